Background: an optimization exercise with open tools, aiming at small area, a short achievable clock period and few clock cycles. Do not read the settings as production practice.
At most, simulation tests tie the RTL to the original design; equivalence was not proved.
The runs stand in the order in which they began. Some may have run side by side, so a run need not build on the results above it, and the first need not be the original design.
The series may have gaps, and a smaller design here may also do less where the tests do not look.
Only the layout flow was run in runs 2, 3, 6, 7, 11 to 13, 19 and 21 to 24; the RTL was not checked for function there.

`design/flow/design.v`:
```
package phi_copy_sequencer_pkg;
    localparam int unsigned DEF_ID_W = 16;
    localparam logic [DEF_ID_W-1:0] DEF_TEMP_ID = 16'hFFFF;
    typedef enum logic [2:0] {
        ST_COLLECT = 3'd0,
        ST_SCAN    = 3'd1,
        ST_EMIT    = 3'd2,
        ST_SAVE    = 3'd3,
        ST_FLUSH   = 3'd4
    } state_t;
    typedef struct packed {
        logic                valid;
        logic [DEF_ID_W-1:0] dest;
        logic [DEF_ID_W-1:0] src;
    } copy_entry_t;
endpackage
module copy_ready_picker #(
    parameter int unsigned N     = 8,
    parameter int unsigned ID_W  = 16,
    parameter int unsigned IDX_W = 3
) (
    input  logic [N-1:0]           pend,
    input  logic [N-1:0][ID_W-1:0] dest,
    input  logic [N-1:0][ID_W-1:0] src,
    output logic                   rdy_found,
    output logic [IDX_W-1:0]       rdy_idx,
    output logic                   pend_found,
    output logic [IDX_W-1:0]       pend_idx
);
    logic [N-1:0] blocked;
    logic [N-1:0] ready;
    always_comb begin
        blocked = '0;
        for (int i = 0; i < int'(N); i++) begin
            for (int j = 0; j < int'(N); j++) begin
                if (i != j && pend[j] && src[j] == dest[i]) begin
                    blocked[i] = 1'b1;
                end
            end
        end
        ready = pend & ~blocked;
    end
    always_comb begin
        rdy_found  = 1'b0;
        rdy_idx    = '0;
        pend_found = 1'b0;
        pend_idx   = '0;
        for (int i = int'(N) - 1; i >= 0; i--) begin
            if (ready[i]) begin
                rdy_found = 1'b1;
                rdy_idx   = IDX_W'(i);
            end
            if (pend[i]) begin
                pend_found = 1'b1;
                pend_idx   = IDX_W'(i);
            end
        end
    end
endmodule
module phi_copy_sequencer
#(
    parameter int unsigned     ID_W       = phi_copy_sequencer_pkg::DEF_ID_W,
    parameter int unsigned     MAX_COPIES = 8,
    parameter logic [ID_W-1:0] TEMP_ID    = ID_W'(phi_copy_sequencer_pkg::DEF_TEMP_ID)
) (
    input  logic            clk,
    input  logic            rst,
    input  logic            in_valid,
    output logic            in_ready,
    input  logic [ID_W-1:0] in_dest,
    input  logic [ID_W-1:0] in_src,
    input  logic            in_last,
    output logic            out_valid,
    input  logic            out_ready,
    output logic [ID_W-1:0] out_dest,
    output logic [ID_W-1:0] out_src,
    output logic            out_last,
    output logic            out_nop,
    output logic            err_overflow,
    output logic            err_dup
);
    localparam int unsigned IDX_W = (MAX_COPIES > 1) ? $clog2(MAX_COPIES) : 1;
    localparam int unsigned CNT_W = $clog2(MAX_COPIES + 1);
    phi_copy_sequencer_pkg::state_t                          state, state_nxt;
    logic [MAX_COPIES-1:0]           ent_vld;
    logic [MAX_COPIES-1:0][ID_W-1:0] ent_dest;
    logic [MAX_COPIES-1:0][ID_W-1:0] ent_src;
    logic [CNT_W-1:0]                fill_cnt, pend_cnt, pend_after;
    logic                            first_pair;
    logic [IDX_W-1:0]                sel_idx;
    logic             rdy_found, pend_found;
    logic [IDX_W-1:0] rdy_idx, pend_idx, dup_idx;
    logic             accept, out_fire, last_pend;
    logic             self_copy, dup_hit, full, add_new, add_dup, add_ovf;
    logic             out_valid_nxt, out_last_nxt, out_nop_nxt;
    logic [ID_W-1:0]  out_dest_nxt, out_src_nxt;
    assign in_ready  = (state == phi_copy_sequencer_pkg::ST_COLLECT);
    assign accept    = in_valid && in_ready;
    assign out_fire  = out_valid && out_ready;
    assign last_pend = (pend_cnt == CNT_W'(1));
    copy_ready_picker #(
        .N     (MAX_COPIES),
        .ID_W  (ID_W),
        .IDX_W (IDX_W)
    ) u_picker (
        .pend       (ent_vld),
        .dest       (ent_dest),
        .src        (ent_src),
        .rdy_found  (rdy_found),
        .rdy_idx    (rdy_idx),
        .pend_found (pend_found),
        .pend_idx   (pend_idx)
    );
    always_comb begin
        dup_hit = 1'b0;
        dup_idx = '0;
        for (int i = 0; i < int'(MAX_COPIES); i++) begin
            if (ent_vld[i] && ent_dest[i] == in_dest) begin
                dup_hit = 1'b1;
                dup_idx = IDX_W'(i);
            end
        end
        self_copy  = (in_dest == in_src);
        full       = (fill_cnt == CNT_W'(MAX_COPIES));
        add_new    = accept && !self_copy && !dup_hit && !full;
        add_dup    = accept && !self_copy && dup_hit;
        add_ovf    = accept && !self_copy && !dup_hit && full;
        pend_after = pend_cnt + CNT_W'(add_new);
    end
    always_ff @(posedge clk or posedge rst) begin
        if (rst) state <= phi_copy_sequencer_pkg::ST_COLLECT;
        else     state <= state_nxt;
    end
    always_comb begin
        state_nxt = state;
        case (state)
            phi_copy_sequencer_pkg::ST_COLLECT: if (accept && in_last)
                            state_nxt = (pend_after == '0) ? phi_copy_sequencer_pkg::ST_FLUSH : phi_copy_sequencer_pkg::ST_SCAN;
            phi_copy_sequencer_pkg::ST_SCAN:    if (rdy_found)       state_nxt = phi_copy_sequencer_pkg::ST_EMIT;
                        else if (pend_found) state_nxt = phi_copy_sequencer_pkg::ST_SAVE;
                        else                 state_nxt = phi_copy_sequencer_pkg::ST_COLLECT;
            phi_copy_sequencer_pkg::ST_EMIT:    if (out_fire) state_nxt = last_pend ? phi_copy_sequencer_pkg::ST_COLLECT : phi_copy_sequencer_pkg::ST_SCAN;
            phi_copy_sequencer_pkg::ST_SAVE:    if (out_fire) state_nxt = phi_copy_sequencer_pkg::ST_SCAN;
            phi_copy_sequencer_pkg::ST_FLUSH:   if (out_fire) state_nxt = phi_copy_sequencer_pkg::ST_COLLECT;
            default:    state_nxt = phi_copy_sequencer_pkg::ST_COLLECT;
        endcase
    end
    always_comb begin
        out_valid_nxt = out_valid;
        out_dest_nxt  = out_dest;
        out_src_nxt   = out_src;
        out_last_nxt  = out_last;
        out_nop_nxt   = out_nop;
        case (state)
            phi_copy_sequencer_pkg::ST_COLLECT: if (accept && in_last && pend_after == '0) begin
                out_valid_nxt = 1'b1;
                out_dest_nxt  = '0;
                out_src_nxt   = '0;
                out_last_nxt  = 1'b1;
                out_nop_nxt   = 1'b1;
            end
            phi_copy_sequencer_pkg::ST_SCAN: if (rdy_found) begin
                out_valid_nxt = 1'b1;
                out_dest_nxt  = ent_dest[rdy_idx];
                out_src_nxt   = ent_src[rdy_idx];
                out_last_nxt  = last_pend;
                out_nop_nxt   = 1'b0;
            end else if (pend_found) begin
                out_valid_nxt = 1'b1;
                out_dest_nxt  = TEMP_ID;
                out_src_nxt   = ent_dest[pend_idx];
                out_last_nxt  = 1'b0;
                out_nop_nxt   = 1'b0;
            end
            phi_copy_sequencer_pkg::ST_EMIT, phi_copy_sequencer_pkg::ST_SAVE, phi_copy_sequencer_pkg::ST_FLUSH: if (out_fire) begin
                out_valid_nxt = 1'b0;
                out_dest_nxt  = '0;
                out_src_nxt   = '0;
                out_last_nxt  = 1'b0;
                out_nop_nxt   = 1'b0;
            end
            default: ;
        endcase
    end
    always_ff @(posedge clk or posedge rst) begin
        if (rst) begin
            out_valid <= 1'b0;
            out_dest  <= '0;
            out_src   <= '0;
            out_last  <= 1'b0;
            out_nop   <= 1'b0;
        end else begin
            out_valid <= out_valid_nxt;
            out_dest  <= out_dest_nxt;
            out_src   <= out_src_nxt;
            out_last  <= out_last_nxt;
            out_nop   <= out_nop_nxt;
        end
    end
    always_ff @(posedge clk or posedge rst) begin
        if (rst) begin
            ent_vld      <= '0;
            ent_dest     <= '0;
            ent_src      <= '0;
            fill_cnt     <= '0;
            pend_cnt     <= '0;
            first_pair   <= 1'b1;
            sel_idx      <= '0;
            err_overflow <= 1'b0;
            err_dup      <= 1'b0;
        end else begin
            case (state)
                phi_copy_sequencer_pkg::ST_COLLECT: if (accept) begin
                    first_pair   <= in_last;
                    err_dup      <= (err_dup & ~first_pair) | add_dup;
                    err_overflow <= (err_overflow & ~first_pair) | add_ovf;
                    if (add_new) begin
                        ent_vld[IDX_W'(fill_cnt)]  <= 1'b1;
                        ent_dest[IDX_W'(fill_cnt)] <= in_dest;
                        ent_src[IDX_W'(fill_cnt)]  <= in_src;
                        fill_cnt <= fill_cnt + CNT_W'(1);
                        pend_cnt <= pend_cnt + CNT_W'(1);
                    end
                    if (add_dup) ent_src[dup_idx] <= in_src;
                end
                phi_copy_sequencer_pkg::ST_SCAN: sel_idx <= rdy_idx;
                phi_copy_sequencer_pkg::ST_EMIT: if (out_fire) begin
                    ent_vld[sel_idx] <= 1'b0;
                    pend_cnt         <= pend_cnt - CNT_W'(1);
                    if (last_pend) fill_cnt <= '0;
                end
                phi_copy_sequencer_pkg::ST_SAVE: if (out_fire) begin
                    for (int i = 0; i < int'(MAX_COPIES); i++) begin
                        if (ent_vld[i] && ent_src[i] == out_src) ent_src[i] <= TEMP_ID;
                    end
                end
                phi_copy_sequencer_pkg::ST_FLUSH: if (out_fire) fill_cnt <= '0;
                default: ;
            endcase
        end
    end
endmodule
```
`design/flow/run.sh`:
```
#!/bin/bash
# synth_recipe.tcl (not shown) runs the flow's synth.tcl, then flattens the netlist and writes it again
# the make line also repeats each setting of config.mk as NAME=value (left out here)
make -C /OpenROAD-flow-scripts/flow DESIGN_CONFIG=/design/flow/config.mk WORK_HOME=/design/flow/orfs CLKGATE_MAP_FILE= SYNTH_SCRIPT=/design/flow/synth_recipe.tcl finish
```
`design/flow/config.mk`:
```
export PLATFORM = sky130hd
export DESIGN_NAME = phi_copy_sequencer
export DESIGN_NICKNAME = phi_copy_sequencer
export VERILOG_FILES = /design/flow/design.v
export SDC_FILE = /design/flow/constraint.sdc
export NUM_CORES = 4
export LEC_CHECK = 0
export CAP_MARGIN = 20
export CORE_MARGIN = 2
export CORE_UTILIZATION = 30
export SLEW_MARGIN = 20
```
`design/flow/constraint.sdc`:
```
create_clock -name core_clock -period 7.0 [get_ports {clk}]
set_input_delay 1.4000 -clock core_clock [delete_from_list [all_inputs] [get_ports {clk}]]
set_output_delay 1.4000 -clock core_clock [all_outputs]
set_load 0.01 [all_outputs]
```
==> summary.md, run 1 <==
| Metric | Value |
|---|---|
| Synth top area share | 0.237 |
| Syn Inst Count | 4028 |
| Routed len/inst | 40.7 um |
| Fill cell count | 11500 |
| Worst Skew | 0.0569 ns |
| Core area | 110000 um^2 |
| Critical path class | in -> reg |
| CTS H-Tree Depth | 2 |
| Crit path capture type | flop |
| Most frequent cells in the layout | xnor2_1, xor2_1, dfrtp_1, nand2_1, buf_4 |
| Syn Std Cell Area | 33300 um^2 |
| Post-layout util | 0.337 |
| Clk sinks | 316 |
| Final Instance Count excl. Fillers | 5445 |
| Commonest non-fill, non-tap cell in the layout | xnor2_1 |
| Syn Nets | 4082 |
| # nets final | 3971 |
| TritonCTS clock tree | built |
| Die height | 337 um |
| Max Clk Rate | 161 MHz |
| Largest net degree at the start of global routing | 164 |
| Total area of sequential cells | 7920 um^2 |
| Cts repair resizes | 0 |
| Worst-path clk slew | 0.06 ns |
| Worst hold path type | reg -> reg |
| First-pass GRT wire length | 298000 um |
| Synth top area cells | dfrtp_1, xnor2_1, xor2_1, buf_2, nand2_1 |
| All-layer global routing usage | 0.381 |
| PortBufs | 74 |
| DR vias | 36500 |
| Num CTS Buffers | 41 |
| Slew HR | 0.0861 |
| Vias in the first global route | 34000 |
| Post-synth EDFFs | 0 |
| Top FF cell, synth | dfrtp_1 |
| TNS Setup | 0 ns |
| Die width | 337 um |
| Placed Instances | 5362 |
| Mean Syn Cell Area | 8.27 um^2 |
| Cts hold-fix bufs | 0 |
| Synth area leader | dfrtp_1 |
| Gr ovfl total | 0 |
| Sequential share of the synthesized area | 0.237 |
| Ys async rst share | 1.00 |
| Status | finished clean |
| Crit path required time | 7.44 ns |
| Initial antenna violation count | 15 |
| Synth unique cells | 72 |
| Number of DRC markers in iteration 0 | 7073 |
| Setup violations, final | 0 |
| RSZ-0062 raised after global routing | false |
| Initial core utilization | 0.302 |
| Crit start category | input pin |
| Gpl congestion | 1.15 |
| Final Cycle Share | 0.888 |
| Clock Tree Buf Depth | 3 |
| Multi-input logic area | 23000 um^2 |
| # Post-CTS Setup Buffers | 0 |
| Endpoints failing hold | 0 |
| Final wirelength | 222000 um |
| DRT Pass-1 Iters | 7 |
| Arrival @ worst endpoint | 6.66 ns |
| Vias per std cell | 6.70 |
| Max-slew violations | 0 |
| Worst-Margin Slew | 1.37 ns |
| P&R area growth vs syn | 11.8% |
| Die ar. | 114000 um^2 |
| I/O Pins | 75 |
| # Max-Cap Violations | 0 |
| Remaining antenna violation count after routing | 0 |
| Hpwl dp | 156000 um |
| Share of cells above drive strength 1 | 0.107 |
| Largest fanout on the critical path | 17 |
| Clk latency of the worst-skew pair | 0.65 ns |
| # rows | 122 |
| Clk Tree Root Cell | clkbuf_16 |
| Final Critical Period | 6.22 ns |
| Ys Warns | 2 |
| DRC | 0 |
| #FFs+latches synth | 316 |
[cells in the mapped netlist (109+ instances only)]
master    instances
xnor2_1         634
xor2_1          541
dfrtp_1         315
buf_2           302
nand2_1         289
o21ai_0         205
nor4_1          163
clkbuf_1        160
nand4_1         145
a21oi_1         138
nor2_1          121
nand3_1         109
[per-layer routing]
layer / share of wire / up-vias / wire [um] / global-route usage
met3: 0.17 / 1278 / 37700 / 0.207
met4: 0.11 / 27 / 24200 / 0.313
li1: - / 13900 / - / -
met1: 0.34 / 17600 / 75200 / 0.436
met5: 0.0014 / - / 315 / 0.00511
met2: 0.38 / 3671 / 84300 / 0.516
[worst paths after layout]
check	start	end	slack [ns]	depth (start not counted)
worst max-delay path	in_dest[13]	ent_dest[51]	0.78	14
worst min-delay path	first_pair	first_pair	0.47	2
worst max register to register	ent_src[1]	out_src[7]	0.97	13
worst min register to register	first_pair	first_pair	0.47	2
max in group asynchronous	rst	ent_dest[126]	4.22	3
min in group asynchronous	rst	ent_src[9]	1.28	2
[critical path, cell delays in order]
cell and delay, ns:
clkdlybuf4s50_1 0.90, buf_4 0.28, xor2_1 0.18, nor4_1 0.09, nand4_1 0.14, nand2_1 0.10
nor3_1 0.72, nand2_1 0.19, buf_4 0.29, nor3_1 0.63, nand3_1 0.96, buf_4 0.55
nand2_1 0.10, o21ai_0 0.10
[cell type report]
type / count / share of cell area
Inverter: 65 / 0.00665
Timing Repair Buffer: 336 / 0.0740
Multi-Input combinational cell: 3157 / 0.619
Tap cell: 1488 / 0.0500
Clock buffer: 60 / 0.0319
Sequential cell: 316 / 0.213
Clock inverter: 13 / 0.00527
Antenna cell: 10 / 0.000672
[stage by stage]
| step | instance area [um^2] | hold WS, ns | setup WS (ns) |
|---|---|---|---|
| floorplan | 33300 | 0.439 | 1.39 |
| global placement | 35800 | 0.450 | 0.591 |
| detailed placement | 35800 | 0.455 | 0.580 |
| CTS | 37200 | 0.464 | 1.19 |
| global route | 37200 | 0.481 | 0.643 |
| finish | 37200 | 0.466 | 0.782 |
[flip-flops by register name (all words and copies together) (netlist names)]
name          cells
out_src          16
err_overflow      1
out_dest         16
err_dup           1
fill_cnt          4
sel_idx           3
out_nop           1
ent_vld           8
ent_src         128
state             3
out_last          1
ent_dest        128
pend_cnt          4
first_pair        1
out_valid         1
[logic make-up (layout without fill, tap and decap cells)]
group / after synthesis / count (layout) / synth area share
compound gates: 835 / 835 / 0.168
flops: 316 / 316 / 0.237
other cells: 0 / 10 / 0
mux: 112 / 112 / 0.0461
fa+ha+maj: 17 / 17 / 0.00639
simple gates: 1018 / 1018 / 0.157
xor+xnor: 1175 / 1175 / 0.309
buf+inv: 555 / 474 / 0.0764
Testbench counts, summed over its fixed seeds: cycles 103,337.
Power of run 1 is not shown: the default activity estimate is doubtful for this run.
==> inputs of run 2 (changes only) <==
==> design/flow/design.v (replaced) <==
package phi_copy_sequencer_pkg;
    localparam int unsigned DEF_ID_W = 16;
    localparam logic [DEF_ID_W-1:0] DEF_TEMP_ID = 16'hFFFF;
endpackage
module copy_ready_picker #(
    parameter int unsigned N = 8
) (
    input  logic [N-1:0]        req,
    input  logic [N-1:0][N-1:0] older,
    output logic [N-1:0]        gnt,
    output logic                any
);
    always_comb begin
        for (int s = 0; s < int'(N); s++)
            gnt[s] = req[s] && !(|(req & older[s]));
        any = |req;
    end
endmodule
module phi_copy_sequencer
#(
    parameter int unsigned     ID_W       = phi_copy_sequencer_pkg::DEF_ID_W,
    parameter int unsigned     MAX_COPIES = 8,
    parameter logic [ID_W-1:0] TEMP_ID    = ID_W'(phi_copy_sequencer_pkg::DEF_TEMP_ID)
) (
    input  logic            clk,
    input  logic            rst,
    input  logic            in_valid,
    output logic            in_ready,
    input  logic [ID_W-1:0] in_dest,
    input  logic [ID_W-1:0] in_src,
    input  logic            in_last,
    output logic            out_valid,
    input  logic            out_ready,
    output logic [ID_W-1:0] out_dest,
    output logic [ID_W-1:0] out_src,
    output logic            out_last,
    output logic            out_nop,
    output logic            err_overflow,
    output logic            err_dup
);
    localparam int unsigned S    = MAX_COPIES;           
    localparam int unsigned TW   = 2;                    
    localparam int unsigned NCTX = 1 << TW;
    localparam int unsigned CW   = $clog2(MAX_COPIES + 1);
    localparam int unsigned OW   = $clog2(S + 3);
    logic            r_v, r_last;
    logic [TW-1:0]   r_tag, in_tag;
    logic [ID_W-1:0] r_dest, r_src;
    logic [S-1:0]                 v;         
    logic [S-1:0]                 sv;        
    logic [S-1:0]                 tmp;       
    logic [S-1:0][TW-1:0]         tg;        
    logic [S-1:0][ID_W-1:0]       dest, src;
    logic [S-1:0][S-1:0]          rd;        
    logic [S-1:0][S-1:0]          yng;       
    logic [NCTX-1:0]              done;      
    logic [NCTX-1:0][CW-1:0]      cnt;       
    logic [NCTX-1:0]              f_ovf, f_dup;
    logic [TW-1:0]                e_tag;     
    logic [OW-1:0]                occ;       
    logic            p_v, p_save, p_last, p_nop, p_ovf, p_dup;
    logic [S-1:0]    p_sel;
    logic [S-1:0] same_c, eq_dd, eq_sd, eq_ds, dupm, hold, freev, alloc;
    logic         self_cp, dup_hit, full, ins, dupw, ovf_set;
    always_comb begin
        for (int s = 0; s < int'(S); s++) begin
            same_c[s] = v[s] && (tg[s] == r_tag);
            eq_dd[s]  = (dest[s] == r_dest);
            eq_sd[s]  = (src[s]  == r_dest);
            eq_ds[s]  = (dest[s] == r_src);
        end
        dupm    = same_c & eq_dd;
        dup_hit = |dupm;
        self_cp = (r_dest == r_src);
        full    = (cnt[r_tag] == CW'(MAX_COPIES));
        ins     = r_v && !self_cp && !dup_hit && !full;
        dupw    = r_v && !self_cp && dup_hit;
        ovf_set = r_v && !self_cp && !dup_hit && full;
        hold    = (p_v && !p_save && !p_nop) ? p_sel : '0;
        freev   = ~v & ~hold;
        alloc   = freev & (~freev + S'(1));
    end
    logic [S-1:0]        em, blocked, ready, sel_r, sel_v, sel;
    logic [S-1:0][S-1:0] older;
    logic                any_r, any_v, act, is_nop, is_last, adv_o, adv_e;
    logic                fire, mv, sav, fin;
    always_comb begin
        for (int s = 0; s < int'(S); s++) begin
            em[s]      = v[s] && (tg[s] == e_tag);
            blocked[s] = !sv[s] && |(rd[s] & v);
            for (int r = 0; r < int'(S); r++)
                older[s][r] = (r < s) ? yng[r][s] : (r > s) ? !yng[s][r] : 1'b0;
        end
        ready = em & ~blocked;
    end
    copy_ready_picker #(.N(S)) u_pick_r (.req(ready), .older(older), .gnt(sel_r), .any(any_r));
    copy_ready_picker #(.N(S)) u_pick_v (.req(em),    .older(older), .gnt(sel_v), .any(any_v));
    assign act     = done[e_tag];
    assign is_nop  = (cnt[e_tag] == '0);
    assign is_last = (cnt[e_tag] == CW'(1));
    assign adv_o   = !out_valid || out_ready;
    assign adv_e   = !p_v || adv_o;
    assign fire    = act && adv_e;
    assign mv      = fire && !is_nop && any_r;
    assign sav     = fire && !is_nop && !any_r;
    assign fin     = fire && (is_nop || (any_r && is_last));
    assign sel     = any_r ? sel_r : sel_v;
    logic            acc;
    logic [TW-1:0]   in_tag_nxt;
    logic [NCTX-1:0] done_nxt;
    logic            rel;
    assign acc        = in_valid && in_ready;
    assign in_tag_nxt = (acc && in_last) ? in_tag + TW'(1) : in_tag;
    assign rel        = adv_o && p_v && !p_save && !p_nop;
    always_comb begin
        for (int k = 0; k < int'(NCTX); k++)
            done_nxt[k] = (done[k] || (r_v && r_last && r_tag == TW'(k))) && !(fin && e_tag == TW'(k));
    end
    always_ff @(posedge clk) begin
        r_dest <= in_dest;
        r_src  <= in_src;
        r_last <= in_last;
        r_tag  <= in_tag;
    end
    always_ff @(posedge clk or posedge rst) begin
        if (rst) begin
            r_v      <= 1'b0;
            in_tag   <= '0;
            in_ready <= 1'b1;
            occ      <= '0;
        end else begin
            r_v      <= acc;
            in_tag   <= in_tag_nxt;
            occ      <= occ + OW'(ins) - OW'(rel);
            in_ready <= !done_nxt[in_tag_nxt] &&
                        ((occ + OW'(r_v) + OW'(acc) - OW'(rel) <= OW'(S - 1)) ||
                         (cnt[in_tag_nxt] == CW'(MAX_COPIES)));
        end
    end
    always_ff @(posedge clk or posedge rst) begin
        if (rst) v <= '0;
        else     v <= (v & ~(mv ? sel_r : '0)) | (ins ? alloc : '0);
    end
    always_ff @(posedge clk) begin
        for (int s = 0; s < int'(S); s++) begin
            if (alloc[s]) begin
                tg[s]   <= r_tag;
                dest[s] <= r_dest;
                sv[s]   <= 1'b0;
                tmp[s]  <= 1'b0;
            end else if (sav) begin
                if (sel_v[s]) sv[s] <= 1'b1;
                if (|(sel_v & rd_col(s)) && v[s]) tmp[s] <= 1'b1;
            end
            if (alloc[s] || (dupw && dupm[s])) src[s] <= r_src;
            for (int j = 0; j < int'(S); j++) begin
                if (j != s) begin
                    if (alloc[j] || (dupw && dupm[j])) rd[s][j] <= eq_ds[s] && same_c[s];
                    else if (alloc[s])                 rd[s][j] <= eq_sd[j] && same_c[j];
                    if (j > s) begin
                        if (alloc[j])      yng[s][j] <= 1'b1;
                        else if (alloc[s]) yng[s][j] <= 1'b0;
                    end
                end
            end
        end
    end
    function automatic logic [S-1:0] rd_col(input int j);
        for (int i = 0; i < int'(S); i++) rd_col[i] = rd[i][j];
    endfunction
    always_ff @(posedge clk or posedge rst) begin
        if (rst) begin
            done  <= '0;
            cnt   <= '0;
            f_ovf <= '0;
            f_dup <= '0;
            e_tag <= '0;
        end else begin
            done <= done_nxt;
            for (int k = 0; k < int'(NCTX); k++) begin
                cnt[k] <= cnt[k] + CW'(ins && r_tag == TW'(k)) - CW'(mv && e_tag == TW'(k));
                if (fin && e_tag == TW'(k)) begin
                    f_ovf[k] <= 1'b0;
                    f_dup[k] <= 1'b0;
                end else begin
                    if (ovf_set && r_tag == TW'(k)) f_ovf[k] <= 1'b1;
                    if (dupw    && r_tag == TW'(k)) f_dup[k] <= 1'b1;
                end
            end
            if (fin) e_tag <= e_tag + TW'(1);
        end
    end
    always_ff @(posedge clk or posedge rst) begin
        if (rst) p_v <= 1'b0;
        else if (adv_e) p_v <= act;
    end
    always_ff @(posedge clk) begin
        if (adv_e) begin
            p_sel  <= is_nop ? '0 : sel;
            p_save <= !is_nop && !any_r;
            p_last <= is_nop || (any_r && is_last);
            p_nop  <= is_nop;
            p_ovf  <= f_ovf[e_tag];
            p_dup  <= f_dup[e_tag];
        end
    end
    logic [ID_W-1:0] d_mux, s_mux;
    logic            t_mux;
    always_comb begin
        d_mux = '0;
        s_mux = '0;
        t_mux = 1'b0;
        for (int s = 0; s < int'(S); s++) begin
            d_mux |= p_sel[s] ? dest[s] : '0;
            s_mux |= p_sel[s] ? src[s]  : '0;
            t_mux |= p_sel[s] & tmp[s];
        end
    end
    always_ff @(posedge clk or posedge rst) begin
        if (rst) out_valid <= 1'b0;
        else if (adv_o) out_valid <= p_v;
    end
    always_ff @(posedge clk) begin
        if (adv_o) begin
            out_dest     <= p_save ? TEMP_ID : d_mux;
            out_src      <= p_save ? d_mux : (t_mux ? TEMP_ID : s_mux);
            out_last     <= p_last;
            out_nop      <= p_nop;
            err_overflow <= p_ovf;
            err_dup      <= p_dup;
        end
    end
endmodule
==> run 2 against run 1 <==
  * Global-route usage down 17 points
  * Synthesized cell count down 48%
  * Flip-flop and latch count rose by 188
  * Wire length fell by 58%
  * Core utilization up 1.1 points
  * Via count fell by 48%
  * Register-to-register slack improved by 1.5 ns
  * Maximum frequency is 36% higher
  * First-iteration DRC count down 59%
  * Cell area fell by 22%
==> summary.md, run 2 <==
| Metric | Value |
|---|---|
| Status | finished clean |
| P&R area growth vs syn | 14.8% |
| Clk latency of the worst-skew pair | 0.65 ns (about the same) |
| Max Clk Rate | 219 MHz (+36%) |
| Multi-input logic area | 10400 um^2 (-55%) |
| Number of DRC markers in iteration 0 | 2889 (-59%) |
| Max-slew violations | 0 (unchanged) |
| Slew HR | 0.183 (+0.0972) |
| Xor and xnor area share after synthesis | 0.156 (-0.153) |
| DRC | 0 (unchanged) |
| Final wirelength | 92100 um (-58%) |
| Share of cells above drive strength 1 | 0.0912 (-0.0158) |
| Post-synth EDFFs | 377 (+377) |
| Hpwl dp | 62800 um (-60%) |
| Most common cell in the synthesized netlist | edfxtp_1 |
| Worst Min Path Start | in_tag[1] |
| Setup violations, final | 0 (unchanged) |
| # Max-Cap Violations | 0 (unchanged) |
| TNS Setup | 0 ns (unchanged) |
| Routed len/inst | 27.8 um (-32%) |
| Combinational family with the most area after synthesis | XOR/XNOR gates |
| Critical path class | reg -> reg |
| RSZ-0062 raised after global routing | false |
| Final Critical Period | 4.56 ns (-1.65 ns) |
| Final Instance Count excl. Fillers | 3317 (-39%) |
| Top Registers | dest (128), src (128), rd (56) |
| First-pass GRT wire length | 133000 um (-55%) |
| Most frequent cells in the layout | edfxtp_1, xnor2_1, nand2_1, xor2_1, a22oi_1 |
| Ys Warns | 10 (+8) |
| Clock Tree Buf Depth | 3 (unchanged) |
| Die width | 295 um (-12%) |
| Total area of sequential cells | 14100 um^2 (+78%) |
| Final Cycle Share | 0.652 (-0.236) |
| Endpoints failing hold | 0 (unchanged) |
| Top post-synthesis cells by count | edfxtp_1, xnor2_1, nand2_1, xor2_1, a22oi_1 |
| Die ar. | 87200 um^2 (-23%) |
| Sequential share of the synthesized area | 0.554 (+0.317) |
| Post-synthesis simple-gate area fraction | 0.102 (-0.0549) |
| Crit path required time | 7.26 ns (-0.18 ns) |
| PortBufs | 74 (unchanged) |
| Synth unique cells | 75 (+4.2%) |
| # nets final | 2204 (-44%) |
| Gr ovfl total | 0 (unchanged) |
| Gpl congestion | 0.931 (-19%) |
| Syn Std Cell Area | 25500 um^2 (-24%) |
| N_diodes | 0 (-10) |
| WHS Path Cells | 0 (-2) |
| CTS H-Tree Depth | 2 (unchanged) |
| # Post-CTS Setup Buffers | 0 (unchanged) |
| Synth top area cells | edfxtp_1, xnor2_1, dfxtp_1, dfrtp_1, xor2_1 |
| DR vias | 18900 (-48%) |
| Crit path capture type | flop |
| DRT Pass-1 Iters | 6 (-1) |
| Clk Tree Root Cell | clkbuf_16 |
| Fill cell count | 8358 (-27%) |
| Synth top area share | 0.445 (+0.208) |
| TritonCTS clock tree | built |
| Ys async rst share | 0.0952 (-0.905) |
| All-layer global routing usage | 0.208 (-0.173) |
| Cts hold-fix bufs | 0 (unchanged) |
| I/O Pins | 75 (unchanged) |
| Arrival @ worst endpoint | 4.82 ns (-1.84 ns) |
| Vias per std cell | 5.69 (-15%) |
| Worst reg2reg endpoint | src[85] |
| Hold Path End | r_tag[1] |
| Clk sinks | 504 (+59%) |
| Mean Syn Cell Area | 12.2 um^2 (+48%) |
| Top FF cell, synth | edfxtp_1 |
| #FFs+latches synth | 504 (+59%) |
| Post-synthesis adder-cell area fraction | 0.0172 (+0.0108) |
| Synth area leader | edfxtp_1 |
| Multiplexer share of the synthesized area | 0.00619 (-0.0399) |
| Placed Instances | 3211 (-40%) |
| Remaining antenna violation count after routing | 0 (unchanged) |
| Commonest non-fill, non-tap cell in the layout | edfxtp_1 |
| # rows | 106 (-13%) |
| Crit start category | flop |
| Syn Nets | 2156 (-47%) |
| Core area | 83800 um^2 (-24%) |
| Largest fanout on the critical path | 34 (+17) |
| Worst-Margin Slew | 1.22 ns (-0.152 ns) |
| Cts repair resizes | 0 (unchanged) |
| Vias in the first global route | 18700 (-45%) |
| Worst-path clk slew | 0.06 ns (about the same) |
| R2r startpoint | p_sel[1] |
| Worst Skew | 0.0360 ns (-0.0209 ns) |
| Die height | 295 um (-12%) |
| Largest net degree at the start of global routing | 49 (-70%) |
| Initial core utilization | 0.304 (+0.00196) |
| Compound-Gate Fraction of Synth Area | 0.125 (-0.0428) |
| Worst hold path type | reg -> reg |
| Initial antenna violation count | 0 (-15) |
| R2R depth | 9 (-4) |
| Syn Inst Count | 2087 (-48%) |
| Reg2reg setup slack | 2.44 ns (+1.47 ns) |
| Num CTS Buffers | 56 (+37%) |
==> run 2: cell count changes after synthesis, sizes merged, moves of 106 or more <==
| cell | previous run | this run |
|---|---|---|
| clkbuf | 161 | 55 |
| nor4 | 165 | 56 |
| nand2 | 290 | 129 |
| dfrtp | 315 | 47 |
| edfxtp | 0 | 377 |
| o21ai | 226 | 79 |
| buf | 329 | 84 |
| xor2 | 541 | 125 |
| xnor2 | 634 | 326 |
==> run 2: logic make-up (layout without fill, tap and decap cells) <==
family / after synthesis / in the layout
XOR/XNOR: 451 / 451
flip-flops: 504 / 504
adder cells (fa/ha/maj): 32 / 32
AO/OA/AOI/OAI: 423 / 423
multiplexers: 7 / 7
AND/OR/NAND/NOR: 463 / 463
buffers and inverters: 207 / 303
==> run 2: worst max path at each step <==
| stage | from | end | slack [ns] | cells past startpoint |
|---|---|---|---|---|
| after global routing | p_save | src[119] | 2.18 | 8 |
| final | p_sel[1] | src[85] | 2.44 | 9 |
| after global placement | out_ready | cnt[1] | 2.24 | 12 |
| after CTS | p_sel[0] | src[85] | 2.51 | 9 |
| after detailed placement | out_ready | cnt[6] | 2.16 | 12 |
| after floorplan | out_ready | cnt[2] | 3.26 | 12 |
==> run 2: cell type report <==
type | count | share of cell area
Timing Repair Buffer | 129 | 0.0395
Inverter | 68 | 0.00878
Multi-Input combinational cell | 1376 | 0.354
Sequential cell | 504 | 0.483
Clock inverter | 29 | 0.0141
Tap cell | 1134 | 0.0486
Clock buffer | 77 | 0.0520
==> run 2: worst max-delay path, stage by stage (launching register included) <==
cell and delay (ns):
edfxtp_1 0.33, buf_4 0.50, nor4bb_1 0.44, o22a_2 0.26
nand4bb_1 0.14, nand2b_1 0.71, inv_2 0.70, a21oi_1 0.20
buf_4 0.24, inv_1 0.63
==> run 2: through the flow <==
stage	hold WS, ns	setup WS [ns]	area, um^2	util
CTS	0.400	2.51	29200	0.349
detailed placement	0.385	2.16	27300	0.326
finish	0.398	2.44	29200	0.349
floorplan	0.365	3.26	25500	-
global placement	0.378	2.24	27300	0.326
global route	0.412	2.18	29200	0.349
==> run 2: metal layers <==
layer / wire length, um / GRT usage
met3: 9340 / 0.0411
met2: 41600 / 0.325
met1: 37200 / 0.282
met5: 0 / 0
met4: 3980 / 0.0852
Power of run 2 is not shown: the default activity estimate is doubtful for this run.
==> inputs of run 3 (changes only) <==
--- a/design/flow/design.v
+++ b/design/flow/design.v
@@ -44,6 +44,2 @@
     localparam int unsigned CW   = $clog2(MAX_COPIES + 1);
-    localparam int unsigned OW   = $clog2(S + 3);
-    logic            r_v, r_last;
-    logic [TW-1:0]   r_tag, in_tag;
-    logic [ID_W-1:0] r_dest, r_src;
     logic [S-1:0]                 v;         
@@ -55,2 +51,5 @@
     logic [S-1:0][S-1:0]          yng;       
+    logic [S-1:0]                 occ;       
+    logic [TW-1:0]                in_tag;    
+    logic [TW-1:0]                e_tag;     
     logic [NCTX-1:0]              done;      
@@ -58,14 +57,11 @@
     logic [NCTX-1:0]              f_ovf, f_dup;
-    logic [TW-1:0]                e_tag;     
-    logic [OW-1:0]                occ;       
-    logic            p_v, p_save, p_last, p_nop, p_ovf, p_dup;
-    logic [S-1:0]    p_sel;
-    logic [S-1:0] same_c, eq_dd, eq_sd, eq_ds, dupm, hold, freev, alloc;
-    logic         self_cp, dup_hit, full, ins, dupw, ovf_set;
-    always_comb begin
-        for (int s = 0; s < int'(S); s++) begin
-            same_c[s] = v[s] && (tg[s] == r_tag);
-            eq_dd[s]  = (dest[s] == r_dest);
-            eq_sd[s]  = (src[s]  == r_dest);
-            eq_ds[s]  = (dest[s] == r_src);
+    logic [S-1:0] same_c, eq_dd, eq_sd, eq_ds, dupm, alloc;
+    logic         acc, self_cp, dup_hit, full, ins, dupw, ovf_set;
+    assign acc = in_valid && in_ready;
+    always_comb begin
+        for (int s = 0; s < int'(S); s++) begin
+            same_c[s] = v[s] && (tg[s] == in_tag);
+            eq_dd[s]  = (dest[s] == in_dest);
+            eq_sd[s]  = (src[s]  == in_dest);
+            eq_ds[s]  = (dest[s] == in_src);
         end
@@ -73,10 +69,8 @@
         dup_hit = |dupm;
-        self_cp = (r_dest == r_src);
-        full    = (cnt[r_tag] == CW'(MAX_COPIES));
-        ins     = r_v && !self_cp && !dup_hit && !full;
-        dupw    = r_v && !self_cp && dup_hit;
-        ovf_set = r_v && !self_cp && !dup_hit && full;
-        hold    = (p_v && !p_save && !p_nop) ? p_sel : '0;
-        freev   = ~v & ~hold;
-        alloc   = freev & (~freev + S'(1));
+        self_cp = (in_dest == in_src);
+        full    = (cnt[in_tag] == CW'(MAX_COPIES));
+        ins     = acc && !self_cp && !dup_hit && !full;
+        dupw    = acc && !self_cp && dup_hit;
+        ovf_set = acc && !self_cp && !dup_hit && full;
+        alloc   = ~v & (v + S'(1));            
     end
@@ -84,3 +78,3 @@
     logic [S-1:0][S-1:0] older;
-    logic                any_r, any_v, act, is_nop, is_last, adv_o, adv_e;
+    logic                any_r, any_v, act, is_nop, is_last, adv;
     logic                fire, mv, sav, fin;
@@ -100,5 +94,4 @@
     assign is_last = (cnt[e_tag] == CW'(1));
-    assign adv_o   = !out_valid || out_ready;
-    assign adv_e   = !p_v || adv_o;
-    assign fire    = act && adv_e;
+    assign adv     = !out_valid || out_ready;
+    assign fire    = act && adv;
     assign mv      = fire && !is_nop && any_r;
@@ -107,18 +100,12 @@
     assign sel     = any_r ? sel_r : sel_v;
-    logic            acc;
     logic [TW-1:0]   in_tag_nxt;
     logic [NCTX-1:0] done_nxt;
-    logic            rel;
-    assign acc        = in_valid && in_ready;
+    logic [S-1:0]    occ_nxt;
     assign in_tag_nxt = (acc && in_last) ? in_tag + TW'(1) : in_tag;
-    assign rel        = adv_o && p_v && !p_save && !p_nop;
     always_comb begin
         for (int k = 0; k < int'(NCTX); k++)
-            done_nxt[k] = (done[k] || (r_v && r_last && r_tag == TW'(k))) && !(fin && e_tag == TW'(k));
-    end
-    always_ff @(posedge clk) begin
-        r_dest <= in_dest;
-        r_src  <= in_src;
-        r_last <= in_last;
-        r_tag  <= in_tag;
+            done_nxt[k] = (done[k] || (acc && in_last && in_tag == TW'(k))) && !(fin && e_tag == TW'(k));
+        if (ins && !mv)      occ_nxt = {occ[S-2:0], 1'b1};
+        else if (mv && !ins) occ_nxt = {1'b0, occ[S-1:1]};
+        else                 occ_nxt = occ;
     end
@@ -126,3 +113,2 @@
         if (rst) begin
-            r_v      <= 1'b0;
             in_tag   <= '0;
@@ -131,10 +117,11 @@
         end else begin
-            r_v      <= acc;
             in_tag   <= in_tag_nxt;
-            occ      <= occ + OW'(ins) - OW'(rel);
+            occ      <= occ_nxt;
             in_ready <= !done_nxt[in_tag_nxt] &&
-                        ((occ + OW'(r_v) + OW'(acc) - OW'(rel) <= OW'(S - 1)) ||
-                         (cnt[in_tag_nxt] == CW'(MAX_COPIES)));
-        end
-    end
+                        (!occ_nxt[S-1] || cnt[in_tag_nxt] == CW'(MAX_COPIES));
+        end
+    end
+    function automatic logic [S-1:0] rd_col(input int j);
+        for (int i = 0; i < int'(S); i++) rd_col[i] = rd[i][j];
+    endfunction
     always_ff @(posedge clk or posedge rst) begin
@@ -146,4 +133,4 @@
             if (alloc[s]) begin
-                tg[s]   <= r_tag;
-                dest[s] <= r_dest;
+                tg[s]   <= in_tag;
+                dest[s] <= in_dest;
                 sv[s]   <= 1'b0;
@@ -154,3 +141,3 @@
             end
-            if (alloc[s] || (dupw && dupm[s])) src[s] <= r_src;
+            if (alloc[s] || (dupw && dupm[s])) src[s] <= in_src;
             for (int j = 0; j < int'(S); j++) begin
@@ -167,5 +154,2 @@
     end
-    function automatic logic [S-1:0] rd_col(input int j);
-        for (int i = 0; i < int'(S); i++) rd_col[i] = rd[i][j];
-    endfunction
     always_ff @(posedge clk or posedge rst) begin
@@ -180,3 +164,3 @@
             for (int k = 0; k < int'(NCTX); k++) begin
-                cnt[k] <= cnt[k] + CW'(ins && r_tag == TW'(k)) - CW'(mv && e_tag == TW'(k));
+                cnt[k] <= cnt[k] + CW'(ins && in_tag == TW'(k)) - CW'(mv && e_tag == TW'(k));
                 if (fin && e_tag == TW'(k)) begin
@@ -185,4 +169,4 @@
                 end else begin
-                    if (ovf_set && r_tag == TW'(k)) f_ovf[k] <= 1'b1;
-                    if (dupw    && r_tag == TW'(k)) f_dup[k] <= 1'b1;
+                    if (ovf_set && in_tag == TW'(k)) f_ovf[k] <= 1'b1;
+                    if (dupw    && in_tag == TW'(k)) f_dup[k] <= 1'b1;
                 end
@@ -192,16 +176,2 @@
     end
-    always_ff @(posedge clk or posedge rst) begin
-        if (rst) p_v <= 1'b0;
-        else if (adv_e) p_v <= act;
-    end
-    always_ff @(posedge clk) begin
-        if (adv_e) begin
-            p_sel  <= is_nop ? '0 : sel;
-            p_save <= !is_nop && !any_r;
-            p_last <= is_nop || (any_r && is_last);
-            p_nop  <= is_nop;
-            p_ovf  <= f_ovf[e_tag];
-            p_dup  <= f_dup[e_tag];
-        end
-    end
     logic [ID_W-1:0] d_mux, s_mux;
@@ -213,5 +183,5 @@
         for (int s = 0; s < int'(S); s++) begin
-            d_mux |= p_sel[s] ? dest[s] : '0;
-            s_mux |= p_sel[s] ? src[s]  : '0;
-            t_mux |= p_sel[s] & tmp[s];
+            d_mux |= sel[s] ? dest[s] : '0;
+            s_mux |= sel[s] ? src[s]  : '0;
+            t_mux |= sel[s] & tmp[s];
         end
@@ -220,12 +190,12 @@
         if (rst) out_valid <= 1'b0;
-        else if (adv_o) out_valid <= p_v;
+        else if (adv) out_valid <= act;
     end
     always_ff @(posedge clk) begin
-        if (adv_o) begin
-            out_dest     <= p_save ? TEMP_ID : d_mux;
-            out_src      <= p_save ? d_mux : (t_mux ? TEMP_ID : s_mux);
-            out_last     <= p_last;
-            out_nop      <= p_nop;
-            err_overflow <= p_ovf;
-            err_dup      <= p_dup;
+        if (adv) begin
+            out_dest     <= (is_nop || any_r) ? d_mux : TEMP_ID;
+            out_src      <= (is_nop || any_r) ? (t_mux ? TEMP_ID : s_mux) : d_mux;
+            out_last     <= is_nop || (any_r && is_last);
+            out_nop      <= is_nop;
+            err_overflow <= f_ovf[e_tag];
+            err_dup      <= f_dup[e_tag];
         end
--- a/design/flow/config.mk
+++ b/design/flow/config.mk
@@ -10,2 +10,3 @@
 export CORE_UTILIZATION = 30
+export SETUP_SLACK_MARGIN = 4.5
 export SLEW_MARGIN = 20
==> run 3 against run 2 <==
  * Global-route usage grew 5.5 points
  * Hold slack gained 0.086 ns
  * Core utilization grew 8.9 points
  * Critical path depth grew 2
  * Setup slack gained 0.91 ns
  * Synthesized area shrank 5.1%
  * Critical path type unchanged
  * Critical endpoint is now out_src[0]
==> summary.md, run 3 <==
| Metric | Value |
|---|---|
| Combinational family with the most area after synthesis | XOR/XNOR gates |
| Final Cycle Share | 0.522 (-0.130) |
| # Max-Cap Violations | 0 (unchanged) |
| Worst-path clk slew | 0.06 ns (about the same) |
| Worst path buffer plus inverter count | 3 (-1) |
| Cts hold-fix bufs | 0 (unchanged) |
| P&R area growth vs syn | 45.1% |
| Worst Skew | 0.0617 ns (+0.0257 ns) |
| Synth top area share | 0.452 (+0.00763) |
| Ys async rst share | 0.109 (+0.0139) |
| Final Critical Period | 3.66 ns (-0.907 ns) |
| Initial core utilization | 0.301 (-0.00224) |
| # rows | 104 (-1.9%) |
| Clk Tree Root Cell | clkbuf_16 |
| Ys Warns | 10 (unchanged) |
| Die ar. | 82800 um^2 (-5.0%) |
| Gpl congestion | 0.995 (+6.8%) |
| Final wirelength | 114000 um (+24%) |
| Xor and xnor area share after synthesis | 0.164 (+0.00748) |
| Synth top area cells | edfxtp_1, xnor2_1, dfrtp_1, a22oi_1, dfxtp_1 |
| Sequential share of the synthesized area | 0.541 (-0.0134) |
| First-pass GRT wire length | 156000 um (+17%) |
| #FFs+latches synth | 458 (-9.1%) |
| Clock Tree Buf Depth | 3 (unchanged) |
| All-layer global routing usage | 0.263 (+0.0553) |
| Synth area leader | edfxtp_1 |
| Routed len/inst | 32.3 um (+16%) |
| Crit start category | flop |
| Syn Nets | 2104 (-2.4%) |
| Most common cell in the synthesized netlist | edfxtp_1 |
| Max stage delay on crit path | 0.46 ns (-0.25 ns) |
| Vias per std cell | 6.04 (+6.1%) |
| Max Clk Rate | 273 MHz (+25%) |
| Mean Syn Cell Area | 11.9 um^2 (-2.7%) |
| Multi-input logic area | 13100 um^2 (+26%) |
| DRC | 0 (unchanged) |
| Post-layout util | 0.438 (+0.0889) |
| Compound-Gate Fraction of Synth Area | 0.129 (+0.00368) |
| Die width | 288 um (-2.5%) |
| Most frequent cells in the layout | edfxtp_1, xnor2_1, buf_4, nand4_1, a22oi_1 |
| Top Registers | dest (128), src (128), rd (56) |
| Slew HR | 0.431 (+0.248) |
| Gr ovfl total | 0 (unchanged) |
| Setup violations, final | 0 (unchanged) |
| Worst-Margin Slew | 0.847 ns (-0.372 ns) |
| Top post-synthesis cells by count | edfxtp_1, xnor2_1, a22oi_1, nand2_1, nand4_1 |
| Crit path required time | 7.33 ns (+0.07 ns) |
| TritonCTS clock tree | built |
| Max-slew violations | 0 (unchanged) |
| Post-synthesis adder-cell area fraction | 0.0168 (-0.000426) |
| Post-synth EDFFs | 364 (-3.4%) |
| Core area | 80200 um^2 (-4.4%) |
| Status | finished clean |
| Fill cell count | 7236 (-13%) |
| Number of DRC markers in iteration 0 | 3409 (+18%) |
| Cell family with most CP delay | compound AO/OA/AOI/OAI gates |
| CTS H-Tree Depth | 2 (unchanged) |
| Post-synthesis simple-gate area fraction | 0.106 (+0.00452) |
| Worst path most repeated cell | buf_12 |
| TNS Setup | 0 ns (unchanged) |
| PortBufs | 74 (unchanged) |
| DR vias | 21300 (+13%) |
| Arrival @ worst endpoint | 3.98 ns (-0.84 ns) |
| Worst hold path type | reg -> reg |
| Crit path capture type | flop |
| # nets final | 2495 (+13%) |
| DRT Pass-1 Iters | 6 (unchanged) |
| Largest fanout on the critical path | 32 (-5.9%) |
| Initial antenna violation count | 5 (+5) |
| Die height | 288 um (-2.5%) |
| Clk latency of the worst-skew pair | 0.66 ns (about the same) |
| Top FF cell, synth | edfxtp_1 |
| Remaining antenna violation count after routing | 0 (unchanged) |
| Slowest-stage cell, CP | a222oi_1 |
| Total area of sequential cells | 13100 um^2 (-7.2%) |
| Syn Std Cell Area | 24200 um^2 (-5.1%) |
| RSZ-0062 raised after global routing | true |
| Largest net degree at the start of global routing | 33 (-33%) |
| Num CTS Buffers | 50 (-11%) |
| Critical path class | reg -> reg |
| Multiplexer share of the synthesized area | 0.00601 (-0.000187) |
| I/O Pins | 75 (unchanged) |
| Share of cells above drive strength 1 | 0.400 (+0.309) |
| Critical-path cell list | buf_12 -> a222oi_1 -> a31o_2 -> buf_6 -> nand2_4 -> o221a_4 -> a32o_2 -> buf_12 -> a22o_1 -> a221o_1 -> o32a_1 |
| Commonest non-fill, non-tap cell in the layout | edfxtp_1 |
| Syn Inst Count | 2037 (-2.4%) |
| Endpoints failing hold | 0 (unchanged) |
| Clk sinks | 458 (-9.1%) |
| Vias in the first global route | 21000 (+12%) |
| Hpwl dp | 67200 um (+7.0%) |
| Synth unique cells | 81 (+8.0%) |
==> run 3: cells by family after synthesis <==
| kind of cell | Yosys count |
|---|---|
| simple gates | 480 |
| flops | 458 |
| xor+xnor | 446 |
| compound gates | 415 |
| buf+inv | 201 |
| fa+ha+maj | 30 |
| mux | 7 |
==> run 3: path summary, 6_finish.rpt <==
check	depth (start not counted)	endpoint	slack [ns]	startpoint
setup reg to reg	11	out_src[0]	3.34	v[0]
max in group asynchronous	3	in_ready	5.23	rst
min in group asynchronous	2	cnt[5]	1.18	rst
setup / recovery	11	out_src[0]	3.34	v[0]
hold reg to reg	2	sv[4]	0.48	sv[4]
hold / removal	2	sv[4]	0.48	sv[4]
==> run 3: timing repair <==
action / 4_1_cts / 5_1_grt
setup buffers: 218 / 76
setup endpoints to repair: 499 / 458
resized for setup: 815 / 201
cloned: 38 / 4
pin swaps: 152 / 84
==> run 3: metrics by stage <==
| stage | cells | setup WS (ns) | area [um^2] | hold slack (ns) |
|---|---|---|---|---|
| floorplan | 2037 | 3.42 | 25800 | 0.437 |
| CTS | 3448 | 3.36 | 33600 | 0.475 |
| global route | 3529 | 3.33 | 35100 | 0.500 |
| finish | 3529 | 3.34 | 35100 | 0.484 |
| detailed placement | 3100 | 1.18 | 26800 | 0.460 |
| global placement | 3099 | 1.37 | 26800 | 0.451 |
==> run 3: worst register-to-register path, stage by stage (launching register included) <==
cell	delay, ns
dfrtp_1	0.41
buf_12	0.16
a222oi_1	0.46
a31o_2	0.33
buf_6	0.14
nand2_4	0.08
o221a_4	0.29
a32o_2	0.30
buf_12	0.22
a22o_1	0.27
a221o_1	0.27
o32a_1	0.41
==> run 3: layout make-up <==
type | count | area share
inverters | 71 | 0.0101
repair buffers | 461 | 0.158
multi-input cells | 1386 | 0.372
clock buffers | 59 | 0.0369
clock inverters | 33 | 0.0116
diodes | 1 | 0.0000714
flip-flops and latches | 458 | 0.373
well taps | 1060 | 0.0378
==> run 3: layer usage <==
layer	part of all wire	track usage	routed length, um
met3	0.13	0.0891	14300
met4	0.079	0.158	9000
met1	0.36	0.320	41200
met2	0.43	0.404	49400
met5	0.00033	0	38
Power of run 3 is not shown: the default activity estimate is doubtful for this run.
==> inputs of run 4 (changes only) <==
--- a/design/flow/design.v
+++ b/design/flow/design.v
@@ -44,2 +44,7 @@
     localparam int unsigned CW   = $clog2(MAX_COPIES + 1);
+    logic            r_v, r_last;
+    logic [TW-1:0]   r_tag;
+    logic [ID_W-1:0] r_dest, r_src;
+    logic [S-1:0]    r_slot;
+    logic [S-1:0]    alloc;       
     logic [S-1:0]                 v;         
@@ -51,3 +56,3 @@
     logic [S-1:0][S-1:0]          yng;       
-    logic [S-1:0]                 occ;       
+    logic [S-1:0]                 busy;      
     logic [TW-1:0]                in_tag;    
@@ -55,13 +60,22 @@
     logic [NCTX-1:0]              done;      
-    logic [NCTX-1:0][CW-1:0]      cnt;       
+    logic [NCTX-1:0][S-1:0]       cnt;       
     logic [NCTX-1:0]              f_ovf, f_dup;
-    logic [S-1:0] same_c, eq_dd, eq_sd, eq_ds, dupm, alloc;
-    logic         acc, self_cp, dup_hit, full, ins, dupw, ovf_set;
-    assign acc = in_valid && in_ready;
-    always_comb begin
-        for (int s = 0; s < int'(S); s++) begin
-            same_c[s] = v[s] && (tg[s] == in_tag);
-            eq_dd[s]  = (dest[s] == in_dest);
-            eq_sd[s]  = (src[s]  == in_dest);
-            eq_ds[s]  = (dest[s] == in_src);
+    logic            p_v, p_save, p_last, p_nop, p_ovf, p_dup;
+    logic [S-1:0]    p_sel;
+    logic [S-1:0] p_hold, freev, free_nxt, alloc_nxt;
+    logic         acc, rel;
+    assign acc       = in_valid && in_ready;
+    assign rel       = adv_o && p_v && !p_save && !p_nop;
+    assign p_hold    = (p_v && !p_save && !p_nop) ? p_sel : '0;
+    assign freev     = ~v & ~(r_v ? r_slot : '0) & ~p_hold;
+    assign free_nxt  = (freev & ~(acc ? alloc : '0)) | (rel ? p_hold : '0);
+    assign alloc_nxt = free_nxt & (~free_nxt + S'(1));
+    logic [S-1:0] same_c, eq_dd, eq_sd, eq_ds, dupm;
+    logic         self_cp, dup_hit, full, ins, dupw, ovf_set;
+    always_comb begin
+        for (int s = 0; s < int'(S); s++) begin
+            same_c[s] = v[s] && (tg[s] == r_tag);
+            eq_dd[s]  = (dest[s] == r_dest);
+            eq_sd[s]  = (src[s]  == r_dest);
+            eq_ds[s]  = (dest[s] == r_src);
         end
@@ -69,12 +83,11 @@
         dup_hit = |dupm;
-        self_cp = (in_dest == in_src);
-        full    = (cnt[in_tag] == CW'(MAX_COPIES));
-        ins     = acc && !self_cp && !dup_hit && !full;
-        dupw    = acc && !self_cp && dup_hit;
-        ovf_set = acc && !self_cp && !dup_hit && full;
-        alloc   = ~v & (v + S'(1));            
-    end
-    logic [S-1:0]        em, blocked, ready, sel_r, sel_v, sel;
+        self_cp = (r_dest == r_src);
+        full    = cnt[r_tag][MAX_COPIES-1];
+        ins     = r_v && !self_cp && !dup_hit && !full;
+        dupw    = r_v && !self_cp && dup_hit;
+        ovf_set = r_v && !self_cp && !dup_hit && full;
+    end
+    logic [S-1:0]        em, blocked, ready, sel_r, sel_v;
     logic [S-1:0][S-1:0] older;
-    logic                any_r, any_v, act, is_nop, is_last, adv;
+    logic                any_r, any_v, act, is_nop, is_last, adv_o, adv_e;
     logic                fire, mv, sav, fin;
@@ -83,3 +96,3 @@
             em[s]      = v[s] && (tg[s] == e_tag);
-            blocked[s] = !sv[s] && |(rd[s] & v);
+            blocked[s] = !sv[s] && |(rd[s] & v & ~(S'(1) << s));
             for (int r = 0; r < int'(S); r++)
@@ -92,6 +105,7 @@
     assign act     = done[e_tag];
-    assign is_nop  = (cnt[e_tag] == '0);
-    assign is_last = (cnt[e_tag] == CW'(1));
-    assign adv     = !out_valid || out_ready;
-    assign fire    = act && adv;
+    assign is_nop  = !cnt[e_tag][0];
+    assign is_last = cnt[e_tag][0] && !cnt[e_tag][1];
+    assign adv_o   = !out_valid || out_ready;
+    assign adv_e   = !p_v || adv_o;
+    assign fire    = act && adv_e;
     assign mv      = fire && !is_nop && any_r;
@@ -99,6 +113,6 @@
     assign fin     = fire && (is_nop || (any_r && is_last));
-    assign sel     = any_r ? sel_r : sel_v;
     logic [TW-1:0]   in_tag_nxt;
     logic [NCTX-1:0] done_nxt;
-    logic [S-1:0]    occ_nxt;
+    logic [S-1:0]    busy_nxt;
+    logic            room;
     assign in_tag_nxt = (acc && in_last) ? in_tag + TW'(1) : in_tag;
@@ -106,6 +120,23 @@
         for (int k = 0; k < int'(NCTX); k++)
-            done_nxt[k] = (done[k] || (acc && in_last && in_tag == TW'(k))) && !(fin && e_tag == TW'(k));
-        if (ins && !mv)      occ_nxt = {occ[S-2:0], 1'b1};
-        else if (mv && !ins) occ_nxt = {1'b0, occ[S-1:1]};
-        else                 occ_nxt = occ;
+            done_nxt[k] = (done[k] || (r_v && r_last && r_tag == TW'(k))) && !(fin && e_tag == TW'(k));
+        if (ins && !rel)      busy_nxt = {busy[S-2:0], 1'b1};
+        else if (rel && !ins) busy_nxt = {1'b0, busy[S-1:1]};
+        else                  busy_nxt = busy;
+        case ({r_v, acc, rel})
+            3'b110:                room = !busy[S-3];
+            3'b100, 3'b010, 3'b111: room = !busy[S-2];
+            3'b000, 3'b101, 3'b011: room = !busy[S-1];
+            default:               room = 1'b1;
+        endcase
+    end
+    always_ff @(posedge clk) begin
+        r_dest <= in_dest;
+        r_src  <= in_src;
+        r_last <= in_last;
+        r_tag  <= in_tag;
+        r_slot <= alloc;
+    end
+    always_ff @(posedge clk or posedge rst) begin
+        if (rst) alloc <= S'(1);
+        else     alloc <= alloc_nxt;
     end
@@ -113,10 +144,11 @@
         if (rst) begin
+            r_v      <= 1'b0;
             in_tag   <= '0;
             in_ready <= 1'b1;
-            occ      <= '0;
+            busy     <= '0;
         end else begin
+            r_v      <= acc;
             in_tag   <= in_tag_nxt;
-            occ      <= occ_nxt;
-            in_ready <= !done_nxt[in_tag_nxt] &&
-                        (!occ_nxt[S-1] || cnt[in_tag_nxt] == CW'(MAX_COPIES));
+            busy     <= busy_nxt;
+            in_ready <= !done_nxt[in_tag_nxt] && (room || cnt[in_tag_nxt][MAX_COPIES-1]);
         end
@@ -124,3 +156,3 @@
     function automatic logic [S-1:0] rd_col(input int j);
-        for (int i = 0; i < int'(S); i++) rd_col[i] = rd[i][j];
+        for (int i = 0; i < int'(S); i++) rd_col[i] = (i != j) && rd[i][j];
     endfunction
@@ -128,3 +160,3 @@
         if (rst) v <= '0;
-        else     v <= (v & ~(mv ? sel_r : '0)) | (ins ? alloc : '0);
+        else     v <= (v & ~(mv ? sel_r : '0)) | (ins ? r_slot : '0);
     end
@@ -141,7 +173,8 @@
             end
-            if (alloc[s] || (dupw && dupm[s])) src[s] <= in_src;
+            if (alloc[s])                src[s] <= in_src;
+            else if (dupw && dupm[s])    src[s] <= r_src;
             for (int j = 0; j < int'(S); j++) begin
                 if (j != s) begin
-                    if (alloc[j] || (dupw && dupm[j])) rd[s][j] <= eq_ds[s] && same_c[s];
-                    else if (alloc[s])                 rd[s][j] <= eq_sd[j] && same_c[j];
+                    if (r_slot[j] || (dupw && dupm[j])) rd[s][j] <= eq_ds[s] && same_c[s];
+                    else if (r_slot[s])                 rd[s][j] <= eq_sd[j] && same_c[j];
                     if (j > s) begin
@@ -164,3 +197,7 @@
             for (int k = 0; k < int'(NCTX); k++) begin
-                cnt[k] <= cnt[k] + CW'(ins && in_tag == TW'(k)) - CW'(mv && e_tag == TW'(k));
+                case ({ins && r_tag == TW'(k), mv && e_tag == TW'(k)})
+                    2'b10:   cnt[k] <= {cnt[k][S-2:0], 1'b1};
+                    2'b01:   cnt[k] <= {1'b0, cnt[k][S-1:1]};
+                    default: ;
+                endcase
                 if (fin && e_tag == TW'(k)) begin
@@ -169,4 +206,4 @@
                 end else begin
-                    if (ovf_set && in_tag == TW'(k)) f_ovf[k] <= 1'b1;
-                    if (dupw    && in_tag == TW'(k)) f_dup[k] <= 1'b1;
+                    if (ovf_set && r_tag == TW'(k)) f_ovf[k] <= 1'b1;
+                    if (dupw    && r_tag == TW'(k)) f_dup[k] <= 1'b1;
                 end
@@ -176,2 +213,16 @@
     end
+    always_ff @(posedge clk or posedge rst) begin
+        if (rst) p_v <= 1'b0;
+        else if (adv_e) p_v <= act;
+    end
+    always_ff @(posedge clk) begin
+        if (adv_e) begin
+            p_sel  <= is_nop ? '0 : (any_r ? sel_r : sel_v);
+            p_save <= !is_nop && !any_r;
+            p_last <= is_nop || (any_r && is_last);
+            p_nop  <= is_nop;
+            p_ovf  <= f_ovf[e_tag];
+            p_dup  <= f_dup[e_tag];
+        end
+    end
     logic [ID_W-1:0] d_mux, s_mux;
@@ -183,5 +234,5 @@
         for (int s = 0; s < int'(S); s++) begin
-            d_mux |= sel[s] ? dest[s] : '0;
-            s_mux |= sel[s] ? src[s]  : '0;
-            t_mux |= sel[s] & tmp[s];
+            d_mux |= p_sel[s] ? dest[s] : '0;
+            s_mux |= p_sel[s] ? src[s]  : '0;
+            t_mux |= p_sel[s] & tmp[s];
         end
@@ -190,12 +241,12 @@
         if (rst) out_valid <= 1'b0;
-        else if (adv) out_valid <= act;
-    end
-    always_ff @(posedge clk) begin
-        if (adv) begin
-            out_dest     <= (is_nop || any_r) ? d_mux : TEMP_ID;
-            out_src      <= (is_nop || any_r) ? (t_mux ? TEMP_ID : s_mux) : d_mux;
-            out_last     <= is_nop || (any_r && is_last);
-            out_nop      <= is_nop;
-            err_overflow <= f_ovf[e_tag];
-            err_dup      <= f_dup[e_tag];
+        else if (adv_o) out_valid <= p_v;
+    end
+    always_ff @(posedge clk) begin
+        if (adv_o) begin
+            out_dest     <= p_save ? TEMP_ID : d_mux;
+            out_src      <= p_save ? d_mux : (t_mux ? TEMP_ID : s_mux);
+            out_last     <= p_last;
+            out_nop      <= p_nop;
+            err_overflow <= p_ovf;
+            err_dup      <= p_dup;
         end
--- a/design/flow/config.mk
+++ b/design/flow/config.mk
@@ -12 +12,2 @@
 export SLEW_MARGIN = 20
+export TNS_END_PERCENT = 5
==> run 4 against run 3 <==
  * Sequential share of layout area is 6.6 points higher
  * Clock skew is 0.021 ns lower
  * Flip-flop and latch count is 82 higher
  * Highest routed layer unchanged
  * Wire length shrank 5.9%
  * Maximum frequency is 23% higher
  * Cell count rose by 6.7%
  * Synthesized area rose by 18%
==> summary.md, run 4 <==
| Metric | Value |
|---|---|
| Status | finished clean |
| Final Critical Period | 2.98 ns (-0.677 ns) |
| N_diodes | 0 (-1) |
| Critical path class | reg -> reg |
| First-pass GRT wire length | 153000 um (-1.8%) |
| Max Clk Rate | 336 MHz (+23%) |
| Remaining antenna violation count after routing | 0 (unchanged) |
| PortBufs | 74 (unchanged) |
| # rows | 113 (+8.7%) |
| Vias per std cell | 5.73 (-5.1%) |
| Max-slew violations | 0 (unchanged) |
| Routed len/inst | 28.5 um (-12%) |
| Synth top area share | 0.396 (-0.0561) |
| Share of cells above drive strength 1 | 0.226 (-0.174) |
| Initial core utilization | 0.302 (about the same) |
| Crit start category | flop |
| Num CTS Buffers | 55 (+10%) |
| Sequential share of the synthesized area | 0.524 (-0.0167) |
| Gr ovfl total | 0 (unchanged) |
| Hpwl dp | 71000 um (+5.6%) |
| Worst-Margin Slew | 1.02 ns (+0.169 ns) |
| Worst hold path type | reg -> reg |
| Die width | 313 um (+8.6%) |
| Hold Path End | err_dup |
| Crit path required time | 7.47 ns (+0.14 ns) |
| Top FF cell, synth | edfxtp_1 |
| Clk latency of the worst-skew pair | 0.66 ns (about the same) |
| Mean Syn Cell Area | 12.2 um^2 (+2.6%) |
| Setup WS post-layout | 4.02 ns (+0.677 ns) |
| Slew HR | 0.317 (-0.114) |
| CTS H-Tree Depth | 2 (unchanged) |
| # nets final | 2499 (+0.16%) |
| Clk Tree Root Cell | clkbuf_16 |
| Clk sinks | 540 (+18%) |
| # Max-Cap Violations | 0 (unchanged) |
| Syn Inst Count | 2348 (+15%) |
| WHS | 0.429 ns (-0.0543 ns) |
| Final wirelength | 107000 um (-5.9%) |
| Top Registers | dest (128), src (128), rd (56) |
| Die ar. | 97700 um^2 (+18%) |
| Synth area leader | edfxtp_1 |
| Gpl congestion | 0.973 (-2.2%) |
| Arrival @ worst endpoint | 3.45 ns (-0.53 ns) |
| Crit path capture type | flop |
| Syn Std Cell Area | 28600 um^2 (+18%) |
| DRC | 0 (unchanged) |
| Setup violations, final | 0 (unchanged) |
| Most frequent cells in the layout | edfxtp_1, xnor2_1, mux2_2, buf_4, xor2_1 |
| DRT Pass-1 Iters | 10 (+4) |
| Worst reg2reg endpoint | rd[60] |
| Die height | 313 um (+8.6%) |
| R2R depth | 7 (-4) |
| Worst-path clk slew | 0.07 ns (about the same) |
| Cts hold-fix bufs | 0 (unchanged) |
| TNS Setup | 0 ns (unchanged) |
| Most common cell in the synthesized netlist | edfxtp_1 |
| Core area | 94700 um^2 (+18%) |
| Ys Warns | 10 (unchanged) |
| RSZ-0062 raised after global routing | true |
| Vias in the first global route | 21000 (-0.12%) |
| Synth unique cells | 84 (+3.7%) |
| Top post-synthesis cells by count | edfxtp_1, xnor2_1, xor2_1, mux2_2, o21ai_0 |
| Worst Skew | 0.0407 ns (-0.0210 ns) |
| Worst Min Path Start | p_dup |
| All-layer global routing usage | 0.214 (-0.0493) |
| Synth top area cells | edfxtp_1, xnor2_1, dfrtp_1, dfxtp_1, mux2_2 |
| WHS Path Cells | 0 (-2) |
| Largest fanout on the critical path | 9 (-72%) |
| Ys async rst share | 0.141 (+0.0316) |
| Reg2reg setup slack | 4.02 ns (+0.68 ns) |
| DR vias | 21600 (+1.2%) |
| TritonCTS clock tree | built |
| I/O Pins | 75 (unchanged) |
| P&R area growth vs syn | 19.8% |
| Post-synth EDFFs | 377 (+3.6%) |
| Largest net degree at the start of global routing | 77 (+130%) |
| Syn Nets | 2394 (+14%) |
| Clock Tree Buf Depth | 3 (unchanged) |
| Commonest non-fill, non-tap cell in the layout | edfxtp_1 |
| Endpoints failing hold | 0 (unchanged) |
| Pre-CTS WS | 2.74 ns (+1.56 ns) |
| #FFs+latches synth | 540 (+18%) |
| R2r startpoint | r_dest[13] |
| Final Cycle Share | 0.426 (-0.0967) |
| Number of DRC markers in iteration 0 | 3038 (-11%) |
| Initial antenna violation count | 4 (-1) |
[run 4: changes by cell type in the layout (fill, tap and decap cells not counted), moves of 53 or more]
cell,previous run,this run
mux2_2,0,129
buf_6,77,7
buf_12,82,20
o21ai_0,11,82
nand2b_1,14,76
o21ai_2,54,1
xor2_1,63,121
buf_4,197,123
[run 4: routing by layer]
metal  track usage  up-vias  wire length (um)  part of all wire
li1              -     9045                 -                 -
met1         0.282    10800             42300              0.39
met3        0.0502      335             11200              0.10
met5             0        -                53           0.00049
met4        0.0997        8              5820             0.054
met2         0.332     1343             47800              0.45
[run 4: what timing repair did]
action                                  in CTS  in global routing
gates cloned                                 1                  0
setup buffers                               76                 22
gates resized for setup                    224                 60
pin swaps                                   26                 18
endpoints found under the setup margin     412                359
endpoints found under the hold margin        0                  0
[run 4: kinds of logic (layout without fill, tap and decap cells)]
group | Yosys count | count (layout) | synth area share
flops | 540 | 540 | 0.524
simple gates | 481 | 481 | 0.0983
xor+xnor | 435 | 435 | 0.135
mux | 172 | 172 | 0.0686
buf+inv | 212 | 364 | 0.0412
compound gates | 499 | 499 | 0.129
fa+ha+maj | 9 | 9 | 0.00394
[run 4: stage by stage]
stage | std cells | utilization | cell area (um^2)
after global routing | 3765 | 0.361 | 34200
final | 3765 | 0.361 | 34200
after global placement | 3560 | 0.320 | 30300
after floorplan | 2348 | - | 28700
after detailed placement | 3561 | 0.320 | 30300
after CTS | 3742 | 0.356 | 33700
[run 4: cell type report]
type	count	area (um^2)
Clock buffer	73	1580
Clock inverter	31	420
Fill cell	9243	60500
Inverter	31	148
Multi-Input combinational cell	1596	13300
Sequential cell	540	15000
Tap cell	1265	1580
Timing Repair Buffer	229	2200
[run 4: worst max-delay path, cell delays in order (launching register included)]
cell and delay [ns]:
dfxtp_1 0.33, buf_12 0.15, buf_4 0.19, xnor2_1 0.44
nand4_1 0.28, nor4_1 0.83, nand3_1 0.42, o21ai_0 0.18
[run 4: how the worst max path moves through the flow]
stage | from | endpoint | slack, ns | cells after the start
3_3_place_gp | out_ready | in_ready | 2.77 | 8
5_1_grt | e_tag[1] | tmp[5] | 4.07 | 7
2_1_floorplan | out_ready | cnt[31] | 3.80 | 11
4_1_cts | v[1] | v[0] | 4.19 | 6
6_report | r_dest[13] | rd[60] | 4.02 | 7
3_5_place_dp | out_ready | in_ready | 2.74 | 8
Testbench counts for the RTL of run 4, summed over its fixed seeds: cycles 39,774.
Power of run 4 is not shown: the default activity estimate is doubtful for this run.
==> inputs of run 5 (changes only) <==
==> design/flow/flow/run.sh (new file) <==
#!/bin/bash
# The standard layout, with faster port buffers (buf_4 instead of the
# default delay-buffer pick) and gate sizing not tied to the cell footprint.
# make's full output goes to standard.log; ORFS keeps each step's log under orfs/logs.
set -o pipefail
bash standard.sh MATCH_CELL_FOOTPRINT=0 "BUFFER_PORTS_ARGS=-buffer_cell sky130_fd_sc_hd__buf_4" finish > standard.log 2>&1
==> design/flow/standard.sh (new file) <==
#!/bin/bash
# synth_recipe.tcl (not shown) runs the flow's synth.tcl, then flattens the netlist and writes it again
# the make line also repeats each setting of config.mk as NAME=value (left out here)
make -C /OpenROAD-flow-scripts/flow DESIGN_CONFIG=/design/flow/config.mk WORK_HOME=/design/flow/orfs CLKGATE_MAP_FILE= SYNTH_SCRIPT=/design/flow/synth_recipe.tcl "${@:-finish}"
removed: design/flow/run.sh
==> run 5 against run 4 <==
  * Core utilization up 0.24 points
  * Synthesized area unchanged
  * Wire length rose by 3.0%
  * Clock skew decreased by 0.011 ns
  * Critical path depth up 1
  * Via count grew 1.1%
  * Maximum frequency increased by 2.1%
  * Cell count rose by 1.5%
  * Still clean
  * First-iteration DRC count up 3.2%
  * Flip-flop and latch count unchanged
==> summary.md, run 5 <==
| Metric | Value |
|---|---|
| Status | finished clean |
| Synth unique cells | 84 (unchanged) |
| Top FF cell, synth | edfxtp_1 |
| Vias in the first global route | 21100 (+0.80%) |
| Crit path required time | 7.54 ns (+0.07 ns) |
| Most frequent cells in the layout | edfxtp_1, xnor2_1, buf_4, mux2_2, xor2_1 |
| Placed Instances | 3558 (-0.084%) |
| Post-synth EDFFs | 377 (unchanged) |
| All-layer global routing usage | 0.219 (+0.00471) |
| DRT Pass-1 Iters | 8 (-2) |
| Num CTS Buffers | 57 (+3.6%) |
| P&R area growth vs syn | 20.6% |
| Final Critical Period | 2.92 ns (-0.0604 ns) |
| First-pass GRT wire length | 156000 um (+1.5%) |
| Setup violations, final | 0 (unchanged) |
| Die ar. | 97700 um^2 (unchanged) |
| Remaining antenna violation count after routing | 0 (unchanged) |
| Synth top area share | 0.396 (unchanged) |
| Crit path capture type | flop |
| Top Registers | dest (128), src (128), rd (56) |
| Max Clk Rate | 342 MHz (+2.1%) |
| Core area | 94700 um^2 (unchanged) |
| # rows | 113 (unchanged) |
| # Max-Cap Violations | 0 (unchanged) |
| Die height | 313 um (unchanged) |
| Sequential share of the synthesized area | 0.524 (unchanged) |
| Number of DRC markers in iteration 0 | 3136 (+3.2%) |
| Crit start category | flop |
| # nets final | 2552 (+2.1%) |
| Clock Tree Buf Depth | 3 (unchanged) |
| Final Instance Count excl. Fillers | 3823 (+1.5%) |
| I/O Pins | 75 (unchanged) |
| Worst-Margin Slew | 0.969 ns (-0.0468 ns) |
| Final Cycle Share | 0.417 (-0.00863) |
| Syn Std Cell Area | 28600 um^2 (unchanged) |
| Syn Inst Count | 2348 (unchanged) |
| Routed len/inst | 28.9 um (+1.5%) |
| Commonest non-fill, non-tap cell in the layout | edfxtp_1 |
| Worst Skew | 0.0299 ns (-0.0108 ns) |
| Most common cell in the synthesized netlist | edfxtp_1 |
| TritonCTS clock tree | built |
| DRC | 0 (unchanged) |
| Top post-synthesis cells by count | edfxtp_1, xnor2_1, xor2_1, mux2_2, o21ai_0 |
| Ys async rst share | 0.141 (unchanged) |
| Fill cell count | 9296 (+0.57%) |
| Mean Syn Cell Area | 12.2 um^2 (unchanged) |
| Clk sinks | 540 (unchanged) |
| Gpl congestion | 0.956 (-1.7%) |
| #FFs+latches synth | 540 (unchanged) |
| Synth top area cells | edfxtp_1, xnor2_1, dfrtp_1, dfxtp_1, mux2_2 |
| Synth area leader | edfxtp_1 |
| RSZ-0062 raised after global routing | true |
| Largest fanout on the critical path | 6 (-3) |
| TNS Setup | 0 ns (unchanged) |
| Clk latency of the worst-skew pair | 0.65 ns (about the same) |
| Hpwl dp | 72900 um (+2.7%) |
| Critical path class | reg -> reg |
| Largest net degree at the start of global routing | 77 (unchanged) |
| Share of cells above drive strength 1 | 0.270 (+0.0445) |
| Slew HR | 0.354 (+0.0375) |
| Initial core utilization | 0.302 (unchanged) |
| PortBufs | 74 (unchanged) |
| Worst-path clk slew | 0.06 ns (about the same) |
| Die width | 313 um (unchanged) |
| Gr ovfl total | 0 (unchanged) |
| CTS H-Tree Depth | 2 (unchanged) |
| Total area of sequential cells | 15000 um^2 (about the same) |
| Ys Warns | 10 (unchanged) |
| Final wirelength | 111000 um (+3.0%) |
| Clk Tree Root Cell | clkbuf_16 |
| Post-layout util | 0.364 (+0.00243) |
| WHS | 0.408 ns (-0.0214 ns) |
| Arrival @ worst endpoint | 3.46 ns (about the same) |
| Syn Nets | 2394 (unchanged) |
| Cts hold-fix bufs | 0 (unchanged) |
| DR vias | 21800 (+1.1%) |
| Endpoints failing hold | 0 (unchanged) |
| Max-slew violations | 0 (unchanged) |
| Vias per std cell | 5.70 (-0.47%) |
| Multi-input logic area | 13300 um^2 (+0.29%) |
| Initial antenna violation count | 2 (-2) |
| Worst hold path type | reg -> reg |
## run 5: cell families after synthesis
kind of cell	count (synthesis)	share of synthesized area
muxes	172	0.0686
buffers and inverters	212	0.0412
DFF	540	0.524
and+or+nand+nor	481	0.0983
xor gates and xnor gates	435	0.135
adders and majority gates	9	0.00394
AOI/OAI and AO/OA	499	0.129
## run 5: stage by stage
stage	area [um^2]	setup slack (ns)
after global placement	30100	2.77
after global routing	34500	4.04
final	34500	4.08
after CTS	33700	4.20
after detailed placement	30100	2.75
after floorplan	28700	3.69
## run 5: timing repair
action	4_1_cts	5_1_grt
setup buffers	105	45
pin swaps	27	26
gates resized for setup	176	56
cloned	1	2
endpoints found under the setup margin	372	334
## run 5: worst paths after layout
| path | startpoint | end | slack (ns) | cells past startpoint |
|---|---|---|---|---|
| max | v[0] | v[1] | 4.08 | 8 |
| max reg2reg | v[0] | v[1] | 4.08 | 8 |
| min | p_ovf | err_overflow | 0.41 | 0 |
| min reg2reg | p_ovf | err_overflow | 0.41 | 0 |
| max in group asynchronous | rst | alloc[0] | 5.50 | 4 |
| min in group asynchronous | rst | cnt[17] | 0.87 | 3 |
## run 5: critical path, stage by stage (launching register included)
cell and delay [ns]:
dfrtp_2 0.47, buf_6 0.16, a222oi_1 0.49, a31oi_2 0.23
buf_4 0.20, nor2_1 0.39, o2111ai_1 0.39, o21ai_1 0.26
a21bo_1 0.22
## run 5: layout make-up
type,count,area share
clock buffers,72,0.0457
well taps,1265,0.0459
clock inverters,36,0.0122
multi-input cells,1598,0.386
repair buffers,278,0.0696
flip-flops and latches,540,0.437
diodes,3,0.000218
inverters,31,0.00359
## run 5: per-layer routing
metal	part of all wire	GRT usage	wire, um	up-vias
li1	-	-	-	9162
met1	0.39	0.283	43200	10900
met2	0.46	0.352	50900	1424
met3	0.096	0.0476	10600	355
met4	0.052	0.0946	5800	2
met5	0.00014	0	16	-
Power of run 5 is not shown: the default activity estimate is doubtful for this run.
==> inputs of run 6 (changes only) <==
--- a/design/flow/design.v
+++ b/design/flow/design.v
@@ -49,3 +49,9 @@
     logic [S-1:0]    alloc;       
+    logic [S-1:0]    r_dd;        
+    logic            r_dd_fw;     
+    logic [S-1:0]    r_fw;        
+    logic            r_self;      
+    logic            in_blk;      
     logic [S-1:0]                 v;         
+    logic [S-1:0]                 em;        
     logic [S-1:0]                 sv;        
@@ -66,2 +72,3 @@
     logic         acc, rel;
+    assign in_ready  = !in_blk;
     assign acc       = in_valid && in_ready;
@@ -77,3 +84,3 @@
             same_c[s] = v[s] && (tg[s] == r_tag);
-            eq_dd[s]  = (dest[s] == r_dest);
+            eq_dd[s]  = r_fw[s] ? r_dd_fw : r_dd[s];
             eq_sd[s]  = (src[s]  == r_dest);
@@ -83,3 +90,3 @@
         dup_hit = |dupm;
-        self_cp = (r_dest == r_src);
+        self_cp = r_self;
         full    = cnt[r_tag][MAX_COPIES-1];
@@ -89,3 +96,3 @@
     end
-    logic [S-1:0]        em, blocked, ready, sel_r, sel_v;
+    logic [S-1:0]        blocked, ready, sel_r, sel_v, em_nxt, tg_nx;
     logic [S-1:0][S-1:0] older;
@@ -95,4 +102,3 @@
         for (int s = 0; s < int'(S); s++) begin
-            em[s]      = v[s] && (tg[s] == e_tag);
-            blocked[s] = !sv[s] && |(rd[s] & v & ~(S'(1) << s));
+            blocked[s] = !sv[s] && |(rd[s] & em & ~(S'(1) << s));
             for (int r = 0; r < int'(S); r++)
@@ -113,2 +119,9 @@
     assign fin     = fire && (is_nop || (any_r && is_last));
+    always_comb begin
+        for (int s = 0; s < int'(S); s++) begin
+            tg_nx[s]  = (tg[s] == e_tag + TW'(1));
+            em_nxt[s] = fin ? ((v[s] && tg_nx[s]) || (ins && r_slot[s] && r_tag == e_tag + TW'(1)))
+                            : ((em[s] && !(fire && sel_r[s])) || (ins && r_slot[s] && r_tag == e_tag));
+        end
+    end
     logic [TW-1:0]   in_tag_nxt;
@@ -132,2 +145,6 @@
     always_ff @(posedge clk) begin
+        for (int s = 0; s < int'(S); s++) r_dd[s] <= (dest[s] == in_dest);
+        r_dd_fw <= (r_dest == in_dest);
+        r_fw    <= r_slot;
+        r_self  <= (in_dest == in_src);
         r_dest <= in_dest;
@@ -146,3 +163,3 @@
             in_tag   <= '0;
-            in_ready <= 1'b1;
+            in_blk   <= 1'b0;
             busy     <= '0;
@@ -152,3 +169,3 @@
             busy     <= busy_nxt;
-            in_ready <= !done_nxt[in_tag_nxt] && (room || cnt[in_tag_nxt][MAX_COPIES-1]);
+            in_blk   <= done[in_tag_nxt] || !(room || cnt[in_tag_nxt][MAX_COPIES-1]);
         end
@@ -159,10 +176,15 @@
     always_ff @(posedge clk or posedge rst) begin
-        if (rst) v <= '0;
-        else     v <= (v & ~(mv ? sel_r : '0)) | (ins ? r_slot : '0);
-    end
-    always_ff @(posedge clk) begin
-        for (int s = 0; s < int'(S); s++) begin
-            if (alloc[s]) begin
-                tg[s]   <= in_tag;
-                dest[s] <= in_dest;
+        if (rst) begin
+            v  <= '0;
+            em <= '0;
+        end else begin
+            v  <= (v & ~(fire ? sel_r : '0)) | (ins ? r_slot : '0);
+            em <= em_nxt;
+        end
+    end
+    always_ff @(posedge clk) begin
+        for (int s = 0; s < int'(S); s++) begin
+            if (r_slot[s]) begin
+                tg[s]   <= r_tag;
+                dest[s] <= r_dest;
                 sv[s]   <= 1'b0;
@@ -173,4 +195,3 @@
             end
-            if (alloc[s])                src[s] <= in_src;
-            else if (dupw && dupm[s])    src[s] <= r_src;
+            if (r_slot[s] || (dupw && dupm[s])) src[s] <= r_src;
             for (int j = 0; j < int'(S); j++) begin
@@ -180,4 +201,4 @@
                     if (j > s) begin
-                        if (alloc[j])      yng[s][j] <= 1'b1;
-                        else if (alloc[s]) yng[s][j] <= 1'b0;
+                        if (r_slot[j])      yng[s][j] <= 1'b1;
+                        else if (r_slot[s]) yng[s][j] <= 1'b0;
                     end
--- a/design/flow/config.mk
+++ b/design/flow/config.mk
@@ -10,3 +10,3 @@
 export CORE_UTILIZATION = 30
-export SETUP_SLACK_MARGIN = 4.5
+export SETUP_SLACK_MARGIN = 5.0
 export SLEW_MARGIN = 20
==> run 6 against run 5 <==
  * Critical endpoint is now v[3]
  * Via count down 2.9%
  * Core utilization is 0.47 points higher
  * Die area is 4.3% lower
  * Non-clock buffer count decreased by 22
  * Critical path depth fell by 1
==> summary.md, run 6 <==
| Metric | Value |
|---|---|
| Ys Warns | 10 (unchanged) |
| Arrival @ worst endpoint | 3.50 ns (+0.04 ns) |
| Clk latency of the worst-skew pair | 0.64 ns (about the same) |
| Mean Syn Cell Area | 11.9 um^2 (-2.1%) |
| Endpoints failing hold | 0 (unchanged) |
| GR Util met2 | 0.350 (-0.00204) |
| All-layer global routing usage | 0.219 (about the same) |
| P&R area growth vs syn | 21.6% |
| Worst-path clk slew | 0.07 ns (about the same) |
| Number of DRC markers in iteration 0 | 2938 (-6.3%) |
| Critical-path cell list | a22o_4 -> o41ai_4 -> or4b_1 -> a221o_1 -> or4_4 -> buf_6 -> a22o_1 |
| Gpl congestion | 0.955 (about the same) |
| Ys async rst share | 0.148 (+0.00767) |
| Clk sinks | 566 (+4.8%) |
| Worst path buffer plus inverter count | 1 (-1) |
| # nets final | 2509 (-1.7%) |
| Sequential share of the synthesized area | 0.568 (+0.0444) |
| Routed len/inst | 28.5 um (-1.4%) |
| Remaining antenna violation count after routing | 0 (unchanged) |
| Status | finished clean |
| Final wirelength | 105000 um (-4.9%) |
| Top Registers | dest (128), src (128), rd (56) |
| Final Critical Period | 2.98 ns (+0.0589 ns) |
| Vias per std cell | 5.74 (+0.62%) |
| Final Cycle Share | 0.426 (+0.00841) |
| Cell family with most CP delay | compound AO/OA/AOI/OAI gates |
| Worst-Margin Slew | 0.951 ns (-0.0179 ns) |
| Largest net degree at the start of global routing | 59 (-23%) |
| Num CTS Buffers | 58 (+1.8%) |
| Max stage delay on crit path | 0.54 ns (+0.05 ns) |
| Synth unique cells | 74 (-12%) |
| Max-slew violations | 0 (unchanged) |
| Initial core utilization | 0.303 (+0.00148) |
| Synth top area share | 0.414 (+0.0181) |
| #FFs+latches synth | 566 (+4.8%) |
| First-pass GRT wire length | 150000 um (-3.8%) |
| Vias in the first global route | 20400 (-3.4%) |
| Critical path class | reg -> reg |
| Commonest non-fill, non-tap cell in the layout | xnor2_1 |
| Core area | 90100 um^2 (-4.8%) |
| Grt met1 use | 0.291 (+0.00764) |
| Die width | 306 um (-2.2%) |
| Top FF cell, synth | edfxtp_1 |
| Setup violations, final | 0 (unchanged) |
| Synth top area cells | edfxtp_1, xnor2_1, dfxtp_1, dfrtp_1, a22oi_1 |
| Die height | 306 um (-2.2%) |
| Largest fanout on the critical path | 8 (+2) |
| Clock Tree Buf Depth | 3 (unchanged) |
| Most used routing layer | met2 |
| Worst hold path type | reg -> reg |
| PortBufs | 74 (unchanged) |
| Share of cells above drive strength 1 | 0.203 (-0.0670) |
| # rows | 110 (-2.7%) |
| Slew HR | 0.366 (+0.0112) |
| Worst Skew | 0.0368 ns (+0.00687 ns) |
| Syn Nets | 2340 (-2.3%) |
| Initial antenna violation count | 0 (-2) |
| DR vias | 21200 (-2.9%) |
| Syn Inst Count | 2294 (-2.3%) |
| Most common cell in the synthesized netlist | xnor2_1 |
| Hpwl dp | 71100 um (-2.4%) |
| Crit start category | flop |
| Max Clk Rate | 336 MHz (-2.0%) |
| DRC | 0 (unchanged) |
| Slowest-stage cell, CP | dfrtp_4 |
| I/O Pins | 75 (unchanged) |
| RSZ-0062 raised after global routing | true |
| Most frequent cells in the layout | xnor2_1, edfxtp_1, buf_4, nand2_1, nand4_1 |
| Met3 Track Usage GR | 0.0391 (-0.00854) |
| TNS Setup | 0 ns (unchanged) |
| Crit path capture type | flop |
| Crit path required time | 7.52 ns (-0.02 ns) |
| Syn Std Cell Area | 27300 um^2 (-4.4%) |
| DRT Pass-1 Iters | 10 (+2) |
| Gr ovfl total | 0 (unchanged) |
| Clk Tree Root Cell | clkbuf_16 |
| # Max-Cap Violations | 0 (unchanged) |
| Reg2reg setup slack | 4.02 ns (-0.06 ns) |
| Synth area leader | edfxtp_1 |
| TritonCTS clock tree | built |
| Top post-synthesis cells by count | xnor2_1, edfxtp_1, nand2_1, clkbuf_1, o21ai_0 |
| CTS H-Tree Depth | 2 (unchanged) |
| Die ar. | 93500 um^2 (-4.3%) |
| Post-synth EDFFs | 377 (unchanged) |
-- run 6: changes by cell type in the layout (fill, tap and decap cells not counted), sizes merged, moves of 22 or more --
cell    before  now
xor2       137   12
mux2       129   10
nand4       87  120
nand2       94  152
nand2b      78   25
xnor2      298  442
nor4        56   29
buf        276  254
-- run 6: kinds of logic after synthesis --
family	Yosys count	share of synthesized area
flip-flops	566	0.568
AO/OA/AOI/OAI	511	0.134
AND/OR/NAND/NOR	510	0.0979
XOR/XNOR	454	0.146
buffers and inverters	190	0.0273
multiplexers	54	0.0234
adder cells (fa/ha/maj)	9	0.00412
-- run 6: cell type report --
class / count / area, um^2
tap: 1176 / 1470
timing repair buffer: 256 / 2180
clock buffer: 71 / 1560
fill: 8701 / 56900
timing repair inverter: 2 / 12.5
clock inverter: 38 / 430
inverter: 41 / 169
multi-input combinational: 1538 / 11800
antenna: 1 / 2.50
sequential: 566 / 15600
-- run 6: layer usage --
layer | wire length (um) | share of wire
met5 | 0 | 0
met4 | 4910 | 0.047
met3 | 9970 | 0.095
met2 | 48300 | 0.46
met1 | 42000 | 0.40
-- run 6: path summary, 6_finish.rpt --
path,start,endpoint,depth (start not counted)
max,em[4],v[3],7
min,alloc[6],r_slot[6],0
max reg2reg,em[4],v[3],7
min reg2reg,alloc[6],r_slot[6],0
max in group asynchronous,rst,e_tag[0],3
min in group asynchronous,rst,busy[0],2
-- run 6: per-stage QoR --
step	cell area [um^2]	instances	setup slack, ns	hold slack, ns	util
3_3_place_gp	29200	3445	2.92	0.353	0.324
2_1_floorplan	27400	2294	3.94	0.348	-
3_5_place_dp	29200	3445	2.91	0.355	0.324
5_1_grt	33200	3688	3.98	0.354	0.368
6_report	33200	3689	4.02	0.350	0.368
4_1_cts	32000	3618	4.04	0.346	0.355
-- run 6: what timing repair did --
item                                    CTS  global route
pin swaps                                26            34
hold buffers                              0             0
endpoints found under the hold margin     0             0
gates cloned                              3             1
setup buffers                            61            69
endpoints found under the setup margin  477           491
resized for setup                        90           151
Power of run 6 is not shown: the default activity estimate is doubtful for this run.
==> inputs of run 7 (changes only) <==
--- a/design/flow/config.mk
+++ b/design/flow/config.mk
@@ -7,2 +7,3 @@
 export LEC_CHECK = 0
+export ABC_AREA = 1
 export CAP_MARGIN = 20
==> run 7 against run 6 <==
  * Non-clock buffer count increased by 60
  * Cell area increased by 11%
  * Critical path type is now reg -> out
  * Maximum frequency increased by 12%
  * Wire length increased by 12%
  * Register-to-register slack improved by 0.37 ns
==> summary.md, run 7 <==
| Metric | Value |
|---|---|
| Top FF cell, synth | edfxtp_1 |
| Sequential share of the synthesized area | 0.533 (-0.0348) |
| Top post-synthesis cells by count | nand2_1, edfxtp_1, inv_1, o21ai_0, xnor2_1 |
| Top Registers | dest (128), src (128), rd (56) |
| Synth unique cells | 56 (-24%) |
| # Max-Cap Violations | 0 (unchanged) |
| Crit path required time | 5.60 ns (-1.92 ns) |
| Cell family with most CP delay | flip-flops |
| Synth top area cells | edfxtp_1, nand2_1, dfxtp_1, dfrtp_1, xnor2_1 |
| Most frequent cells in the layout | nand2_1, edfxtp_1, inv_1, buf_4, xnor2_1 |
| Final Critical Period | 2.66 ns (-0.317 ns) |
| Gpl congestion | 0.992 (+3.8%) |
| Worst-Margin Slew | 1.17 ns (+0.216 ns) |
| Cts hold-fix bufs | 0 (unchanged) |
| Syn Nets | 3279 (+40%) |
| PortBufs | 74 (unchanged) |
| TritonCTS clock tree | built |
| Synth top area share | 0.389 (-0.0253) |
| Clock Tree Buf Depth | 3 (unchanged) |
| Critical path class | reg -> out |
| Die height | 315 um (+3.2%) |
| I/O Pins | 75 (unchanged) |
| Multiplexer share of the synthesized area | 0 (-0.0234) |
| Remaining antenna violation count after routing | 0 (unchanged) |
| Commonest non-fill, non-tap cell in the layout | nand2_1 |
| Max stage delay on crit path | 0.44 ns (-0.10 ns) |
| DR vias | 26400 (+25%) |
| Clk Tree Root Cell | clkbuf_16 |
| First-pass GRT wire length | 163000 um (+8.5%) |
| All-layer global routing usage | 0.222 (+0.00308) |
| Share of cells above drive strength 1 | 0.227 (+0.0243) |
| Largest fanout on the critical path | 1 (-7) |
| Status | finished clean |
| Largest net degree at the start of global routing | 85 (+44%) |
| Slowest-stage cell, CP | edfxtp_1 |
| Worst hold path type | reg -> reg |
| Worst Skew | 0.0421 ns (+0.00529 ns) |
| Mean Syn Cell Area | 9.00 um^2 (-24%) |
| Vias in the first global route | 23900 (+17%) |
| Syn Inst Count | 3233 (+41%) |
| RSZ-0062 raised after global routing | true |
| Core area | 96400 um^2 (+7.0%) |
| Final Cycle Share | 0.380 (-0.0452) |
| TNS Setup | 0 ns (unchanged) |
| Max-slew violations | 0 (unchanged) |
| Routed len/inst | 24.5 um (-14%) |
| Final wirelength | 118000 um (+12%) |
| Synth area leader | edfxtp_1 |
| Multi-input logic area | 13300 um^2 (+13%) |
| DRT Pass-1 Iters | 6 (-4) |
| Num CTS Buffers | 58 (unchanged) |
| #FFs+latches synth | 566 (unchanged) |
| Number of DRC markers in iteration 0 | 3750 (+28%) |
| Fill cell count | 9560 (+9.9%) |
| Ys async rst share | 0.148 (unchanged) |
| Ys Warns | 10 (unchanged) |
| Crit start category | flop |
| Post-synthesis adder-cell area fraction | 0.00387 (-0.000252) |
| Syn Std Cell Area | 29100 um^2 (+6.5%) |
| # nets final | 3537 (+41%) |
| # rows | 114 (+3.6%) |
| Post-synthesis simple-gate area fraction | 0.220 (+0.122) |
| Xor and xnor area share after synthesis | 0.0782 (-0.0673) |
| Total area of sequential cells | 15600 um^2 (-0.18%) |
| DRC | 0 (unchanged) |
| Max Clk Rate | 376 MHz (+12%) |
| Initial core utilization | 0.302 (-0.00126) |
| Crit path capture type | output pin |
| Combinational family with the most area after synthesis | simple AND/OR/NAND/NOR gates |
| Post-synth EDFFs | 377 (unchanged) |
| Die width | 315 um (+3.2%) |
| Clk sinks | 566 (unchanged) |
| Clk latency of the worst-skew pair | 0.67 ns (+0.03 ns) |
| Worst path buffer plus inverter count | 1 (unchanged) |
| Slew HR | 0.222 (-0.144) |
| CTS H-Tree Depth | 2 (unchanged) |
| Initial antenna violation count | 1 (+1) |
| Compound-Gate Fraction of Synth Area | 0.102 (-0.0319) |
| Gr ovfl total | 0 (unchanged) |
| Hpwl dp | 77000 um (+8.3%) |
| Arrival @ worst endpoint | 1.26 ns (-2.24 ns) |
| Most common cell in the synthesized netlist | nand2_1 |
| Critical-path cell list | buf_6 |
| Vias per std cell | 5.47 (-4.6%) |
| P&R area growth vs syn | 26.7% |
| Endpoints failing hold | 0 (unchanged) |
| Setup violations, final | 0 (unchanged) |
| Worst-path clk slew | 0.06 ns (about the same) |
| Die ar. | 99500 um^2 (+6.4%) |
[run 7: kinds of logic (layout without fill, tap and decap cells)]
kind of cell               Yosys count  in the layout
xor gates and xnor gates           260            260
AOI/OAI and AO/OA                  493            493
buffers and inverters              443            739
adders and majority gates            9              9
and+or+nand+nor                   1462           1474
DFF                                566            566
other                                0              1
[run 7: cell type report]
type                            instances  share of cell area
Clock inverter                         29             0.00936
Clock buffer                           81              0.0453
Timing Repair inverter                 11             0.00227
Tap cell                             1276              0.0433
Multi-Input combinational cell       2236               0.359
Sequential cell                       566               0.423
Antenna cell                            1           0.0000678
Timing Repair Buffer                  316              0.0809
Inverter                              302              0.0363
[run 7: repair_timing]
item / in CTS / in global routing
resized for setup: 155 / 354
pin swaps: 26 / 82
setup buffers: 56 / 140
endpoints found under the setup margin: 440 / 427
cloned: 9 / 16
[run 7: worst register-to-register path: stages, from the launching register on]
cell,delay (ns)
edfxtp_1,0.36
buf_4,0.29
inv_1,0.46
o21ai_0,0.19
a221oi_1,0.66
nand3_1,0.31
[run 7: metal layers]
metal	routed length [um]	vias to the layer above	part of all wire	global-route usage
li1	-	11500	-	-
met1	44300	12700	0.37	0.287
met2	53100	1783	0.45	0.349
met5	0	-	0	0
met4	7820	0	0.066	0.114
met3	13000	411	0.11	0.0476
[run 7: path summary, 6_finish.rpt]
path,from,end,slack [ns],depth (start not counted)
hold / removal,alloc[3],r_slot[3],0.37,0
setup reg to reg,p_sel[0],out_dest[0],4.39,5
setup / recovery,out_src[2],out_src[2],4.34,1
min in group asynchronous,rst,v[4],0.98,3
hold reg to reg,alloc[3],r_slot[3],0.37,0
max in group asynchronous,rst,em[7],5.43,3
[run 7: per-stage QoR]
step                 util  std cells  setup slack (ns)  cell area [um^2]  hold WS [ns]
finish              0.383       4818              4.34             36900         0.372
global route        0.383       4817              4.29             36900         0.377
CTS                 0.352       4661              4.32             34000         0.371
detailed placement  0.321       4486              3.13             31000         0.357
global placement    0.321       4486              3.17             31000         0.352
floorplan               -       3233              3.43             29200         0.347
Power of run 7 is not shown: the default activity estimate is doubtful for this run.
==> inputs of run 8 (changes only) <==
--- a/design/flow/design.v
+++ b/design/flow/design.v
@@ -77,3 +77,3 @@
     assign freev     = ~v & ~(r_v ? r_slot : '0) & ~p_hold;
-    assign free_nxt  = (freev & ~(acc ? alloc : '0)) | (rel ? p_hold : '0);
+    assign free_nxt  = (freev & ~(acc ? alloc : '0)) | (rel ? p_hold : '0) | ((r_v && !ins) ? r_slot : '0);
     assign alloc_nxt = free_nxt & (~free_nxt + S'(1));
@@ -137,3 +137,3 @@
         else                  busy_nxt = busy;
-        case ({r_v, acc, rel})
+        case ({ins, acc, rel})
             3'b110:                room = !busy[S-3];
--- a/design/flow/config.mk
+++ b/design/flow/config.mk
@@ -11,3 +11,3 @@
 export CORE_UTILIZATION = 30
-export SETUP_SLACK_MARGIN = 5.0
+export SETUP_SLACK_MARGIN = 4.4
 export SLEW_MARGIN = 20
==> run 8 against run 7 <==
  * Hold slack got worse by 0.0049 ns
  * First-iteration DRC count decreased by 8.4%
  * Non-clock buffer count is 153 lower
  * Clock skew down 0.0012 ns
  * Flip-flop and latch count stayed put
  * Highest routed layer unchanged
  * Synthesized cell count fell by 1.8%
  * Via count down 4.9%
==> summary.md, run 8 <==
| Metric | Value |
|---|---|
| Worst path buffer plus inverter count | 3 (+2) |
| Slowest-stage cell, CP | a2111oi_1 |
| Syn Inst Count | 3175 (-1.8%) |
| Critical path class | reg -> reg |
| Synth unique cells | 69 (+23%) |
| Die width | 315 um (about the same) |
| Number of DRC markers in iteration 0 | 3436 (-8.4%) |
| Ys async rst share | 0.148 (unchanged) |
| Worst Skew | 0.0409 ns (-0.00117 ns) |
| Most common cell in the synthesized netlist | nand2_1 |
| Fill cell count | 9841 (+2.9%) |
| Mean Syn Cell Area | 9.16 um^2 (+1.7%) |
| Max-slew violations | 0 (unchanged) |
| First-pass GRT wire length | 163000 um (about the same) |
| Top FF cell, synth | edfxtp_1 |
| N_diodes | 0 (-1) |
| Remaining antenna violation count after routing | 0 (unchanged) |
| Synth top area cells | edfxtp_1, nand2_1, dfxtp_1, dfrtp_1, xnor2_1 |
| Critical-path cell list | buf_4 -> clkinvlp_4 -> o21ai_0 -> a2111oi_1 -> buf_4 -> a21oi_1 |
| # Max-Cap Violations | 0 (unchanged) |
| Setup violations, final | 0 (unchanged) |
| Share of cells above drive strength 1 | 0.147 (-0.0804) |
| Num CTS Buffers | 60 (+3.4%) |
| Largest net degree at the start of global routing | 85 (unchanged) |
| Initial antenna violation count | 1 (unchanged) |
| Worst-path clk slew | 0.07 ns (about the same) |
| Worst-Margin Slew | 1.17 ns (+0.00568 ns) |
| Multi-input logic area | 12200 um^2 (-7.8%) |
| Synth area leader | edfxtp_1 |
| Final Cycle Share | 0.409 (+0.0287) |
| Vias per std cell | 5.45 (-0.46%) |
| Crit start category | flop |
| Most frequent cells in the layout | nand2_1, edfxtp_1, inv_1, o21ai_0, xnor2_1 |
| Endpoints failing hold | 0 (unchanged) |
| TritonCTS clock tree | built |
| Routed len/inst | 24.8 um (+1.0%) |
| Cell family with most CP delay | compound AO/OA/AOI/OAI gates |
| Final Critical Period | 2.86 ns (+0.201 ns) |
| Worst hold path type | reg -> reg |
| Clk Tree Root Cell | clkbuf_16 |
| Gpl congestion | 0.968 (-2.3%) |
| DRT Pass-1 Iters | 6 (unchanged) |
| P&R area growth vs syn | 16.9% |
| Crit path capture type | flop |
| Final wirelength | 114000 um (-3.5%) |
| Synth top area share | 0.389 (+0.000486) |
| # nets final | 3322 (-6.1%) |
| #FFs+latches synth | 566 (unchanged) |
| Max Clk Rate | 349 MHz (-7.0%) |
| PortBufs | 74 (unchanged) |
| Die height | 315 um (about the same) |
| Status | finished clean |
| Ys Warns | 10 (unchanged) |
| Top Registers | dest (128), src (128), rd (56) |
| DR vias | 25100 (-4.9%) |
| Largest fanout on the critical path | 22 (+21) |
| DRC | 0 (unchanged) |
| # rows | 114 (unchanged) |
| Hpwl dp | 77000 um (-0.12%) |
| Worst path most repeated cell | buf_4 |
| Crit path required time | 7.41 ns (+1.81 ns) |
| Die ar. | 99400 um^2 (-0.12%) |
| Clock Tree Buf Depth | 3 (unchanged) |
| All-layer global routing usage | 0.223 (+0.00155) |
| Arrival @ worst endpoint | 3.27 ns (+2.01 ns) |
| Total area of sequential cells | 15600 um^2 (-0.24%) |
| TNS Setup | 0 ns (unchanged) |
| Slew HR | 0.211 (-0.0101) |
| RSZ-0062 raised after global routing | true |
| Cts hold-fix bufs | 0 (unchanged) |
| Sequential share of the synthesized area | 0.534 (+0.000666) |
| Clk latency of the worst-skew pair | 0.68 ns (about the same) |
| Gr ovfl total | 0 (unchanged) |
| CTS H-Tree Depth | 2 (unchanged) |
| Max stage delay on crit path | 0.74 ns (+0.30 ns) |
| Top post-synthesis cells by count | nand2_1, edfxtp_1, inv_1, o21ai_0, xnor2_1 |
| Syn Nets | 3221 (-1.8%) |
| Clk sinks | 566 (unchanged) |
| Vias in the first global route | 23700 (-0.95%) |
| Post-synth EDFFs | 377 (unchanged) |
| I/O Pins | 75 (unchanged) |
| Syn Std Cell Area | 29100 um^2 (-0.12%) |
| Commonest non-fill, non-tap cell in the layout | nand2_1 |
| Core area | 96400 um^2 (unchanged) |
| Initial core utilization | 0.301 (-0.000376) |
[run 8: changes by cell type after synthesis, moves of 8 or more]
cell / change
nor2_2: -9
xor2_1: -17
a221oi_1: +12
nand2_2: +12
inv_1: -12
buf_2: -19
o21ai_0: +28
inv_2: +8
nor4_1: -10
o22ai_1: -16
nand2_1: -90
nand2_4: -11
nor2_1: +14
[run 8: through the flow]
stage	instances	hold slack (ns)	cell area (um^2)	util	setup slack [ns]
finish	4604	0.367	34000	0.352	4.14
global route	4604	0.378	34000	0.352	4.18
CTS	4592	0.371	33600	0.348	4.15
detailed placement	4441	0.356	31000	0.321	2.51
global placement	4441	0.354	31000	0.321	2.59
floorplan	3175	0.347	29100	-	3.44
[run 8: worst paths after layout]
check / to / depth (start not counted) / start / slack [ns]
worst min-delay path: r_slot[2] / 0 / alloc[2] / 0.37
worst max register to register: out_src[4] / 6 / p_sel[4] / 4.14
max in group asynchronous: em[4] / 3 / rst / 5.41
worst max-delay path: out_src[4] / 6 / p_sel[4] / 4.14
worst min register to register: r_slot[2] / 0 / alloc[2] / 0.37
min in group asynchronous: cnt[0] / 3 / rst / 0.98
[run 8: timing repair]
item	CTS	global route
setup endpoints to repair	409	367
gates resized for setup	80	64
setup buffers	30	8
cloned	7	4
pin swaps	11	2
endpoints found under the hold margin	0	0
[run 8: area by class of cell]
type | count | share of cell area
Tap cell | 1276 | 0.0470
Timing Repair inverter | 7 | 0.00133
Clock buffer | 75 | 0.0474
Clock inverter | 39 | 0.0135
Multi-Input combinational cell | 2187 | 0.360
Inverter | 291 | 0.0347
Sequential cell | 566 | 0.458
Timing Repair Buffer | 163 | 0.0379
[run 8: per-layer routing]
metal / track usage / wire (um) / vias to the layer above
met5: 0 / 0 / -
met1: 0.297 / 44800 / 12200
li1: - / - / 11100
met2: 0.346 / 50700 / 1506
met4: 0.119 / 6850 / 0
met3: 0.0393 / 11700 / 321
[run 8: kinds of logic after synthesis]
group                      share of synthesized area
adders and majority gates                    0.00387
DFF                                            0.534
buffers and inverters                         0.0611
AOI/OAI and AO/OA                              0.118
xor gates and xnor gates                      0.0732
and+or+nand+nor                                0.210
Testbench counts for the RTL of run 8, summed over its fixed seeds: cycles 39,532.
Power of run 8 is not shown: the default activity estimate is doubtful for this run.
==> inputs of run 9 (changes only) <==
--- a/design/flow/config.mk
+++ b/design/flow/config.mk
@@ -7,3 +7,2 @@
 export LEC_CHECK = 0
-export ABC_AREA = 1
 export CAP_MARGIN = 20
==> run 9 against run 8 <==
  * Still clean on timing, DRC and antenna
  * Setup slack improved by 0.084 ns
  * Count of clock-buffer cells in the layout did not move
  * Wire length is 8.4% lower
  * Hold slack gained 0.0058 ns
  * Synthesized area decreased by 5.4%
  * Via count decreased by 16%
  * Global-route usage decreased by 0.58 points
  * Cell area decreased by 5.1%
  * Core utilization grew 0.12 points
  * Critical path depth up 3
==> summary.md, run 9 <==
| Metric | Value |
|---|---|
| Crit start category | flop |
| TritonCTS clock tree | built |
| Vias per std cell | 5.76 (+5.6%) |
| Gpl congestion | 0.959 (-1.0%) |
| Commonest non-fill, non-tap cell in the layout | xnor2_1 |
| Max Clk Rate | 360 MHz (+3.0%) |
| Setup violations, final | 0 (unchanged) |
| # nets final | 2452 (-26%) |
| Syn Nets | 2359 (-27%) |
| Largest fanout on the critical path | 10 (-55%) |
| All-layer global routing usage | 0.217 (-0.00584) |
| First-pass GRT wire length | 149000 um (-8.2%) |
| Final Critical Period | 2.78 ns (-0.0836 ns) |
| Initial antenna violation count | 2 (+1) |
| TNS Setup | 0 ns (unchanged) |
| Vias in the first global route | 20500 (-14%) |
| Cts hold-fix bufs | 0 (unchanged) |
| CTS H-Tree Depth | 2 (unchanged) |
| Syn Inst Count | 2313 (-27%) |
| Post-layout util | 0.353 (+0.00118) |
| Hpwl dp | 71500 um (-7.1%) |
| Num CTS Buffers | 59 (-1.7%) |
| Top FF cell, synth | edfxtp_1 |
| Worst-Margin Slew | 1.04 ns (-0.134 ns) |
| Worst hold path type | reg -> reg |
| Synth unique cells | 76 (+10%) |
| Ys async rst share | 0.148 (unchanged) |
| Clk latency of the worst-skew pair | 0.65 ns (-0.03 ns) |
| Post-synth EDFFs | 377 (unchanged) |
| Clk sinks | 566 (unchanged) |
| Initial core utilization | 0.301 (about the same) |
| Die ar. | 94100 um^2 (-5.3%) |
| # rows | 111 (-2.6%) |
| Clk Tree Root Cell | clkbuf_16 |
| Crit path required time | 7.57 ns (+0.16 ns) |
| Syn Std Cell Area | 27500 um^2 (-5.4%) |
| Ys Warns | 10 (unchanged) |
| Setup WS post-layout | 4.22 ns (+0.0836 ns) |
| Share of cells above drive strength 1 | 0.159 (+0.0118) |
| #FFs+latches synth | 566 (unchanged) |
| Largest net degree at the start of global routing | 62 (-27%) |
| Synth top area share | 0.412 (+0.0222) |
| Top post-synthesis cells by count | xnor2_1, edfxtp_1, nand2_1, o21ai_0 |
| Die width | 307 um (-2.7%) |
| Most frequent cells in the layout | xnor2_1, edfxtp_1, buf_4, nand2_1, nand4_1 |
| DRT Pass-1 Iters | 8 (+2) |
| I/O Pins | 75 (unchanged) |
| PortBufs | 74 (unchanged) |
| Slew HR | 0.302 (+0.0902) |
| Sequential share of the synthesized area | 0.565 (+0.0304) |
| Die height | 307 um (-2.7%) |
| Routed len/inst | 28.7 um (+16%) |
| Endpoints failing hold | 0 (unchanged) |
| Synth top area cells | edfxtp_1, xnor2_1, dfxtp_1, dfrtp_1, a22oi_1 |
| Critical path class | reg -> reg |
| Final Cycle Share | 0.397 (-0.0119) |
| Remaining antenna violation count after routing | 0 (unchanged) |
| Worst Skew | 0.0246 ns (-0.0162 ns) |
| Synth area leader | edfxtp_1 |
| Final wirelength | 104000 um (-8.4%) |
| DRC | 0 (unchanged) |
| Most common cell in the synthesized netlist | xnor2_1 |
| Top Registers | dest (128), src (128), rd (56) |
| Crit path capture type | flop |
| Clock Tree Buf Depth | 3 (unchanged) |
| Mean Syn Cell Area | 11.9 um^2 (+30%) |
| Fill cell count | 8896 (-9.6%) |
| Number of DRC markers in iteration 0 | 2912 (-15%) |
| P&R area growth vs syn | 17.3% |
| Core area | 91200 um^2 (-5.4%) |
| Worst-path clk slew | 0.06 ns (about the same) |
| DR vias | 21000 (-16%) |
| Gr ovfl total | 0 (unchanged) |
| Max-slew violations | 0 (unchanged) |
| # Max-Cap Violations | 0 (unchanged) |
| Pre-CTS WS | 2.81 ns (+0.292 ns) |
| Arrival @ worst endpoint | 3.35 ns (+0.08 ns) |
| RSZ-0062 raised after global routing | true |
| Status | finished clean |
==> run 9: stage by stage <==
step | cell area (um^2) | std cells | hold WS [ns]
finish | 32300 | 3645 | 0.373
global placement | 29400 | 3470 | 0.352
detailed placement | 29400 | 3470 | 0.355
CTS | 32000 | 3629 | 0.369
global route | 32200 | 3643 | 0.383
floorplan | 27600 | 2313 | 0.340
==> run 9: critical path, cell delays in order, from the launching register on <==
cell       delay [ns]
dfrtp_4          0.52
buf_2            0.20
buf_4            0.21
nand2_1          0.07
o21ai_0          0.13
a2111oi_4        0.90
a222oi_1         0.20
nand3_1          0.25
a31oi_1          0.11
nor2_1           0.10
==> run 9: metal layers <==
| layer | wire [um] | vias to the layer above | track usage |
|---|---|---|---|
| met5 | 10 | - | 0 |
| met4 | 4860 | 2 | 0.0925 |
| met3 | 10700 | 247 | 0.0447 |
| met2 | 47000 | 1306 | 0.338 |
| met1 | 41900 | 10500 | 0.294 |
| li1 | - | 8894 | - |
==> run 9: logic make-up (layout without fill, tap and decap cells) <==
logic type               after synthesis  in the layout  synth area share
multiplexers                          55             55            0.0236
AO/OA/AOI/OAI                        524            524             0.136
AND/OR/NAND/NOR                      499            499            0.0958
flip-flops                           566            566             0.565
other                                  0              2                 0
adder cells (fa/ha/maj)                9              9           0.00409
buffers and inverters                205            349            0.0310
XOR/XNOR                             455            455             0.145
==> run 9: final cells by class <==
cell class              count  area [um^2]  share of cell area
clock inverters            37          433              0.0134
flip-flops and latches    566        15600               0.483
diodes                      2         5.00            0.000155
multi-input cells        1542        11400               0.354
well taps                1186         1480              0.0460
inverters                  50          199             0.00617
clock buffers              75         1630              0.0505
repair buffers            187         1510              0.0469
==> run 9: worst paths after layout <==
kind / startpoint / endpoint / slack, ns / cells past startpoint
setup / recovery: em[0] / tmp[0] / 4.22 / 9
hold / removal: alloc[3] / r_slot[3] / 0.37 / 0
setup reg to reg: em[0] / tmp[0] / 4.22 / 9
hold reg to reg: alloc[3] / r_slot[3] / 0.37 / 0
max in group asynchronous: rst / e_tag[0] / 4.93 / 3
min in group asynchronous: rst / v[1] / 0.81 / 2
==> run 9: timing repair <==
| action | in CTS | in global routing |
|---|---|---|
| setup buffers | 47 | 13 |
| cloned | 0 | 1 |
| pin swaps | 17 | 13 |
| endpoints found under the setup margin | 343 | 216 |
| resized for setup | 100 | 25 |
Power of run 9 is not shown: the default activity estimate is doubtful for this run.
==> inputs of run 10 (changes only) <==
--- a/design/flow/config.mk
+++ b/design/flow/config.mk
@@ -9,3 +9,3 @@
 export CORE_MARGIN = 2
-export CORE_UTILIZATION = 30
+export CORE_UTILIZATION = 45
 export SETUP_SLACK_MARGIN = 4.4
==> run 10 against run 9 <==
  * Core utilization is 17 points higher
  * Non-clock buffer count increased by 2
  * Largest cell class unchanged
  * Clock skew increased by 0.011 ns
  * Count of clock-buffer cells in the layout is 10 higher
  * Still clean
  * Register-to-register slack got worse by 0.02 ns
==> summary.md, run 10 <==
| Metric | Value |
|---|---|
| Top post-synthesis cells by count | xnor2_1, edfxtp_1, nand2_1, o21ai_0 |
| # Max-Cap Violations | 0 (unchanged) |
| Largest net degree at the start of global routing | 85 (+37%) |
| Worst hold path type | reg -> reg |
| Post-synth EDFFs | 377 (unchanged) |
| Slowest-stage cell, CP | a222oi_1 |
| Clk sinks | 566 (unchanged) |
| Clock Tree Buf Depth | 3 (unchanged) |
| Die height | 251 um (-18%) |
| Final wirelength | 103000 um (-1.5%) |
| Critical-path cell list | buf_4 -> a222oi_1 -> a31oi_1 -> nor2_2 -> or4_4 -> nor2_4 -> nor2_4 -> and2_4 -> ha_4 -> buf_6 -> a22o_1 |
| Routed len/inst | 31.7 um (+11%) |
| RSZ-0062 raised after global routing | true |
| Worst-Margin Slew | 0.999 ns (-0.0392 ns) |
| Ys async rst share | 0.148 (unchanged) |
| I/O Pins | 75 (unchanged) |
| Clk latency of the worst-skew pair | 0.66 ns (about the same) |
| Crit start category | flop |
| Core area | 60400 um^2 (-34%) |
| Most common cell in the synthesized netlist | xnor2_1 |
| Die ar. | 63100 um^2 (-33%) |
| Endpoints failing hold | 0 (unchanged) |
| Status | finished clean |
| Synth top area share | 0.412 (unchanged) |
| Crit path capture type | flop |
| Share of cells above drive strength 1 | 0.155 (-0.00392) |
| GR Util met2 | 0.486 (+0.148) |
| DR vias | 21200 (+1.2%) |
| TNS Setup | 0 ns (unchanged) |
| Max Clk Rate | 357 MHz (-0.66%) |
| Syn Nets | 2359 (unchanged) |
| #FFs+latches synth | 566 (unchanged) |
| Num CTS Buffers | 60 (+1.7%) |
| Worst path buffer plus inverter count | 2 (unchanged) |
| Cts hold-fix bufs | 0 (unchanged) |
| Final Cycle Share | 0.400 (+0.00264) |
| Met3 Track Usage GR | 0.0777 (+0.0330) |
| Slew HR | 0.334 (+0.0318) |
| Crit path required time | 7.52 ns (-0.05 ns) |
| All-layer global routing usage | 0.323 (+0.105) |
| Synth unique cells | 76 (unchanged) |
| Syn Std Cell Area | 27500 um^2 (unchanged) |
| Grt met1 use | 0.454 (+0.160) |
| PortBufs | 74 (unchanged) |
| Most used routing layer | met2 |
| Remaining antenna violation count after routing | 0 (unchanged) |
| Synth top area cells | edfxtp_1, xnor2_1, dfxtp_1, dfrtp_1, a22oi_1 |
| Clk Tree Root Cell | clkbuf_16 |
| Largest fanout on the critical path | 8 (-2) |
| Gpl congestion | 0.993 (+3.6%) |
| P&R area growth vs syn | 15.1% |
| Final Critical Period | 2.80 ns (+0.0185 ns) |
| Initial core utilization | 0.456 (+0.154) |
| Mean Syn Cell Area | 11.9 um^2 (unchanged) |
| Setup violations, final | 0 (unchanged) |
| Die width | 251 um (-18%) |
| Max stage delay on crit path | 0.44 ns (-0.46 ns) |
| Worst Skew | 0.0355 ns (+0.0109 ns) |
| Commonest non-fill, non-tap cell in the layout | xnor2_1 |
| DRC | 0 (unchanged) |
| Worst path most repeated cell | nor2_4 |
| Initial antenna violation count | 5 (+3) |
| Top Registers | dest (128), src (128), rd (56) |
| Top FF cell, synth | edfxtp_1 |
| Vias per std cell | 6.54 (+14%) |
| Hpwl dp | 70000 um (-2.1%) |
| CTS H-Tree Depth | 2 (unchanged) |
| Number of DRC markers in iteration 0 | 2890 (-0.76%) |
| Critical path class | reg -> reg |
| Ys Warns | 10 (unchanged) |
| Gr ovfl total | 0 (unchanged) |
| TritonCTS clock tree | built |
| Max-slew violations | 0 (unchanged) |
| Most frequent cells in the layout | xnor2_1, edfxtp_1, buf_4, nand2_1, nand4_1 |
| # nets final | 2455 (+0.12%) |
| Sequential share of the synthesized area | 0.565 (unchanged) |
| Vias in the first global route | 20700 (+1.0%) |
| Worst-path clk slew | 0.06 ns (about the same) |
| DRT Pass-1 Iters | 7 (-1) |
| Arrival @ worst endpoint | 3.32 ns (-0.03 ns) |
| First-pass GRT wire length | 148000 um (-0.94%) |
| # rows | 90 (-19%) |
| Syn Inst Count | 2313 (unchanged) |
| Cell family with most CP delay | simple AND/OR/NAND/NOR gates |
| Synth area leader | edfxtp_1 |
[run 10: cell counts after synthesis]
No cell type changed its count.
[run 10: cell families after synthesis]
kind of cell,count (synthesis),share of synthesized area
and+or+nand+nor,499,0.0958
AOI/OAI and AO/OA,524,0.136
DFF,566,0.565
adders and majority gates,9,0.00409
muxes,55,0.0236
buffers and inverters,205,0.0310
xor gates and xnor gates,455,0.145
[run 10: final cells by class]
type                       instances  area, um^2
fill                            5311       28700
sequential                       566       15600
multi-input combinational       1542       11400
clock buffer                      85        1710
timing repair buffer             189        1530
tap                              782         978
clock inverter                    29         244
inverter                          50         199
antenna                            1        2.50
[run 10: metrics by stage]
stage | cell area [um^2] | cells | utilization | hold slack [ns] | worst slack (ns)
global placement | 28900 | 3064 | 0.478 | 0.348 | 2.92
global route | 31700 | 3243 | 0.525 | 0.385 | 4.16
floorplan | 27600 | 2313 | - | 0.340 | 3.63
CTS | 31400 | 3222 | 0.520 | 0.373 | 4.25
finish | 31700 | 3244 | 0.525 | 0.372 | 4.20
detailed placement | 28900 | 3064 | 0.478 | 0.360 | 2.89
[run 10: routing by layer]
metal	part of all wire	up-vias
met2	0.44	1404
met3	0.11	233
met1	0.41	10700
met4	0.039	0
met5	0	-
li1	-	8894
[run 10: repair_timing]
item	CTS	global route
cloned	2	0
setup endpoints to repair	303	212
gates resized for setup	68	31
pin swaps	11	18
setup buffers	42	21
[run 10: path summary, 6_finish.rpt]
path / from / end / slack (ns) / cells after the start
max in group asynchronous: rst / e_tag[0] / 5.37 / 3
worst min-delay path: alloc[4] / r_slot[4] / 0.37 / 0
min in group asynchronous: rst / cnt[0] / 1.00 / 3
worst min register to register: alloc[4] / r_slot[4] / 0.37 / 0
worst max-delay path: em[6] / cnt[15] / 4.20 / 11
worst max register to register: em[6] / cnt[15] / 4.20 / 11
Power of run 10 is not shown: the default activity estimate is doubtful for this run.
==> inputs of run 11 (changes only) <==
--- a/design/flow/design.v
+++ b/design/flow/design.v
@@ -50,4 +50,9 @@
     logic [S-1:0]    r_dd;        
+    logic [S-1:0]    r_sd;        
+    logic [S-1:0]    r_ds;        
     logic            r_dd_fw;     
+    logic            r_sd_fw;     
+    logic            r_ds_fw;     
     logic [S-1:0]    r_fw;        
+    logic [S-1:0]    r_dw;        
     logic            r_self;      
@@ -65,4 +70,5 @@
     logic [TW-1:0]                e_tag;     
+    logic [TW-1:0]                e_nx;      
     logic [NCTX-1:0]              done;      
-    logic [NCTX-1:0][S-1:0]       cnt;       
+    logic [S-1:0]                 ccnt;      
     logic [NCTX-1:0]              f_ovf, f_dup;
@@ -85,4 +91,4 @@
             eq_dd[s]  = r_fw[s] ? r_dd_fw : r_dd[s];
-            eq_sd[s]  = (src[s]  == r_dest);
-            eq_ds[s]  = (dest[s] == r_src);
+            eq_sd[s]  = (r_fw[s] || r_dw[s]) ? r_sd_fw : r_sd[s];
+            eq_ds[s]  = r_fw[s] ? r_ds_fw : r_ds[s];
         end
@@ -91,3 +97,3 @@
         self_cp = r_self;
-        full    = cnt[r_tag][MAX_COPIES-1];
+        full    = ccnt[MAX_COPIES-1];
         ins     = r_v && !self_cp && !dup_hit && !full;
@@ -111,4 +117,13 @@
     assign act     = done[e_tag];
-    assign is_nop  = !cnt[e_tag][0];
-    assign is_last = cnt[e_tag][0] && !cnt[e_tag][1];
+    logic em_two, em_pre;
+    always_comb begin
+        em_two = 1'b0;
+        em_pre = em[0];
+        for (int s = 1; s < int'(S); s++) begin
+            em_two |= em[s] && em_pre;
+            em_pre |= em[s];
+        end
+    end
+    assign is_nop  = !(|em);
+    assign is_last = !em_two;
     assign adv_o   = !out_valid || out_ready;
@@ -121,4 +136,4 @@
         for (int s = 0; s < int'(S); s++) begin
-            tg_nx[s]  = (tg[s] == e_tag + TW'(1));
-            em_nxt[s] = fin ? ((v[s] && tg_nx[s]) || (ins && r_slot[s] && r_tag == e_tag + TW'(1)))
+            tg_nx[s]  = (tg[s] == e_nx);
+            em_nxt[s] = fin ? ((v[s] && tg_nx[s]) || (ins && r_slot[s] && r_tag == e_nx))
                             : ((em[s] && !(fire && sel_r[s])) || (ins && r_slot[s] && r_tag == e_tag));
@@ -145,5 +160,12 @@
     always_ff @(posedge clk) begin
-        for (int s = 0; s < int'(S); s++) r_dd[s] <= (dest[s] == in_dest);
+        for (int s = 0; s < int'(S); s++) begin
+            r_dd[s] <= (dest[s] == in_dest);
+            r_sd[s] <= (src[s]  == in_dest);
+            r_ds[s] <= (dest[s] == in_src);
+        end
         r_dd_fw <= (r_dest == in_dest);
+        r_sd_fw <= (r_src  == in_dest);
+        r_ds_fw <= (r_dest == in_src);
         r_fw    <= r_slot;
+        r_dw    <= dupw ? dupm : '0;
         r_self  <= (in_dest == in_src);
@@ -169,3 +191,4 @@
             busy     <= busy_nxt;
-            in_blk   <= done[in_tag_nxt] || !(room || cnt[in_tag_nxt][MAX_COPIES-1]);
+            in_blk   <= done[in_tag_nxt] ||
+                        !(room || (ccnt[MAX_COPIES-1] && !(r_v && r_last) && !(acc && in_last)));
         end
@@ -211,3 +234,3 @@
             done  <= '0;
-            cnt   <= '0;
+            ccnt  <= '0;
             f_ovf <= '0;
@@ -215,2 +238,3 @@
             e_tag <= '0;
+            e_nx  <= TW'(1);
         end else begin
@@ -218,7 +242,2 @@
             for (int k = 0; k < int'(NCTX); k++) begin
-                case ({ins && r_tag == TW'(k), mv && e_tag == TW'(k)})
-                    2'b10:   cnt[k] <= {cnt[k][S-2:0], 1'b1};
-                    2'b01:   cnt[k] <= {1'b0, cnt[k][S-1:1]};
-                    default: ;
-                endcase
                 if (fin && e_tag == TW'(k)) begin
@@ -231,3 +250,8 @@
             end
-            if (fin) e_tag <= e_tag + TW'(1);
+            if (fin) begin
+                e_tag <= e_nx;
+                e_nx  <= e_nx + TW'(1);
+            end
+            if (r_v && r_last) ccnt <= '0;
+            else if (ins)      ccnt <= {ccnt[S-2:0], 1'b1};
         end
--- a/design/flow/config.mk
+++ b/design/flow/config.mk
@@ -9,3 +9,3 @@
 export CORE_MARGIN = 2
-export CORE_UTILIZATION = 45
+export CORE_UTILIZATION = 30
 export SETUP_SLACK_MARGIN = 4.4
==> run 11 against run 10 <==
  * Still clean
  * Critical path depth shrank 3
  * Wire length shrank 1.2%
  * Register-to-register slack gained 0.06 ns
  * Cell count grew 10%
  * Die area grew 48%
  * Synthesized area shrank 0.71%
==> summary.md, run 11 <==
| Metric | Value |
|---|---|
| Hpwl dp | 68600 um (-2.0%) |
| Remaining antenna violation count after routing | 0 (unchanged) |
| Final Cycle Share | 0.392 (-0.00790) |
| Die ar. | 93400 um^2 (+48%) |
| Crit start category | flop |
| Initial antenna violation count | 6 (+1) |
| Ys Warns | 10 (unchanged) |
| Most common cell in the synthesized netlist | xnor2_1 |
| Top post-synthesis cells by count | xnor2_1, edfxtp_1, nand2_1, nand4_1, dfxtp_1 |
| Clk sinks | 570 (+0.71%) |
| Worst-path clk slew | 0.06 ns (about the same) |
| Initial core utilization | 0.303 (-0.153) |
| DRT Pass-1 Iters | 8 (+1) |
| RSZ-0062 raised after global routing | true |
| Die width | 306 um (+22%) |
| Mean Syn Cell Area | 11.9 um^2 (+0.28%) |
| Crit path capture type | flop |
| Final Instance Count excl. Fillers | 3578 (+10%) |
| All-layer global routing usage | 0.211 (-0.112) |
| # rows | 110 (+22%) |
| TNS Setup | 0 ns (unchanged) |
| Final Critical Period | 2.74 ns (-0.0553 ns) |
| Largest net degree at the start of global routing | 63 (-26%) |
| TritonCTS clock tree | built |
| Top Registers | dest (128), src (128), rd (56) |
| P&R area growth vs syn | 16.0% |
| Fill cell count | 8825 (+66%) |
| R2r startpoint | em[2] |
| Clk latency of the worst-skew pair | 0.66 ns (about the same) |
| Arrival @ worst endpoint | 3.28 ns (-0.04 ns) |
| Slew HR | 0.319 (-0.0141) |
| Total area of sequential cells | 15500 um^2 (-0.38%) |
| Clock Tree Buf Depth | 3 (unchanged) |
| Syn Inst Count | 2290 (-0.99%) |
| Clk Tree Root Cell | clkbuf_16 |
| PortBufs | 74 (unchanged) |
| # Max-Cap Violations | 0 (unchanged) |
| Status | finished clean |
| Gpl congestion | 1.00 (+0.94%) |
| Post-synth EDFFs | 377 (unchanged) |
| Ys async rst share | 0.109 (-0.0396) |
| Max Clk Rate | 365 MHz (+2.0%) |
| Most frequent cells in the layout | xnor2_1, edfxtp_1, nand2_1, buf_4, nand4_1 |
| Placed Instances | 3433 (+12%) |
| Commonest non-fill, non-tap cell in the layout | xnor2_1 |
| Routed len/inst | 28.4 um (-10%) |
| Synth top area share | 0.415 (+0.00296) |
| Crit path required time | 7.54 ns (+0.02 ns) |
| Sequential share of the synthesized area | 0.568 (+0.00301) |
| First-pass GRT wire length | 145000 um (-2.2%) |
| Synth area leader | edfxtp_1 |
| Vias per std cell | 5.75 (-12%) |
| Worst Skew | 0.0598 ns (+0.0243 ns) |
| Die height | 306 um (+22%) |
| Setup violations, final | 0 (unchanged) |
| Vias in the first global route | 19700 (-4.8%) |
| Number of DRC markers in iteration 0 | 2835 (-1.9%) |
| Critical path class | reg -> reg |
| Worst Min Path Start | alloc[5] |
| DRC | 0 (unchanged) |
| #FFs+latches synth | 570 (+0.71%) |
| Endpoints failing hold | 0 (unchanged) |
| DR vias | 20600 (-3.1%) |
| # nets final | 2387 (-2.8%) |
| Num CTS Buffers | 60 (unchanged) |
| Top FF cell, synth | edfxtp_1 |
| I/O Pins | 75 (unchanged) |
| Cts hold-fix bufs | 0 (unchanged) |
| Syn Std Cell Area | 27300 um^2 (-0.71%) |
| Final wirelength | 102000 um (-1.2%) |
| Worst-Margin Slew | 1.02 ns (+0.0212 ns) |
| Synth top area cells | edfxtp_1, xnor2_1, dfxtp_1, dfrtp_1, a22oi_1 |
| Worst hold path type | reg -> reg |
| Syn Nets | 2328 (-1.3%) |
| CTS H-Tree Depth | 2 (unchanged) |
| Share of cells above drive strength 1 | 0.138 (-0.0165) |
| Multi-input logic area | 11300 um^2 (-1.4%) |
| Largest fanout on the critical path | 25 (+17) |
| Core area | 90100 um^2 (+49%) |
| Gr ovfl total | 0 (unchanged) |
| Max-slew violations | 0 (unchanged) |
| Critical path launch point | em[2] |
| Synth unique cells | 78 (+2.6%) |
==> run 11: cell count changes after synthesis, sizes merged, moves of 13 or more <==
cell,before,now
a21o,15,32
a21oi,46,29
a2bb2oi,15,2
clkbuf,126,113
dfrtp,83,60
dfxtp,105,131
inv,49,33
mux2i,39,15
nor2,47,77
o21ai,127,98
xnor2,442,481
==> run 11: through the flow <==
step	utilization	cell area (um^2)	setup WS, ns	hold slack (ns)
floorplan	-	27400	3.90	0.348
global placement	0.323	29100	2.73	0.358
detailed placement	0.323	29100	2.71	0.354
CTS	0.349	31400	4.22	0.368
global route	0.351	31700	4.13	0.375
finish	0.351	31700	4.26	0.368
==> run 11: final cells by class <==
type                            instances  area share
Clock inverter                         29     0.00944
Sequential cell                       570       0.490
Tap cell                             1176      0.0464
Inverter                               36     0.00529
Timing Repair Buffer                  146      0.0381
Multi-Input combinational cell       1535       0.356
Clock buffer                           85      0.0553
Antenna cell                            1   0.0000790
==> run 11: worst paths after layout <==
check                      slack, ns         to  cells after the start
setup / recovery                4.26     tmp[0]                      8
hold / removal                  0.37  r_slot[5]                      0
setup reg to reg                4.26     tmp[0]                      8
hold reg to reg                 0.37  r_slot[5]                      0
max in group asynchronous       5.36      em[6]                      3
min in group asynchronous       1.02    ccnt[6]                      3
==> run 11: cell families (layout without fill, tap and decap cells) <==
group	count (synthesis)	in the layout	synth area share
XOR/XNOR	489	489	0.157
buffers and inverters	185	296	0.0272
AO/OA/AOI/OAI	470	470	0.126
multiplexers	38	38	0.0162
adder cells (fa/ha/maj)	2	2	0.000825
AND/OR/NAND/NOR	536	536	0.105
other	0	1	0
flip-flops	570	570	0.568
==> run 11: layer usage <==
layer | up-vias | wire, um | track usage | share of wire
met1 | 10400 | 42200 | 0.295 | 0.42
met3 | 229 | 9990 | 0.0396 | 0.098
met2 | 1237 | 45700 | 0.325 | 0.45
met4 | 6 | 3710 | 0.0752 | 0.036
met5 | - | 39 | 0 | 0.00038
li1 | 8713 | - | - | -
==> run 11: timing repair <==
action                                  in CTS  in global routing
pin swaps                                    9                  5
endpoints found under the setup margin     241                232
gates cloned                                 0                  2
setup buffers                               19                  9
gates resized for setup                     37                 36
==> run 11: critical path, cell delays in order, from the launching register on <==
cell and delay, ns:
dfrtp_4 0.64, a222oi_1 0.18, and4_4 0.23, a21o_1 0.25, or4_4 0.55, nor4_4 0.23, buf_6 0.26, a41oi_1 0.15
nor2_1 0.12
Power of run 11 is not shown: the default activity estimate is doubtful for this run.
==> inputs of run 12 (changes only) <==
--- a/design/flow/design.v
+++ b/design/flow/design.v
@@ -76,3 +76,3 @@
     logic [S-1:0]    p_sel;
-    logic [S-1:0] p_hold, freev, free_nxt, alloc_nxt;
+    logic [S-1:0] p_hold, freev, free_rest, lo_all, lo_rest, alloc_nxt;
     logic         acc, rel;
@@ -83,4 +83,11 @@
     assign freev     = ~v & ~(r_v ? r_slot : '0) & ~p_hold;
-    assign free_nxt  = (freev & ~(acc ? alloc : '0)) | (rel ? p_hold : '0) | ((r_v && !ins) ? r_slot : '0);
-    assign alloc_nxt = free_nxt & (~free_nxt + S'(1));
+    assign free_rest = freev & ~alloc;
+    assign lo_all    = freev & (~freev + S'(1));
+    assign lo_rest   = free_rest & (~free_rest + S'(1));
+    always_comb begin
+        if (acc ? |free_rest : |freev) alloc_nxt = acc ? lo_rest : lo_all;
+        else if (rel)                  alloc_nxt = p_hold;
+        else if (r_v && !ins)          alloc_nxt = r_slot;
+        else                           alloc_nxt = '0;
+    end
     logic [S-1:0] same_c, eq_dd, eq_sd, eq_ds, dupm;
==> run 12 against run 11 <==
  * Still clean on timing, DRC and antenna
  * Count of clock-buffer cells in the layout grew 3
  * Wire length grew 2.3%
  * Core utilization shrank 0.059 points
  * Setup slack lost 0.075 ns
  * Hold slack gained 0.032 ns
  * Die area grew 1.9%
  * Clock skew grew 0.010 ns
  * First-iteration DRC count shrank 2.2%
  * Critical endpoint is now tmp[7]
==> summary.md, run 12 <==
| Metric | Value |
|---|---|
| Placement Cell Area | 29600 um^2 (+1.7%) |
| Gr ovfl total | 0 (unchanged) |
| TNS Setup | 0 ns (unchanged) |
| DRT Pass-1 Iters | 6 (-2) |
| Vias per std cell | 5.73 (-0.37%) |
| Syn Inst Count | 2331 (+1.8%) |
| All-layer global routing usage | 0.215 (+0.00385) |
| # rows | 111 (+0.91%) |
| Crit path capture type | flop |
| PortBufs | 74 (unchanged) |
| Initial core utilization | 0.303 (about the same) |
| CTS H-Tree Depth | 2 (unchanged) |
| Remaining antenna violation count after routing | 0 (unchanged) |
| Commonest non-fill, non-tap cell in the layout | xnor2_1 |
| Most common cell in the synthesized netlist | xnor2_1 |
| Crit start category | flop |
| Final wirelength | 104000 um (+2.3%) |
| First-pass GRT wire length | 149000 um (+3.2%) |
| Vias in the first global route | 20600 (+4.8%) |
| Share of cells above drive strength 1 | 0.132 (-0.00653) |
| Die width | 309 um (+0.95%) |
| WHS Path Cells | 0 (unchanged) |
| Clock Tree Buf Depth | 3 (unchanged) |
| Status | finished clean |
| Initial antenna violation count | 5 (-1) |
| DR vias | 21100 (+2.3%) |
| RSZ-0062 raised after global routing | true |
| Sequential share of the synthesized area | 0.557 (-0.0107) |
| Synth unique cells | 85 (+9.0%) |
| # Max-Cap Violations | 0 (unchanged) |
| Max-slew violations | 0 (unchanged) |
| Top Registers | dest (128), src (128), rd (56) |
| Endpoints failing hold | 0 (unchanged) |
| TritonCTS clock tree | built |
| Clk Tree Root Cell | clkbuf_16 |
| I/O Pins | 75 (unchanged) |
| Final Cycle Share | 0.402 (+0.0107) |
| Mean Syn Cell Area | 11.9 um^2 (+0.14%) |
| Number of DRC markers in iteration 0 | 2773 (-2.2%) |
| Top FF cell, synth | edfxtp_1 |
| Routed len/inst | 28.3 um (-0.37%) |
| Critical path class | reg -> reg |
| Final instance area | 32200 um^2 (+1.7%) |
| Final Critical Period | 2.82 ns (+0.0750 ns) |
| Most frequent cells in the layout | xnor2_1, edfxtp_1, nand4_1, buf_4, dfxtp_1 |
| Top post-synthesis cells by count | xnor2_1, edfxtp_1, nand4_1, dfxtp_1, nand2_1 |
| Die ar. | 95200 um^2 (+1.9%) |
| Largest fanout on the critical path | 20 (-20%) |
| Gpl congestion | 0.944 (-5.8%) |
| Slew HR | 0.312 (-0.00708) |
| Num CTS Buffers | 61 (+1.7%) |
| Core area | 91800 um^2 (+1.8%) |
| Arrival @ worst endpoint | 3.36 ns (+0.08 ns) |
| Worst-Margin Slew | 1.02 ns (+0.00232 ns) |
| Synth top area share | 0.407 (-0.00785) |
| Largest net degree at the start of global routing | 63 (unchanged) |
| Hpwl dp | 69100 um (+0.78%) |
| Worst-path clk slew | 0.06 ns (about the same) |
| Syn Nets | 2369 (+1.8%) |
| Clk latency of the worst-skew pair | 0.67 ns (about the same) |
| R2R depth | 6 (-2) |
| Max Clk Rate | 355 MHz (-2.7%) |
| Synth area leader | edfxtp_1 |
| Die height | 309 um (+0.95%) |
| Post-layout util | 0.351 (-0.000590) |
| Synth top area cells | edfxtp_1, xnor2_1, dfxtp_1, dfrtp_1, nand4_1 |
| Clk sinks | 570 (unchanged) |
| P&R area growth vs syn | 15.7% |
| Setup violations, final | 0 (unchanged) |
| Ys Warns | 10 (unchanged) |
| Worst hold path type | reg -> reg |
| # nets final | 2414 (+1.1%) |
| Crit path required time | 7.54 ns (about the same) |
| Post-synth EDFFs | 377 (unchanged) |
| Syn Std Cell Area | 27800 um^2 (+1.9%) |
| #FFs+latches synth | 570 (unchanged) |
| Worst Skew | 0.0699 ns (+0.0101 ns) |
| Ys async rst share | 0.109 (unchanged) |
| DRC | 0 (unchanged) |
-- run 12: cell count changes in the layout (fill, tap and decap cells not counted), moves of 9 or more --
| cell | previous run | this run |
|---|---|---|
| inv_1 | 23 | 40 |
| o2bb2ai_1 | 1 | 14 |
| nor2_1 | 74 | 64 |
| o21ai_0 | 87 | 103 |
| xor2_1 | 8 | 17 |
| nand2_1 | 146 | 124 |
| xnor2_1 | 481 | 470 |
-- run 12: cell type report --
type,count,area [um^2]
sequential,570,15500
antenna,2,5.00
multi-input combinational,1561,11700
timing repair inverter,1,7.51
tap,1243,1560
timing repair buffer,134,1080
clock buffer,88,1790
inverter,47,195
fill,9032,59600
clock inverter,28,358
-- run 12: repair_timing --
action / in CTS / in global routing
setup buffers: 23 / 2
resized for setup: 49 / 19
setup endpoints to repair: 331 / 206
gates cloned: 2 / 0
pin swaps: 15 / 1
hold buffers: 0 / 0
-- run 12: path summary, 6_finish.rpt --
| path | from | slack, ns | to |
|---|---|---|---|
| worst max register to register | em[6] | 4.18 | tmp[7] |
| worst min-delay path | alloc[7] | 0.40 | r_slot[7] |
| min in group asynchronous | rst | 1.00 | f_ovf[1] |
| worst min register to register | alloc[7] | 0.40 | r_slot[7] |
| max in group asynchronous | rst | 5.34 | em[6] |
| worst max-delay path | em[6] | 4.18 | tmp[7] |
-- run 12: per-stage QoR --
stage                     hold WS (ns)  std cells  worst slack, ns
after global routing             0.408       3672             4.15
after floorplan                  0.362       2331             3.72
final                            0.400       3674             4.18
after detailed placement         0.378       3529             2.72
after global placement           0.382       3529             2.82
after CTS                        0.395       3670             4.21
-- run 12: logic make-up after synthesis --
logic type	synth area share
mux	0.0183
fa+ha+maj	0.000809
compound gates	0.143
simple gates	0.0984
buf+inv	0.0294
flops	0.557
xor+xnor	0.154
-- run 12: worst max-delay path, cell delays in order, from the launching register on --
cell and delay [ns]:
dfrtp_4 0.61, inv_1 0.38, o2bb2ai_1 0.18, nor4_4 0.79
a222oi_1 0.26, a311o_1 0.38, o2bb2ai_1 0.12
-- run 12: routing by layer --
layer	vias up	GRT usage	routed length, um
met5	-	0	28
met2	1295	0.327	45700
met1	10600	0.297	43500
li1	8931	-	-
met3	232	0.0488	10600
met4	6	0.0826	4160
Power of run 12 is not shown: the default activity estimate is doubtful for this run.
==> inputs of run 13 (changes only) <==
--- a/design/flow/design.v
+++ b/design/flow/design.v
@@ -50,9 +50,6 @@
     logic [S-1:0]    r_dd;        
-    logic [S-1:0]    r_sd;        
-    logic [S-1:0]    r_ds;        
     logic            r_dd_fw;     
-    logic            r_sd_fw;     
-    logic            r_ds_fw;     
+    logic            r_dpart;     
+    logic            r_fwok;      
     logic [S-1:0]    r_fw;        
-    logic [S-1:0]    r_dw;        
     logic            r_self;      
@@ -61,3 +58,2 @@
     logic [S-1:0]                 em;        
-    logic [S-1:0]                 sv;        
     logic [S-1:0]                 tmp;       
@@ -98,7 +94,7 @@
             eq_dd[s]  = r_fw[s] ? r_dd_fw : r_dd[s];
-            eq_sd[s]  = (r_fw[s] || r_dw[s]) ? r_sd_fw : r_sd[s];
-            eq_ds[s]  = r_fw[s] ? r_ds_fw : r_ds[s];
+            eq_sd[s]  = (src[s]  == r_dest);
+            eq_ds[s]  = (dest[s] == r_src);
         end
         dupm    = same_c & eq_dd;
-        dup_hit = |dupm;
+        dup_hit = r_dpart || (r_fwok && r_dd_fw);    
         self_cp = r_self;
@@ -115,3 +111,3 @@
         for (int s = 0; s < int'(S); s++) begin
-            blocked[s] = !sv[s] && |(rd[s] & em & ~(S'(1) << s));
+            blocked[s] = !(p_v && p_save && p_sel[s]) && |(rd[s] & em & ~(S'(1) << s));
             for (int r = 0; r < int'(S); r++)
@@ -166,13 +162,15 @@
     end
-    always_ff @(posedge clk) begin
+    logic [S-1:0] dd_now, dd_in;
+    always_comb begin
         for (int s = 0; s < int'(S); s++) begin
-            r_dd[s] <= (dest[s] == in_dest);
-            r_sd[s] <= (src[s]  == in_dest);
-            r_ds[s] <= (dest[s] == in_src);
+            dd_now[s] = (dest[s] == in_dest);
+            dd_in[s]  = dd_now[s] && v[s] && (tg[s] == in_tag);
         end
+    end
+    always_ff @(posedge clk) begin
+        r_dd    <= dd_now;
         r_dd_fw <= (r_dest == in_dest);
-        r_sd_fw <= (r_src  == in_dest);
-        r_ds_fw <= (r_dest == in_src);
+        r_dpart <= |dd_in;
+        r_fwok  <= ins && (r_tag == in_tag);
         r_fw    <= r_slot;
-        r_dw    <= dupw ? dupm : '0;
         r_self  <= (in_dest == in_src);
@@ -219,6 +217,4 @@
                 dest[s] <= r_dest;
-                sv[s]   <= 1'b0;
                 tmp[s]  <= 1'b0;
             end else if (sav) begin
-                if (sel_v[s]) sv[s] <= 1'b1;
                 if (|(sel_v & rd_col(s)) && v[s]) tmp[s] <= 1'b1;
==> run 13 against run 12 <==
  * Synthesized area decreased by 5.4%
  * First-iteration DRC count increased by 3.8%
  * Sequential share of layout area up 0.47 points
  * Cell count shrank 6.4%
  * Non-clock buffer count down 2
  * Cell area shrank 4.9%
  * Register-to-register slack improved by 0.06 ns
  * Global-route usage is 0.59 points higher
  * Die area down 5.4%
  * Wire length decreased by 2.1%
  * Maximum frequency fell by 1.1%
  * Count of clock-buffer cells in the layout decreased by 11
==> summary.md, run 13 <==
| Metric | Value |
|---|---|
| Hpwl dp | 69500 um (+0.45%) |
| Vias in the first global route | 19700 (-4.6%) |
| Clk sinks | 538 (-5.6%) |
| Grt met1 use | 0.302 (+0.00556) |
| Synth top area cells | edfxtp_1, xnor2_1, dfxtp_1, dfrtp_1, a22oi_1 |
| Status | finished clean |
| Initial core utilization | 0.303 (-0.000308) |
| Mean Syn Cell Area | 12.1 um^2 (+1.1%) |
| Arrival @ worst endpoint | 3.45 ns (+0.09 ns) |
| Gr ovfl total | 0 (unchanged) |
| Critical path class | in -> reg |
| Initial antenna violation count | 4 (-1) |
| Most frequent cells in the layout | xnor2_1, edfxtp_1, nand2_1, buf_4, nand4_1 |
| Cell family with most CP delay | simple AND/OR/NAND/NOR gates |
| Crit start category | input pin |
| PortBufs | 74 (unchanged) |
| WHS | 0.394 ns (-0.00599 ns) |
| Synth unique cells | 82 (-3.5%) |
| DRC | 0 (unchanged) |
| All-layer global routing usage | 0.221 (+0.00589) |
| R2R depth | 6 (unchanged) |
| I/O Pins | 75 (unchanged) |
| RSZ-0062 raised after global routing | true |
| Setup violations, final | 0 (unchanged) |
| Critical path launch point | in_dest[0] |
| # rows | 108 (-2.7%) |
| Ys async rst share | 0.115 (+0.00647) |
| Ys Warns | 10 (unchanged) |
| Most common cell in the synthesized netlist | xnor2_1 |
| Commonest non-fill, non-tap cell in the layout | xnor2_1 |
| Post-synth EDFFs | 377 (unchanged) |
| CTS H-Tree Depth | 2 (unchanged) |
| Share of cells above drive strength 1 | 0.151 (+0.0194) |
| Max Clk Rate | 351 MHz (-1.1%) |
| Worst-path clk slew | 0.06 ns (about the same) |
| Synth top area share | 0.430 (+0.0234) |
| DRT Pass-1 Iters | 6 (unchanged) |
| Fill cell count | 8457 (-6.4%) |
| Crit path capture type | flop |
| Final Instance Count excl. Fillers | 3438 (-6.4%) |
| Pre-CTS WS | 3.03 ns (+0.315 ns) |
| # Max-Cap Violations | 0 (unchanged) |
| Stages on worst setup path | 7 (+1) |
| Largest fanout on the critical path | 11 (-45%) |
| Die height | 300 um (-2.7%) |
| Number of DRC markers in iteration 0 | 2877 (+3.8%) |
| Worst Skew | 0.0477 ns (-0.0222 ns) |
| Critical-path cell list | buf_4 -> xnor2_1 -> nand4_1 -> nor4_1 -> nand4_1 -> nand4_1 -> or2_2 |
| Die ar. | 90100 um^2 (-5.4%) |
| Placed Instances | 3309 (-6.2%) |
| Clock Tree Buf Depth | 3 (unchanged) |
| Slew HR | 0.247 (-0.0655) |
| Reg2reg setup slack | 4.24 ns (+0.06 ns) |
| Crit path required time | 7.60 ns (+0.06 ns) |
| Final Critical Period | 2.85 ns (+0.0317 ns) |
| Num CTS Buffers | 60 (-1.6%) |
| Met3 Track Usage GR | 0.0439 (-0.00499) |
| Syn Inst Count | 2179 (-6.5%) |
| Gpl congestion | 0.959 (+1.6%) |
| Sequential share of the synthesized area | 0.565 (+0.00774) |
| Max stage delay on crit path | 0.86 ns (+0.07 ns) |
| Endpoints failing hold | 0 (unchanged) |
| Vias per std cell | 5.79 (+1.0%) |
| Setup WS post-layout | 4.15 ns (-0.0317 ns) |
| Final wirelength | 102000 um (-2.1%) |
| Top FF cell, synth | edfxtp_1 |
| Clk Tree Root Cell | clkbuf_16 |
| Top Registers | dest (128), src (128), rd (56) |
| Final Cycle Share | 0.407 (+0.00452) |
| Worst reg2reg endpoint | tmp[1] |
| Syn Nets | 2217 (-6.4%) |
| Remaining antenna violation count after routing | 0 (unchanged) |
| GR Util met2 | 0.337 (+0.0107) |
| Die width | 300 um (-2.7%) |
| Worst-Margin Slew | 1.12 ns (+0.0974 ns) |
| Top post-synthesis cells by count | xnor2_1, edfxtp_1, nand2_1, nand4_1, a22oi_1 |
| Worst path most repeated cell | nand4_1 |
| Syn Std Cell Area | 26300 um^2 (-5.4%) |
| First-pass GRT wire length | 145000 um (-3.0%) |
| # nets final | 2268 (-6.0%) |
| Worst Setup EP | r_dpart |
| TritonCTS clock tree | built |
| TNS Setup | 0 ns (unchanged) |
| #FFs+latches synth | 538 (-5.6%) |
| Slowest-stage cell, CP | nor4_1 |
| Synth area leader | edfxtp_1 |
| Cts hold-fix bufs | 0 (unchanged) |
| R2r startpoint | em[2] |
| Worst hold path type | reg -> reg |
| Core area | 86900 um^2 (-5.4%) |
| P&R area growth vs syn | 16.4% |
| Max-slew violations | 0 (unchanged) |
| Largest net degree at the start of global routing | 63 (unchanged) |
| Routed len/inst | 29.6 um (+4.6%) |
| Worst path buffer plus inverter count | 1 (unchanged) |
| Clk latency of the worst-skew pair | 0.66 ns (about the same) |
| DR vias | 19900 (-5.4%) |
| Most used routing layer | met2 |
[run 13: cell types whose count changed after synthesis, sizes merged, moves of 10 or more]
cell / delta
nor2: -45
xnor2: -33
dfxtp: -32
xor2: +20
o21ai: -17
buf: -14
mux2: -14
a21o: +13
mux2i: -12
nand4: -12
o2bb2ai: -12
nand2: +10
nand3b: -10
o22a: +10
[run 13: routing by layer]
metal	vias to the layer above	wire (um)
met2	1367	44800
met1	9950	41400
met5	-	26
met3	264	10400
met4	4	5120
li1	8322	-
[run 13: cell families after synthesis]
family                   share of synthesized area
multiplexers                               0.00970
AO/OA/AOI/OAI                                0.147
XOR/XNOR                                     0.158
flip-flops                                   0.565
buffers and inverters                       0.0301
adder cells (fa/ha/maj)                   0.000856
AND/OR/NAND/NOR                             0.0895
[run 13: repair_timing]
| action | 4_1_cts | 5_1_grt |
|---|---|---|
| endpoints found under the setup margin | 328 | 257 |
| cloned | 0 | 2 |
| setup buffers | 2 | 10 |
| gates resized for setup | 61 | 47 |
| pin swaps | 0 | 2 |
[run 13: cell type report]
cell class | instances | area, um^2 | share of cell area
Antenna cell | 1 | 2.50 | 0.0000817
Clock buffer | 77 | 1640 | 0.0535
Clock inverter | 37 | 368 | 0.0120
Inverter | 57 | 244 | 0.00796
Multi-Input combinational cell | 1441 | 11000 | 0.358
Sequential cell | 538 | 14900 | 0.487
Tap cell | 1155 | 1450 | 0.0472
Timing Repair Buffer | 132 | 1050 | 0.0344
[run 13: per-stage QoR]
stage | util | cell area, um^2
3_5_place_dp | 0.323 | 28100
2_1_floorplan | - | 26300
5_1_grt | 0.353 | 30600
3_3_place_gp | 0.323 | 28100
4_1_cts | 0.349 | 30300
6_report | 0.353 | 30600
[run 13: worst min path at each step]
stage	cells past startpoint	from	to	slack, ns
after detailed placement	0	alloc[2]	r_slot[2]	0.38
after floorplan	0	in_tag[1]	r_tag[1]	0.35
after global routing	0	alloc[2]	r_slot[2]	0.41
after global placement	0	alloc[6]	r_slot[6]	0.38
after CTS	0	alloc[2]	r_slot[2]	0.39
final	0	alloc[2]	r_slot[2]	0.39
Power of run 13 is not shown: the default activity estimate is doubtful for this run.
==> inputs of run 14 (changes only) <==
--- a/design/flow/design.v
+++ b/design/flow/design.v
@@ -51,4 +51,2 @@
     logic            r_dd_fw;     
-    logic            r_dpart;     
-    logic            r_fwok;      
     logic [S-1:0]    r_fw;        
@@ -58,2 +56,3 @@
     logic [S-1:0]                 em;        
+    logic [S-1:0]                 sv;        
     logic [S-1:0]                 tmp;       
@@ -72,3 +71,3 @@
     logic [S-1:0]    p_sel;
-    logic [S-1:0] p_hold, freev, free_rest, lo_all, lo_rest, alloc_nxt;
+    logic [S-1:0] p_hold, freev, free_nxt, alloc_nxt;
     logic         acc, rel;
@@ -79,11 +78,4 @@
     assign freev     = ~v & ~(r_v ? r_slot : '0) & ~p_hold;
-    assign free_rest = freev & ~alloc;
-    assign lo_all    = freev & (~freev + S'(1));
-    assign lo_rest   = free_rest & (~free_rest + S'(1));
-    always_comb begin
-        if (acc ? |free_rest : |freev) alloc_nxt = acc ? lo_rest : lo_all;
-        else if (rel)                  alloc_nxt = p_hold;
-        else if (r_v && !ins)          alloc_nxt = r_slot;
-        else                           alloc_nxt = '0;
-    end
+    assign free_nxt  = (freev & ~(acc ? alloc : '0)) | (rel ? p_hold : '0) | ((r_v && !ins) ? r_slot : '0);
+    assign alloc_nxt = free_nxt & (~free_nxt + S'(1));
     logic [S-1:0] same_c, eq_dd, eq_sd, eq_ds, dupm;
@@ -98,3 +90,3 @@
         dupm    = same_c & eq_dd;
-        dup_hit = r_dpart || (r_fwok && r_dd_fw);    
+        dup_hit = |dupm;
         self_cp = r_self;
@@ -111,3 +103,3 @@
         for (int s = 0; s < int'(S); s++) begin
-            blocked[s] = !(p_v && p_save && p_sel[s]) && |(rd[s] & em & ~(S'(1) << s));
+            blocked[s] = !sv[s] && |(rd[s] & em & ~(S'(1) << s));
             for (int r = 0; r < int'(S); r++)
@@ -162,14 +154,5 @@
     end
-    logic [S-1:0] dd_now, dd_in;
-    always_comb begin
-        for (int s = 0; s < int'(S); s++) begin
-            dd_now[s] = (dest[s] == in_dest);
-            dd_in[s]  = dd_now[s] && v[s] && (tg[s] == in_tag);
-        end
-    end
-    always_ff @(posedge clk) begin
-        r_dd    <= dd_now;
+    always_ff @(posedge clk) begin
+        for (int s = 0; s < int'(S); s++) r_dd[s] <= (dest[s] == in_dest);
         r_dd_fw <= (r_dest == in_dest);
-        r_dpart <= |dd_in;
-        r_fwok  <= ins && (r_tag == in_tag);
         r_fw    <= r_slot;
@@ -217,4 +200,6 @@
                 dest[s] <= r_dest;
+                sv[s]   <= 1'b0;
                 tmp[s]  <= 1'b0;
             end else if (sav) begin
+                if (sel_v[s]) sv[s] <= 1'b1;
                 if (|(sel_v & rd_col(s)) && v[s]) tmp[s] <= 1'b1;
==> run 14 against run 13 <==
  * Still clean
  * Global-route usage rose by 0.87 points
  * Maximum frequency rose by 4.1%
  * Cell count rose by 1.3%
  * Flip-flop and latch count rose by 6
  * Sequential share of layout area rose by 0.28 points
==> summary.md, run 14 <==
| Metric | Value |
|---|---|
| Post-synthesis simple-gate area fraction | 0.101 (+0.0112) |
| Remaining antenna violation count after routing | 0 (unchanged) |
| WHS Path Cells | 0 (unchanged) |
| TritonCTS clock tree | built |
| DR vias | 20300 (+1.9%) |
| Vias in the first global route | 20200 (+2.7%) |
| Slowest-stage cell, CP | nor4_2 |
| Vias per std cell | 5.82 (+0.57%) |
| Max-slew violations | 0 (unchanged) |
| RSZ-0062 raised after global routing | true |
| Die ar. | 89900 um^2 (-0.29%) |
| DRT Pass-1 Iters | 9 (+3) |
| Synth unique cells | 77 (-6.1%) |
| All-layer global routing usage | 0.229 (+0.00872) |
| CTS H-Tree Depth | 2 (unchanged) |
| Hpwl dp | 70200 um (+1.0%) |
| Synth top area cells | edfxtp_1, xnor2_1, dfxtp_1, dfrtp_1, a22oi_1 |
| Crit path required time | 7.47 ns (-0.13 ns) |
| Xor and xnor area share after synthesis | 0.152 (-0.00588) |
| Max Clk Rate | 365 MHz (+4.1%) |
| TNS Setup | 0 ns (unchanged) |
| Die height | 300 um (-0.14%) |
| First-pass GRT wire length | 149000 um (+3.0%) |
| Gpl congestion | 0.947 (-1.3%) |
| Final Cycle Share | 0.391 (-0.0159) |
| Number of DRC markers in iteration 0 | 2798 (-2.7%) |
| Post-synth EDFFs | 377 (unchanged) |
| Clk latency of the worst-skew pair | 0.66 ns (about the same) |
| P&R area growth vs syn | 16.9% |
| Share of cells above drive strength 1 | 0.154 (+0.00296) |
| Routed len/inst | 30.3 um (+2.4%) |
| # nets final | 2318 (+2.2%) |
| Combinational family with the most area after synthesis | XOR/XNOR gates |
| Initial antenna violation count | 1 (-3) |
| Worst-path clk slew | 0.06 ns (about the same) |
| Most frequent cells in the layout | xnor2_1, edfxtp_1, buf_4, nand2_1, nand4_1 |
| Clk sinks | 544 (+1.1%) |
| Commonest non-fill, non-tap cell in the layout | xnor2_1 |
| Num CTS Buffers | 59 (-1.7%) |
| Ys Warns | 10 (unchanged) |
| Gr ovfl total | 0 (unchanged) |
| Crit path capture type | flop |
| Critical-path cell list | xnor2_1 -> nand4_1 -> nor4_2 -> nand2_1 -> o21ai_0 |
| DRC | 0 (unchanged) |
| Multiplexer share of the synthesized area | 0.0110 (+0.00132) |
| Syn Inst Count | 2201 (+1.0%) |
| Arrival @ worst endpoint | 3.21 ns (-0.24 ns) |
| Clk Tree Root Cell | clkbuf_16 |
| Fill cell count | 8501 (+0.52%) |
| Syn Std Cell Area | 26200 um^2 (-0.29%) |
| Setup violations, final | 0 (unchanged) |
| Worst Skew | 0.0468 ns (-0.000833 ns) |
| Die width | 300 um (-0.14%) |
| I/O Pins | 75 (unchanged) |
| PortBufs | 74 (unchanged) |
| Synth area leader | edfxtp_1 |
| Critical path class | reg -> reg |
| R2R depth | 5 (-1) |
| Final Critical Period | 2.74 ns (-0.111 ns) |
| Most common cell in the synthesized netlist | xnor2_1 |
| Final wirelength | 106000 um (+3.8%) |
| Crit start category | flop |
| Synth top area share | 0.431 (+0.00125) |
| Ys async rst share | 0.114 (-0.00127) |
| Core area | 86800 um^2 (-0.16%) |
| Status | finished clean |
| N_diodes | 0 (-1) |
| Initial core utilization | 0.302 (-0.000408) |
| Post-synthesis adder-cell area fraction | 0.000477 (-0.000379) |
| Worst hold path type | reg -> reg |
| Syn Nets | 2239 (+0.99%) |
| Top post-synthesis cells by count | xnor2_1, edfxtp_1, nand2_1, nand4_1, a22oi_1 |
| Largest fanout on the critical path | 16 (+5) |
| Endpoints failing hold | 0 (unchanged) |
| # Max-Cap Violations | 0 (unchanged) |
| Slew HR | 0.312 (+0.0652) |
| Max stage delay on crit path | 0.79 ns (-0.07 ns) |
| # rows | 108 (unchanged) |
| Clock Tree Buf Depth | 3 (unchanged) |
| Worst-Margin Slew | 1.03 ns (-0.0886 ns) |
| Largest net degree at the start of global routing | 63 (unchanged) |
| Compound-Gate Fraction of Synth Area | 0.136 (-0.0114) |
| Mean Syn Cell Area | 11.9 um^2 (-1.3%) |
| Sequential share of the synthesized area | 0.571 (+0.00622) |
| Top FF cell, synth | edfxtp_1 |
| Top Registers | dest (128), src (128), rd (56) |
| #FFs+latches synth | 544 (+1.1%) |
-- run 14: area by class of cell --
cell class	instances	area (um^2)	area share
clock inverter	29	307	0.00999
sequential	544	15000	0.489
timing repair buffer	162	1290	0.0421
multi-input combinational	1469	10800	0.351
clock buffer	81	1660	0.0542
tap	1155	1450	0.0471
timing repair inverter	3	15.0	0.000489
inverter	41	176	0.00575
-- run 14: kinds of logic after synthesis --
kind of cell	after synthesis
adder cells (fa/ha/maj)	1
flip-flops	544
multiplexers	24
XOR/XNOR	456
AO/OA/AOI/OAI	488
AND/OR/NAND/NOR	499
buffers and inverters	189
-- run 14: final timing paths --
kind	startpoint	to	slack, ns
min in group asynchronous	rst	f_ovf[2]	0.98
max in group asynchronous	rst	em[5]	5.38
worst min-delay path	alloc[3]	r_slot[3]	0.37
worst min register to register	alloc[3]	r_slot[3]	0.37
worst max-delay path	r_src[3]	rd[59]	4.26
worst max register to register	r_src[3]	rd[59]	4.26
-- run 14: worst max-delay path, delay by kind of cell, from the launching register on --
kind                      cells  cell delay (ns)
xor gates and xnor gates      1             0.20
and+or+nand+nor               3             1.35
AOI/OAI and AO/OA             1             0.24
DFF                           1             0.74
-- run 14: timing repair --
action                                  4_1_cts  5_1_grt
pin swaps                                     4       11
gates resized for setup                      35       44
endpoints found under the setup margin      265      183
cloned                                        4        0
setup buffers                                17       20
hold buffers                                  0        0
-- run 14: metrics by stage --
step | util | setup slack [ns] | cell area, um^2 | instances | hold slack, ns
2_1_floorplan | - | 3.65 | 26300 | 2201 | 0.348
3_3_place_gp | 0.324 | 2.16 | 28100 | 3333 | 0.353
3_5_place_dp | 0.324 | 2.06 | 28100 | 3333 | 0.359
4_1_cts | 0.349 | 4.15 | 30300 | 3464 | 0.372
5_1_grt | 0.354 | 4.27 | 30700 | 3484 | 0.376
6_report | 0.354 | 4.26 | 30700 | 3484 | 0.367
-- run 14: metal layers --
layer,wire length [um],GRT usage
met2,48000,0.367
met4,6520,0.122
met3,9220,0.0386
met1,41800,0.297
met5,0,0
Testbench counts for the RTL of run 14, summed over its fixed seeds: cycles 39,532.
Power of run 14 is not shown: the default activity estimate is doubtful for this run.
==> inputs of run 15 (changes only) <==
--- a/design/flow/config.mk
+++ b/design/flow/config.mk
@@ -12,2 +12,2 @@
 export SLEW_MARGIN = 20
-export TNS_END_PERCENT = 5
+export TNS_END_PERCENT = 25
==> run 15 against run 14 <==
  * Still clean on timing, DRC and antenna
  * Cell area is 0.69% higher
  * Count of clock-buffer cells in the layout shrank 10
  * Non-clock buffer count up 18
  * Synthesized area is the same
  * Global-route usage shrank 0.45 points
  * Setup slack gained 0.078 ns
  * Highest routed layer unchanged
==> summary.md, run 15 <==
| Metric | Value |
|---|---|
| Status | finished clean |
| Synth top area share | 0.431 (unchanged) |
| #FFs+latches synth | 544 (unchanged) |
| Clk Tree Root Cell | clkbuf_16 |
| Worst hold path type | reg -> reg |
| Syn Nets | 2239 (unchanged) |
| DR top layer | met4 |
| Number of DRC markers in iteration 0 | 3127 (+12%) |
| Final instance area | 30900 um^2 (+0.69%) |
| Slowest-stage cell, CP | dfxtp_2 |
| Most common cell in the synthesized netlist | xnor2_1 |
| Mean Syn Cell Area | 11.9 um^2 (unchanged) |
| Top Registers | dest (128), src (128), rd (56) |
| Most frequent cells in the layout | xnor2_1, edfxtp_1, buf_4, nand2_1, nand4_1 |
| Placed Instances | 3332 (-0.030%) |
| Ys async rst share | 0.114 (unchanged) |
| Worst path buffer plus inverter count | 0 (unchanged) |
| R2R depth | 5 (unchanged) |
| Final Instance Count excl. Fillers | 3503 (+0.55%) |
| Total area of sequential cells | 15000 um^2 (about the same) |
| Vias in the first global route | 19800 (-1.9%) |
| Remaining antenna violation count after routing | 0 (unchanged) |
| Synth top area cells | edfxtp_1, xnor2_1, dfxtp_1, dfrtp_1, a22oi_1 |
| Initial core utilization | 0.302 (unchanged) |
| TNS Setup | 0 ns (unchanged) |
| Endpoints failing hold | 0 (unchanged) |
| Worst-path clk slew | 0.06 ns (about the same) |
| Largest fanout on the critical path | 17 (+1) |
| Ys Warns | 10 (unchanged) |
| N_diodes | 0 (unchanged) |
| DR vias | 20500 (+0.98%) |
| PortBufs | 74 (unchanged) |
| Routed len/inst | 29.7 um (-2.0%) |
| Hpwl dp | 70500 um (+0.43%) |
| First-pass GRT wire length | 147000 um (-1.9%) |
| Sequential share of the synthesized area | 0.571 (unchanged) |
| # Max-Cap Violations | 0 (unchanged) |
| Share of cells above drive strength 1 | 0.164 (+0.00940) |
| Clock Tree Buf Depth | 3 (unchanged) |
| Crit path required time | 7.47 ns (about the same) |
| Final Cycle Share | 0.380 (-0.0111) |
| Commonest non-fill, non-tap cell in the layout | xnor2_1 |
| RSZ-0062 raised after global routing | true |
| Syn Inst Count | 2201 (unchanged) |
| Vias per std cell | 5.85 (+0.43%) |
| CTS H-Tree Depth | 2 (unchanged) |
| Die ar. | 89900 um^2 (unchanged) |
| Die height | 300 um (unchanged) |
| Critical path class | reg -> reg |
| Clk latency of the worst-skew pair | 0.65 ns (about the same) |
| Met2 wire length | 47000 um (-2.1%) |
| TritonCTS clock tree | built |
| P&R area growth vs syn | 17.7% |
| Placement Cell Area | 28000 um^2 (about the same) |
| Worst-Margin Slew | 0.971 ns (-0.0599 ns) |
| Fill cell count | 8464 (-0.44%) |
| Die width | 300 um (unchanged) |
| Worst Skew | 0.0421 ns (-0.00472 ns) |
| Clk sinks | 544 (unchanged) |
| Max stage delay on crit path | 0.73 ns (-0.06 ns) |
| Cell family with most CP delay | simple AND/OR/NAND/NOR gates |
| I/O Pins | 75 (unchanged) |
| DRC | 0 (unchanged) |
| Num CTS Buffers | 60 (+1.7%) |
| WHS Path Cells | 0 (unchanged) |
| Post-synth EDFFs | 377 (unchanged) |
| Syn Std Cell Area | 26200 um^2 (unchanged) |
| Cts hold-fix bufs | 0 (unchanged) |
| Gpl congestion | 0.965 (+1.9%) |
| DRT Pass-1 Iters | 10 (+1) |
| Largest net degree at the start of global routing | 63 (unchanged) |
| # rows | 108 (unchanged) |
| Crit start category | flop |
| Synth unique cells | 77 (unchanged) |
| Stages on worst setup path | 5 (unchanged) |
| Crit path capture type | flop |
| Top post-synthesis cells by count | xnor2_1, edfxtp_1, nand2_1, nand4_1, a22oi_1 |
| Initial antenna violation count | 2 (+1) |
| Core area | 86800 um^2 (unchanged) |
| Slew HR | 0.352 (+0.0400) |
| Top FF cell, synth | edfxtp_1 |
| # nets final | 2336 (+0.78%) |
| Synth area leader | edfxtp_1 |
| Critical-path cell list | xnor2_1 -> nand4_1 -> nor4_1 -> nand3_1 -> o21ai_0 |
| Arrival @ worst endpoint | 3.13 ns (-0.08 ns) |
| All-layer global routing usage | 0.225 (-0.00452) |
| Wl on met1 | 41000 um (-2.1%) |
| Max Clk Rate | 376 MHz (+2.9%) |
| Multi-input logic area | 10800 um^2 (+0.16%) |
| Setup violations, final | 0 (unchanged) |
| Final Critical Period | 2.66 ns (-0.0776 ns) |
| Final wirelength | 104000 um (-1.4%) |
| Max-slew violations | 0 (unchanged) |
| Gr ovfl total | 0 (unchanged) |
| WL met3 | 10900 um (+18%) |
[run 15: cell counts after synthesis]
No cell type changed its count.
[run 15: worst register-to-register path: stages (launching register included)]
cell and delay [ns]:
dfxtp_2 0.73, xnor2_1 0.26, nand4_1 0.17, nor4_1 0.59, nand3_1 0.49, o21ai_0 0.25
[run 15: timing repair]
item,in CTS,in global routing
cloned,4,1
setup endpoints to repair,234,230
pin swaps,11,16
resized for setup,54,51
setup buffers,27,27
[run 15: stage by stage]
step           hold WS, ns  setup slack (ns)  utilization
2_1_floorplan        0.348              3.65            -
3_3_place_gp         0.354              2.16        0.323
3_5_place_dp         0.355              1.97        0.323
4_1_cts              0.369              4.21        0.351
5_1_grt              0.380              4.30        0.356
6_report             0.367              4.34        0.356
[run 15: path summary, 6_finish.rpt]
path                                start   endpoint  slack (ns)
worst max register to register  r_dest[0]     rd[55]        4.34
max in group asynchronous             rst      em[5]        5.35
worst min-delay path             alloc[3]  r_slot[3]        0.37
worst min register to register   alloc[3]  r_slot[3]        0.37
min in group asynchronous             rst    done[1]        1.01
worst max-delay path            r_dest[0]     rd[55]        4.34
[run 15: cell type report]
class	count	area share
repair inverters	2	0.000405
clock inverters	41	0.0136
repair buffers	180	0.0476
clock buffers	71	0.0503
flip-flops and latches	544	0.486
well taps	1155	0.0468
multi-input cells	1469	0.349
inverters	41	0.00587
[run 15: kinds of logic after synthesis]
group	synth area share
xor+xnor	0.152
compound gates	0.136
simple gates	0.101
fa+ha+maj	0.000477
buf+inv	0.0291
mux	0.0110
flops	0.571
[run 15: routing by layer]
layer	track usage	vias up
met5	0	-
met4	0.102	0
met3	0.0429	253
met2	0.353	1503
met1	0.301	10300
li1	-	8470
Power of run 15 is not shown: the default activity estimate is doubtful for this run.
==> inputs of run 16 (changes only) <==
--- a/design/flow/config.mk
+++ b/design/flow/config.mk
@@ -10,4 +10,6 @@
 export CORE_UTILIZATION = 30
+export CTS_CLUSTER_DIAMETER = 100
+export CTS_CLUSTER_SIZE = 24
 export SETUP_SLACK_MARGIN = 4.4
 export SLEW_MARGIN = 20
-export TNS_END_PERCENT = 25
+export TNS_END_PERCENT = 5
==> run 16 against run 15 <==
  * Still clean on timing, DRC and antenna
  * Via count decreased by 2.7%
  * Global-route usage is 0.23 points higher
  * Core utilization shrank 1.6 points
  * Hold slack better by 0.017 ns
  * Cell count shrank 2.3%
  * Largest cell class unchanged
  * Highest routed layer is now met5
==> summary.md, run 16 <==
| Metric | Value |
|---|---|
| Crit start category | flop |
| Sequential share of the synthesized area | 0.571 (unchanged) |
| Syn Nets | 2239 (unchanged) |
| Vias per std cell | 5.83 (-0.38%) |
| Most frequent cells in the layout | xnor2_1, edfxtp_1, buf_4, nand2_1, nand4_1 |
| Critical path class | reg -> reg |
| Top Registers | dest (128), src (128), rd (56) |
| Clock Tree Buf Depth | 3 (unchanged) |
| Crit path capture type | flop |
| First-pass GRT wire length | 148000 um (+1.0%) |
| Arrival @ worst endpoint | 3.23 ns (+0.10 ns) |
| Cts hold-fix bufs | 0 (unchanged) |
| #FFs+latches synth | 544 (unchanged) |
| Critical-path cell list | buf_6 -> a222oi_1 -> a31oi_2 -> nor2_2 -> o221ai_1 -> or4_4 -> o21ai_0 -> o21ai_0 |
| DRC | 0 (unchanged) |
| Die width | 300 um (unchanged) |
| Commonest non-fill, non-tap cell in the layout | xnor2_1 |
| Most common cell in the synthesized netlist | xnor2_1 |
| Synth unique cells | 77 (unchanged) |
| Pre-CTS WS | 2.06 ns (+0.0897 ns) |
| Routed len/inst | 30.6 um (+2.8%) |
| Max Clk Rate | 362 MHz (-3.7%) |
| Synth top area cells | edfxtp_1, xnor2_1, dfxtp_1, dfrtp_1, a22oi_1 |
| Top FF cell, synth | edfxtp_1 |
| Worst path most repeated cell | o21ai_0 |
| Core area | 86800 um^2 (unchanged) |
| Fill cell count | 8624 (+1.9%) |
| Clk latency of the worst-skew pair | 0.65 ns (about the same) |
| Final Critical Period | 2.76 ns (+0.104 ns) |
| Worst hold path type | reg -> reg |
| Num CTS Buffers | 28 (-53%) |
| Worst-Margin Slew | 1.01 ns (+0.0407 ns) |
| Setup violations, final | 0 (unchanged) |
| Mean Syn Cell Area | 11.9 um^2 (unchanged) |
| Top post-synthesis cells by count | xnor2_1, edfxtp_1, nand2_1, nand4_1, a22oi_1 |
| All-layer global routing usage | 0.227 (+0.00227) |
| # Max-Cap Violations | 0 (unchanged) |
| Gr ovfl total | 0 (unchanged) |
| DRT Pass-1 Iters | 8 (-2) |
| I/O Pins | 75 (unchanged) |
| Clk sinks | 544 (unchanged) |
| Worst-path clk slew | 0.10 ns (+0.04 ns) |
| Status | finished clean |
| Hpwl dp | 70200 um (-0.43%) |
| TNS Setup | 0 ns (unchanged) |
| Die ar. | 89900 um^2 (unchanged) |
| Setup WS post-layout | 4.24 ns (-0.104 ns) |
| Ys Warns | 10 (unchanged) |
| Multi-input logic area | 10700 um^2 (-0.60%) |
| Final instance area | 29500 um^2 (-4.6%) |
| # nets final | 2282 (-2.3%) |
| Share of cells above drive strength 1 | 0.126 (-0.0373) |
| Placement Cell Area | 28100 um^2 (about the same) |
| Syn Std Cell Area | 26200 um^2 (unchanged) |
| TritonCTS clock tree | built |
| Ys async rst share | 0.114 (unchanged) |
| Largest fanout on the critical path | 26 (+9) |
| Max-slew violations | 0 (unchanged) |
| CTS H-Tree Depth | 1 (-1) |
| Synth area leader | edfxtp_1 |
| Final Cycle Share | 0.395 (+0.0148) |
| Remaining antenna violation count after routing | 0 (unchanged) |
| DR vias | 19900 (-2.7%) |
| Initial core utilization | 0.302 (unchanged) |
| Initial antenna violation count | 1 (-1) |
| Total area of sequential cells | 15000 um^2 (about the same) |
| Slew HR | 0.325 (-0.0272) |
| Slowest-stage cell, CP | a222oi_1 |
| RSZ-0062 raised after global routing | true |
| Cell family with most CP delay | compound AO/OA/AOI/OAI gates |
| Endpoints failing hold | 0 (unchanged) |
| PortBufs | 74 (unchanged) |
| Max stage delay on crit path | 0.64 ns (-0.09 ns) |
| Clk Tree Root Cell | clkbuf_16 |
| Number of DRC markers in iteration 0 | 2889 (-7.6%) |
| N_diodes | 0 (unchanged) |
| Worst path buffer plus inverter count | 1 (+1) |
| P&R area growth vs syn | 12.3% |
| Die height | 300 um (unchanged) |
| # rows | 108 (unchanged) |
| Worst Skew | 0.0521 ns (+0.0100 ns) |
| Post-synth EDFFs | 377 (unchanged) |
| Synth top area share | 0.431 (unchanged) |
| Vias in the first global route | 19800 (-0.10%) |
| Final wirelength | 105000 um (+0.43%) |
| Crit path required time | 7.46 ns (about the same) |
| Largest net degree at the start of global routing | 63 (unchanged) |
| Syn Inst Count | 2201 (unchanged) |
| Gpl congestion | 0.947 (-1.9%) |
## run 16: cell type report
type | count | area share
clock buffer | 45 | 0.0266
tap | 1155 | 0.0490
sequential | 544 | 0.509
multi-input combinational | 1469 | 0.364
timing repair inverter | 3 | 0.000509
inverter | 41 | 0.00611
clock inverter | 7 | 0.00259
timing repair buffer | 157 | 0.0421
## run 16: cell families after synthesis
logic type,count (synthesis),synth area share
fa+ha+maj,1,0.000477
flops,544,0.571
simple gates,499,0.101
mux,24,0.0110
compound gates,488,0.136
buf+inv,189,0.0291
xor+xnor,456,0.152
## run 16: routing by layer
layer | vias up | part of all wire | global-route usage
li1 | 8334 | - | -
met1 | 10100 | 0.39 | 0.297
met4 | 2 | 0.059 | 0.112
met2 | 1229 | 0.46 | 0.366
met5 | - | 0.000086 | 0
met3 | 286 | 0.089 | 0.0370
## run 16: what timing repair did
item,CTS,global route
setup endpoints to repair,258,275
gates cloned,4,0
gates resized for setup,26,36
setup buffers,12,20
pin swaps,3,6
## run 16: path summary, 6_finish.rpt
check | from | end | slack [ns] | depth (start not counted)
worst max register to register | em[4] | v[1] | 4.24 | 8
min in group asynchronous | rst | f_ovf[2] | 1.01 | 3
worst min register to register | alloc[3] | r_slot[3] | 0.38 | 0
max in group asynchronous | rst | em[5] | 5.35 | 3
worst min-delay path | alloc[3] | r_slot[3] | 0.38 | 0
worst max-delay path | em[4] | v[1] | 4.24 | 8
## run 16: worst reg2reg max path, stage by stage (launching register included)
cell and delay (ns):
dfrtp_1 0.39, buf_6 0.19, a222oi_1 0.65, a31oi_2 0.24, nor2_2 0.19, o221ai_1 0.14
or4_4 0.55, o21ai_0 0.16, o21ai_0 0.10
## run 16: per-stage QoR
step / util / hold slack (ns) / instances
final: 0.340 / 0.385 / 3421
after global routing: 0.340 / 0.387 / 3421
after CTS: 0.336 / 0.382 / 3401
after detailed placement: 0.324 / 0.359 / 3333
after global placement: 0.324 / 0.353 / 3333
after floorplan: - / 0.348 / 2201
Power of run 16 is not shown: the default activity estimate is doubtful for this run.
==> inputs of run 17 (changes only) <==
--- a/design/flow/config.mk
+++ b/design/flow/config.mk
@@ -10,5 +10,3 @@
 export CORE_UTILIZATION = 30
-export CTS_CLUSTER_DIAMETER = 100
-export CTS_CLUSTER_SIZE = 24
-export SETUP_SLACK_MARGIN = 4.4
+export SETUP_SLACK_MARGIN = 5.0
 export SLEW_MARGIN = 20
==> run 17 against run 16 <==
  * Setup slack better by 0.16 ns
  * Die area stayed put
  * Synthesized area stayed put
  * Core utilization is 2.7 points higher
  * Hold slack worse by 0.053 ns
  * Flip-flop and latch count stayed put
  * Global-route usage is 0.36 points lower
  * Cell count is 3.2% higher
  * Non-clock buffer count is 55 higher
  * Critical endpoint is now tmp[7]
  * First-iteration DRC count is 15% higher
  * Count of clock-buffer cells in the layout is 27 higher
  * Still clean
  * Sequential share of layout area is 3.6 points lower
==> summary.md, run 17 <==
| Metric | Value |
|---|---|
| Crit path capture type | flop |
| PortBufs | 74 (unchanged) |
| Final wirelength | 104000 um (-0.62%) |
| R2r startpoint | em[4] |
| Status | finished clean |
| Vias in the first global route | 20100 (+1.5%) |
| Number of DRC markers in iteration 0 | 3322 (+15%) |
| Initial antenna violation count | 3 (+2) |
| Largest fanout on the critical path | 16 (-38%) |
| Arrival @ worst endpoint | 3.13 ns (-0.10 ns) |
| Core area | 86800 um^2 (unchanged) |
| Reg2reg setup slack | 4.40 ns (+0.16 ns) |
| Critical path class | reg -> reg |
| Critical path launch point | em[4] |
| TNS Setup | 0 ns (unchanged) |
| Die height | 300 um (unchanged) |
| DRC | 0 (unchanged) |
| Largest net degree at the start of global routing | 63 (unchanged) |
| Die ar. | 89900 um^2 (unchanged) |
| # rows | 108 (unchanged) |
| CTS H-Tree Depth | 2 (+1) |
| # Max-Cap Violations | 0 (unchanged) |
| Final Cycle Share | 0.372 (-0.0229) |
| I/O Pins | 75 (unchanged) |
| Slew HR | 0.330 (+0.00554) |
| Setup violations, final | 0 (unchanged) |
| Clk Tree Root Cell | clkbuf_16 |
| Clk sinks | 544 (unchanged) |
| Crit path required time | 7.52 ns (+0.06 ns) |
| Worst Min Path Start | alloc[5] |
| Clk latency of the worst-skew pair | 0.66 ns (about the same) |
| Worst reg2reg endpoint | tmp[7] |
| Worst-Margin Slew | 1.00 ns (-0.00830 ns) |
| Syn Std Cell Area | 26200 um^2 (unchanged) |
| Clock Tree Buf Depth | 3 (unchanged) |
| Top post-synthesis cells by count | xnor2_1, edfxtp_1, nand2_1, nand4_1, a22oi_1 |
| Max-slew violations | 0 (unchanged) |
| P&R area growth vs syn | 21.3% |
| Initial core utilization | 0.302 (unchanged) |
| Top FF cell, synth | edfxtp_1 |
| Cts hold-fix bufs | 0 (unchanged) |
| Sequential share of the synthesized area | 0.571 (unchanged) |
| Ys async rst share | 0.114 (unchanged) |
| Final Critical Period | 2.60 ns (-0.160 ns) |
| Ys Warns | 10 (unchanged) |
| Synth unique cells | 77 (unchanged) |
| RSZ-0062 raised after global routing | true |
| Vias per std cell | 5.83 (about the same) |
| Post-synth EDFFs | 377 (unchanged) |
| # nets final | 2368 (+3.8%) |
| DRT Pass-1 Iters | 9 (+1) |
| Remaining antenna violation count after routing | 0 (unchanged) |
| Num CTS Buffers | 58 (+110%) |
| Die width | 300 um (unchanged) |
| Worst hold path type | reg -> reg |
| Worst Skew | 0.0535 ns (+0.00136 ns) |
| Hpwl dp | 69000 um (-1.7%) |
| Most frequent cells in the layout | xnor2_1, edfxtp_1, buf_4, nand2_1, nand4_1 |
| First-pass GRT wire length | 146000 um (-1.4%) |
| Most common cell in the synthesized netlist | xnor2_1 |
| Top Registers | dest (128), src (128), rd (56) |
| Synth top area cells | edfxtp_1, xnor2_1, dfxtp_1, dfrtp_1, a22oi_1 |
| Worst-path clk slew | 0.07 ns (-0.03 ns) |
| R2R depth | 10 (+2) |
| Syn Nets | 2239 (unchanged) |
| Share of cells above drive strength 1 | 0.199 (+0.0729) |
| Syn Inst Count | 2201 (unchanged) |
| All-layer global routing usage | 0.224 (-0.00359) |
| Gpl congestion | 0.962 (+1.6%) |
| TritonCTS clock tree | built |
| Gr ovfl total | 0 (unchanged) |
| Synth area leader | edfxtp_1 |
| Crit start category | flop |
| Max Clk Rate | 384 MHz (+6.2%) |
| DR vias | 20600 (+3.3%) |
| Endpoints failing hold | 0 (unchanged) |
| Synth top area share | 0.431 (unchanged) |
| Routed len/inst | 29.4 um (-3.7%) |
| #FFs+latches synth | 544 (unchanged) |
| Mean Syn Cell Area | 11.9 um^2 (unchanged) |
| Worst Setup EP | tmp[7] |
| Commonest non-fill, non-tap cell in the layout | xnor2_1 |
run 17: cell families (layout without fill, tap and decap cells):
group	count (synthesis)	in the layout	synth area share
XOR/XNOR	456	456	0.152
AO/OA/AOI/OAI	488	488	0.136
other	0	1	0
AND/OR/NAND/NOR	499	501	0.101
adder cells (fa/ha/maj)	1	1	0.000477
buffers and inverters	189	362	0.0291
multiplexers	24	24	0.0110
flip-flops	544	544	0.571
run 17: layer usage:
layer  vias to the layer above  share of wire  global-route usage
li1                       8529              -                   -
met1                     10300           0.38               0.292
met3                       300           0.11              0.0510
met4                         0          0.055               0.107
met5                         -              0                   0
met2                      1497           0.45               0.351
run 17: worst min-delay path by stage:
| stage | slack, ns | cells after the start | end |
|---|---|---|---|
| after floorplan | 0.35 | 0 | r_slot[2] |
| after global placement | 0.35 | 0 | r_slot[6] |
| after detailed placement | 0.36 | 0 | r_slot[1] |
| after CTS | 0.34 | 0 | r_slot[5] |
| after global routing | 0.35 | 0 | r_slot[5] |
| final | 0.33 | 0 | r_slot[5] |
run 17: layout make-up:
cell class | instances | area, um^2
fill | 8387 | 54900
inverter | 41 | 173
clock inverter | 34 | 313
multi-input combinational | 1470 | 11300
antenna | 1 | 2.50
timing repair inverter | 3 | 15.0
tap | 1155 | 1450
clock buffer | 72 | 1590
sequential | 544 | 15100
timing repair buffer | 212 | 1950
run 17: per-stage QoR:
step / setup slack (ns) / utilization / hold WS, ns / instances / area [um^2]
3_5_place_dp: 2.07 / 0.324 / 0.361 / 3336 / 28100
3_3_place_gp: 2.23 / 0.324 / 0.354 / 3335 / 28100
2_1_floorplan: 3.65 / - / 0.348 / 2201 / 26300
6_report: 4.40 / 0.367 / 0.332 / 3532 / 31800
4_1_cts: 4.36 / 0.357 / 0.336 / 3504 / 30900
5_1_grt: 4.36 / 0.367 / 0.352 / 3531 / 31800
run 17: timing repair:
action	4_1_cts	5_1_grt
pin swaps	25	25
gates resized for setup	128	137
endpoints found under the setup margin	436	384
setup buffers	56	26
cloned	6	1
run 17: critical path: stages, from the launching register on:
cell and delay (ns):
dfrtp_2 0.43, buf_12 0.14, or4_4 0.56, buf_4 0.17
nor3_1 0.38, nor3_1 0.09, nand4_1 0.23, nor2_4 0.07
buf_12 0.15, a31oi_1 0.17, nor2_1 0.05
Power of run 17 is not shown: the default activity estimate is doubtful for this run.
==> inputs of run 18 (changes only) <==
--- a/design/flow/config.mk
+++ b/design/flow/config.mk
@@ -10,3 +10,3 @@
 export CORE_UTILIZATION = 30
-export SETUP_SLACK_MARGIN = 5.0
+export SETUP_SLACK_MARGIN = 4.7
 export SLEW_MARGIN = 20
==> run 18 against run 17 <==
  * Synthesized cell count is the same
  * Flip-flop and latch count did not move
  * First-iteration DRC count decreased by 12%
  * Clock skew fell by 0.0060 ns
  * Still clean
  * Global-route usage up 0.74 points
  * Largest cell class unchanged
==> summary.md, run 18 <==
| Metric | Value |
|---|---|
| Placement Cell Area | 28100 um^2 (about the same) |
| Final Cycle Share | 0.377 (+0.00552) |
| Die width | 300 um (unchanged) |
| Core area | 86800 um^2 (unchanged) |
| Slew HR | 0.324 (-0.00591) |
| Ys Warns | 10 (unchanged) |
| Critical path class | reg -> out |
| N_diodes | 0 (-1) |
| Num CTS Buffers | 59 (+1.7%) |
| First-pass GRT wire length | 151000 um (+3.1%) |
| Routed len/inst | 30.3 um (+3.0%) |
| Cell family with most CP delay | flip-flops |
| Clk latency of the worst-skew pair | 0.66 ns (about the same) |
| Vias in the first global route | 20500 (+1.8%) |
| Largest net degree at the start of global routing | 63 (unchanged) |
| CTS H-Tree Depth | 2 (unchanged) |
| Syn Nets | 2239 (unchanged) |
| Synth area leader | edfxtp_1 |
| Max stage delay on crit path | 0.43 ns (-0.13 ns) |
| Top post-synthesis cells by count | xnor2_1, edfxtp_1, nand2_1, nand4_1, a22oi_1 |
| Top FF cell, synth | edfxtp_1 |
| Worst-path clk slew | 0.06 ns (about the same) |
| Top Registers | dest (128), src (128), rd (56) |
| P&R area growth vs syn | 19.9% |
| Reg2reg setup slack | 4.39 ns (about the same) |
| Total area of sequential cells | 15100 um^2 (-0.13%) |
| Endpoints failing hold | 0 (unchanged) |
| #FFs+latches synth | 544 (unchanged) |
| Sequential share of the synthesized area | 0.571 (unchanged) |
| Initial antenna violation count | 1 (-2) |
| Die height | 300 um (unchanged) |
| Most common cell in the synthesized netlist | xnor2_1 |
| Crit path capture type | output pin |
| Fill cell count | 8435 (+0.57%) |
| Post-synth EDFFs | 377 (unchanged) |
| Mean Syn Cell Area | 11.9 um^2 (unchanged) |
| Slowest-stage cell, CP | edfxtp_1 |
| Remaining antenna violation count after routing | 0 (unchanged) |
| Largest fanout on the critical path | 1 (-15) |
| Status | finished clean |
| Arrival @ worst endpoint | 1.24 ns (-1.89 ns) |
| RSZ-0062 raised after global routing | true |
| Clk sinks | 544 (unchanged) |
| TritonCTS clock tree | built |
| Clk Tree Root Cell | clkbuf_16 |
| Crit path required time | 5.60 ns (-1.92 ns) |
| I/O Pins | 75 (unchanged) |
| Die ar. | 89900 um^2 (unchanged) |
| Final wirelength | 107000 um (+2.6%) |
| Max-slew violations | 0 (unchanged) |
| Share of cells above drive strength 1 | 0.183 (-0.0158) |
| Ys async rst share | 0.114 (unchanged) |
| Final instance area | 31500 um^2 (-1.2%) |
| Worst Skew | 0.0475 ns (-0.00602 ns) |
| Setup violations, final | 0 (unchanged) |
| Gpl congestion | 0.947 (-1.6%) |
| Worst path buffer plus inverter count | 1 (-2) |
| Multi-input logic area | 11100 um^2 (-1.3%) |
| All-layer global routing usage | 0.231 (+0.00739) |
| Synth top area cells | edfxtp_1, xnor2_1, dfxtp_1, dfrtp_1, a22oi_1 |
| PortBufs | 74 (unchanged) |
| DRC | 0 (unchanged) |
| Critical-path cell list | buf_4 |
| Vias per std cell | 5.83 (about the same) |
| TNS Setup | 0 ns (unchanged) |
| Syn Std Cell Area | 26200 um^2 (unchanged) |
| Final Critical Period | 2.64 ns (+0.0386 ns) |
| Worst hold path type | reg -> reg |
| Gr ovfl total | 0 (unchanged) |
| Crit start category | flop |
| DR vias | 20500 (-0.46%) |
| Commonest non-fill, non-tap cell in the layout | xnor2_1 |
| # Max-Cap Violations | 0 (unchanged) |
| Max Clk Rate | 378 MHz (-1.5%) |
| Synth unique cells | 77 (unchanged) |
| Synth top area share | 0.431 (unchanged) |
| Initial core utilization | 0.302 (unchanged) |
| Number of DRC markers in iteration 0 | 2915 (-12%) |
| Hpwl dp | 70200 um (+1.7%) |
| # rows | 108 (unchanged) |
| # nets final | 2351 (-0.72%) |
| DRT Pass-1 Iters | 6 (-3) |
| Syn Inst Count | 2201 (unchanged) |
| Clock Tree Buf Depth | 3 (unchanged) |
| Cts hold-fix bufs | 0 (unchanged) |
| Worst-Margin Slew | 1.01 ns (+0.00886 ns) |
| Most frequent cells in the layout | xnor2_1, edfxtp_1, buf_4, nand2_1, nand4_1 |
[run 18: cell types whose count changed in the layout (fill, tap and decap cells not counted), moves of 6 or more]
cell	delta
clkbuf_1	+6
o21ai_0	+12
buf_6	-11
o21ai_1	-7
buf_12	-8
xnor2_1	+9
buf_4	+6
o21ai_2	-6
xnor2_2	-8
[run 18: layout make-up]
type,count,share of cell area
flip-flops and latches,544,0.479
multi-input cells,1469,0.354
repair buffers,195,0.0531
clock buffers,81,0.0528
well taps,1155,0.0459
clock inverters,29,0.00975
inverters,41,0.00585
repair inverters,3,0.000477
[run 18: per-layer routing]
layer | share of wire | up-vias | GRT usage
met4 | 0.062 | 0 | 0.128
met1 | 0.39 | 10300 | 0.299
met2 | 0.45 | 1425 | 0.368
li1 | - | 8500 | -
met5 | 0 | - | 0
met3 | 0.093 | 312 | 0.0399
[run 18: through the flow]
step | util | worst slack, ns | hold WS [ns] | instances
after floorplan | - | 3.65 | 0.348 | 2201
after global placement | 0.324 | 2.16 | 0.353 | 3333
after detailed placement | 0.324 | 2.06 | 0.359 | 3333
after CTS | 0.355 | 4.34 | 0.381 | 3494
after global routing | 0.363 | 4.32 | 0.391 | 3517
final | 0.363 | 4.36 | 0.374 | 3517
[run 18: cell families after synthesis]
| kind of cell | Yosys count | share of synthesized area |
|---|---|---|
| compound gates | 488 | 0.136 |
| xor+xnor | 456 | 0.152 |
| fa+ha+maj | 1 | 0.000477 |
| buf+inv | 189 | 0.0291 |
| flops | 544 | 0.571 |
| mux | 24 | 0.0110 |
| simple gates | 499 | 0.101 |
[run 18: final timing paths]
check                         endpoint  cells past startpoint         from
hold / removal               r_slot[2]                      0     alloc[2]
hold reg to reg              r_slot[2]                      0     alloc[2]
setup reg to reg                 em[0]                      8        em[6]
setup / recovery           out_src[15]                      1  out_src[15]
max in group asynchronous        em[5]                      3          rst
min in group asynchronous     f_ovf[2]                      3          rst
[run 18: repair_timing]
action	CTS	global route
cloned	4	2
resized for setup	89	91
endpoints found under the setup margin	363	347
setup buffers	47	21
pin swaps	21	14
Power of run 18 is not shown: the default activity estimate is doubtful for this run.
==> inputs of run 19 (changes only) <==
--- a/design/flow/design.v
+++ b/design/flow/design.v
@@ -56,3 +56,2 @@
     logic [S-1:0]                 em;        
-    logic [S-1:0]                 sv;        
     logic [S-1:0]                 tmp;       
@@ -103,3 +102,3 @@
         for (int s = 0; s < int'(S); s++) begin
-            blocked[s] = !sv[s] && |(rd[s] & em & ~(S'(1) << s));
+            blocked[s] = !(p_v && p_save && p_sel[s]) && |(rd[s] & em & ~(S'(1) << s));
             for (int r = 0; r < int'(S); r++)
@@ -200,6 +199,4 @@
                 dest[s] <= r_dest;
-                sv[s]   <= 1'b0;
                 tmp[s]  <= 1'b0;
             end else if (sav) begin
-                if (sel_v[s]) sv[s] <= 1'b1;
                 if (|(sel_v & rd_col(s)) && v[s]) tmp[s] <= 1'b1;
--- a/design/flow/config.mk
+++ b/design/flow/config.mk
@@ -10,4 +10,6 @@
 export CORE_UTILIZATION = 30
+export CTS_CLUSTER_DIAMETER = 100
+export CTS_CLUSTER_SIZE = 24
 export SETUP_SLACK_MARGIN = 4.7
 export SLEW_MARGIN = 20
-export TNS_END_PERCENT = 5
+export TNS_END_PERCENT = 25
==> run 19 against run 18 <==
  * Critical path depth rose by 3
  * Count of clock-buffer cells in the layout fell by 38
  * Clock skew fell by 0.011 ns
  * Sequential share of layout area rose by 0.65 points
  * Register-to-register slack got worse by 0.04 ns
  * First-iteration DRC count rose by 13%
  * Still clean on timing, DRC and antenna
  * Global-route usage fell by 0.25 points
  * Maximum frequency fell by 0.18%
  * Via count rose by 0.69%
==> summary.md, run 19 <==
| Metric | Value |
|---|---|
| Status | finished clean |
| Routed len/inst | 30.4 um (+0.45%) |
| CTS H-Tree Depth | 1 (-1) |
| Arrival @ worst endpoint | 3.09 ns (+1.85 ns) |
| First-pass GRT wire length | 149000 um (-0.77%) |
| Vias per std cell | 5.96 (+2.3%) |
| DRC | 0 (unchanged) |
| TNS Setup | 0 ns (unchanged) |
| Commonest non-fill, non-tap cell in the layout | xnor2_1 |
| Top FF cell, synth | edfxtp_1 |
| Met3 Track Usage GR | 0.0484 (+0.00853) |
| Gpl congestion | 1.01 (+7.1%) |
| Worst-path clk slew | 0.10 ns (+0.04 ns) |
| Critical-path cell list | buf_4 -> xnor2_1 -> nand4_1 -> nor4_1 |
| Synth top area share | 0.431 (about the same) |
| Sequential share of the synthesized area | 0.565 (-0.00602) |
| Gr ovfl total | 0 (unchanged) |
| Die width | 300 um (about the same) |
| Worst-Margin Slew | 0.971 ns (-0.0411 ns) |
| # rows | 108 (unchanged) |
| N_diodes | 0 (unchanged) |
| DRT Pass-1 Iters | 7 (+1) |
| Crit start category | input pin |
| Num CTS Buffers | 29 (-51%) |
| Syn Std Cell Area | 26200 um^2 (about the same) |
| P&R area growth vs syn | 16.9% |
| Max stage delay on crit path | 0.91 ns (+0.48 ns) |
| Core area | 86800 um^2 (unchanged) |
| Number of DRC markers in iteration 0 | 3303 (+13%) |
| DR vias | 20600 (+0.69%) |
| Ys Warns | 10 (unchanged) |
| Crit path required time | 7.45 ns (+1.85 ns) |
| Crit path capture type | flop |
| Worst hold path type | reg -> reg |
| Synth area leader | edfxtp_1 |
| All-layer global routing usage | 0.228 (-0.00253) |
| Grt met1 use | 0.306 (+0.00771) |
| Most frequent cells in the layout | xnor2_1, edfxtp_1, buf_4, nand2_1, nand4_1 |
| Initial core utilization | 0.302 (about the same) |
| Final wirelength | 105000 um (-1.1%) |
| Clock Tree Buf Depth | 3 (unchanged) |
| Clk Tree Root Cell | clkbuf_16 |
| Largest fanout on the critical path | 11 (+10) |
| Syn Inst Count | 2194 (-0.32%) |
| Post-synth EDFFs | 377 (unchanged) |
| Die height | 300 um (about the same) |
| Top Registers | dest (128), src (128), rd (56) |
| RSZ-0062 raised after global routing | true |
| Max Clk Rate | 378 MHz (-0.18%) |
| Remaining antenna violation count after routing | 0 (unchanged) |
| PortBufs | 74 (unchanged) |
| Clk sinks | 536 (-1.5%) |
| # Max-Cap Violations | 0 (unchanged) |
| TritonCTS clock tree | built |
| #FFs+latches synth | 536 (-1.5%) |
| Largest net degree at the start of global routing | 63 (unchanged) |
| Setup violations, final | 0 (unchanged) |
| Vias in the first global route | 20000 (-2.5%) |
| Ys async rst share | 0.116 (+0.00170) |
| Cell family with most CP delay | simple AND/OR/NAND/NOR gates |
| Synth unique cells | 81 (+5.2%) |
| Initial antenna violation count | 2 (+1) |
| Max-slew violations | 0 (unchanged) |
| Share of cells above drive strength 1 | 0.176 (-0.00733) |
| Endpoints failing hold | 0 (unchanged) |
| Die ar. | 89800 um^2 (about the same) |
| Slowest-stage cell, CP | nor4_1 |
| # nets final | 2322 (-1.2%) |
| Slew HR | 0.347 (+0.0222) |
| Post-layout util | 0.353 (-0.00914) |
| Most used routing layer | met2 |
| Critical path class | in -> reg |
| Top post-synthesis cells by count | xnor2_1, edfxtp_1, nand2_1, nand4_1, clkbuf_1 |
| Final Cycle Share | 0.378 (+0.000679) |
| Final Critical Period | 2.65 ns (+0.00475 ns) |
| Worst path buffer plus inverter count | 1 (unchanged) |
| I/O Pins | 75 (unchanged) |
| Hpwl dp | 70800 um (+0.82%) |
| Worst Skew | 0.0366 ns (-0.0108 ns) |
| Clk latency of the worst-skew pair | 0.65 ns (about the same) |
| Mean Syn Cell Area | 12.0 um^2 (+0.30%) |
| Syn Nets | 2232 (-0.31%) |
| Synth top area cells | edfxtp_1, xnor2_1, dfxtp_1, dfrtp_1, a22oi_1 |
| Most common cell in the synthesized netlist | xnor2_1 |
| GR Util met2 | 0.357 (-0.0106) |
## run 19: cell count changes in the layout (fill, tap and decap cells not counted), moves of 10 or more
cell | before | now
buf_4 | 167 | 151
o21ai_0 | 94 | 77
buf_6 | 17 | 40
xor2_1 | 1 | 14
clkinv_2 | 11 | 1
nor2_1 | 56 | 45
a21oi_1 | 39 | 22
clkbuf_16 | 63 | 35
## run 19: final timing paths
| path | from | endpoint | slack, ns | cells after the start |
|---|---|---|---|---|
| worst min register to register | alloc[5] | r_slot[5] | 0.40 | 0 |
| max in group asynchronous | rst | em[6] | 5.35 | 3 |
| worst max-delay path | in_dest[0] | r_dd[6] | 4.35 | 4 |
| worst max register to register | em[2] | em[3] | 4.35 | 10 |
| worst min-delay path | alloc[5] | r_slot[5] | 0.40 | 0 |
| min in group asynchronous | rst | ccnt[5] | 1.03 | 3 |
## run 19: layer usage
layer	vias to the layer above	wire [um]
met3	322	11600
met1	10300	41400
li1	8456	-
met4	4	5760
met5	-	22
met2	1562	46600
## run 19: metrics by stage
step,cells,setup slack (ns),hold slack [ns],area (um^2)
2_1_floorplan,2194,3.91,0.348,26300
3_5_place_dp,3330,3.04,0.368,28100
6_report,3462,4.35,0.396,30700
3_3_place_gp,3328,3.24,0.378,28100
4_1_cts,3438,4.35,0.393,30200
5_1_grt,3462,4.26,0.400,30700
## run 19: cell type report
class | count | area (um^2)
inverters | 38 | 175
clock buffers | 43 | 800
repair buffers | 211 | 1990
clock inverters | 11 | 116
flip-flops and latches | 536 | 14900
well taps | 1155 | 1450
multi-input cells | 1468 | 11300
fillers | 8506 | 56100
## run 19: worst register-to-register path: stages (launching register included)
cell     delay (ns)
dfrtp_1        0.35
buf_6          0.24
a22oi_1        0.18
nand4_1        0.25
buf_4          0.18
buf_4          0.10
o22ai_1        0.08
nor4_2         0.64
nand3_2        0.19
a32oi_1        0.21
nand3_1        0.10
## run 19: repair_timing
action,4_1_cts,5_1_grt
setup buffers,49,24
gates resized for setup,141,62
pin swaps,43,22
endpoints found under the setup margin,364,222
gates cloned,5,0
hold buffers,0,0
## run 19: kinds of logic (layout without fill, tap and decap cells)
| family | count (synthesis) | count (layout) | share of synthesized area |
|---|---|---|---|
| flip-flops | 536 | 536 | 0.565 |
| XOR/XNOR | 457 | 457 | 0.153 |
| buffers and inverters | 190 | 303 | 0.0295 |
| AND/OR/NAND/NOR | 506 | 506 | 0.106 |
| AO/OA/AOI/OAI | 474 | 474 | 0.133 |
| adder cells (fa/ha/maj) | 1 | 1 | 0.000477 |
| multiplexers | 30 | 30 | 0.0133 |
Power of run 19 is not shown: the default activity estimate is doubtful for this run.
==> inputs of run 20 (changes only) <==
--- a/design/flow/design.v
+++ b/design/flow/design.v
@@ -56,2 +56,3 @@
     logic [S-1:0]                 em;        
+    logic [S-1:0]                 sv;        
     logic [S-1:0]                 tmp;       
@@ -102,3 +103,3 @@
         for (int s = 0; s < int'(S); s++) begin
-            blocked[s] = !(p_v && p_save && p_sel[s]) && |(rd[s] & em & ~(S'(1) << s));
+            blocked[s] = !sv[s] && |(rd[s] & em & ~(S'(1) << s));
             for (int r = 0; r < int'(S); r++)
@@ -199,4 +200,6 @@
                 dest[s] <= r_dest;
+                sv[s]   <= 1'b0;
                 tmp[s]  <= 1'b0;
             end else if (sav) begin
+                if (sel_v[s]) sv[s] <= 1'b1;
                 if (|(sel_v & rd_col(s)) && v[s]) tmp[s] <= 1'b1;
--- a/design/flow/config.mk
+++ b/design/flow/config.mk
@@ -14,2 +14,2 @@
 export SLEW_MARGIN = 20
-export TNS_END_PERCENT = 25
+export TNS_END_PERCENT = 5
==> run 20 against run 19 <==
  * Still clean
  * Non-clock buffer count shrank 16
  * Critical path depth grew 2
  * Die area is essentially flat
  * Cell count hardly changed
  * Register-to-register slack worse by 0.06 ns
  * Synthesized area hardly changed
  * Global-route usage about the same
  * First-iteration DRC count is 9.7% lower
  * Cell area fell by 1.3%
  * Critical path type is now reg -> reg
  * Highest routed layer unchanged
==> summary.md, run 20 <==
| Metric | Value |
|---|---|
| Synth area leader | edfxtp_1 |
| Setup WS post-layout | 4.30 ns (-0.0561 ns) |
| Syn Inst Count | 2201 (+0.32%) |
| Post-synth EDFFs | 377 (unchanged) |
| Cts hold-fix bufs | 0 (unchanged) |
| PortBufs | 74 (unchanged) |
| Status | finished clean |
| Worst-Margin Slew | 0.974 ns (+0.00311 ns) |
| Most common cell in the synthesized netlist | xnor2_1 |
| Clock Tree Buf Depth | 3 (unchanged) |
| Clk Tree Root Cell | clkbuf_16 |
| Final Critical Period | 2.70 ns (+0.0561 ns) |
| # rows | 108 (unchanged) |
| All-layer global routing usage | 0.229 (+0.000258) |
| Top FF cell, synth | edfxtp_1 |
| Top post-synthesis cells by count | xnor2_1, edfxtp_1, nand2_1, nand4_1, a22oi_1 |
| Slowest-stage cell, CP | nor4_1 |
| TritonCTS clock tree | built |
| Syn Nets | 2239 (+0.31%) |
| Routed len/inst | 30.7 um (+0.75%) |
| Vias in the first global route | 20100 (+0.56%) |
| Die height | 300 um (about the same) |
| Critical-path cell list | buf_4 -> xnor2_1 -> nand4_1 -> nor4_1 -> nand3_1 -> o21ai_0 |
| Worst hold path type | reg -> reg |
| Fill cell count | 8564 (+0.68%) |
| Largest fanout on the critical path | 17 (+6) |
| Die ar. | 89900 um^2 (about the same) |
| Sequential share of the synthesized area | 0.571 (+0.00602) |
| Synth unique cells | 77 (-4.9%) |
| Remaining antenna violation count after routing | 0 (unchanged) |
| Arrival @ worst endpoint | 3.16 ns (+0.07 ns) |
| CTS H-Tree Depth | 1 (unchanged) |
| DRC | 0 (unchanged) |
| # Max-Cap Violations | 0 (unchanged) |
| Core area | 86800 um^2 (unchanged) |
| DRT Pass-1 Iters | 12 (+5) |
| Syn Std Cell Area | 26200 um^2 (about the same) |
| Worst Skew | 0.0524 ns (+0.0157 ns) |
| Crit path required time | 7.45 ns (about the same) |
| Setup violations, final | 0 (unchanged) |
| Initial core utilization | 0.302 (about the same) |
| N_diodes | 0 (unchanged) |
| Share of cells above drive strength 1 | 0.164 (-0.0119) |
| Endpoints failing hold | 0 (unchanged) |
| Clk latency of the worst-skew pair | 0.66 ns (about the same) |
| Worst path buffer plus inverter count | 1 (unchanged) |
| Top Registers | dest (128), src (128), rd (56) |
| TNS Setup | 0 ns (unchanged) |
| Crit start category | flop |
| Largest net degree at the start of global routing | 63 (unchanged) |
| Clk sinks | 544 (+1.5%) |
| Hpwl dp | 70200 um (-0.82%) |
| Num CTS Buffers | 28 (-3.4%) |
| Die width | 300 um (about the same) |
| Max Clk Rate | 370 MHz (-2.1%) |
| Gr ovfl total | 0 (unchanged) |
| Synth top area cells | edfxtp_1, xnor2_1, dfxtp_1, dfrtp_1, a22oi_1 |
| Final wirelength | 106000 um (+0.67%) |
| Number of DRC markers in iteration 0 | 2981 (-9.7%) |
| Worst-path clk slew | 0.11 ns (about the same) |
| Cell family with most CP delay | simple AND/OR/NAND/NOR gates |
| DR vias | 20200 (-2.1%) |
| First-pass GRT wire length | 149000 um (-0.14%) |
| # nets final | 2320 (-0.086%) |
| Mean Syn Cell Area | 11.9 um^2 (-0.30%) |
| Max-slew violations | 0 (unchanged) |
| P&R area growth vs syn | 15.3% |
| Commonest non-fill, non-tap cell in the layout | xnor2_1 |
| RSZ-0062 raised after global routing | true |
| #FFs+latches synth | 544 (+1.5%) |
| I/O Pins | 75 (unchanged) |
| Critical path class | reg -> reg |
| Final Cycle Share | 0.386 (+0.00801) |
| Pre-CTS WS | 2.06 ns (-0.981 ns) |
| Crit path capture type | flop |
| Initial antenna violation count | 1 (-1) |
| Most frequent cells in the layout | xnor2_1, edfxtp_1, buf_4, nand2_1, nand4_1 |
| Synth top area share | 0.431 (about the same) |
| Ys Warns | 10 (unchanged) |
| Vias per std cell | 5.84 (-2.0%) |
| Slew HR | 0.350 (+0.00318) |
| Gpl congestion | 0.947 (-6.6%) |
| Ys async rst share | 0.114 (-0.00170) |
| Max stage delay on crit path | 0.72 ns (-0.19 ns) |
==> run 20: cell type report <==
type | count | area, um^2 | share of cell area
clock inverter | 7 | 76.3 | 0.00252
multi-input combinational | 1469 | 11000 | 0.364
tap | 1155 | 1450 | 0.0477
inverter | 41 | 184 | 0.00608
clock buffer | 45 | 785 | 0.0259
sequential | 544 | 15000 | 0.497
timing repair buffer | 195 | 1700 | 0.0562
timing repair inverter | 3 | 15.0 | 0.000496
==> run 20: routing by layer <==
metal,vias up,GRT usage,part of all wire,routed length [um]
met5,-,0,0.000085,9
met4,2,0.113,0.058,6190
met3,296,0.0363,0.088,9340
met2,1293,0.370,0.46,48400
met1,10200,0.298,0.40,42100
li1,8408,-,-,-
==> run 20: worst paths after layout <==
check                             to  cells past startpoint       from  slack, ns
max in group asynchronous      em[5]                      3        rst       5.36
setup / recovery              rd[28]                      6  r_dest[7]       4.30
min in group asynchronous   f_ovf[2]                      3        rst       1.01
setup reg to reg              rd[28]                      6  r_dest[7]       4.30
hold reg to reg            r_slot[3]                      0   alloc[3]       0.39
hold / removal             r_slot[3]                      0   alloc[3]       0.39
==> run 20: cells by family after synthesis <==
group,count (synthesis),synth area share
adders and majority gates,1,0.000477
AOI/OAI and AO/OA,488,0.136
and+or+nand+nor,499,0.101
xor gates and xnor gates,456,0.152
buffers and inverters,189,0.0291
DFF,544,0.571
muxes,24,0.0110
==> run 20: metrics by stage <==
stage	util	cells	hold WS (ns)	cell area, um^2
2_1_floorplan	-	2201	0.348	26300
3_3_place_gp	0.324	3333	0.353	28100
3_5_place_dp	0.324	3333	0.359	28100
4_1_cts	0.341	3434	0.382	29600
5_1_grt	0.349	3459	0.387	30300
6_report	0.349	3459	0.385	30300
==> run 20: timing repair <==
item / 4_1_cts / 5_1_grt
pin swaps: 18 / 28
setup endpoints to repair: 363 / 349
setup buffers: 45 / 23
cloned: 4 / 2
gates resized for setup: 81 / 83
Testbench counts for the RTL of run 20, summed over its fixed seeds: cycles 39,532.
Power of run 20 is not shown: the default activity estimate is doubtful for this run.
==> inputs of run 21 (changes only) <==
--- a/design/flow/design.v
+++ b/design/flow/design.v
@@ -56,3 +56,2 @@
     logic [S-1:0]                 em;        
-    logic [S-1:0]                 sv;        
     logic [S-1:0]                 tmp;       
@@ -103,3 +102,3 @@
         for (int s = 0; s < int'(S); s++) begin
-            blocked[s] = !sv[s] && |(rd[s] & em & ~(S'(1) << s));
+            blocked[s] = !(p_v && p_save && p_sel[s]) && |(rd[s] & em & ~(S'(1) << s));
             for (int r = 0; r < int'(S); r++)
@@ -200,6 +199,4 @@
                 dest[s] <= r_dest;
-                sv[s]   <= 1'b0;
                 tmp[s]  <= 1'b0;
             end else if (sav) begin
-                if (sel_v[s]) sv[s] <= 1'b1;
                 if (|(sel_v & rd_col(s)) && v[s]) tmp[s] <= 1'b1;
==> run 21 against run 20 <==
  * Cell count down 0.84%
  * Global-route usage shrank 0.13 points
  * Critical endpoint is now out_src[14]
  * Still clean
  * Via count rose by 1.7%
  * Highest routed layer unchanged
  * Count of clock-buffer cells in the layout shrank 2
  * Largest cell class unchanged
  * Cell area decreased by 0.44%
  * Maximum frequency decreased by 0.75%
==> summary.md, run 21 <==
| Metric | Value |
|---|---|
| Status | finished clean |
| Most frequent cells in the layout | xnor2_1, edfxtp_1, buf_4, nand2_1, nand4_1 |
| Syn Std Cell Area | 26200 um^2 (about the same) |
| P&R area growth vs syn | 14.9% |
| Post-synth EDFFs | 377 (unchanged) |
| Number of DRC markers in iteration 0 | 3274 (+9.8%) |
| Die width | 300 um (about the same) |
| Largest net degree at the start of global routing | 63 (unchanged) |
| Crit path capture type | flop |
| Endpoints failing hold | 0 (unchanged) |
| DRC | 0 (unchanged) |
| Placed Instances | 3330 (-0.090%) |
| Max Clk Rate | 367 MHz (-0.75%) |
| Synth unique cells | 81 (+5.2%) |
| # nets final | 2290 (-1.3%) |
| Setup violations, final | 0 (unchanged) |
| Final Instance Count excl. Fillers | 3430 (-0.84%) |
| Arrival @ worst endpoint | 3.00 ns (-0.16 ns) |
| Die ar. | 89800 um^2 (about the same) |
| Largest fanout on the critical path | 35 (+18) |
| Worst hold path type | reg -> reg |
| Vias in the first global route | 19800 (-1.1%) |
| Synth top area share | 0.431 (about the same) |
| Crit path required time | 7.28 ns (-0.17 ns) |
| PortBufs | 74 (unchanged) |
| RSZ-0062 raised after global routing | true |
| DR vias | 20500 (+1.7%) |
| Mean Syn Cell Area | 12.0 um^2 (+0.30%) |
| CTS H-Tree Depth | 1 (unchanged) |
| Most common cell in the synthesized netlist | xnor2_1 |
| Slew HR | 0.330 (-0.0197) |
| #FFs+latches synth | 536 (-1.5%) |
| Remaining antenna violation count after routing | 0 (unchanged) |
| Die height | 300 um (about the same) |
| Worst-path clk slew | 0.10 ns (about the same) |
| Crit start category | flop |
| DRT Pass-1 Iters | 7 (-5) |
| N_diodes | 0 (unchanged) |
| Clk Tree Root Cell | clkbuf_16 |
| Initial antenna violation count | 2 (+1) |
| Worst-Margin Slew | 0.996 ns (+0.0214 ns) |
| Fill cell count | 8547 (-0.20%) |
| Critical path class | reg -> reg |
| All-layer global routing usage | 0.227 (-0.00126) |
| Top FF cell, synth | edfxtp_1 |
| Cts hold-fix bufs | 0 (unchanged) |
| Syn Inst Count | 2194 (-0.32%) |
| Worst Skew | 0.0534 ns (+0.000964 ns) |
| Top post-synthesis cells by count | xnor2_1, edfxtp_1, nand2_1, nand4_1, clkbuf_1 |
| Gr ovfl total | 0 (unchanged) |
| Synth top area cells | edfxtp_1, xnor2_1, dfxtp_1, dfrtp_1, a22oi_1 |
| Commonest non-fill, non-tap cell in the layout | xnor2_1 |
| Synth area leader | edfxtp_1 |
| Routed len/inst | 30.6 um (-0.11%) |
| Num CTS Buffers | 29 (+3.6%) |
| I/O Pins | 75 (unchanged) |
| # Max-Cap Violations | 0 (unchanged) |
| Final Critical Period | 2.72 ns (+0.0205 ns) |
| # rows | 108 (unchanged) |
| Gpl congestion | 1.01 (+7.1%) |
| Core area | 86800 um^2 (unchanged) |
| Initial core utilization | 0.302 (about the same) |
| Vias per std cell | 5.99 (+2.6%) |
| Clk sinks | 536 (-1.5%) |
| Max-slew violations | 0 (unchanged) |
| TNS Setup | 0 ns (unchanged) |
| Share of cells above drive strength 1 | 0.157 (-0.00670) |
| First-pass GRT wire length | 149000 um (-0.32%) |
| Final Cycle Share | 0.389 (+0.00292) |
| Final wirelength | 105000 um (-0.95%) |
| Ys Warns | 10 (unchanged) |
| Hpwl dp | 70800 um (+0.82%) |
| TritonCTS clock tree | built |
| Top Registers | dest (128), src (128), rd (56) |
| Syn Nets | 2232 (-0.31%) |
| Sequential share of the synthesized area | 0.565 (-0.00602) |
| Clk latency of the worst-skew pair | 0.66 ns (about the same) |
| Clock Tree Buf Depth | 3 (unchanged) |
| Ys async rst share | 0.116 (+0.00170) |
==> run 21: worst paths after layout <==
kind	from	to	slack [ns]	cells past startpoint
max	p_sel[7]	out_src[14]	4.28	6
min	alloc[5]	r_slot[5]	0.39	0
max reg2reg	p_sel[7]	out_src[14]	4.28	6
min reg2reg	alloc[5]	r_slot[5]	0.39	0
max in group asynchronous	rst	em[0]	5.34	3
min in group asynchronous	rst	ccnt[5]	1.03	3
==> run 21: routing by layer <==
metal	wire, um	track usage	up-vias
met2	46800	0.356	1519
li1	-	-	8384
met1	41400	0.307	10300
met5	19	0	-
met3	11300	0.0433	330
met4	5580	0.0982	4
==> run 21: critical path: stages, from the launching register on <==
cell	delay, ns
edfxtp_1	0.60
buf_6	0.32
a222oi_1	0.31
nand3_1	0.15
a211oi_2	0.27
buf_4	0.36
a32oi_1	0.33
==> run 21: kinds of logic (layout without fill, tap and decap cells) <==
group | Yosys count | after routing | share of synthesized area
adders and majority gates | 1 | 1 | 0.000477
AOI/OAI and AO/OA | 474 | 474 | 0.133
muxes | 30 | 30 | 0.0133
buffers and inverters | 190 | 271 | 0.0295
DFF | 536 | 536 | 0.565
xor gates and xnor gates | 457 | 457 | 0.153
and+or+nand+nor | 506 | 506 | 0.106
==> run 21: repair_timing <==
item	CTS	global route
pin swaps	32	13
setup buffers	36	5
setup endpoints to repair	364	309
gates cloned	5	0
gates resized for setup	120	34
==> run 21: layout make-up <==
type                       instances  area (um^2)  area share
clock inverter                    11          116     0.00386
sequential                       536        14900       0.493
inverter                          38          171     0.00569
timing repair buffer             179         1570      0.0521
tap                             1155         1450      0.0480
multi-input combinational       1468        11200       0.370
clock buffer                      43          800      0.0265
==> run 21: stage by stage <==
step                      instance area [um^2]  setup WS [ns]  hold WS [ns]  utilization
after floorplan                          26300           3.91         0.348            -
after global placement                   28100           3.24         0.378        0.324
after detailed placement                 28100           3.04         0.368        0.324
after CTS                                29900           4.35         0.393        0.345
after global routing                     30100           4.25         0.400        0.347
final                                    30100           4.28         0.394        0.347
Power of run 21 is not shown: the default activity estimate is doubtful for this run.
==> inputs of run 22 (changes only) <==
--- a/design/flow/design.v
+++ b/design/flow/design.v
@@ -56,2 +56,3 @@
     logic [S-1:0]                 em;        
+    logic [S-1:0]                 sv;        
     logic [S-1:0]                 tmp;       
@@ -70,11 +71,18 @@
     logic [S-1:0]    p_sel;
-    logic [S-1:0] p_hold, freev, free_nxt, alloc_nxt;
-    logic         acc, rel;
+    logic [S-1:0] p_hold, freev, alloc_nxt, r_wr;
+    logic         acc, wr_ok, stall, rv;
     assign in_ready  = !in_blk;
     assign acc       = in_valid && in_ready;
-    assign rel       = adv_o && p_v && !p_save && !p_nop;
     assign p_hold    = (p_v && !p_save && !p_nop) ? p_sel : '0;
-    assign freev     = ~v & ~(r_v ? r_slot : '0) & ~p_hold;
-    assign free_nxt  = (freev & ~(acc ? alloc : '0)) | (rel ? p_hold : '0) | ((r_v && !ins) ? r_slot : '0);
-    assign alloc_nxt = free_nxt & (~free_nxt + S'(1));
+    assign wr_ok     = !(|(p_hold & r_slot) && !adv_o);
+    assign stall     = r_v && !wr_ok;
+    assign rv        = r_v && wr_ok;
+    assign r_wr      = wr_ok ? r_slot : '0;
+    assign freev     = ~v & ~(r_v ? r_slot : '0) & ~(acc ? alloc : '0);
+    always_comb begin
+        if (|freev)           alloc_nxt = freev & (~freev + S'(1));
+        else if (mv)          alloc_nxt = sel_r;
+        else if (rv && !ins)  alloc_nxt = r_slot;
+        else                  alloc_nxt = '0;
+    end
     logic [S-1:0] same_c, eq_dd, eq_sd, eq_ds, dupm;
@@ -92,5 +100,5 @@
         full    = ccnt[MAX_COPIES-1];
-        ins     = r_v && !self_cp && !dup_hit && !full;
-        dupw    = r_v && !self_cp && dup_hit;
-        ovf_set = r_v && !self_cp && !dup_hit && full;
+        ins     = rv && !self_cp && !dup_hit && !full;
+        dupw    = rv && !self_cp && dup_hit;
+        ovf_set = rv && !self_cp && !dup_hit && full;
     end
@@ -102,3 +110,3 @@
         for (int s = 0; s < int'(S); s++) begin
-            blocked[s] = !(p_v && p_save && p_sel[s]) && |(rd[s] & em & ~(S'(1) << s));
+            blocked[s] = !sv[s] && |(rd[s] & em & ~(S'(1) << s));
             for (int r = 0; r < int'(S); r++)
@@ -142,7 +150,7 @@
         for (int k = 0; k < int'(NCTX); k++)
-            done_nxt[k] = (done[k] || (r_v && r_last && r_tag == TW'(k))) && !(fin && e_tag == TW'(k));
-        if (ins && !rel)      busy_nxt = {busy[S-2:0], 1'b1};
-        else if (rel && !ins) busy_nxt = {1'b0, busy[S-1:1]};
-        else                  busy_nxt = busy;
-        case ({ins, acc, rel})
+            done_nxt[k] = (done[k] || (rv && r_last && r_tag == TW'(k))) && !(fin && e_tag == TW'(k));
+        if (ins && !mv)      busy_nxt = {busy[S-2:0], 1'b1};
+        else if (mv && !ins) busy_nxt = {1'b0, busy[S-1:1]};
+        else                 busy_nxt = busy;
+        case ({ins, acc, mv})
             3'b110:                room = !busy[S-3];
@@ -154,11 +162,13 @@
     always_ff @(posedge clk) begin
-        for (int s = 0; s < int'(S); s++) r_dd[s] <= (dest[s] == in_dest);
-        r_dd_fw <= (r_dest == in_dest);
-        r_fw    <= r_slot;
-        r_self  <= (in_dest == in_src);
-        r_dest <= in_dest;
-        r_src  <= in_src;
-        r_last <= in_last;
-        r_tag  <= in_tag;
-        r_slot <= alloc;
+        if (!stall) begin
+            for (int s = 0; s < int'(S); s++) r_dd[s] <= (dest[s] == in_dest);
+            r_dd_fw <= (r_dest == in_dest);
+            r_fw    <= r_slot;
+            r_self  <= (in_dest == in_src);
+            r_dest  <= in_dest;
+            r_src   <= in_src;
+            r_last  <= in_last;
+            r_tag   <= in_tag;
+            r_slot  <= alloc;
+        end
     end
@@ -175,6 +185,6 @@
         end else begin
-            r_v      <= acc;
+            r_v      <= stall || acc;
             in_tag   <= in_tag_nxt;
             busy     <= busy_nxt;
-            in_blk   <= done[in_tag_nxt] ||
+            in_blk   <= done[in_tag_nxt] || stall || (acc && |(alloc & p_hold) && !adv_o) ||
                         !(room || (ccnt[MAX_COPIES-1] && !(r_v && r_last) && !(acc && in_last)));
@@ -196,17 +206,19 @@
         for (int s = 0; s < int'(S); s++) begin
-            if (r_slot[s]) begin
+            if (r_wr[s]) begin
                 tg[s]   <= r_tag;
                 dest[s] <= r_dest;
+                sv[s]   <= 1'b0;
                 tmp[s]  <= 1'b0;
             end else if (sav) begin
+                if (sel_v[s]) sv[s] <= 1'b1;
                 if (|(sel_v & rd_col(s)) && v[s]) tmp[s] <= 1'b1;
             end
-            if (r_slot[s] || (dupw && dupm[s])) src[s] <= r_src;
+            if (r_wr[s] || (dupw && dupm[s])) src[s] <= r_src;
             for (int j = 0; j < int'(S); j++) begin
                 if (j != s) begin
-                    if (r_slot[j] || (dupw && dupm[j])) rd[s][j] <= eq_ds[s] && same_c[s];
-                    else if (r_slot[s])                 rd[s][j] <= eq_sd[j] && same_c[j];
+                    if (r_wr[j] || (dupw && dupm[j])) rd[s][j] <= eq_ds[s] && same_c[s];
+                    else if (r_wr[s])                 rd[s][j] <= eq_sd[j] && same_c[j];
                     if (j > s) begin
-                        if (r_slot[j])      yng[s][j] <= 1'b1;
-                        else if (r_slot[s]) yng[s][j] <= 1'b0;
+                        if (r_wr[j])      yng[s][j] <= 1'b1;
+                        else if (r_wr[s]) yng[s][j] <= 1'b0;
                     end
@@ -239,3 +251,3 @@
             end
-            if (r_v && r_last) ccnt <= '0;
+            if (rv && r_last)  ccnt <= '0;
             else if (ins)      ccnt <= {ccnt[S-2:0], 1'b1};
==> run 22 against run 21 <==
  * Still clean
  * Core utilization increased by 0.24 points
  * Synthesized area grew 1.8%
  * Hold slack gained 0.040 ns
  * First-iteration DRC count shrank 2.0%
  * Largest cell class unchanged
==> summary.md, run 22 <==
| Metric | Value |
|---|---|
| Critical path class | in -> reg |
| Worst-path clk slew | 0.10 ns (about the same) |
| Clock Tree Buf Depth | 3 (unchanged) |
| Most frequent cells in the layout | edfxtp_1, xnor2_1, buf_4, xor2_1, nand2_1 |
| Largest fanout on the critical path | 16 (-54%) |
| Mean Syn Cell Area | 12.3 um^2 (+2.9%) |
| Max-slew violations | 0 (unchanged) |
| Cts hold-fix bufs | 0 (unchanged) |
| # rows | 109 (+0.93%) |
| Synth unique cells | 80 (-1.2%) |
| Syn Inst Count | 2170 (-1.1%) |
| Placed Instances | 3324 (-0.18%) |
| Initial core utilization | 0.303 (about the same) |
| # nets final | 2331 (+1.8%) |
| Routed len/inst | 30.8 um (+0.47%) |
| Total area of sequential cells | 15600 um^2 (+5.0%) |
| DRC | 0 (unchanged) |
| R2r startpoint | r_src[3] |
| Share of cells above drive strength 1 | 0.162 (+0.00439) |
| Reg2reg setup slack | 3.89 ns (-0.39 ns) |
| Setup violations, final | 0 (unchanged) |
| TritonCTS clock tree | built |
| Ys Warns | 10 (unchanged) |
| Num CTS Buffers | 28 (-3.4%) |
| Pre-CTS WS | 1.89 ns (-1.15 ns) |
| Worst Skew | 0.0289 ns (-0.0245 ns) |
| Remaining antenna violation count after routing | 0 (unchanged) |
| Vias per std cell | 5.87 (-1.9%) |
| Crit start category | input pin |
| Worst Min Path Start | p_ovf |
| Gr ovfl total | 0 (unchanged) |
| Worst reg2reg endpoint | rd[24] |
| Initial antenna violation count | 8 (+6) |
| Worst-Margin Slew | 1.20 ns (+0.205 ns) |
| Number of DRC markers in iteration 0 | 3208 (-2.0%) |
| Gpl congestion | 0.973 (-4.0%) |
| Multi-input logic area | 10800 um^2 (-3.3%) |
| Max Clk Rate | 318 MHz (-14%) |
| Largest net degree at the start of global routing | 64 (+1.6%) |
| Clk latency of the worst-skew pair | 0.63 ns (-0.03 ns) |
| Arrival @ worst endpoint | 3.51 ns (+0.51 ns) |
| Crit path capture type | flop |
| Post-layout util | 0.350 (+0.00243) |
| Clk sinks | 544 (+1.5%) |
| DRT Pass-1 Iters | 7 (unchanged) |
| Hold Path End | err_overflow |
| Vias in the first global route | 19800 (-0.050%) |
| PortBufs | 74 (unchanged) |
| R2R depth | 5 (-1) |
| Top post-synthesis cells by count | edfxtp_1, xnor2_1, xor2_1, nand2_1, a22oi_1 |
| Top FF cell, synth | edfxtp_1 |
| #FFs+latches synth | 544 (+1.5%) |
| Core area | 88200 um^2 (+1.7%) |
| # Max-Cap Violations | 0 (unchanged) |
| RSZ-0062 raised after global routing | true |
| Synth top area share | 0.492 (+0.0610) |
| Slew HR | 0.200 (-0.130) |
| CTS H-Tree Depth | 1 (unchanged) |
| Crit path required time | 7.36 ns (+0.08 ns) |
| I/O Pins | 75 (unchanged) |
| Final Instance Count excl. Fillers | 3473 (+1.3%) |
| Syn Nets | 2208 (-1.1%) |
| Commonest non-fill, non-tap cell in the layout | edfxtp_1 |
| Clk Tree Root Cell | clkbuf_16 |
| DR vias | 20400 (-0.67%) |
| Die height | 302 um (+0.88%) |
| TNS Setup | 0 ns (unchanged) |
| Final Critical Period | 3.15 ns (+0.426 ns) |
| Most common cell in the synthesized netlist | edfxtp_1 |
| WHS Path Cells | 0 (unchanged) |
| Final wirelength | 107000 um (+1.7%) |
| Die width | 302 um (+0.88%) |
| Sequential share of the synthesized area | 0.584 (+0.0189) |
| All-layer global routing usage | 0.225 (-0.00231) |
| Final Cycle Share | 0.450 (+0.0608) |
| Ys async rst share | 0.114 (-0.00170) |
| First-pass GRT wire length | 148000 um (-0.75%) |
| Setup WS post-layout | 3.85 ns (-0.426 ns) |
| Post-synth EDFFs | 438 (+16%) |
| Fill cell count | 8565 (+0.21%) |
| Syn Std Cell Area | 26700 um^2 (+1.8%) |
| Synth area leader | edfxtp_1 |
| Synth top area cells | edfxtp_1, xnor2_1, xor2_1, dfrtp_1, a22oi_1 |
| Top Registers | dest (128), src (128), rd (56) |
| P&R area growth vs syn | 15.6% |
| Endpoints failing hold | 0 (unchanged) |
| Status | finished clean |
| Hpwl dp | 71100 um (+0.50%) |
| Worst hold path type | reg -> reg |
| Die ar. | 91400 um^2 (+1.8%) |
[run 22: cell count changes after synthesis, sizes merged, moves of 25 or more]
| cell | delta |
|---|---|
| nor4 | +30 |
| xor2 | +183 |
| xnor2 | -183 |
| nand2 | +44 |
| edfxtp | +61 |
| nand4 | -45 |
| nor2 | +25 |
| dfxtp | -53 |
[run 22: worst max-delay path, stage by stage]
cell and delay (ns):
buf_6 0.09, nand3b_1 0.20, buf_12 0.16, or3_4 0.38, or2_4 0.34, nand2_4 0.25, inv_1 0.14, nor2_4 0.20
clkinvlp_4 0.11, buf_4 0.22
[run 22: cells by family (layout without fill, tap and decap cells)]
| logic type | Yosys count | in the layout | share of synthesized area |
|---|---|---|---|
| flip-flops | 544 | 544 | 0.584 |
| XOR/XNOR | 457 | 457 | 0.150 |
| AND/OR/NAND/NOR | 531 | 532 | 0.104 |
| AO/OA/AOI/OAI | 434 | 434 | 0.121 |
| multiplexers | 26 | 26 | 0.0120 |
| other | 0 | 2 | 0 |
| buffers and inverters | 175 | 310 | 0.0274 |
| adder cells (fa/ha/maj) | 3 | 3 | 0.00122 |
[run 22: final cells by class]
class / instances / share of cell area
Multi-Input combinational cell: 1452 / 0.350
Antenna cell: 2 / 0.000162
Timing Repair Buffer: 227 / 0.0638
Timing Repair inverter: 1 / 0.000243
Tap cell: 1165 / 0.0472
Sequential cell: 544 / 0.506
Clock inverter: 6 / 0.00219
Inverter: 39 / 0.00616
Clock buffer: 37 / 0.0245
[run 22: metrics by stage]
step | area (um^2) | hold slack [ns]
after floorplan | 26800 | 0.400
after global placement | 28600 | 0.413
after detailed placement | 28600 | 0.421
after CTS | 30100 | 0.432
after global routing | 30900 | 0.451
final | 30900 | 0.434
[run 22: how the worst max path moves through the flow]
stage	from	end	depth (start not counted)
after floorplan	out_ready	src[0]	9
after global placement	out_ready	src[14]	10
after detailed placement	out_ready	src[2]	10
after CTS	in_valid	alloc[3]	9
after global routing	out_ready	src[38]	10
final	out_ready	src[35]	10
[run 22: timing repair]
item	4_1_cts	5_1_grt
resized for setup	64	69
cloned	4	4
setup endpoints to repair	605	613
setup buffers	40	55
pin swaps	12	21
[run 22: routing by layer]
| metal | part of all wire | GRT usage | vias to the layer above |
|---|---|---|---|
| met1 | 0.38 | 0.296 | 10200 |
| met4 | 0.055 | 0.0984 | 8 |
| li1 | - | - | 8378 |
| met5 | 0.00042 | 0 | - |
| met3 | 0.11 | 0.0466 | 306 |
| met2 | 0.46 | 0.359 | 1493 |
Power of run 22 is not shown: the default activity estimate is doubtful for this run.
==> inputs of run 23 (changes only) <==
--- a/design/flow/design.v
+++ b/design/flow/design.v
@@ -76,3 +76,3 @@
     assign p_hold    = (p_v && !p_save && !p_nop) ? p_sel : '0;
-    assign wr_ok     = !(|(p_hold & r_slot) && !adv_o);
+    assign wr_ok     = !(|(p_hold & r_slot));
     assign stall     = r_v && !wr_ok;
==> run 23 against run 22 <==
  * Highest routed layer unchanged
  * Register-to-register slack better by 0.35 ns
  * Die area down 0.22%
  * Largest cell class unchanged
  * Flip-flop and latch count unchanged
  * Still clean
  * Critical path type is now reg -> reg
==> summary.md, run 23 <==
| Metric | Value |
|---|---|
| Largest fanout on the critical path | 10 (-6) |
| Max stage delay on crit path | 0.57 ns (+0.19 ns) |
| Worst Skew | 0.0395 ns (+0.0107 ns) |
| Synth area leader | edfxtp_1 |
| Placement Cell Area | 28600 um^2 (about the same) |
| Final Cycle Share | 0.394 (-0.0560) |
| CTS H-Tree Depth | 1 (unchanged) |
| Die ar. | 91200 um^2 (-0.22%) |
| Final wirelength | 112000 um (+4.6%) |
| P&R area growth vs syn | 18.9% |
| I/O Pins | 75 (unchanged) |
| Commonest non-fill, non-tap cell in the layout | edfxtp_1 |
| Worst-Margin Slew | 1.10 ns (-0.0988 ns) |
| Critical-path cell list | a22oi_1 -> a41o_2 -> or4_4 -> nor2_8 -> nor3_4 -> inv_4 -> nand3b_1 -> a221o_1 |
| Syn Inst Count | 2173 (+0.14%) |
| Share of cells above drive strength 1 | 0.193 (+0.0312) |
| Vias per std cell | 6.05 (+3.0%) |
| Num CTS Buffers | 26 (-7.1%) |
| Multi-input logic area | 11200 um^2 (+3.9%) |
| Synth top area share | 0.494 (+0.00113) |
| R2R depth | 8 (+3) |
| Final instance area | 31700 um^2 (+2.6%) |
| Pre-CTS WS | 2.05 ns (+0.158 ns) |
| Setup violations, final | 0 (unchanged) |
| Clock Tree Buf Depth | 3 (unchanged) |
| Vias in the first global route | 20300 (+2.4%) |
| # Max-Cap Violations | 0 (unchanged) |
| Top post-synthesis cells by count | edfxtp_1, xnor2_1, xor2_1, nand2_1, a22oi_1 |
| PortBufs | 74 (unchanged) |
| RSZ-0062 raised after global routing | true |
| Core area | 88200 um^2 (unchanged) |
| Die width | 302 um (-0.11%) |
| Critical path launch point | em[3] |
| Most common cell in the synthesized netlist | edfxtp_1 |
| Worst Setup EP | em[5] |
| Status | finished clean |
| Max Clk Rate | 363 MHz (+14%) |
| Routed len/inst | 31.8 um (+3.4%) |
| Syn Nets | 2211 (+0.14%) |
| Slew HR | 0.266 (+0.0658) |
| Initial core utilization | 0.302 (-0.000695) |
| Worst hold path type | reg -> reg |
| Hpwl dp | 70200 um (-1.2%) |
| All-layer global routing usage | 0.238 (+0.0127) |
| Initial antenna violation count | 8 (unchanged) |
| Gpl congestion | 0.984 (+1.1%) |
| Syn Std Cell Area | 26600 um^2 (-0.23%) |
| Final Critical Period | 2.76 ns (-0.392 ns) |
| Setup WS post-layout | 4.24 ns (+0.392 ns) |
| R2r startpoint | em[3] |
| Gr ovfl total | 0 (unchanged) |
| Crit start category | flop |
| DR vias | 21300 (+4.2%) |
| Clk sinks | 544 (unchanged) |
| Total area of sequential cells | 15600 um^2 (about the same) |
| DRC | 0 (unchanged) |
| Number of DRC markers in iteration 0 | 3783 (+18%) |
| Slowest-stage cell, CP | dfrtp_4 |
| #FFs+latches synth | 544 (unchanged) |
| Ys async rst share | 0.114 (unchanged) |
| Ys Warns | 10 (unchanged) |
| Worst reg2reg endpoint | em[5] |
| Endpoints failing hold | 0 (unchanged) |
| Sequential share of the synthesized area | 0.585 (+0.00134) |
| Final Instance Count excl. Fillers | 3514 (+1.2%) |
| Synth unique cells | 74 (-7.5%) |
| Top FF cell, synth | edfxtp_1 |
| Max-slew violations | 0 (unchanged) |
| TritonCTS clock tree | built |
| Clk latency of the worst-skew pair | 0.64 ns (about the same) |
| Largest net degree at the start of global routing | 63 (-1.6%) |
| Reg2reg setup slack | 4.24 ns (+0.35 ns) |
| Fill cell count | 8408 (-1.8%) |
| Critical path class | reg -> reg |
| Worst-path clk slew | 0.11 ns (about the same) |
| Arrival @ worst endpoint | 3.25 ns (-0.26 ns) |
| Clk Tree Root Cell | clkbuf_16 |
| Top Registers | dest (128), src (128), rd (56) |
| Mean Syn Cell Area | 12.3 um^2 (-0.37%) |
| First-pass GRT wire length | 154000 um (+4.5%) |
| Crit path required time | 7.50 ns (+0.14 ns) |
| Synth top area cells | edfxtp_1, xnor2_1, xor2_1, dfrtp_1, a22oi_1 |
| Most frequent cells in the layout | edfxtp_1, xnor2_1, buf_4, xor2_1, nand2_1 |
| # rows | 109 (unchanged) |
| Crit path capture type | flop |
| DRT Pass-1 Iters | 8 (+1) |
| TNS Setup | 0 ns (unchanged) |
| Die height | 302 um (-0.11%) |
| Remaining antenna violation count after routing | 0 (unchanged) |
| Placed Instances | 3325 (+0.030%) |
| Post-synth EDFFs | 438 (unchanged) |
| # nets final | 2367 (+1.5%) |
run 23: cell count changes in the layout (fill, tap and decap cells not counted), moves of 10 or more:
cell     previous run  this run
o21ai_0            83        57
buf_4             198       214
o22ai_1             7        23
a22oi_1           119       104
nand2_1           171       159
a22oi_2             7        17
buf_12             11        21
o21ai_1             1        11
run 23: worst min path at each step:
| stage | from | to | cells past startpoint |
|---|---|---|---|
| floorplan | p_dup | err_dup | 0 |
| global placement | p_dup | err_dup | 0 |
| detailed placement | p_dup | err_dup | 0 |
| global route | p_ovf | err_overflow | 0 |
| CTS | p_dup | err_dup | 0 |
| finish | p_ovf | err_overflow | 0 |
run 23: timing repair:
item	in CTS	in global routing
endpoints found under the setup margin	600	496
hold buffers	0	0
gates resized for setup	166	80
cloned	17	2
setup buffers	96	25
pin swaps	31	27
run 23: critical path, delay by kind of cell, from the launching register on:
kind                   cells  cell delay [ns]
AOI/OAI and AO/OA          3             1.22
buffers and inverters      1             0.09
DFF                        1             0.57
and+or+nand+nor            4             0.75
run 23: area by class of cell:
cell class              instances  area share
repair buffers                257      0.0763
flip-flops and latches        544       0.493
diodes                          1   0.0000790
multi-input cells            1457       0.354
repair inverters                8     0.00134
inverters                      35     0.00612
clock buffers                  43      0.0226
clock inverters                 4    0.000948
well taps                    1165      0.0460
run 23: kinds of logic (layout without fill, tap and decap cells):
family,Yosys count,after routing,synth area share
and+or+nand+nor,525,527,0.102
DFF,544,544,0.585
xor gates and xnor gates,457,457,0.150
AOI/OAI and AO/OA,443,443,0.123
other,0,1,0
adders and majority gates,3,3,0.00122
muxes,27,27,0.0120
buffers and inverters,174,347,0.0267
run 23: metrics by stage:
step / utilization / hold slack, ns
after CTS: 0.353 / 0.432
after global routing: 0.359 / 0.449
after floorplan: - / 0.400
after global placement: 0.324 / 0.406
after detailed placement: 0.324 / 0.408
final: 0.359 / 0.428
run 23: per-layer routing:
| metal | up-vias | GRT usage | part of all wire |
|---|---|---|---|
| li1 | 8477 | - | - |
| met1 | 10600 | 0.320 | 0.38 |
| met2 | 1765 | 0.367 | 0.44 |
| met3 | 401 | 0.0498 | 0.12 |
| met4 | 10 | 0.111 | 0.061 |
| met5 | - | 0 | 0.00062 |
Power of run 23 is not shown: the default activity estimate is doubtful for this run.
==> inputs of run 24 (changes only) <==
--- a/design/flow/config.mk
+++ b/design/flow/config.mk
@@ -12,4 +12,4 @@
 export CTS_CLUSTER_SIZE = 24
-export SETUP_SLACK_MARGIN = 4.7
+export SETUP_SLACK_MARGIN = 4.4
 export SLEW_MARGIN = 20
-export TNS_END_PERCENT = 5
+export TNS_END_PERCENT = 25
==> run 24 against run 23 <==
  * Hold slack better by 0.0016 ns
  * Clock skew up 0.0080 ns
  * Wire length is 3.1% lower
  * Cell area decreased by 0.41%
  * Register-to-register slack lost 0.13 ns
  * Via count shrank 1.6%
  * Critical path type unchanged
==> summary.md, run 24 <==
| Metric | Value |
|---|---|
| Endpoints failing hold | 0 (unchanged) |
| # rows | 109 (unchanged) |
| Final Instance Count excl. Fillers | 3518 (+0.11%) |
| Syn Inst Count | 2173 (unchanged) |
| Worst-Margin Slew | 1.01 ns (-0.0881 ns) |
| Initial core utilization | 0.302 (unchanged) |
| Max Clk Rate | 347 MHz (-4.5%) |
| Largest fanout on the critical path | 9 (-1) |
| Slew HR | 0.318 (+0.0525) |
| Mean Syn Cell Area | 12.3 um^2 (unchanged) |
| Multi-input logic area | 11100 um^2 (-1.3%) |
| Ys Warns | 10 (unchanged) |
| Vias in the first global route | 19600 (-3.3%) |
| Die ar. | 91200 um^2 (unchanged) |
| Routed len/inst | 30.8 um (-3.3%) |
| Syn Std Cell Area | 26600 um^2 (unchanged) |
| Post-layout util | 0.358 (-0.00149) |
| P&R area growth vs syn | 18.4% |
| Total area of sequential cells | 15600 um^2 (about the same) |
| Synth area leader | edfxtp_1 |
| Commonest non-fill, non-tap cell in the layout | edfxtp_1 |
| DRT Pass-1 Iters | 6 (-2) |
| Clock Tree Buf Depth | 3 (unchanged) |
| # Max-Cap Violations | 0 (unchanged) |
| Largest net degree at the start of global routing | 63 (unchanged) |
| Synth top area cells | edfxtp_1, xnor2_1, xor2_1, dfrtp_1, a22oi_1 |
| Arrival @ worst endpoint | 3.24 ns (about the same) |
| TritonCTS clock tree | built |
| Synth unique cells | 74 (unchanged) |
| Num CTS Buffers | 27 (+3.8%) |
| Vias per std cell | 5.95 (-1.7%) |
| Synth top area share | 0.494 (unchanged) |
| Critical path class | reg -> reg |
| Worst Skew | 0.0475 ns (+0.00798 ns) |
| Clk sinks | 544 (unchanged) |
| Share of cells above drive strength 1 | 0.189 (-0.00365) |
| All-layer global routing usage | 0.225 (-0.0126) |
| Crit path required time | 7.36 ns (-0.14 ns) |
| Worst hold path type | reg -> reg |
| Gr ovfl total | 0 (unchanged) |
| Max-slew violations | 0 (unchanged) |
| Final Cycle Share | 0.412 (+0.0184) |
| Sequential share of the synthesized area | 0.585 (unchanged) |
| Final Critical Period | 2.89 ns (+0.129 ns) |
| Top FF cell, synth | edfxtp_1 |
| Clk latency of the worst-skew pair | 0.65 ns (about the same) |
| PortBufs | 74 (unchanged) |
| First-pass GRT wire length | 147000 um (-4.7%) |
| WHS | 0.429 ns (+0.00156 ns) |
| I/O Pins | 75 (unchanged) |
| CTS H-Tree Depth | 1 (unchanged) |
| Placed Instances | 3332 (+0.21%) |
| Ys async rst share | 0.114 (unchanged) |
| DRC | 0 (unchanged) |
| Die width | 302 um (unchanged) |
| Top post-synthesis cells by count | edfxtp_1, xnor2_1, xor2_1, nand2_1, a22oi_1 |
| Setup violations, final | 0 (unchanged) |
| Crit start category | flop |
| Die height | 302 um (unchanged) |
| Initial antenna violation count | 7 (-1) |
| Gpl congestion | 1.02 (+3.7%) |
| Crit path capture type | flop |
| Clk Tree Root Cell | clkbuf_16 |
| Syn Nets | 2211 (unchanged) |
| #FFs+latches synth | 544 (unchanged) |
| RSZ-0062 raised after global routing | true |
| Final wirelength | 108000 um (-3.1%) |
| Top Registers | dest (128), src (128), rd (56) |
| Most common cell in the synthesized netlist | edfxtp_1 |
| TNS Setup | 0 ns (unchanged) |
| Core area | 88200 um^2 (unchanged) |
| Worst-path clk slew | 0.10 ns (about the same) |
| Number of DRC markers in iteration 0 | 3341 (-12%) |
| DR vias | 20900 (-1.6%) |
| # nets final | 2380 (+0.55%) |
| Hpwl dp | 69400 um (-1.2%) |
| Fill cell count | 8490 (+0.98%) |
| Post-synth EDFFs | 438 (unchanged) |
| Most frequent cells in the layout | edfxtp_1, xnor2_1, buf_4, xor2_1, nand2_1 |
| Status | finished clean |
| Remaining antenna violation count after routing | 0 (unchanged) |
[run 24: metal layers]
metal	track usage	vias to the layer above	share of wire
met1	0.310	10400	0.39
met5	0	-	0.00042
met2	0.345	1699	0.43
li1	-	8498	-
met4	0.0847	6	0.051
met3	0.0516	342	0.13
[run 24: final timing paths]
check	from	depth (start not counted)	to	slack, ns
hold / removal	p_dup	0	err_dup	0.43
min in group asynchronous	rst	3	f_ovf[2]	1.01
hold reg to reg	p_dup	0	err_dup	0.43
max in group asynchronous	rst	3	em[3]	5.32
setup reg to reg	r_slot[0]	8	rd[4]	4.11
setup / recovery	r_slot[0]	8	rd[4]	4.11
[run 24: critical path, stage by stage (launching register included)]
cell,delay (ns)
edfxtp_1,0.56
a22oi_1,0.29
nand4_1,0.23
a211o_4,0.44
buf_4,0.19
nor2_1,0.44
nor2_4,0.16
nand2_1,0.19
o21ai_0,0.12
[run 24: metrics by stage]
step                instance area (um^2)  worst slack [ns]
floorplan                          26800              3.95
global placement                   28600              2.38
detailed placement                 28600              2.13
CTS                                30400              4.21
global route                       31500              4.15
finish                             31500              4.11
[run 24: cell type report]
class | count | share of cell area
Multi-Input combinational cell | 1457 | 0.351
Timing Repair Buffer | 269 | 0.0762
Tap cell | 1165 | 0.0462
Inverter | 35 | 0.00615
Timing Repair inverter | 8 | 0.00159
Clock buffer | 34 | 0.0222
Antenna cell | 2 | 0.000159
Clock inverter | 4 | 0.00190
Sequential cell | 544 | 0.495
[run 24: timing repair]
action,in CTS,in global routing
endpoints found under the hold margin,0,0
pin swaps,18,35
endpoints found under the setup margin,546,369
gates resized for setup,99,96
setup buffers,52,78
hold buffers,0,0
cloned,9,6
[run 24: cell families after synthesis]
| group | count (synthesis) | synth area share |
|---|---|---|
| buffers and inverters | 174 | 0.0267 |
| adder cells (fa/ha/maj) | 3 | 0.00122 |
| XOR/XNOR | 457 | 0.150 |
| AND/OR/NAND/NOR | 525 | 0.102 |
| multiplexers | 27 | 0.0120 |
| AO/OA/AOI/OAI | 443 | 0.123 |
| flip-flops | 544 | 0.585 |
Power of run 24 is not shown: the default activity estimate is doubtful for this run.

separate check: timing with driven ports:
No port has a modelled driver above. Below, the same layouts with a new extraction and two added sets of constraints. Step 1: set_driving_cell puts a clkbuf_16 on clk and a buf_2 on each other input, an assumption about the parent block. Step 2 moves the port delays by t, midway between the first and last clock arrival at a register: inputs arrive t later, outputs are due t later. That takes back most of the time a late clock gives input paths. a / b / c = ideal / step 1 / step 2; a / b = the first two.
run | t, ns | slack for setup (ns) | hold WS [ns] | slew at the worst register clock pin (ns)
run 1 | 0.695 | 0.782 / 0.823 / 0.128 | 0.466 / 0.466 / 0.466 | 0.07 / 0.07
run 2 | 0.697 | 2.435 / 2.435 / 2.160 | 0.398 / 0.398 / 0.398 | 0.07 / 0.07
run 3 | 0.696 | 3.343 / 3.343 / 2.709 | 0.484 / 0.484 / 0.484 | 0.08 / 0.08
run 4 | 0.703 | 4.020 / 4.020 / 3.542 | 0.429 / 0.429 / 0.429 | 0.07 / 0.07
run 5 | 0.704 | 4.080 / 4.080 / 3.614 | 0.408 / 0.408 / 0.408 | 0.07 / 0.07
run 6 | 0.689 | 4.021 / 4.021 / 3.658 | 0.350 / 0.350 / 0.350 | 0.07 / 0.07
run 7 | 0.715 | 4.338 / 4.271 / 3.673 | 0.372 / 0.372 / 0.372 | 0.07 / 0.07
run 8 | 0.734 | 4.137 / 4.137 / 3.634 | 0.367 / 0.367 / 0.367 | 0.07 / 0.07
run 9 | 0.700 | 4.221 / 4.211 / 3.699 | 0.373 / 0.373 / 0.373 | 0.07 / 0.07
run 10 | 0.706 | 4.202 / 4.202 / 3.636 | 0.372 / 0.372 / 0.372 | 0.07 / 0.07
run 11 | 0.699 | 4.258 / 4.252 / 3.774 | 0.368 / 0.368 / 0.368 | 0.07 / 0.07
run 12 | 0.699 | 4.183 / 4.183 / 3.697 | 0.400 / 0.400 / 0.400 | 0.07 / 0.07
run 13 | 0.700 | 4.151 / 4.115 / 3.416 | 0.394 / 0.394 / 0.394 | 0.07 / 0.07
run 14 | 0.704 | 4.262 / 4.262 / 3.732 | 0.367 / 0.367 / 0.367 | 0.07 / 0.07
run 15 | 0.699 | 4.340 / 4.300 / 3.731 | 0.367 / 0.367 / 0.367 | 0.07 / 0.07
run 16 | 0.691 | 4.236 / 4.236 / 3.688 | 0.385 / 0.385 / 0.385 | 0.11 / 0.11
run 17 | 0.701 | 4.397 / 4.331 / 3.748 | 0.332 / 0.332 / 0.332 | 0.07 / 0.07
run 18 | 0.706 | 4.358 / 4.293 / 3.803 | 0.374 / 0.374 / 0.374 | 0.07 / 0.07
run 19 | 0.701 | 4.353 / 4.321 / 3.657 | 0.396 / 0.396 / 0.396 | 0.11 / 0.11
run 20 | 0.694 | 4.297 / 4.260 / 3.799 | 0.385 / 0.385 / 0.385 | 0.11 / 0.11
run 21 | 0.699 | 4.277 / 4.277 / 3.640 | 0.394 / 0.394 / 0.394 | 0.11 / 0.11
run 22 | 0.686 | 3.851 / 3.879 / 3.193 | 0.434 / 0.434 / 0.434 | 0.11 / 0.11
run 23 | 0.684 | 4.243 / 4.191 / 3.507 | 0.428 / 0.428 / 0.428 | 0.11 / 0.11
run 24 | 0.691 | 4.114 / 4.114 / 3.613 | 0.429 / 0.429 / 0.429 | 0.11 / 0.11
After both steps setup and hold are still met in every run listed. For run 23, which loses most, drivers alone change the setup slack by -0.052 ns; drivers and shift together by -0.736 ns.
